Background: an optimization exercise with open tools, aiming at small area, a short achievable clock period and few clock cycles. Do not read the settings as production practice. RTL that was checked went through simulation tests only; none was proved equivalent to the original. Order is by start time. A run may have started before the one above it ended, and the first run may already hold edits. Not every run is shown, and edits may drop behaviour that the tests do not exercise. For runs 4, 6 and 8, only the layout was checked, not whether the RTL still works. Power and IR drop assume default switching activity.

**flow/design.v**
```verilog
package tfsr_pkg;
  localparam int TRAIL_LENGTH_DEF  = 64;
  localparam int STRIP_COLUMNS_DEF = 8;
  localparam int X_W      = 9;
  localparam int Y_W      = 8;
  localparam int OFFSET_W = 3;
  localparam int COLOR_W  = 16;
  localparam int SEL_W    = 2;
  localparam int LIMIT_W  = 8;
  localparam int CFG_W    = 8;
  localparam logic FUNC_ADD    = 1'b0;
  localparam logic FUNC_RENDER = 1'b1;
  localparam logic [SEL_W-1:0] SEL_RED   = 2'd0;
  localparam logic [SEL_W-1:0] SEL_GREEN = 2'd1;
  localparam logic [SEL_W-1:0] SEL_BLUE  = 2'd2;
  localparam logic REG_COLOR  = 1'b0;
  localparam logic REG_REPEAT = 1'b1;
  localparam logic [LIMIT_W-1:0] REPEAT_LIMIT_RST = 8'd16;
  localparam logic [LIMIT_W-1:0] REPEAT_SAT       = 8'hFF;
  localparam int CH5_MAX = 'h1F;
  localparam int CH6_MAX = 'h3F;
  typedef struct packed {
    logic                hit;
    logic [OFFSET_W-1:0] line_offset;
    logic [Y_W-1:0]      row;
    logic [COLOR_W-1:0]  pixel_color;
    logic                last;
  } res_t;
  typedef struct packed {
    logic cand_valid;
    logic flush;
  } emit_ctl_t;
  typedef struct packed {
    logic stall;
    logic flush_done;
  } emit_sts_t;
endpackage
import tfsr_pkg::*;
module tfsr_store #(
  parameter int TRAIL_LENGTH = tfsr_pkg::TRAIL_LENGTH_DEF,
  parameter int PW           = $clog2(tfsr_pkg::TRAIL_LENGTH_DEF)
) (
  input  logic                   clk,
  input  logic                   rst,
  input  logic                   wr_en,
  input  logic [PW-1:0]          wr_addr,
  input  logic [tfsr_pkg::X_W-1:0] wr_x,
  input  logic [tfsr_pkg::Y_W-1:0] wr_y,
  input  logic                   rd_en,
  input  logic [PW-1:0]          rd_addr,
  output logic [tfsr_pkg::X_W-1:0] rd_x,
  output logic [tfsr_pkg::Y_W-1:0] rd_y,
  output logic                   rd_valid
);
  logic [X_W+Y_W-1:0] mem [TRAIL_LENGTH];
  logic [TRAIL_LENGTH-1:0] valid;
  always_ff @(posedge clk) begin
    if (wr_en) begin
      mem[wr_addr] <= {wr_y, wr_x};
    end
    if (rd_en) begin
      {rd_y, rd_x} <= mem[rd_addr];
    end
  end
  always_ff @(posedge clk) begin
    if (rst) begin
      valid    <= '0;
      rd_valid <= 1'b0;
    end else begin
      if (wr_en) begin
        valid[wr_addr] <= 1'b1;
      end
      if (rd_en) begin
        rd_valid <= valid[rd_addr];
      end
    end
  end
endmodule
import tfsr_pkg::*;
module tfsr_shade #(
  parameter int TRAIL_LENGTH  = tfsr_pkg::TRAIL_LENGTH_DEF,
  parameter int STRIP_COLUMNS = tfsr_pkg::STRIP_COLUMNS_DEF,
  parameter int PW            = $clog2(tfsr_pkg::TRAIL_LENGTH_DEF)
) (
  input  logic                       entry_valid,
  input  logic [tfsr_pkg::X_W-1:0]   entry_x,
  input  logic [tfsr_pkg::Y_W-1:0]   entry_y,
  input  logic [PW-1:0]              entry_idx,
  input  logic [PW-1:0]              write_pointer,
  input  logic [tfsr_pkg::X_W-1:0]   strip_start,
  input  logic [tfsr_pkg::SEL_W-1:0] color_select,
  output logic                       hit,
  output tfsr_pkg::res_t             res
);
  logic [4:0] ch5_tbl [TRAIL_LENGTH];
  logic [5:0] ch6_tbl [TRAIL_LENGTH];
  for (genvar g = 0; g < TRAIL_LENGTH; g++) begin : g_fade
    localparam int C5 = (CH5_MAX * (TRAIL_LENGTH - g)) / TRAIL_LENGTH;
    localparam int C6 = (CH6_MAX * (TRAIL_LENGTH - g)) / TRAIL_LENGTH;
    assign ch5_tbl[g] = 5'(C5);
    assign ch6_tbl[g] = 6'(C6);
  end
  logic [X_W:0]     strip_end;
  logic [X_W-1:0]   offset_full;
  logic [PW:0]      age_raw;
  logic [PW-1:0]    age;
  logic [4:0]       lvl5;
  logic [5:0]       lvl6;
  logic [COLOR_W-1:0] color;
  always_comb begin
    strip_end   = {1'b0, strip_start} + (X_W+1)'(STRIP_COLUMNS);
    hit         = entry_valid && (entry_x >= strip_start) && ({1'b0, entry_x} < strip_end);
    offset_full = entry_x - strip_start;
    age_raw     = {1'b0, write_pointer} + (PW+1)'(TRAIL_LENGTH - 1) - {1'b0, entry_idx};
    if (age_raw >= (PW+1)'(TRAIL_LENGTH)) begin
      age_raw = age_raw - (PW+1)'(TRAIL_LENGTH);
    end
    age  = age_raw[PW-1:0];
    lvl5 = ch5_tbl[age];
    lvl6 = ch6_tbl[age];
    unique case (color_select)
      SEL_RED:   color = {lvl5, 11'b0};
      SEL_GREEN: color = {5'b0, lvl6, 5'b0};
      SEL_BLUE:  color = {11'b0, lvl5};
      default:   color = '0;
    endcase
    res.hit         = 1'b1;
    res.line_offset = offset_full[OFFSET_W-1:0];
    res.row         = entry_y;
    res.pixel_color = color;
    res.last        = 1'b0;
  end
endmodule
import tfsr_pkg::*;
module tfsr_emit (
  input  logic                clk,
  input  logic                rst,
  input  tfsr_pkg::emit_ctl_t ctl,
  input  tfsr_pkg::res_t      cand,
  input  logic                out_ready,
  output tfsr_pkg::emit_sts_t sts,
  output logic                out_valid,
  output tfsr_pkg::res_t      out_res
);
  logic pend_valid;
  tfsr_pkg::res_t pend_res;
  tfsr_pkg::res_t flush_res;
  logic out_free;
  logic push_pend;
  logic load_pend;
  logic do_flush;
  always_comb begin
    out_free       = !out_valid || out_ready;
    push_pend      = ctl.cand_valid && pend_valid && out_free;
    load_pend      = ctl.cand_valid && (!pend_valid || out_free);
    do_flush       = ctl.flush && out_free;
    sts.stall      = ctl.cand_valid && pend_valid && !out_free;
    sts.flush_done = do_flush;
    if (pend_valid) begin
      flush_res = pend_res;
    end else begin
      flush_res = '0;
    end
    flush_res.last = 1'b1;
  end
  always_ff @(posedge clk) begin
    if (rst) begin
      out_valid  <= 1'b0;
      pend_valid <= 1'b0;
    end else begin
      if (push_pend || do_flush) begin
        out_valid <= 1'b1;
      end else if (out_ready) begin
        out_valid <= 1'b0;
      end
      if (do_flush) begin
        pend_valid <= 1'b0;
      end else if (load_pend) begin
        pend_valid <= 1'b1;
      end
    end
  end
  always_ff @(posedge clk) begin
    if (push_pend) begin
      out_res <= pend_res;
    end else if (do_flush) begin
      out_res <= flush_res;
    end
    if (load_pend) begin
      pend_res <= cand;
    end
  end
endmodule
import tfsr_pkg::*;
module trail_fade_strip_renderer_top #(
  parameter int TRAIL_LENGTH  = tfsr_pkg::TRAIL_LENGTH_DEF,
  parameter int STRIP_COLUMNS = tfsr_pkg::STRIP_COLUMNS_DEF
) (
  input  logic        clk,
  input  logic        rst,
  input  logic        s_tvalid,
  output logic        s_tready,
  input  logic [31:0] s_tdata,   
  input  logic        s_tuser,   
  output logic        m_tvalid,
  input  logic        m_tready,
  output logic [31:0] m_tdata,   
  output logic        m_tuser,   
  output logic        m_tlast,
  input  logic        cfg_we,
  input  logic        cfg_index,
  input  logic [tfsr_pkg::CFG_W-1:0] cfg_data
);
  localparam int PW = $clog2(TRAIL_LENGTH);
  typedef enum logic [1:0] {
    ST_IDLE,
    ST_SCAN,
    ST_FLUSH
  } state_t;
  state_t state;
  logic [SEL_W-1:0]   color_select;
  logic [LIMIT_W-1:0] repeat_limit;
  logic [PW-1:0]      write_pointer;
  logic [X_W-1:0]     last_x;
  logic [Y_W-1:0]     last_y;
  logic               last_valid;
  logic [LIMIT_W-1:0] repeat_count;
  logic [X_W-1:0]     strip_start;
  logic [PW-1:0]      scan_idx;
  logic               issuing;
  logic               s1_valid;
  logic [PW-1:0]      s1_idx;
  logic               s1_end;
  logic [X_W-1:0] in_x;
  logic [Y_W-1:0] in_y;
  logic [X_W-1:0] in_start;
  logic           accept;
  logic           add_store;
  logic           wr_en;
  logic           issue;
  logic           stall;
  logic [X_W-1:0] rd_x;
  logic [Y_W-1:0] rd_y;
  logic           rd_valid;
  logic           shade_hit;
  tfsr_pkg::res_t           shade_res;
  tfsr_pkg::emit_ctl_t      emit_ctl;
  tfsr_pkg::emit_sts_t      emit_sts;
  tfsr_pkg::res_t           out_res;
  assign in_x     = s_tdata[8:0];
  assign in_y     = s_tdata[16:9];
  assign in_start = s_tdata[25:17];
  assign s_tready = (state == ST_IDLE);
  assign accept   = s_tvalid && s_tready;
  always_comb begin
    add_store = !last_valid || (last_x != in_x) || (last_y != in_y) ||
                (repeat_count >= repeat_limit);
    wr_en     = accept && (s_tuser == FUNC_ADD) && add_store;
    stall     = emit_sts.stall;
    issue     = (state == ST_SCAN) && issuing && !stall;
    emit_ctl.cand_valid = s1_valid && shade_hit;
    emit_ctl.flush      = (state == ST_FLUSH);
  end
  always_ff @(posedge clk) begin
    if (rst) begin
      state         <= ST_IDLE;
      color_select  <= SEL_RED;
      repeat_limit  <= REPEAT_LIMIT_RST;
      write_pointer <= '0;
      last_valid    <= 1'b0;
      repeat_count  <= '0;
      issuing       <= 1'b0;
      s1_valid      <= 1'b0;
    end else begin
      if (cfg_we) begin
        unique case (cfg_index)
          REG_COLOR:  color_select <= cfg_data[SEL_W-1:0];
          REG_REPEAT: repeat_limit <= cfg_data[LIMIT_W-1:0];
          default:    ;
        endcase
      end
      unique case (state)
        ST_IDLE: begin
          if (accept && s_tuser == FUNC_ADD) begin
            if (add_store) begin
              last_valid    <= 1'b1;
              repeat_count  <= '0;
              write_pointer <= (write_pointer == PW'(TRAIL_LENGTH - 1)) ? '0
                               : write_pointer + 1'b1;
            end else if (repeat_count != REPEAT_SAT) begin
              repeat_count <= repeat_count + 1'b1;
            end
          end else if (accept) begin
            state   <= ST_SCAN;
            issuing <= 1'b1;
          end
        end
        ST_SCAN: begin
          if (!stall) begin
            s1_valid <= issue;
            if (issue && scan_idx == PW'(TRAIL_LENGTH - 1)) begin
              issuing <= 1'b0;
            end
            if (s1_valid && s1_end) begin
              state <= ST_FLUSH;
            end
          end
        end
        ST_FLUSH: begin
          if (emit_sts.flush_done) begin
            state <= ST_IDLE;
          end
        end
        default: state <= ST_IDLE;
      endcase
    end
  end
  always_ff @(posedge clk) begin
    if (wr_en) begin
      last_x <= in_x;
      last_y <= in_y;
    end
    if (accept && s_tuser == FUNC_RENDER) begin
      strip_start <= in_start;
      scan_idx    <= '0;
    end else if (issue) begin
      scan_idx <= scan_idx + 1'b1;
    end
    if (issue) begin
      s1_idx <= scan_idx;
      s1_end <= (scan_idx == PW'(TRAIL_LENGTH - 1));
    end
  end
  tfsr_store #(
    .TRAIL_LENGTH (TRAIL_LENGTH),
    .PW           (PW)
  ) u_store (
    .clk      (clk),
    .rst      (rst),
    .wr_en    (wr_en),
    .wr_addr  (write_pointer),
    .wr_x     (in_x),
    .wr_y     (in_y),
    .rd_en    (issue),
    .rd_addr  (scan_idx),
    .rd_x     (rd_x),
    .rd_y     (rd_y),
    .rd_valid (rd_valid)
  );
  tfsr_shade #(
    .TRAIL_LENGTH  (TRAIL_LENGTH),
    .STRIP_COLUMNS (STRIP_COLUMNS),
    .PW            (PW)
  ) u_shade (
    .entry_valid   (rd_valid),
    .entry_x       (rd_x),
    .entry_y       (rd_y),
    .entry_idx     (s1_idx),
    .write_pointer (write_pointer),
    .strip_start   (strip_start),
    .color_select  (color_select),
    .hit           (shade_hit),
    .res           (shade_res)
  );
  tfsr_emit u_emit (
    .clk       (clk),
    .rst       (rst),
    .ctl       (emit_ctl),
    .cand      (shade_res),
    .out_ready (m_tready),
    .sts       (emit_sts),
    .out_valid (m_tvalid),
    .out_res   (out_res)
  );
  assign m_tdata = {5'b0, out_res.pixel_color, out_res.row, out_res.line_offset};
  assign m_tuser = out_res.hit;
  assign m_tlast = out_res.last;
endmodule
```
**flow/run.sh**
```bash
#!/bin/bash
# synth_recipe.tcl (not shown) runs the flow's synth.tcl, then flattens the netlist and writes it again
# the make line also repeats each setting of config.mk as NAME=value (left out here)
make -C /OpenROAD-flow-scripts/flow DESIGN_CONFIG=/design/flow/config.mk WORK_HOME=/design/flow/orfs CLKGATE_MAP_FILE= SYNTH_SCRIPT=/design/flow/synth_recipe.tcl finish
```
**flow/config.mk**
```make
export PLATFORM = sky130hd
export DESIGN_NAME = trail_fade_strip_renderer_top
export DESIGN_NICKNAME = trail_fade_strip_renderer_top
export VERILOG_FILES = /design/flow/design.v
export SDC_FILE = /design/flow/constraint.sdc
export NUM_CORES = 4
export LEC_CHECK = 0
export CAP_MARGIN = 20
export CORE_MARGIN = 2
export CORE_UTILIZATION = 40
export SLEW_MARGIN = 20
```
**flow/constraint.sdc**
```tcl
create_clock -name core_clock -period 7.5 [get_ports {clk}]
set_input_delay 1.5000 -clock core_clock [delete_from_list [all_inputs] [get_ports {clk}]]
set_output_delay 1.5000 -clock core_clock [all_outputs]
set_load 0.01 [all_outputs]
```
==> results of run 1 <==
## worst register-to-register path, stage by stage (launching register included)
cell and delay [ns]:
dfxtp_1 0.36, inv_1 0.09, ha_1 0.27, nand2b_1 0.10, a2111oi_0 0.09, o21ai_0 0.49
a211oi_2 0.14, buf_4 0.20, nand2b_1 0.19, inv_1 0.16, nand4_1 0.92, nor2_2 0.92
buf_4 0.32
## stage by stage
stage                     power [mW]  cells  hold WS (ns)  setup slack, ns
final                          15.09   4342        0.4119            2.551
after global routing           15.54   4335        0.4289            2.509
after CTS                      15.22   4330        0.4137            2.599
after detailed placement       8.886   4095        0.4090            1.811
after global placement         8.865   4094        0.4083            1.828
after floorplan                8.554   2450        0.4003            3.706
## report_power, final
part	switching (mW)	internal, mW
sequential	0.0235	7.91
combinational	0.463	0.329
clock	2.70	3.67
## how the worst max path moves through the flow
stage | from | cells past startpoint | slack (ns) | endpoint
2_1_floorplan | s_tdata[8] | 10 | 3.71 | u_store.mem[60][0]
3_3_place_gp | s_tdata[1] | 10 | 1.83 | u_store.mem[62][1]
3_5_place_dp | s_tdata[1] | 11 | 1.81 | u_store.mem[0][5]
4_1_cts | s_tdata[1] | 11 | 2.60 | u_store.mem[0][5]
5_1_grt | s_tdata[1] | 11 | 2.51 | u_store.mem[32][7]
6_report | s_tdata[1] | 11 | 2.55 | u_store.mem[38][15]
## synthesized netlist by cell type (3+ instances only)
library cell,number
a211oi_1,6
a21o_1,6
a21oi_1,29
a221oi_1,4
a31oi_1,4
and2_1,29
and3_1,5
and4_1,4
buf_1,19
buf_2,28
buf_4,14
buf_6,5
clkbuf_1,63
dfxtp_1,102
edfxtp_1,1194
ha_1,36
inv_1,106
mux2i_1,5
mux4_2,373
nand2_1,48
nand2_2,3
nand2b_1,11
nand3_1,34
nand3b_1,7
nand4_1,4
nor2_1,104
nor2b_1,6
nor3_1,19
nor4_1,4
o211ai_1,6
o21a_1,3
o21ai_0,15
o22ai_1,64
o31ai_1,3
or2_2,3
or3_1,12
or4_1,3
xnor2_1,16
xor2_1,24
## state kept, by name (all words and copies together), names as in the netlist, 8 cells and up
name / flops
last_y: 8
last_x: 9
strip_start: 9
repeat_count: 8
u_emit.out_res: 29
u_store.mem: 1088
u_store.valid: 64
u_emit.pend_res: 27
repeat_limit: 8
u_store.rd_y: 8
u_store.rd_x: 9
## layout by cell type (no fill, tap or decap), drive strengths merged, types with 4 or more instances in the layout
master,n
xnor2,16
bufinv,5
dfxtp,102
mux2i,5
a21o,6
nand3b,7
clkdlybuf4s50,53
nor2,104
nand2,51
or3,12
a221oi,4
and2,29
nand2b,12
mux4,373
and4,4
a211oi,7
buf,77
nor2b,6
nand3,35
conb,5
diode,7
xor2,24
and3,5
nor4,4
a31oi,4
o21ai,15
edfxtp,1194
a21oi,29
clkbuf,178
ha,36
o22ai,64
o211ai,6
clkinv,43
nor3,19
inv,113
nand4,4
## cell families after synthesis
logic type | share of synthesized area (%)
AO/OA/AOI/OAI | 1.970
XOR/XNOR | 0.6912
adder cells (fa/ha/maj) | 0.9677
buffers and inverters | 1.997
flip-flops | 74.77
multiplexers | 16.67
other | 0.007399
AND/OR/NAND/NOR | 2.920
## per-layer routing
metal  routed length (um)  track usage [%]  up-vias
li1                     -                -    10310
met1                51730            26.64    13113
met2                58800            29.95      879
met3                 9126            4.091      176
met4                 2713            4.984       16
met5                  103                0        -
## final cells by class
cell class | count | area (um2) | share of cell area, %
clock inverters | 57 | 460.4 | 0.7973
repair buffers | 130 | 1146 | 1.984
diodes | 7 | 17.52 | 0.03033
inverters | 106 | 397.9 | 0.6889
well taps | 1650 | 2064 | 3.575
multi-input cells | 918 | 12030 | 20.82
clock buffers | 178 | 3729 | 6.456
flip-flops and latches | 1296 | 37910 | 65.65
==> results by group, run 1 <==
Run status
  – Status: no timing/DRC/antenna violations

Floorplan
  – FP Rows: 130
  – Core area: roughly 130000 um2
  – Die Y: approximately 360 um
  – I/O pin total: 83
  – Die area: between 100000 and 150000 um2
  – Starting density of the core: slightly above 40%
  – Die Width: ~360 um

Placed design
  – DP Wirelength: 75400 um
  – Dpl cell area: roughly 53000 um2
  – Routability cong.: ~0.82
  – # port buffers: 71

Clocking
  – Root Driver: clkbuf_16
  – H-tree Lvls: 4
  – Hold_buf cts: 0
  – Post-CTS setup buffers: 0
  – CTS sink cnt: ~1300
  – Clock Tree Buf Depth: 3
  – Clock Pin Slew Worst Setup and Hold Paths: roughly 0.06 ns
  – CTS tree: built
  – Clock latency on the worst-skew pair: 0.74 ns
  – CTS Buf Count: 135
  – Post-CTS Resized: 0

Yosys
  – Async SR Flop Fraction: 0%
  – Cell Area, Synth: ~50000 um2
  – Synth Warn #: 6
  – Post-synth top area cell: edfxtp_1
  – Synthesized flop and latch total: approximately 1300
  – Synth cell types: just under 60
  – Syn Area/Cell: around 21 um2
  – Synth top area share: 70.74%
  – Sequential-to-total area share from yosys stat: ~75%
  – Post-synth EDFFs: 1194
  – Synth top area cells: edfxtp_1 (71%), mux4_2 (17%), dfxtp_1 (4.0%)
  – Mapped Cells: around 2400
  – Main synth FF type: edfxtp_1

Min path
  – Worst Hold Launch: u_store.rd_y[2]
  – HP Class: flip-flop to flip-flop
  – Worst hold stages: 0
  – Worst hold endpoint: u_emit.pend_res[19]

Critical path
  – Setup crit start kind: input pin
  – Reg-to-reg slack, setup: ~3.0 ns
  – Critical path's largest stage delay: ~0.92 ns
  – Critical path fanouts, max: 9
  – FF-to-FF Start: repeat_count[0]
  – Critical Path Most Common Cell: buf_4
  – WP data arrival: ~5.4 ns
  – Worst Setup End Kind: flip-flop
  – Buf/Inv on CP: 4
  – Critical path class: input pin to flip-flop
  – Critical path required time: between 7 and 8 ns
  – Critical R2R Capture: u_store.mem[38][15]
  – FF-to-FF path depth: 12
  – Crit path max-delay cell type: nand4_1
  – Worst path top cell family by delay: simple AND/OR/NAND/NOR gates
  – Crit-path cells: buf_2 -> xor2_1 -> nor4_1 -> nand3_1 -> a211oi_2 -> buf_4 -> nand2b_1 -> inv_1 -> nand4_1 -> nor2_2 -> buf_4

STA
  – Period minus WS final: a little under 5 ns
  – Setup TNS: 0 ns
  – Slew of the pin with the lowest slew margin: ~1.2 ns
  – Fmax: between 200 and 250 MHz
  – Slew Limit Fails: 0
  – Worst clock skew: 0.03382 ns
  – Worst slew margin: a little over a fifth
  – RSZ-0062 raised after global routing: no
  – Tcrit/Tclk final: 65.99%
  – Finish-stage setup viols: 0
  – Final hold vios: 0

Route
  – Vias: about 24000
  – # DRC: 0
  – Antenna Nets Post-Route: 0
  – Post-Route WL: 122500 um
  – Iter 0 DRT Violations: between 2000 and 3000
  – Router iterations before antenna repair: 7
  – WL per Instance: roughly 28 um
  – Vias per Instance: between 5 and 6

Finish
  – Post-layout util: about 46%
  – Final nets: around 2700
  – Design area: roughly 58000 um2
  – Share of layout cells above drive strength 1: roughly a quarter
  – Area Overhead vs Synth: 13.95%
  – Filler cell count: between 10000 and 15000

Global routing
  – Total track usage: between 10% and 20%
  – Number of global-route vias before repair: 24863
  – Largest net degree at the start of global routing: roughly 150
  – First-pass GRT wire length: around 180000 um
  – Initial antenna violation count: 14
  – GR Overflow Total: 0

Pwr
  – Power density over cell area: between 200 and 300 nW/um2
  – Lkg Pwr: between 15 and 20 nW
  – Peak supply drop: 141.2 uV

Job
  – Max-Cap Viols: 0
Testbench counts, summed over its fixed seeds: cycles 57,008.
==> run 2: changes to the inputs <==
==> flow/design.v (replaced) <==
package tfsr_pkg;
  localparam int TRAIL_LENGTH_DEF  = 64;
  localparam int STRIP_COLUMNS_DEF = 8;
  localparam int X_W      = 9;
  localparam int Y_W      = 8;
  localparam int OFFSET_W = 3;
  localparam int COLOR_W  = 16;
  localparam int SEL_W    = 2;
  localparam int LIMIT_W  = 8;
  localparam int CFG_W    = 8;
endpackage
module tfsr_store (
  input  logic          clk,
  input  logic          rst,
  input  logic          wr_en,
  input  logic [63:0]   wr_sel,
  input  logic [8:0]    wr_x,
  input  logic [7:0]    wr_y,
  input  logic [5:0]    wp,
  input  logic          full,
  input  logic [8:0]    start,
  output logic [63:0]   hits,
  output logic [575:0]  all_x,
  output logic [511:0]  all_y
);
  logic [8:0] mx [64];
  logic [7:0] my [64];
  always_ff @(posedge clk) begin
    for (int i = 0; i < 64; i++) begin
      if (wr_en && wr_sel[i]) begin
        mx[i] <= wr_x;
        my[i] <= wr_y;
      end
    end
  end
  logic [5:0] s_hi;
  logic [2:0] s_lo;
  logic [6:0] s_hi1;
  logic       s1_ok;
  always_comb begin
    s_hi  = start[8:3];
    s_lo  = start[2:0];
    s_hi1 = {1'b0, s_hi} + 7'd1;
    s1_ok = !s_hi1[6];
    for (int i = 0; i < 64; i++) begin
      logic ge;
      logic vld;
      ge  = (mx[i][2:0] >= s_lo);
      vld = full || (6'(i) < wp);
      hits[i] = vld && ((mx[i][8:3] == s_hi && ge) ||
                        (s1_ok && mx[i][8:3] == s_hi1[5:0] && !ge));
      all_x[i*9 +: 9] = mx[i];
      all_y[i*8 +: 8] = my[i];
    end
  end
endmodule
module tfsr_shade (
  input  logic [5:0]  idx,
  input  logic [5:0]  wp,
  input  logic [1:0]  color_select,
  output logic [15:0] color
);
  logic [5:0] lvl6;
  logic [4:0] lvl5;
  always_comb begin
    lvl6 = idx - wp;
    lvl5 = lvl6[5:1] - {4'b0, (lvl6[5] && !lvl6[0])};
    case (color_select)
      2'd0:    color = {lvl5, 11'b0};
      2'd1:    color = {5'b0, lvl6, 5'b0};
      2'd2:    color = {11'b0, lvl5};
      default: color = '0;
    endcase
  end
endmodule
module tfsr_emit (
  input  logic          clk,
  input  logic          rst,
  input  logic          load,
  input  logic [63:0]   load_hits,
  input  logic [5:0]    load_wp,
  input  logic [2:0]    load_lo,
  input  logic [575:0]  all_x,
  input  logic [511:0]  all_y,
  input  logic [1:0]    color_select,
  input  logic          out_ready,
  output logic [63:0]   rem,
  output logic          free,
  output logic          out_valid,
  output logic [26:0]   out_data,
  output logic          out_hit,
  output logic          out_last
);
  logic        none;
  logic [5:0]  rem_wp;
  logic [2:0]  rem_lo;
  logic        b_v;
  logic        b_hit;
  logic        b_last;
  logic [7:0]  b_y;
  logic [2:0]  b_q;
  logic [2:0]  b_lo;
  logic [5:0]  b_idx;
  logic [5:0]  b_wp;
  logic [63:0] pre [7];
  logic [63:0] below;
  logic [63:0] oh;
  logic [63:0] rest;
  logic        any;
  logic        last;
  logic [7:0]  sel_y;
  logic [2:0]  sel_q;
  logic [5:0]  sel_idx;
  logic        out_free;
  logic        b_take;
  logic        pick;
  logic [15:0] color;
  always_comb begin
    pre[0] = rem;
    for (int l = 0; l < 6; l++) begin
      for (int i = 0; i < 64; i++) begin
        if (((i >> l) & 1) == 1) begin
          pre[l+1][i] = pre[l][i] | pre[l][((i >> l) << l) - 1];
        end else begin
          pre[l+1][i] = pre[l][i];
        end
      end
    end
    below = {pre[6][62:0], 1'b0};
    oh    = rem & ~below;
    rest  = rem & ~oh;
    any   = pre[6][63];
    last  = !(|rest);
    sel_y   = '0;
    sel_q   = '0;
    sel_idx = '0;
    for (int i = 0; i < 64; i++) begin
      sel_y   = sel_y | ({8{oh[i]}} & all_y[i*8 +: 8]);
      sel_q   = sel_q | ({3{oh[i]}} & all_x[i*9 +: 3]);
      sel_idx = sel_idx | ({6{oh[i]}} & 6'(i));
    end
    out_free = !out_valid || out_ready;
    b_take   = !b_v || out_free;
    pick     = (any || none) && b_take;
    free     = (!any && !none) || (pick && (!any || last));
  end
  always_ff @(posedge clk) begin
    if (rst) begin
      rem  <= '0;
      none <= 1'b0;
    end else if (load) begin
      rem  <= load_hits;
      none <= !(|load_hits);
    end else if (pick) begin
      rem  <= rest;
      if (!any) none <= 1'b0;
    end
  end
  always_ff @(posedge clk) begin
    if (load) begin
      rem_wp <= load_wp;
      rem_lo <= load_lo;
    end
  end
  always_ff @(posedge clk) begin
    if (rst) begin
      b_v <= 1'b0;
    end else if (pick) begin
      b_v <= 1'b1;
    end else if (out_free) begin
      b_v <= 1'b0;
    end
  end
  always_ff @(posedge clk) begin
    if (pick) begin
      b_hit  <= any;
      b_last <= !any || last;
      b_y    <= sel_y;
      b_q    <= sel_q;
      b_lo   <= rem_lo;
      b_idx  <= sel_idx;
      b_wp   <= rem_wp;
    end
  end
  tfsr_shade u_shade (
    .idx          (b_idx),
    .wp           (b_wp),
    .color_select (color_select),
    .color        (color)
  );
  always_ff @(posedge clk) begin
    if (rst) begin
      out_valid <= 1'b0;
    end else if (out_free) begin
      out_valid <= b_v;
    end
  end
  always_ff @(posedge clk) begin
    if (out_free && b_v) begin
      out_hit  <= b_hit;
      out_last <= b_last;
      if (b_hit) begin
        out_data <= {color, b_y, 3'(b_q - b_lo)};
      end else begin
        out_data <= '0;
      end
    end
  end
endmodule
module trail_fade_strip_renderer_top (
  input  logic        clk,
  input  logic        rst,
  input  logic        s_tvalid,
  output logic        s_tready,
  input  logic [31:0] s_tdata,   
  input  logic        s_tuser,   
  output logic        m_tvalid,
  input  logic        m_tready,
  output logic [31:0] m_tdata,   
  output logic        m_tuser,   
  output logic        m_tlast,
  input  logic        cfg_we,
  input  logic        cfg_index,
  input  logic [7:0]  cfg_data
);
  logic [1:0]  color_select;
  logic [7:0]  repeat_limit;
  logic [5:0]  wp;
  logic        full;
  logic [8:0]  last_x;
  logic [7:0]  last_y;
  logic        last_valid;
  logic [7:0]  repeat_count;
  logic        s_rdy;
  logic        ia_v;
  logic [8:0]  ia_x;
  logic [7:0]  ia_y;
  logic        pend_v;
  logic [8:0]  pend_s;
  logic        accept;
  logic        acc_add;
  logic        acc_render;
  logic        store;
  logic [63:0] wp_dec;
  logic [63:0] hits;
  logic [575:0] all_x;
  logic [511:0] all_y;
  logic [63:0] rem;
  logic        emit_free;
  logic        load;
  logic [63:0] owed;
  logic [63:0] window;
  logic        conflict;
  logic        pend_next;
  logic [26:0] out_data;
  assign s_tready   = s_rdy;
  assign accept     = s_tvalid && s_rdy;
  assign acc_add    = accept && !s_tuser;
  assign acc_render = accept && s_tuser;
  always_comb begin
    store = !last_valid || (last_x != ia_x) || (last_y != ia_y) ||
            (repeat_count >= repeat_limit);
    for (int i = 0; i < 64; i++) begin
      wp_dec[i] = (wp == 6'(i));
    end
    load = pend_v && emit_free;
    window = wp_dec | {wp_dec[62:0], wp_dec[63]} | {wp_dec[61:0], wp_dec[63:62]};
    owed     = load ? hits : rem;
    conflict = |(owed & window);
    pend_next = (pend_v && !load) || acc_render;
  end
  always_ff @(posedge clk) begin
    if (rst) begin
      s_rdy  <= 1'b1;
      ia_v   <= 1'b0;
      pend_v <= 1'b0;
    end else begin
      s_rdy  <= !pend_next && !conflict;
      ia_v   <= acc_add;
      pend_v <= pend_next;
    end
  end
  always_ff @(posedge clk) begin
    ia_x <= s_tdata[8:0];
    ia_y <= s_tdata[16:9];
    if (acc_render) begin
      pend_s <= s_tdata[25:17];
    end
  end
  always_ff @(posedge clk) begin
    if (rst) begin
      color_select <= 2'd0;
      repeat_limit <= 8'd16;
      wp           <= '0;
      full         <= 1'b0;
      last_valid   <= 1'b0;
      repeat_count <= '0;
    end else begin
      if (cfg_we) begin
        if (cfg_index) begin
          repeat_limit <= cfg_data;
        end else begin
          color_select <= cfg_data[1:0];
        end
      end
      if (ia_v) begin
        if (store) begin
          last_valid   <= 1'b1;
          repeat_count <= '0;
          wp           <= wp + 6'd1;
          if (wp == 6'd63) full <= 1'b1;
        end else if (repeat_count != 8'hFF) begin
          repeat_count <= repeat_count + 8'd1;
        end
      end
    end
  end
  always_ff @(posedge clk) begin
    if (ia_v && store) begin
      last_x <= ia_x;
      last_y <= ia_y;
    end
  end
  tfsr_store u_store (
    .clk    (clk),
    .rst    (rst),
    .wr_en  (ia_v && store),
    .wr_sel (wp_dec),
    .wr_x   (ia_x),
    .wr_y   (ia_y),
    .wp     (wp),
    .full   (full),
    .start  (pend_s),
    .hits   (hits),
    .all_x  (all_x),
    .all_y  (all_y)
  );
  tfsr_emit u_emit (
    .clk          (clk),
    .rst          (rst),
    .load         (load),
    .load_hits    (hits),
    .load_wp      (wp),
    .load_lo      (pend_s[2:0]),
    .all_x        (all_x),
    .all_y        (all_y),
    .color_select (color_select),
    .out_ready    (m_tready),
    .rem          (rem),
    .free         (emit_free),
    .out_valid    (m_tvalid),
    .out_data     (out_data),
    .out_hit      (m_tuser),
    .out_last     (m_tlast)
  );
  assign m_tdata = {5'b0, out_data};
endmodule
==> results by group, run 2 <==
Run status
  – Status: no timing/DRC/antenna violations

Clocking
  – Root Driver: clkbuf_16
  – Clock Pin Slew Worst Setup and Hold Paths: ~0.050 ns
  – Hold_buf cts: 0
  – H-tree Lvls: 4
  – CTS Buf Count: about 140
  – Clock Tree Buf Depth: 3
  – Clock latency on the worst-skew pair: around 0.84 ns
  – Post-CTS setup buffers: 0
  – Post-CTS Resized: 0
  – CTS sink cnt: ~1300
  – CTS tree: built

STA
  – Period minus WS final: about 6.3 ns
  – Slew Limit Fails: 0
  – Fmax: ~160 MHz
  – Setup TNS: 0 ns
  – Worst Slack Setup Final: approximately 1.2 ns
  – Tcrit/Tclk final: roughly 84%
  – Finish-stage setup viols: 0
  – Final hold vios: 0
  – Hold slack: 0.4176 ns
  – RSZ-0062 raised after global routing: no
  – Worst slew margin: roughly a fifth
  – Worst clock skew: 0.04362 ns
  – Slew of the pin with the lowest slew margin: ~1.2 ns

Finish
  – Max reg flops: 576
  – Design area: between 70000 and 80000 um2
  – Final nets: 5377
  – Most frequent cells in the layout: edfxtp_1 (1180), xnor2_1 (418), xor2_1 (316)
  – Commonest non-fill, non-tap cell in the layout: edfxtp_1
  – Share of layout cells above drive strength 1: ~12%
  – Filler cell count: roughly 14000
  – Register area: about 38000 um2
  – Area Overhead vs Synth: 15.23%
  – Reg with most FFs: u_store.mx
  – Non-Filler Instances: between 7000 and 8000
  – Multi-input logic area: roughly 23000 um2
  – Biggest regs: u_store.mx: 576 flops, u_store.my: 512 flops, u_emit.rem: 64 flops
  – Post-layout util: 46.39%

Global routing
  – Met3 Use GR: just under 9%
  – Met2 usage: a little under half
  – Largest net degree at the start of global routing: 64
  – First-pass GRT wire length: about 350000 um
  – Initial antenna violation count: 25
  – GR Overflow Total: 0
  – Total track usage: a little under a third
  – GRT busiest layer: met2
  – Met1 Track Usage GR: 43.76%
  – Number of global-route vias before repair: about 43000

Critical path
  – Worst Setup SP: u_emit.rem[2]
  – Worst path depth: 12
  – Critical path's largest stage delay: ~0.94 ns
  – WP data arrival: slightly above 7 ns
  – Crit-path cells: nor4_2 -> nand4_1 -> or3_1 -> o31ai_1 -> nand3_1 -> or4b_1 -> o31ai_1 -> a22oi_1 -> a2111oi_2 -> nand4_1 -> o41ai_2 -> buf_4
  – Critical path fanouts, max: 13
  – FF-to-FF Start: u_emit.rem[2]
  – FF-to-FF path depth: 12
  – Critical path class: flip-flop to flip-flop
  – Reg-to-reg slack, setup: between 1 and 1.5 ns
  – Worst setup path endpoint: s_rdy
  – Crit path max-delay cell type: or4b_1
  – Worst path top cell family by delay: simple AND/OR/NAND/NOR gates
  – Worst Setup End Kind: flip-flop
  – Critical R2R Capture: s_rdy
  – Setup crit start kind: flip-flop
  – Buf/Inv on CP: 1
  – Critical path required time: between 8 and 9 ns

Yosys
  – Post-synth EDFFs: roughly 1200
  – Main synth FF type: edfxtp_1
  – Synth cell types: 90
  – Mux contribution to synthesized area: less than 1%
  – Leading cell types by count after synthesis: edfxtp_1 (1180), xnor2_1 (418), xor2_1 (317)
  – Xor/xnor share of the synthesized area: a little over 10%
  – Synth top area cells: edfxtp_1 (57%), xnor2_1 (5.9%), xor2_1 (4.5%)
  – Leading cell type by number of instances after synthesis: edfxtp_1
  – Synthesized flop and latch total: 1293
  – Adder-cell share of the synthesized area: under 10%
  – Synthesized-area fraction occupied by and/or/nand/nor cells: between 10% and 20%
  – Synth top area share: ~57%
  – Syn Area/Cell: around 13 um2
  – Async SR Flop Fraction: 0%
  – Largest family of logic cells by synthesized area: simple AND/OR/NAND/NOR gates
  – Synth Warn #: 7
  – Post-synth top area cell: edfxtp_1
  – Compound-Gate Fraction of Synth Area: 10.38%
  – Sequential-to-total area share from yosys stat: about three fifths
  – Cell Area, Synth: 62020 um2
  – Mapped Cells: 4895

Placed design
  – Dpl cell area: between 60000 and 70000 um2
  – Pre-CTS setup slack: ~1.3 ns
  – Routability cong.: between 1 and 1.5
  – DP Cell Count: 7011
  – # port buffers: 71
  – DP Wirelength: 177600 um

Floorplan
  – I/O pin total: 83
  – Starting density of the core: 40.26%
  – FP Rows: about 140
  – Core area: between 150000 and 200000 um2
  – Die Y: ~400 um
  – Die Width: approximately 400 um
  – Die area: roughly 160000 um2

Pwr
  – Peak supply drop: 243.6 uV
  – Power density over cell area: 220.5 nW/um2
  – Lkg Pwr: about 24 nW
  – Tot Pwr: ~16 mW

Route
  – Router iterations before antenna repair: 9
  – Antenna Nets Post-Route: 0
  – Post-Route WL: about 250000 um
  – Vias per Instance: ~6.3
  – Vias: approximately 46000
  – WL per Instance: approximately 35 um
  – # DRC: 0
  – Iter 0 DRT Violations: between 7000 and 8000

Job
  – Max-Cap Viols: 0

Min path
  – HP Class: flip-flop to flip-flop
-- run 2: cell type report --
cell class              count  area share, %
diodes                      8        0.02801
clock buffers             178          5.406
clock inverters            87          1.124
inverters                 111         0.5883
multi-input cells        3238          32.63
flip-flops and latches   1293          52.80
well taps                2044          3.579
repair buffers            326          3.843
-- run 2: how the worst min path moves through the flow --
stage | start | end | slack [ns] | cells past startpoint
after floorplan | u_emit.rem_lo[0] | u_emit.b_lo[0] | 0.40 | 0
after global placement | u_emit.rem_wp[0] | u_emit.b_wp[0] | 0.40 | 0
after detailed placement | u_emit.rem_wp[0] | u_emit.b_wp[0] | 0.40 | 0
after CTS | u_emit.rem_wp[0] | u_emit.b_wp[0] | 0.42 | 0
after global routing | u_emit.rem_lo[1] | u_emit.b_lo[1] | 0.43 | 0
final | u_emit.rem_lo[1] | u_emit.b_lo[1] | 0.42 | 0
-- run 2: where the power goes --
group / switching (mW) / leakage [nW] / internal, mW
Sequential: 0.0493 / 11.5 / 7.88
Combinational: 0.548 / 10.7 / 0.256
Clock: 3.08 / 2.27 / 3.95
Total: 3.68 / 24.5 / 12.1
-- run 2: kinds of logic after synthesis --
logic type      count (synthesis)
xor+xnor                      735
compound gates                907
flops                        1293
simple gates                 1339
fa+ha+maj                     221
buf+inv                       368
other cells                     1
mux                            31
-- run 2: worst reg2reg max path, delay by kind of cell, from the launching register on --
kind            cells  cell delay, ns
simple gates        6            3.44
buf+inv             1            0.18
compound gates      5            2.11
flops               1            0.54
-- run 2: metal layers --
layer  share of wire [%]  routed length, um
met3                  12              29770
met2                  43             109000
met1                  40             103100
met5               0.029                 73
met4                 5.1              12930
Testbench counts for the RTL of run 2, summed over its fixed seeds: cycles 10,780.
==> run 3: changes to the inputs <==
--- a/flow/design.v
+++ b/flow/design.v
@@ -233,8 +233,10 @@
   logic [7:0]  repeat_count;
-  logic        s_rdy;
-  logic        ia_v;
-  logic [8:0]  ia_x;
-  logic [7:0]  ia_y;
-  logic        pend_v;
-  logic [8:0]  pend_s;
+  logic        rdy_render;
+  logic        i_v;
+  logic        i_r;
+  logic [25:0] i_d;
+  logic        nxt_v;
+  logic [63:0] nxt;
+  logic [5:0]  nxt_wp;
+  logic [2:0]  nxt_lo;
   logic        accept;
@@ -242,3 +244,7 @@
   logic        acc_render;
+  logic        i_add;
+  logic        i_render;
   logic        store;
+  logic        stall;
+  logic        commit;
   logic [63:0] wp_dec;
@@ -248,11 +254,15 @@
   logic [63:0] rem;
+  logic [63:0] owed;
+  logic [63:0] owed_next;
   logic        emit_free;
   logic        load;
-  logic [63:0] owed;
-  logic [63:0] window;
-  logic        conflict;
-  logic        pend_next;
+  logic [63:0] load_vec;
+  logic [5:0]  load_wp;
+  logic [2:0]  load_lo;
+  logic        nxt_v_next;
+  logic        add_next;
+  logic        stall_next;
   logic [26:0] out_data;
-  assign s_tready   = s_rdy;
-  assign accept     = s_tvalid && s_rdy;
+  assign s_tready   = s_tuser ? rdy_render : !stall;
+  assign accept     = s_tvalid && s_tready;
   assign acc_add    = accept && !s_tuser;
@@ -260,3 +270,5 @@
   always_comb begin
-    store = !last_valid || (last_x != ia_x) || (last_y != ia_y) ||
+    i_add    = i_v && !i_r;
+    i_render = i_v && i_r;
+    store = !last_valid || (last_x != i_d[8:0]) || (last_y != i_d[16:9]) ||
             (repeat_count >= repeat_limit);
@@ -265,7 +277,13 @@
     end
-    load = pend_v && emit_free;
-    window = wp_dec | {wp_dec[62:0], wp_dec[63]} | {wp_dec[61:0], wp_dec[63:62]};
-    owed     = load ? hits : rem;
-    conflict = |(owed & window);
-    pend_next = (pend_v && !load) || acc_render;
+    owed   = rem | (nxt_v ? nxt : '0);
+    commit = i_add && !stall;
+    load     = emit_free && (nxt_v || i_render);
+    load_vec = nxt_v ? nxt : hits;
+    load_wp  = nxt_v ? nxt_wp : wp;
+    load_lo  = nxt_v ? nxt_lo : i_d[19:17];
+    nxt_v_next = (nxt_v && !emit_free) || (i_render && !(emit_free && !nxt_v));
+    owed_next  = owed | (i_render ? hits : '0);
+    add_next   = acc_add || stall;
+    stall_next = add_next &&
+                 |(owed_next & (wp_dec | {wp_dec[62:0], wp_dec[63]}));
   end
@@ -273,9 +291,13 @@
     if (rst) begin
-      s_rdy  <= 1'b1;
-      ia_v   <= 1'b0;
-      pend_v <= 1'b0;
+      stall      <= 1'b0;
+      rdy_render <= 1'b1;
+      i_v        <= 1'b0;
+      nxt_v      <= 1'b0;
     end else begin
-      s_rdy  <= !pend_next && !conflict;
-      ia_v   <= acc_add;
-      pend_v <= pend_next;
+      stall      <= stall_next;
+      rdy_render <= !stall_next && !nxt_v_next && !acc_render;
+      if (!stall) begin
+        i_v <= accept;
+      end
+      nxt_v <= nxt_v_next;
     end
@@ -283,6 +305,10 @@
   always_ff @(posedge clk) begin
-    ia_x <= s_tdata[8:0];
-    ia_y <= s_tdata[16:9];
-    if (acc_render) begin
-      pend_s <= s_tdata[25:17];
+    if (!stall) begin
+      i_r <= s_tuser;
+      i_d <= s_tdata[25:0];
+    end
+    if (i_render && !(emit_free && !nxt_v)) begin
+      nxt    <= hits;
+      nxt_wp <= wp;
+      nxt_lo <= i_d[19:17];
     end
@@ -305,3 +331,3 @@
       end
-      if (ia_v) begin
+      if (commit) begin
         if (store) begin
@@ -318,5 +344,5 @@
   always_ff @(posedge clk) begin
-    if (ia_v && store) begin
-      last_x <= ia_x;
-      last_y <= ia_y;
+    if (commit && store) begin
+      last_x <= i_d[8:0];
+      last_y <= i_d[16:9];
     end
@@ -326,9 +352,9 @@
     .rst    (rst),
-    .wr_en  (ia_v && store),
+    .wr_en  (commit && store),
     .wr_sel (wp_dec),
-    .wr_x   (ia_x),
-    .wr_y   (ia_y),
+    .wr_x   (i_d[8:0]),
+    .wr_y   (i_d[16:9]),
     .wp     (wp),
     .full   (full),
-    .start  (pend_s),
+    .start  (i_d[25:17]),
     .hits   (hits),
@@ -341,5 +367,5 @@
     .load         (load),
-    .load_hits    (hits),
-    .load_wp      (wp),
-    .load_lo      (pend_s[2:0]),
+    .load_hits    (load_vec),
+    .load_wp      (load_wp),
+    .load_lo      (load_lo),
     .all_x        (all_x),
--- a/flow/config.mk
+++ b/flow/config.mk
@@ -7,2 +7,3 @@
 export LEC_CHECK = 0
+export ABC_CLOCK_PERIOD_IN_PS = 4000
 export CAP_MARGIN = 20
@@ -10,2 +11,3 @@
 export CORE_UTILIZATION = 40
+export SETUP_SLACK_MARGIN = 3.0
 export SLEW_MARGIN = 20
==> results by group, run 3 <==
Pwr
  – Lkg Pwr: between 20 and 30 nW
  – Power density over cell area: approximately 220 nW/um2
  – Peak supply drop: ~190 uV

STA
  – Worst clock skew: 0.03842 ns
  – Slew Limit Fails: 0
  – Period minus WS final: approximately 4.6 ns
  – Finish-stage setup viols: 0
  – Final hold vios: 0
  – Worst slew margin: about 15%
  – Slew of the pin with the lowest slew margin: about 1.3 ns
  – Tcrit/Tclk final: 60.96%
  – Setup TNS: 0 ns
  – Fmax: 218.7 MHz
  – RSZ-0062 raised after global routing: yes

Route
  – # DRC: 0
  – Vias per Instance: 6.399
  – Post-Route WL: 288100 um
  – Antenna Nets Post-Route: 0
  – WL per Instance: between 30 and 40 um
  – Vias: just over 50000
  – Iter 0 DRT Violations: approximately 8000
  – Router iterations before antenna repair: 8

Finish
  – Biggest regs: u_store.mx: 576 flops, u_store.my: 512 flops
  – Multi-input logic area: 25860 um2
  – Reg with most FFs: u_store.mx
  – Filler cell count: between 10000 and 15000
  – Design area: ~77000 um2
  – Most frequent cells in the layout: edfxtp_1 (1271), xnor2_1 (394), nand2_1 (339)
  – Area Overhead vs Synth: 15.56%
  – Max reg flops: roughly 580
  – Register area: between 40000 and 50000 um2
  – Final nets: 5898
  – Commonest non-fill, non-tap cell in the layout: edfxtp_1
  – Share of layout cells above drive strength 1: approximately an eighth

Global routing
  – Largest net degree at the start of global routing: 67
  – GR Overflow Total: 0
  – First-pass GRT wire length: between 300000 and 400000 um
  – Total track usage: ~33%
  – Initial antenna violation count: 25
  – Number of global-route vias before repair: between 40000 and 50000

Critical path
  – Worst Setup End Kind: flip-flop
  – Critical path fanouts, max: 13
  – Critical path's largest stage delay: around 0.94 ns
  – Critical path class: flip-flop to flip-flop
  – Crit path max-delay cell type: a222oi_1
  – Critical Path Most Common Cell: nand4_1
  – WP data arrival: between 5 and 6 ns
  – Crit-path cells: nor4_4 -> nand3_4 -> nor2_1 -> and2_1 -> a222oi_1 -> nand4_1 -> a2111oi_1 -> nand4_1
  – Setup crit start kind: flip-flop
  – Critical path required time: slightly below 8 ns

Yosys
  – Syn Area/Cell: around 12 um2
  – Async SR Flop Fraction: 0%
  – Mapped Cells: approximately 5400
  – Synth Warn #: 7
  – Synth top area share: 56.97%
  – Cell Area, Synth: about 67000 um2
  – Synth top area cells: edfxtp_1 (57%), xnor2_1 (5.2%), ha_1 (4.0%)
  – Post-synth top area cell: edfxtp_1
  – Main synth FF type: edfxtp_1
  – Sequential-to-total area share from yosys stat: 59.87%
  – Leading cell types by count after synthesis: edfxtp_1 (1271), xnor2_1 (395), nand2_1 (346)
  – Leading cell type by number of instances after synthesis: edfxtp_1
  – Post-synth EDFFs: 1271
  – Synthesized flop and latch total: around 1400
  – Synth cell types: about 100

Clocking
  – Clock Pin Slew Worst Setup and Hold Paths: ~0.06 ns
  – H-tree Lvls: 4
  – CTS Buf Count: 150
  – Clock latency on the worst-skew pair: roughly 0.83 ns
  – Root Driver: clkbuf_16
  – Hold_buf cts: 0
  – CTS tree: built
  – CTS sink cnt: 1368
  – Clock Tree Buf Depth: 3

Run status
  – Status: no timing/DRC/antenna violations

Floorplan
  – FP Rows: 150
  – Die Y: a little over 400 um
  – Core area: about 170000 um2
  – Starting density of the core: 40.15%
  – Die Width: slightly above 400 um
  – I/O pin total: 83
  – Die area: 170800 um2

Placed design
  – DP Wirelength: ~200000 um
  – Dpl cell area: 71820 um2
  – # port buffers: between 70 and 80
  – Routability cong.: 1.040

Min path
  – HP Class: flip-flop to flip-flop

Job
  – Max-Cap Viols: 0
## run 3: cell families (layout without fill, tap and decap cells)
kind of cell | count (synthesis) | count (layout) | share of synthesized area [%]
other cells | 1 | 15 | 0.005597
buf+inv | 442 | 799 | 2.762
xor+xnor | 682 | 682 | 8.981
compound gates | 1092 | 1092 | 11.40
fa+ha+maj | 218 | 218 | 4.086
flops | 1368 | 1368 | 59.87
mux | 51 | 51 | 0.8180
simple gates | 1542 | 1543 | 12.08
## run 3: path summary, 6_finish.rpt
path,cells past startpoint,slack [ns],to,startpoint
max reg2reg,8,2.93,u_emit.b_y[3],u_emit.rem[6]
min,0,0.42,u_emit.b_wp[2],u_emit.rem_wp[2]
min reg2reg,0,0.42,u_emit.b_wp[2],u_emit.rem_wp[2]
max,8,2.93,u_emit.b_y[3],u_emit.rem[6]
## run 3: cell type report
| type | count | area share (%) |
|---|---|---|
| repair inverters | 2 | 0.02263 |
| multi-input cells | 3591 | 33.41 |
| clock inverters | 95 | 1.183 |
| flip-flops and latches | 1368 | 51.82 |
| diodes | 10 | 0.03232 |
| clock buffers | 180 | 5.089 |
| repair buffers | 375 | 4.136 |
| well taps | 2204 | 3.562 |
| inverters | 147 | 0.7499 |
## run 3: worst max-delay path: cells and delay by family, from the launching register on
kind               cells  cell delay, ns
and+or+nand+nor        6            2.07
AOI/OAI and AO/OA      2            1.46
DFF                    1            0.64
## run 3: repair_timing
item	CTS	global route
endpoints found under the setup margin	1036	857
setup buffers	23	3
resized for setup	55	40
cloned	0	3
pin swaps	11	8
## run 3: per-stage QoR
stage	setup WS, ns	power (mW)	instances	util, %	hold slack, ns
after global placement	1.991	9.446	7655	43.01	0.4016
after global routing	2.970	17.20	7964	46.39	0.4291
after detailed placement	1.969	9.462	7657	43.05	0.4045
final	2.928	16.80	7972	46.40	0.4183
after floorplan	3.497	9.069	5400	-	0.4003
after CTS	2.844	16.84	7955	46.24	0.4182
## run 3: per-layer routing
metal	global-route usage, %	part of all wire, %	wire (um)	vias up
met5	0	0.044	127	-
met1	44.36	38	110700	25703
met3	8.157	12	33790	724
li1	-	-	-	21146
met2	49.35	43	124800	3422
met4	18.38	6.5	18650	20
## run 3: where the power goes
part           switching (mW)  internal, mW
clock                    3.23          4.22
sequential             0.0227          8.35
combinational           0.669         0.303
total                    3.93          12.9
Testbench counts for the RTL of run 3, summed over its fixed seeds: cycles 10,190.
==> run 4: changes to the inputs <==
--- a/flow/design.v
+++ b/flow/design.v
@@ -236,2 +236,9 @@
   logic        i_r;
+  logic        st;
+  logic        st_next;
+  logic        upd;
+  logic [8:0]  cur_x;
+  logic [7:0]  cur_y;
+  logic        cur_valid;
+  logic        cur_sat;
   logic [25:0] i_d;
@@ -272,4 +279,15 @@
     i_render = i_v && i_r;
-    store = !last_valid || (last_x != i_d[8:0]) || (last_y != i_d[16:9]) ||
-            (repeat_count >= repeat_limit);
+    store = st;
+    upd       = i_add && !stall;
+    cur_x     = (upd && st) ? i_d[8:0] : last_x;
+    cur_y     = (upd && st) ? i_d[16:9] : last_y;
+    cur_valid = last_valid || (upd && st);
+    if (upd && st) begin
+      cur_sat = (repeat_limit == 8'd0);
+    end else if (upd) begin
+      cur_sat = (repeat_count == 8'hFF) || (repeat_count + 8'd1 >= repeat_limit);
+    end else begin
+      cur_sat = (repeat_count >= repeat_limit);
+    end
+    st_next = !cur_valid || (cur_x != s_tdata[8:0]) || (cur_y != s_tdata[16:9]) || cur_sat;
     for (int i = 0; i < 64; i++) begin
@@ -306,2 +324,3 @@
     if (!stall) begin
+      st  <= st_next;
       i_r <= s_tuser;
--- a/flow/config.mk
+++ b/flow/config.mk
@@ -7,3 +7,3 @@
 export LEC_CHECK = 0
-export ABC_CLOCK_PERIOD_IN_PS = 4000
+export ABC_CLOCK_PERIOD_IN_PS = 3000
 export CAP_MARGIN = 20
@@ -11,3 +11,4 @@
 export CORE_UTILIZATION = 40
-export SETUP_SLACK_MARGIN = 3.0
+export SETUP_SLACK_MARGIN = 4.0
 export SLEW_MARGIN = 20
+export TNS_END_PERCENT = 5
==> results by group, run 4 <==
Yosys
  – Compound-Gate Fraction of Synth Area: roughly an eighth
  – Mapped Cells: 5526
  – Sequential-to-total area share from yosys stat: roughly 59%
  – Synth top area share: a little under three fifths
  – Largest family of logic cells by synthesized area: simple AND/OR/NAND/NOR gates
  – Synth Warn #: 7
  – Leading cell types by count after synthesis: edfxtp_1 (1255), nand2_1 (404), xor2_1 (357)
  – Synth top area cells: edfxtp_1 (56%), xor2_1 (4.6%), ha_1 (4.1%)
  – Syn Area/Cell: about 12 um2
  – Adder-cell share of the synthesized area: ~4.2%
  – Mux contribution to synthesized area: 0.9070%
  – Synth cell types: between 90 and 100
  – Xor/xnor share of the synthesized area: under 10%
  – Post-synth EDFFs: 1255
  – Synthesized-area fraction occupied by and/or/nand/nor cells: between 10% and 20%
  – Leading cell type by number of instances after synthesis: edfxtp_1
  – Post-synth top area cell: edfxtp_1
  – Synthesized flop and latch total: roughly 1400
  – Cell Area, Synth: just under 70000 um2
  – Main synth FF type: edfxtp_1
  – Async SR Flop Fraction: 0%

Global routing
  – First-pass GRT wire length: between 300000 and 400000 um
  – Total track usage: a little under a third
  – Number of global-route vias before repair: 47922
  – GR Overflow Total: 0
  – Largest net degree at the start of global routing: 85
  – Initial antenna violation count: 30

Pwr
  – Switch Pwr: roughly 4.0 mW
  – Clock network fraction of design power: between 40 and 50%
  – Internal cell power: about 13 mW
  – Combinational power share: 6.7%
  – Part of the power in registers: 50.2%
  – Peak supply drop: 224.0 uV
  – Tot Pwr: 16.70 mW
  – Switching Share: between 20% and 30%
  – Power density over cell area: around 210 nW/um2
  – Lkg Pwr: around 28 nW

Clocking
  – Root Driver: clkbuf_16
  – Clock latency on the worst-skew pair: 0.84 ns
  – Clock Pin Slew Worst Setup and Hold Paths: 0.06 ns
  – CTS tree: built
  – Hold_buf cts: 0
  – H-tree Lvls: 4
  – Clock Tree Buf Depth: 3
  – CTS sink cnt: about 1400
  – CTS Buf Count: 150

Route
  – Router iterations before antenna repair: 7
  – Antenna Nets Post-Route: 0
  – # DRC: 0
  – Iter 0 DRT Violations: 7834
  – Vias: 51287
  – WL per Instance: about 35 um
  – Vias per Instance: 6.314
  – Post-Route WL: ~280000 um

STA
  – RSZ-0062 raised after global routing: yes
  – Period minus WS final: approximately 4.2 ns
  – Tcrit/Tclk final: 56.17%
  – Hold slack: approximately 0.42 ns
  – Setup TNS: 0 ns
  – Final hold vios: 0
  – Slew of the pin with the lowest slew margin: about 1.3 ns
  – Slew Limit Fails: 0
  – Worst clock skew: around 0.058 ns
  – Worst slew margin: 15.33%
  – Finish-stage setup viols: 0
  – Fmax: roughly 240 MHz

Critical path
  – Crit-path cells: buf_12 -> nor4_4 -> nand4_4 -> buf_4 -> nor3_2 -> buf_4 -> a22oi_1 -> nand4_1 -> a221oi_2 -> and4_1 -> nand4_1
  – Worst path top cell family by delay: simple AND/OR/NAND/NOR gates
  – Worst path depth: 11
  – Reg-to-reg slack, setup: about 3.3 ns
  – Crit path max-delay cell type: nor3_2
  – Critical R2R Capture: u_emit.b_q[1]
  – Critical path class: flip-flop to flip-flop
  – Critical path fanouts, max: 11
  – Worst setup path endpoint: u_emit.b_q[1]
  – FF-to-FF Start: u_emit.rem[1]
  – Worst Setup SP: u_emit.rem[1]
  – Critical path required time: around 8.1 ns
  – Buf/Inv on CP: 3
  – Worst Setup End Kind: flip-flop
  – Setup crit start kind: flip-flop
  – Critical path's largest stage delay: ~0.97 ns
  – WP data arrival: ~4.8 ns
  – FF-to-FF path depth: 11

Floorplan
  – Die area: roughly 170000 um2
  – Core area: between 150000 and 200000 um2
  – Starting density of the core: around 40%
  – I/O pin total: 83
  – Die Width: approximately 420 um
  – FP Rows: 150
  – Die Y: just over 400 um

Min path
  – Worst hold stages: 0
  – HP Class: flip-flop to flip-flop

Placed design
  – DP Wirelength: approximately 190000 um
  – # port buffers: 71
  – Routability cong.: 1.064
  – Dpl cell area: between 70000 and 80000 um2

Finish
  – Most frequent cells in the layout: edfxtp_1 (1255), nand2_1 (394), xor2_1 (356)
  – Reg with most FFs: u_store.mx
  – Max reg flops: between 500 and 600
  – Final nets: a little over 6000
  – Design area: approximately 80000 um2
  – Biggest regs: u_store.mx: 576 flops, u_store.my: 512 flops
  – Share of layout cells above drive strength 1: 16.32%
  – Commonest non-fill, non-tap cell in the layout: edfxtp_1
  – Area Overhead vs Synth: 18.89%

Run status
  – Status: no timing/DRC/antenna violations

Job
  – Max-Cap Viols: 0
## run 4: worst reg2reg max path: cells and delay by family (launching register included)
kind / cells / cell delay (ns)
and+or+nand+nor: 6 / 2.51
DFF: 1 / 0.35
AOI/OAI and AO/OA: 2 / 0.26
buffers and inverters: 3 / 0.85
## run 4: timing repair
item	in CTS	in global routing
gates resized for setup	309	124
pin swaps	76	54
setup buffers	95	31
endpoints found under the setup margin	993	1141
cloned	12	4
## run 4: stage by stage
step / utilization, % / cells / setup WS, ns
2_1_floorplan: - / 5530 / 3.503
5_1_grt: 47.94 / 8117 / 3.367
6_report: 47.95 / 8123 / 3.287
3_3_place_gp: 42.92 / 7704 / 1.831
4_1_cts: 47.36 / 8081 / 3.489
3_5_place_dp: 42.93 / 7704 / 1.891
## run 4: routing by layer
| layer | vias to the layer above | routed length (um) | track usage, % |
|---|---|---|---|
| met4 | 8 | 18290 | 17.69 |
| met5 | - | 53 | 0 |
| met1 | 25687 | 108400 | 42.17 |
| met2 | 3247 | 124500 | 48.44 |
| li1 | 21636 | - | - |
| met3 | 709 | 31030 | 7.127 |
## run 4: logic make-up after synthesis
| logic type | after synthesis |
|---|---|
| xor gates and xnor gates | 656 |
| adders and majority gates | 226 |
| buffers and inverters | 455 |
| AOI/OAI and AO/OA | 1141 |
| and+or+nand+nor | 1620 |
| other | 1 |
| muxes | 58 |
| DFF | 1369 |
## run 4: cell type report
cell class | count | area [um2]
Clock buffer | 196 | 3990
Timing Repair Buffer | 425 | 4343
Antenna cell | 6 | 15.01
Inverter | 140 | 549.3
Fill cell | 14707 | 87230
Tap cell | 2204 | 2758
Multi-Input combinational cell | 3709 | 27960
Clock inverter | 74 | 744.5
Sequential cell | 1369 | 40000
## run 4: power by group through the flow
stage               combinational (mW)  sequential (mW)  clock [mW]
global placement                 0.925             8.54           0
detailed placement               0.940             8.55           0
global route                      1.16             8.38        7.54
finish                            1.11             8.38        7.20
floorplan                        0.542             8.58           0
CTS                               1.06             8.38        7.26
## run 4: how the worst min path moves through the flow
stage                                start             end  slack [ns]
after floorplan           u_emit.rem_lo[0]  u_emit.b_lo[0]        0.40
after global placement    u_emit.rem_wp[2]  u_emit.b_wp[2]        0.40
after detailed placement  u_emit.rem_wp[4]  u_emit.b_wp[4]        0.40
after CTS                 u_emit.rem_wp[4]  u_emit.b_wp[4]        0.41
after global routing      u_emit.rem_wp[5]  u_emit.b_wp[5]        0.42
final                     u_emit.rem_wp[4]  u_emit.b_wp[4]        0.42
==> run 5: changes to the inputs <==
--- a/flow/design.v
+++ b/flow/design.v
@@ -236,9 +236,2 @@
   logic        i_r;
-  logic        st;
-  logic        st_next;
-  logic        upd;
-  logic [8:0]  cur_x;
-  logic [7:0]  cur_y;
-  logic        cur_valid;
-  logic        cur_sat;
   logic [25:0] i_d;
@@ -279,15 +272,4 @@
     i_render = i_v && i_r;
-    store = st;
-    upd       = i_add && !stall;
-    cur_x     = (upd && st) ? i_d[8:0] : last_x;
-    cur_y     = (upd && st) ? i_d[16:9] : last_y;
-    cur_valid = last_valid || (upd && st);
-    if (upd && st) begin
-      cur_sat = (repeat_limit == 8'd0);
-    end else if (upd) begin
-      cur_sat = (repeat_count == 8'hFF) || (repeat_count + 8'd1 >= repeat_limit);
-    end else begin
-      cur_sat = (repeat_count >= repeat_limit);
-    end
-    st_next = !cur_valid || (cur_x != s_tdata[8:0]) || (cur_y != s_tdata[16:9]) || cur_sat;
+    store = !last_valid || (last_x != i_d[8:0]) || (last_y != i_d[16:9]) ||
+            (repeat_count >= repeat_limit);
     for (int i = 0; i < 64; i++) begin
@@ -324,3 +306,2 @@
     if (!stall) begin
-      st  <= st_next;
       i_r <= s_tuser;
--- a/flow/config.mk
+++ b/flow/config.mk
@@ -13,2 +13 @@
 export SLEW_MARGIN = 20
-export TNS_END_PERCENT = 5
==> results by group, run 5 <==
Run status
  – Status: no timing/DRC/antenna violations

STA
  – Setup TNS: 0 ns
  – Tcrit/Tclk final: 52.26%
  – Hold slack: 0.4191 ns
  – Fmax: about 260 MHz
  – Worst clock skew: about 0.036 ns
  – RSZ-0062 raised after global routing: yes
  – Slew of the pin with the lowest slew margin: approximately 1.2 ns
  – Period minus WS final: roughly 4 ns
  – Finish-stage setup viols: 0
  – Final hold vios: 0
  – Slew Limit Fails: 0
  – Worst slew margin: between 10% and 20%
  – Worst Slack Setup Final: roughly 3.6 ns

Finish
  – Biggest regs: u_store.mx: 576 flops, u_store.my: 512 flops
  – Filler cell count: ~14000
  – Reg with most FFs: u_store.mx
  – Final nets: 6214
  – Max reg flops: 576
  – Design area: 84490 um2
  – Commonest non-fill, non-tap cell in the layout: edfxtp_1
  – Area Overhead vs Synth: 26.12%
  – Post-layout util: 50.64%
  – Non-Filler Instances: a little over 8000
  – Multi-input logic area: between 20000 and 30000 um2
  – Register area: 40220 um2
  – Share of layout cells above drive strength 1: between 20% and 30%
  – Most frequent cells in the layout: edfxtp_1 (1271), buf_4 (398), xnor2_1 (393)

Placed design
  – Dpl cell area: 71960 um2
  – Routability cong.: between 1 and 1.5
  – Pre-CTS setup slack: about 2.0 ns
  – DP Cell Count: ~7600
  – # port buffers: 71
  – DP Wirelength: between 200000 and 250000 um

Floorplan
  – Die Width: roughly 410 um
  – Core area: about 170000 um2
  – I/O pin total: 83
  – Starting density of the core: between 40% and 50%
  – Die area: 170800 um2
  – FP Rows: 150
  – Die Y: 413.3 um

Clocking
  – Clock Pin Slew Worst Setup and Hold Paths: 0.06 ns
  – CTS tree: built
  – Clock Tree Buf Depth: 3
  – CTS Buf Count: 151
  – CTS sink cnt: 1368
  – Hold_buf cts: 0
  – Root Driver: clkbuf_16
  – H-tree Lvls: 4
  – Clock latency on the worst-skew pair: ~0.85 ns

Pwr
  – Lkg Pwr: between 20 and 30 nW
  – Power density over cell area: 202.5 nW/um2
  – Peak supply drop: approximately 210 uV
  – Tot Pwr: around 17 mW

Route
  – Met3 WL: 41740 um
  – Vias: 53752
  – Iter 0 DRT Violations: just over 9000
  – WL per Instance: about 38 um
  – Post-Route WL: 312600 um
  – Antenna Nets Post-Route: 0
  – DR top layer: met5
  – Router iterations before antenna repair: 6
  – Vias per Instance: between 6 and 7
  – Met2 Wirelength: ~130000 um
  – # DRC: 0
  – Met1 WL: roughly 110000 um

Yosys
  – Main synth FF type: edfxtp_1
  – Synth top area cells: edfxtp_1 (57%), xnor2_1 (5.2%), ha_1 (4.0%)
  – Sequential-to-total area share from yosys stat: about 60%
  – Mapped Cells: roughly 5400
  – Synth top area share: 56.97%
  – Post-synth EDFFs: 1271
  – Compound-Gate Fraction of Synth Area: between 10% and 20%
  – Synth cell types: 99
  – Cell Area, Synth: ~67000 um2
  – Mux contribution to synthesized area: less than 1%
  – Synth Warn #: 7
  – Largest family of logic cells by synthesized area: simple AND/OR/NAND/NOR gates
  – Syn Area/Cell: 12.42 um2
  – Leading cell types by count after synthesis: edfxtp_1 (1271), xnor2_1 (395), nand2_1 (346)
  – Leading cell type by number of instances after synthesis: edfxtp_1
  – Adder-cell share of the synthesized area: approximately 4.1%
  – Async SR Flop Fraction: 0%
  – Synthesized flop and latch total: about 1400
  – Post-synth top area cell: edfxtp_1
  – Xor/xnor share of the synthesized area: 8.981%
  – Synthesized-area fraction occupied by and/or/nand/nor cells: between 10% and 20%

Critical path
  – WP data arrival: about 4.4 ns
  – Setup crit start kind: flip-flop
  – Worst Setup End Kind: flip-flop
  – Critical path fanouts, max: 13
  – FF-to-FF path depth: 11
  – Critical path class: flip-flop to flip-flop
  – Critical path required time: about 8.0 ns

Global routing
  – Initial antenna violation count: 28
  – Total track usage: a little over a third
  – Number of global-route vias before repair: roughly 49000
  – GR Overflow Total: 0
  – First-pass GRT wire length: roughly 420000 um
  – Largest net degree at the start of global routing: approximately 120

Min path
  – HP Class: flip-flop to flip-flop
  – Worst hold stages: 0

Job
  – Max-Cap Viols: 0
run 5: cells by family after synthesis:
group	count (synthesis)
other	1
adders and majority gates	218
xor gates and xnor gates	682
AOI/OAI and AO/OA	1092
DFF	1368
buffers and inverters	442
muxes	51
and+or+nand+nor	1542
run 5: layer usage:
layer	track usage [%]	up-vias
met4	24.07	10
met5	0	-
li1	-	21791
met1	45.98	26863
met3	10.43	981
met2	51.60	4107
run 5: worst max-delay path, stage by stage (launching register included):
cell and delay (ns):
dfxtp_2 0.42, nor4_4 0.09, buf_4 0.16, nand3_2 0.20
nor4_2 0.10, buf_6 0.19, a222oi_1 0.69, nand2_1 0.18
a221oi_4 0.32, nand4_1 0.55, a211oi_2 0.46, nand3_1 0.21
run 5: area by class of cell:
type | count | area share [%]
sequential | 1368 | 47.60
timing repair buffer | 684 | 9.070
multi-input combinational | 3594 | 33.45
tap | 2204 | 3.264
antenna | 12 | 0.03554
inverter | 147 | 0.7241
clock buffer | 188 | 4.734
clock inverter | 84 | 1.048
timing repair inverter | 5 | 0.07256
run 5: timing repair:
action / 4_1_cts / 5_1_grt
hold endpoints to repair: 0 / 0
endpoints found under the setup margin: 1243 / 834
pin swaps: 121 / 129
resized for setup: 622 / 254
setup buffers: 199 / 113
cloned: 38 / 8
run 5: worst paths after layout:
check / start / endpoint / slack [ns]
min reg2reg: u_emit.rem_wp[5] / u_emit.b_wp[5] / 0.42
max: u_emit.rem[15] / u_emit.b_q[0] / 3.58
max reg2reg: u_emit.rem[15] / u_emit.b_q[0] / 3.58
min: u_emit.rem_wp[5] / u_emit.b_wp[5] / 0.42
run 5: where the power goes:
group / total (mW) / switching (mW) / internal (mW)
clock: 7.54 / 3.28 / 4.26
sequential: 8.35 / 0.0137 / 8.34
combinational: 1.22 / 0.793 / 0.432
Testbench counts for the RTL of run 5, summed over its fixed seeds: cycles 10,190.
==> run 6: changes to the inputs <==
--- a/flow/design.v
+++ b/flow/design.v
@@ -21,2 +21,4 @@
   input  logic [8:0]    start,
+  input  logic          mask,
+  input  logic [5:0]    mask_wp,
   output logic [63:0]   hits,
@@ -46,7 +48,33 @@
       logic ge;
+      logic qge;
       logic vld;
-      ge  = (mx[i][2:0] >= s_lo);
-      vld = full || (6'(i) < wp);
-      hits[i] = vld && ((mx[i][8:3] == s_hi && ge) ||
-                        (s1_ok && mx[i][8:3] == s_hi1[5:0] && !ge));
+      logic lt;
+      logic wr;
+      qge = (mx[i][2] && !s_lo[2]) ||
+            ((mx[i][2] == s_lo[2]) && ((mx[i][1] && !s_lo[1]) ||
+                                       ((mx[i][1] == s_lo[1]) && (mx[i][0] || !s_lo[0]))));
+      lt  = 1'b0;
+      for (int b = 0; b < 6; b++) begin
+        if (((i >> b) & 1) == 1) begin
+          lt = wp[b] && lt;
+        end else begin
+          lt = wp[b] || lt;
+        end
+      end
+      ge  = 1'b1;
+      for (int b = 0; b < 6; b++) begin
+        if (((i >> b) & 1) == 1) begin
+          ge = !mask_wp[b] || ge;
+        end else begin
+          ge = !mask_wp[b] && ge;
+        end
+      end
+      if (mask_wp <= wp) begin
+        wr = ge && lt;
+      end else begin
+        wr = ge || lt;
+      end
+      vld = (full || lt) && !(mask && wr);
+      hits[i] = vld && ((mx[i][8:3] == s_hi && qge) ||
+                        (s1_ok && mx[i][8:3] == s_hi1[5:0] && !qge));
       all_x[i*9 +: 9] = mx[i];
@@ -80,2 +108,3 @@
   input  logic [63:0]   load_hits,
+  input  logic          load_none,
   input  logic [5:0]    load_wp,
@@ -86,3 +115,3 @@
   input  logic          out_ready,
-  output logic [63:0]   rem,
+  output logic [63:0]   owed,
   output logic          free,
@@ -93,2 +122,3 @@
 );
+  logic [63:0] rem;
   logic        none;
@@ -96,10 +126,8 @@
   logic [2:0]  rem_lo;
-  logic        b_v;
-  logic        b_hit;
-  logic        b_last;
-  logic [7:0]  b_y;
-  logic [2:0]  b_q;
-  logic [2:0]  b_lo;
-  logic [5:0]  b_idx;
-  logic [5:0]  b_wp;
+  logic        p_v;
+  logic        p_hit;
+  logic        p_last;
+  logic [63:0] p_oh;
+  logic [5:0]  p_wp;
+  logic [2:0]  p_lo;
   logic [63:0] pre [7];
@@ -108,2 +136,4 @@
   logic [63:0] rest;
+  logic [63:0] t_any [7];
+  logic [63:0] t_mul [7];
   logic        any;
@@ -114,3 +144,3 @@
   logic        out_free;
-  logic        b_take;
+  logic        p_take;
   logic        pick;
@@ -131,15 +161,19 @@
     rest  = rem & ~oh;
-    any   = pre[6][63];
-    last  = !(|rest);
-    sel_y   = '0;
-    sel_q   = '0;
-    sel_idx = '0;
-    for (int i = 0; i < 64; i++) begin
-      sel_y   = sel_y | ({8{oh[i]}} & all_y[i*8 +: 8]);
-      sel_q   = sel_q | ({3{oh[i]}} & all_x[i*9 +: 3]);
-      sel_idx = sel_idx | ({6{oh[i]}} & 6'(i));
+    t_any[0] = rem;
+    t_mul[0] = '0;
+    for (int l = 0; l < 6; l++) begin
+      t_any[l+1] = '0;
+      t_mul[l+1] = '0;
+      for (int i = 0; i < (32 >> l); i++) begin
+        t_any[l+1][i] = t_any[l][2*i] | t_any[l][2*i+1];
+        t_mul[l+1][i] = t_mul[l][2*i] | t_mul[l][2*i+1] |
+                        (t_any[l][2*i] & t_any[l][2*i+1]);
+      end
     end
+    owed = rem | (p_v ? p_oh : '0);
+    any  = t_any[6][0];
+    last = !t_mul[6][0];
     out_free = !out_valid || out_ready;
-    b_take   = !b_v || out_free;
-    pick     = (any || none) && b_take;
+    p_take   = !p_v || out_free;
+    pick     = (any || none) && p_take;
     free     = (!any && !none) || (pick && (!any || last));
@@ -152,3 +186,3 @@
       rem  <= load_hits;
-      none <= !(|load_hits);
+      none <= load_none;
     end else if (pick) begin
@@ -166,7 +200,7 @@
     if (rst) begin
-      b_v <= 1'b0;
+      p_v <= 1'b0;
     end else if (pick) begin
-      b_v <= 1'b1;
+      p_v <= 1'b1;
     end else if (out_free) begin
-      b_v <= 1'b0;
+      p_v <= 1'b0;
     end
@@ -175,9 +209,17 @@
     if (pick) begin
-      b_hit  <= any;
-      b_last <= !any || last;
-      b_y    <= sel_y;
-      b_q    <= sel_q;
-      b_lo   <= rem_lo;
-      b_idx  <= sel_idx;
-      b_wp   <= rem_wp;
+      p_hit  <= any;
+      p_last <= !any || last;
+      p_oh   <= oh;
+      p_wp   <= rem_wp;
+      p_lo   <= rem_lo;
+    end
+  end
+  always_comb begin
+    sel_y   = '0;
+    sel_q   = '0;
+    sel_idx = '0;
+    for (int i = 0; i < 64; i++) begin
+      sel_y   = sel_y | ({8{p_oh[i]}} & all_y[i*8 +: 8]);
+      sel_q   = sel_q | ({3{p_oh[i]}} & all_x[i*9 +: 3]);
+      sel_idx = sel_idx | ({6{p_oh[i]}} & 6'(i));
     end
@@ -185,4 +227,4 @@
   tfsr_shade u_shade (
-    .idx          (b_idx),
-    .wp           (b_wp),
+    .idx          (sel_idx),
+    .wp           (p_wp),
     .color_select (color_select),
@@ -194,3 +236,3 @@
     end else if (out_free) begin
-      out_valid <= b_v;
+      out_valid <= p_v;
     end
@@ -198,7 +240,7 @@
   always_ff @(posedge clk) begin
-    if (out_free && b_v) begin
-      out_hit  <= b_hit;
-      out_last <= b_last;
-      if (b_hit) begin
-        out_data <= {color, b_y, 3'(b_q - b_lo)};
+    if (out_free && p_v) begin
+      out_hit  <= p_hit;
+      out_last <= p_last;
+      if (p_hit) begin
+        out_data <= {color, sel_y, 3'(sel_q - p_lo)};
       end else begin
@@ -236,7 +278,16 @@
   logic        i_r;
+  logic        st;
+  logic        st_next;
+  logic        upd;
+  logic [8:0]  cur_x;
+  logic [7:0]  cur_y;
+  logic        cur_valid;
+  logic        cur_sat;
   logic [25:0] i_d;
-  logic        nxt_v;
-  logic [63:0] nxt;
-  logic [5:0]  nxt_wp;
-  logic [2:0]  nxt_lo;
+  logic        pend_v;
+  logic [8:0]  pend_s;
+  logic [5:0]  pend_wp;
+  logic        load_none;
+  logic [8:0]  start;
+  logic        lap;
   logic        accept;
@@ -253,4 +304,3 @@
   logic [511:0] all_y;
-  logic [63:0] rem;
-  logic [63:0] owed;
+  logic [63:0] emit_owed;
   logic [63:0] owed_next;
@@ -258,6 +308,5 @@
   logic        load;
-  logic [63:0] load_vec;
   logic [5:0]  load_wp;
   logic [2:0]  load_lo;
-  logic        nxt_v_next;
+  logic        pend_next;
   logic        add_next;
@@ -272,4 +321,15 @@
     i_render = i_v && i_r;
-    store = !last_valid || (last_x != i_d[8:0]) || (last_y != i_d[16:9]) ||
-            (repeat_count >= repeat_limit);
+    store = st;
+    upd       = i_add && !stall;
+    cur_x     = (upd && st) ? i_d[8:0] : last_x;
+    cur_y     = (upd && st) ? i_d[16:9] : last_y;
+    cur_valid = last_valid || (upd && st);
+    if (upd && st) begin
+      cur_sat = (repeat_limit == 8'd0);
+    end else if (upd) begin
+      cur_sat = (repeat_count == 8'hFF) || (repeat_count + 8'd1 >= repeat_limit);
+    end else begin
+      cur_sat = (repeat_count >= repeat_limit);
+    end
+    st_next = !cur_valid || (cur_x != s_tdata[8:0]) || (cur_y != s_tdata[16:9]) || cur_sat;
     for (int i = 0; i < 64; i++) begin
@@ -277,13 +337,14 @@
     end
-    owed   = rem | (nxt_v ? nxt : '0);
+    start  = pend_v ? pend_s : i_d[25:17];
     commit = i_add && !stall;
-    load     = emit_free && (nxt_v || i_render);
-    load_vec = nxt_v ? nxt : hits;
-    load_wp  = nxt_v ? nxt_wp : wp;
-    load_lo  = nxt_v ? nxt_lo : i_d[19:17];
-    nxt_v_next = (nxt_v && !emit_free) || (i_render && !(emit_free && !nxt_v));
-    owed_next  = owed | (i_render ? hits : '0);
+    load      = emit_free && (pend_v || i_render);
+    load_none = !(|hits);
+    load_wp   = pend_v ? pend_wp : wp;
+    load_lo   = start[2:0];
+    pend_next = (pend_v || i_render) && !emit_free;
+    owed_next  = emit_owed | ((pend_v || i_render) ? hits : '0);
+    lap        = pend_v && ((wp + 6'd1 == pend_wp) || (wp + 6'd2 == pend_wp));
     add_next   = acc_add || stall;
     stall_next = add_next &&
-                 |(owed_next & (wp_dec | {wp_dec[62:0], wp_dec[63]}));
+                 (lap || |(owed_next & (wp_dec | {wp_dec[62:0], wp_dec[63]})));
   end
@@ -294,6 +355,6 @@
       i_v        <= 1'b0;
-      nxt_v      <= 1'b0;
+      pend_v     <= 1'b0;
     end else begin
       stall      <= stall_next;
-      rdy_render <= !stall_next && !nxt_v_next && !acc_render;
+      rdy_render <= !stall_next && !pend_next && !acc_render;
       if (!stall) begin
@@ -301,3 +362,3 @@
       end
-      nxt_v <= nxt_v_next;
+      pend_v <= pend_next;
     end
@@ -306,2 +367,3 @@
     if (!stall) begin
+      st  <= st_next;
       i_r <= s_tuser;
@@ -309,6 +371,5 @@
     end
-    if (i_render && !(emit_free && !nxt_v)) begin
-      nxt    <= hits;
-      nxt_wp <= wp;
-      nxt_lo <= i_d[19:17];
+    if (i_render) begin
+      pend_s  <= i_d[25:17];
+      pend_wp <= wp;
     end
@@ -358,3 +419,5 @@
     .full   (full),
-    .start  (i_d[25:17]),
+    .start  (start),
+    .mask   (pend_v),
+    .mask_wp(pend_wp),
     .hits   (hits),
@@ -367,3 +430,4 @@
     .load         (load),
-    .load_hits    (load_vec),
+    .load_hits    (hits),
+    .load_none    (load_none),
     .load_wp      (load_wp),
@@ -374,3 +438,3 @@
     .out_ready    (m_tready),
-    .rem          (rem),
+    .owed         (emit_owed),
     .free         (emit_free),
==> results by group, run 6 <==
Finish
  – Register area: about 40000 um2
  – Max reg flops: around 580
  – Post-layout util: 48.74%
  – Final nets: between 5000 and 6000
  – Most frequent cells in the layout: edfxtp_1 (1244), xnor2_1 (498), buf_4 (330)
  – Share of layout cells above drive strength 1: a little under a fifth
  – Design area: approximately 80000 um2
  – Filler cell count: roughly 14000
  – Commonest non-fill, non-tap cell in the layout: edfxtp_1
  – Biggest regs: u_store.mx: 576 flops, u_store.my: 512 flops
  – Reg with most FFs: u_store.mx
  – Non-Filler Instances: 7852
  – Multi-input logic area: about 27000 um2
  – Area Overhead vs Synth: 20.91%

STA
  – Slew Limit Fails: 0
  – Worst slew margin: 16.92%
  – Worst clock skew: between 0.04 and 0.05 ns
  – RSZ-0062 raised after global routing: yes
  – Slew of the pin with the lowest slew margin: 1.243 ns
  – Setup TNS: 0 ns
  – Worst Slack Setup Final: between 3 and 4 ns
  – Hold slack: about 0.42 ns
  – Period minus WS final: between 4 and 5 ns
  – Finish-stage setup viols: 0
  – Fmax: 237.0 MHz
  – Tcrit/Tclk final: a little under three fifths
  – Final hold vios: 0

Clocking
  – H-tree Lvls: 4
  – CTS tree: built
  – Clock latency on the worst-skew pair: 0.81 ns
  – Clock Tree Buf Depth: 3
  – Clock Pin Slew Worst Setup and Hold Paths: about 0.06 ns
  – CTS sink cnt: roughly 1400
  – CTS Buf Count: 151
  – Root Driver: clkbuf_16
  – Hold_buf cts: 0

Yosys
  – Main synth FF type: edfxtp_1
  – Synth Warn #: 9
  – Adder-cell share of the synthesized area: under 10%
  – Post-synth EDFFs: between 1000 and 1500
  – Leading cell type by number of instances after synthesis: edfxtp_1
  – Post-synth top area cell: edfxtp_1
  – Synthesized flop and latch total: between 1000 and 1500
  – Xor/xnor share of the synthesized area: slightly above 9%
  – Sequential-to-total area share from yosys stat: 60.41%
  – Synthesized-area fraction occupied by and/or/nand/nor cells: 10.58%
  – Syn Area/Cell: 12.65 um2
  – Largest family of logic cells by synthesized area: compound AO/OA/AOI/OAI gates
  – Mux contribution to synthesized area: 0.4844%
  – Synth cell types: between 90 and 100
  – Synth top area share: a little under three fifths
  – Synth top area cells: edfxtp_1 (57%), xnor2_1 (6.8%), dfxtp_1 (3.5%)
  – Leading cell types by count after synthesis: edfxtp_1 (1244), xnor2_1 (506), nor2_1 (330)
  – Compound-Gate Fraction of Synth Area: roughly an eighth
  – Mapped Cells: around 5200
  – Async SR Flop Fraction: 0%
  – Cell Area, Synth: 65610 um2

Global routing
  – Initial antenna violation count: 20
  – First-pass GRT wire length: between 300000 and 400000 um
  – GR Overflow Total: 0
  – Met3 Use GR: 9.202%
  – Number of global-route vias before repair: about 48000
  – GRT busiest layer: met2
  – Largest net degree at the start of global routing: between 60 and 70
  – Met2 usage: approximately half
  – Met1 Track Usage GR: a little under half
  – Total track usage: between 30 and 40%

Floorplan
  – Die Width: 409.0 um
  – Die area: between 150000 and 200000 um2
  – Starting density of the core: 40.31%
  – Core area: 162800 um2
  – I/O pin total: 83
  – Die Y: between 400 and 500 um
  – FP Rows: 148

Route
  – # DRC: 0
  – Vias per Instance: 6.602
  – Antenna Nets Post-Route: 0
  – WL per Instance: 37.74 um
  – Router iterations before antenna repair: 6
  – Vias: around 52000
  – Iter 0 DRT Violations: 8031
  – Post-Route WL: 296300 um

Pwr
  – Tot Pwr: 16.76 mW
  – Peak supply drop: around 220 uV
  – Power density over cell area: approximately 210 nW/um2
  – Lkg Pwr: 26.33 nW

Placed design
  – # port buffers: slightly above 70
  – Dpl cell area: roughly 70000 um2
  – Pre-CTS setup slack: approximately 2 ns
  – DP Wirelength: between 150000 and 200000 um
  – DP Cell Count: between 7000 and 8000
  – Routability cong.: 1.056

Critical path
  – Setup crit start kind: flip-flop
  – Critical path class: flip-flop to flip-flop
  – Worst Setup End Kind: flip-flop
  – WP data arrival: slightly below 5 ns
  – Critical path fanouts, max: 10
  – Critical path required time: between 8 and 9 ns

Run status
  – Status: no timing/DRC/antenna violations

Min path
  – HP Class: flip-flop to flip-flop

Job
  – Max-Cap Viols: 0
-- run 6: changes by cell type in the layout (fill, tap and decap cells not counted), sizes merged, moves of 93 or more --
cell	previous run	this run
a22o	35	139
xnor2	396	513
buf	591	444
nand2	349	256
a221oi	49	151
inv	148	51
xor2	284	176
-- run 6: critical path, cell delays in order (launching register included) --
cell,delay [ns]
dfxtp_4,0.35
buf_4,0.15
mux2i_4,0.24
buf_12,0.18
buf_4,0.23
ha_1,0.25
o21ai_0,0.07
nand2b_1,0.08
a21oi_1,0.61
o41a_1,0.40
nor4_2,0.12
or3_1,0.34
nor4_2,0.25
nand4_1,0.24
or4_4,0.49
o41ai_1,0.08
-- run 6: layout make-up --
| cell class | instances | area share [%] |
|---|---|---|
| clock inverter | 68 | 0.7680 |
| inverter | 50 | 0.2618 |
| sequential | 1358 | 50.00 |
| multi-input combinational | 3472 | 33.65 |
| timing repair buffer | 519 | 6.772 |
| clock buffer | 201 | 5.091 |
| tap | 2175 | 3.430 |
| antenna | 9 | 0.02839 |
-- run 6: logic make-up (layout without fill, tap and decap cells) --
kind of cell,after synthesis,count (layout)
AO/OA/AOI/OAI,1213,1214
flip-flops,1358,1358
XOR/XNOR,689,689
AND/OR/NAND/NOR,1342,1344
other,1,14
adder cells (fa/ha/maj),190,190
buffers and inverters,363,838
multiplexers,30,30
-- run 6: per-layer routing --
metal	vias to the layer above	share of wire, %
met3	850	13
met4	10	7.4
met2	3969	42
met5	-	0.022
met1	26161	37
li1	20845	-
-- run 6: final timing paths --
| kind | startpoint | end | slack (ns) | cells past startpoint |
|---|---|---|---|---|
| setup reg to reg | pend_v | u_emit.none | 3.28 | 15 |
| hold / removal | u_emit.rem_wp[2] | u_emit.p_wp[2] | 0.42 | 0 |
| setup / recovery | pend_v | u_emit.none | 3.28 | 15 |
| hold reg to reg | u_emit.rem_wp[2] | u_emit.p_wp[2] | 0.42 | 0 |
-- run 6: repair_timing --
item                                    4_1_cts  5_1_grt
resized for setup                           326      125
endpoints found under the setup margin      553      213
pin swaps                                    91       59
setup buffers                               140       61
gates cloned                                  9        3
-- run 6: power breakdown --
group          switching, mW  internal, mW  leakage (nW)
sequential            0.0334          8.30          12.2
combinational          0.839         0.449          11.9
clock                   3.16          3.98          2.24
==> run 7: changes to the inputs <==
--- a/flow/design.v
+++ b/flow/design.v
@@ -21,2 +21,3 @@
   input  logic [8:0]    start,
+  input  logic [6:0]    start_hi1,
   input  logic          mask,
@@ -44,3 +45,3 @@
     s_lo  = start[2:0];
-    s_hi1 = {1'b0, s_hi} + 7'd1;
+    s_hi1 = start_hi1;
     s1_ok = !s_hi1[6];
@@ -285,5 +286,4 @@
   logic        cur_sat;
-  logic [25:0] i_d;
+  logic [16:0] i_d;
   logic        pend_v;
-  logic [8:0]  pend_s;
   logic [5:0]  pend_wp;
@@ -291,2 +291,3 @@
   logic [8:0]  start;
+  logic [6:0]  start_hi1;
   logic        lap;
@@ -337,3 +338,2 @@
     end
-    start  = pend_v ? pend_s : i_d[25:17];
     commit = i_add && !stall;
@@ -369,8 +369,11 @@
       i_r <= s_tuser;
-      i_d <= s_tdata[25:0];
+      i_d <= s_tdata[16:0];
     end
     if (i_render) begin
-      pend_s  <= i_d[25:17];
       pend_wp <= wp;
     end
+    if (acc_render) begin
+      start     <= s_tdata[25:17];
+      start_hi1 <= {1'b0, s_tdata[25:20]} + 7'd1;
+    end
   end
@@ -420,2 +423,3 @@
     .start  (start),
+    .start_hi1 (start_hi1),
     .mask   (pend_v),
==> results by group, run 7 <==
Finish
  – Biggest regs: u_store.mx: 576 flops, u_store.my: 512 flops
  – Share of layout cells above drive strength 1: 18.00%
  – Commonest non-fill, non-tap cell in the layout: edfxtp_1
  – Final nets: about 5700
  – Design area: slightly below 80000 um2
  – Most frequent cells in the layout: edfxtp_1 (1242), xor2_1 (506), buf_4 (305)
  – Reg with most FFs: u_store.mx
  – Area Overhead vs Synth: 20.62%
  – Max reg flops: 576

Yosys
  – Synthesized flop and latch total: 1356
  – Synth Warn #: 9
  – Post-synth top area cell: edfxtp_1
  – Post-synth EDFFs: around 1200
  – Async SR Flop Fraction: 0%
  – Main synth FF type: edfxtp_1
  – Synth top area cells: edfxtp_1 (57%), xor2_1 (6.8%), xnor2_1 (4.1%)
  – Leading cell type by number of instances after synthesis: edfxtp_1
  – Synth cell types: 91
  – Leading cell types by count after synthesis: edfxtp_1 (1242), xor2_1 (508), nor2_1 (351)
  – Syn Area/Cell: 12.68 um2
  – Synth top area share: between 50% and 60%
  – Cell Area, Synth: ~66000 um2
  – Mapped Cells: 5184
  – Sequential-to-total area share from yosys stat: 60.23%

Floorplan
  – Die Width: 409.3 um
  – Die area: between 150000 and 200000 um2
  – Die Y: about 410 um
  – Core area: between 150000 and 200000 um2
  – Starting density of the core: between 40% and 50%
  – I/O pin total: 83
  – FP Rows: 148

Clocking
  – CTS Buf Count: between 100 and 150
  – H-tree Lvls: 4
  – Clock latency on the worst-skew pair: 0.81 ns
  – Clock Tree Buf Depth: 3
  – Clock Pin Slew Worst Setup and Hold Paths: 0.06 ns
  – CTS tree: built
  – CTS sink cnt: ~1400
  – Root Driver: clkbuf_16

STA
  – Fmax: around 270 MHz
  – Final hold vios: 0
  – RSZ-0062 raised after global routing: yes
  – Slew of the pin with the lowest slew margin: 1.207 ns
  – Period minus WS final: 3.642 ns
  – Finish-stage setup viols: 0
  – Worst clock skew: between 0.03 and 0.04 ns
  – Worst slew margin: about a fifth
  – Slew Limit Fails: 0
  – Setup TNS: 0 ns
  – Tcrit/Tclk final: between 40% and 50%

Global routing
  – Largest net degree at the start of global routing: 66
  – Number of global-route vias before repair: ~47000
  – First-pass GRT wire length: approximately 390000 um
  – Total track usage: roughly a third
  – Initial antenna violation count: 17
  – GR Overflow Total: 0

Critical path
  – Buf/Inv on CP: 4
  – Critical path required time: between 8 and 9 ns
  – Worst Setup SP: start[2]
  – Critical R2R Capture: rdy_render
  – Critical path class: flip-flop to flip-flop
  – Crit-path cells: buf_4 -> clkinvlp_4 -> buf_6 -> buf_12 -> ha_1 -> a21o_1 -> a31oi_4 -> nor4_1 -> o221ai_2 -> o31ai_1 -> a22oi_2 -> o2111a_1 -> nand4_1 -> or3_4 -> o31ai_2
  – WP data arrival: 4.34 ns
  – Crit path max-delay cell type: or3_4
  – Reg-to-reg slack, setup: ~3.9 ns
  – Critical path fanouts, max: 7
  – FF-to-FF Start: start[2]
  – Critical path's largest stage delay: ~0.45 ns
  – Setup crit start kind: flip-flop
  – Worst path top cell family by delay: compound AO/OA/AOI/OAI gates
  – FF-to-FF path depth: 15
  – Worst Setup End Kind: flip-flop

Job
  – Max-Cap Viols: 0

Route
  – Vias: 50189
  – # DRC: 0
  – Router iterations before antenna repair: 8
  – WL per Instance: ~37 um
  – Iter 0 DRT Violations: about 7800
  – Antenna Nets Post-Route: 0
  – Post-Route WL: 288300 um
  – Vias per Instance: about 6.4

Placed design
  – Routability cong.: between 0.9 and 1
  – Dpl cell area: 69800 um2
  – DP Wirelength: 182500 um
  – # port buffers: about 70

Min path
  – Worst hold endpoint: u_emit.out_last
  – HP Class: flip-flop to flip-flop
  – Worst Hold Launch: u_emit.p_last
  – Worst hold stages: 0

Pwr
  – Lkg Pwr: ~26 nW
  – Power density over cell area: about 210 nW/um2
  – Peak supply drop: 248.9 uV

Run status
  – Status: no timing/DRC/antenna violations
run 7: cell count changes in the layout (fill, tap and decap cells not counted), sizes merged, moves of 43 or more:
cell	change
nor4	+46
o21ai	-50
o21a	-43
xnor2	-205
buf	-58
xor2	+332
run 7: layout make-up:
class	instances	area, um2
multi-input cells	3476	27200
clock inverters	84	929.6
fillers	14250	83690
flip-flops and latches	1356	39600
repair inverters	2	15.01
clock buffers	180	3918
diodes	3	7.507
repair buffers	463	4609
inverters	56	259.0
well taps	2175	2721
run 7: cells by family (layout without fill, tap and decap cells):
family / after synthesis / after routing / synth area share [%]
multiplexers: 54 / 54 / 0.8473
XOR/XNOR: 816 / 816 / 10.88
other: 1 / 8 / 0.005706
AND/OR/NAND/NOR: 1384 / 1384 / 10.76
adder cells (fa/ha/maj): 186 / 186 / 3.515
flip-flops: 1356 / 1356 / 60.23
buffers and inverters: 356 / 785 / 2.511
AO/OA/AOI/OAI: 1031 / 1031 / 11.26
run 7: worst max-delay path by stage:
stage | to | cells past startpoint
floorplan | u_emit.none | 10
global placement | rdy_render | 12
detailed placement | rdy_render | 12
CTS | rdy_render | 16
global route | u_emit.out_data[26] | 17
finish | rdy_render | 15
run 7: where the power goes:
part           internal (mW)  switching (mW)  leakage, nW
Combinational          0.316           0.677         11.9
Clock                   4.33            3.11         2.37
Sequential              8.29          0.0275         12.2
run 7: metal layers:
metal  part of all wire [%]  up-vias  track usage (%)
met2                     42     3489            48.28
met3                     13      839            9.489
met1                     38    25375            45.03
met5                   0.13        -                0
li1                       -    20464                -
met4                    7.2       22            18.74
run 7: through the flow:
step / setup slack [ns] / instances / hold slack (ns) / total power, mW / utilization (%)
global placement: 2.352 / 7331 / 0.4043 / 9.316 / 42.83
floorplan: 3.953 / 5188 / 0.4003 / 8.965 / -
global route: 3.776 / 7792 / 0.4239 / 17.13 / 48.64
detailed placement: 2.388 / 7331 / 0.4116 / 9.330 / 42.83
CTS: 3.910 / 7728 / 0.4190 / 16.72 / 47.80
finish: 3.858 / 7795 / 0.4120 / 16.75 / 48.64
run 7: what timing repair did:
action | CTS | global route
hold buffers | 0 | 0
setup endpoints to repair | 841 | 56
gates cloned | 7 | 6
setup buffers | 126 | 57
resized for setup | 406 | 157
pin swaps | 69 | 86
run 7: worst reg2reg max path, cell delays in order (launching register included):
cell	delay [ns]
edfxtp_1	0.32
buf_4	0.17
clkinvlp_4	0.10
buf_6	0.17
buf_12	0.15
ha_1	0.32
a21o_1	0.20
a31oi_4	0.25
nor4_1	0.13
o221ai_2	0.33
o31ai_1	0.13
a22oi_2	0.17
o2111a_1	0.22
nand4_1	0.21
or3_4	0.45
o31ai_2	0.24
Testbench counts for the RTL of run 7, summed over its fixed seeds: cycles 10,243.
==> run 8: changes to the inputs <==
--- a/flow/design.v
+++ b/flow/design.v
@@ -24,2 +24,3 @@
   input  logic [5:0]    mask_wp,
+  input  logic          mask_wrap,
   output logic [63:0]   hits,
@@ -72,3 +73,3 @@
       end
-      if (mask_wp <= wp) begin
+      if (!mask_wrap) begin
         wr = ge && lt;
@@ -132,2 +133,4 @@
   logic [5:0]  p_wp;
+  logic [5:0]  p_idx;
+  logic [5:0]  oh_idx;
   logic [2:0]  p_lo;
@@ -143,3 +146,2 @@
   logic [2:0]  sel_q;
-  logic [5:0]  sel_idx;
   logic        out_free;
@@ -174,2 +176,6 @@
     owed = rem | (p_v ? p_oh : '0);
+    oh_idx = '0;
+    for (int i = 0; i < 64; i++) begin
+      oh_idx = oh_idx | ({6{oh[i]}} & 6'(i));
+    end
     any  = t_any[6][0];
@@ -213,2 +219,3 @@
       p_oh   <= oh;
+      p_idx  <= oh_idx;
       p_wp   <= rem_wp;
@@ -220,3 +227,2 @@
     sel_q   = '0;
-    sel_idx = '0;
     for (int i = 0; i < 64; i++) begin
@@ -224,3 +230,2 @@
       sel_q   = sel_q | ({3{p_oh[i]}} & all_x[i*9 +: 3]);
-      sel_idx = sel_idx | ({6{p_oh[i]}} & 6'(i));
     end
@@ -228,3 +233,3 @@
   tfsr_shade u_shade (
-    .idx          (sel_idx),
+    .idx          (p_idx),
     .wp           (p_wp),
@@ -289,2 +294,3 @@
   logic [5:0]  pend_wp;
+  logic        pend_wrap;
   logic        load_none;
@@ -372,3 +378,6 @@
     if (i_render) begin
-      pend_wp <= wp;
+      pend_wp   <= wp;
+      pend_wrap <= 1'b0;
+    end else if (commit && store && wp == 6'd63) begin
+      pend_wrap <= 1'b1;
     end
@@ -426,2 +435,3 @@
     .mask_wp(pend_wp),
+    .mask_wrap(pend_wrap),
     .hits   (hits),
==> results by group, run 8 <==
STA
  – Worst slew margin: between 10% and 20%
  – Fmax: between 200 and 300 MHz
  – Slew Limit Fails: 0
  – Slew of the pin with the lowest slew margin: 1.232 ns
  – Period minus WS final: ~3.8 ns
  – RSZ-0062 raised after global routing: yes
  – Tcrit/Tclk final: around 50%
  – Finish-stage setup viols: 0
  – Setup TNS: 0 ns
  – Final hold vios: 0
  – Worst clock skew: roughly 0.037 ns

Yosys
  – Leading cell types by count after synthesis: edfxtp_1 (1248), xor2_1 (484), xnor2_1 (330)
  – Synth top area share: between 50% and 60%
  – Sequential-to-total area share from yosys stat: about 60%
  – Synth Warn #: 9
  – Synthesized flop and latch total: 1363
  – Main synth FF type: edfxtp_1
  – Cell Area, Synth: roughly 66000 um2
  – Mapped Cells: between 5000 and 6000
  – Leading cell type by number of instances after synthesis: edfxtp_1
  – Synth cell types: between 90 and 100
  – Post-synth top area cell: edfxtp_1
  – Post-synth EDFFs: between 1000 and 1500
  – Synth top area cells: edfxtp_1 (57%), xor2_1 (6.4%), xnor2_1 (4.4%)
  – Syn Area/Cell: roughly 13 um2
  – Async SR Flop Fraction: 0%

Route
  – WL per Instance: 37.44 um
  – Post-Route WL: around 290000 um
  – Router iterations before antenna repair: 7
  – Vias per Instance: between 6 and 7
  – Antenna Nets Post-Route: 0
  – Iter 0 DRT Violations: a little under 8000
  – # DRC: 0
  – Vias: between 50000 and 60000

Job
  – Max-Cap Viols: 0

Global routing
  – GR Overflow Total: 0
  – Total track usage: 33.58%
  – Number of global-route vias before repair: 46820
  – Largest net degree at the start of global routing: 97
  – First-pass GRT wire length: between 300000 and 400000 um
  – Initial antenna violation count: 7

Clocking
  – Clock latency on the worst-skew pair: approximately 0.82 ns
  – CTS sink cnt: around 1400
  – Hold_buf cts: 0
  – CTS Buf Count: about 150
  – Clock Pin Slew Worst Setup and Hold Paths: approximately 0.060 ns
  – Clock Tree Buf Depth: 3
  – CTS tree: built
  – Root Driver: clkbuf_16
  – H-tree Lvls: 4

Critical path
  – FF-to-FF path depth: 13
  – Worst Setup End Kind: flip-flop
  – WP data arrival: about 4.5 ns
  – Crit-path cells: clkinvlp_4 -> buf_12 -> buf_16 -> buf_12 -> ha_1 -> o21ai_0 -> a21oi_1 -> mux2i_2 -> o211a_1 -> a21oi_1 -> o2111a_1 -> nand3_1 -> o31ai_2
  – Critical path class: flip-flop to flip-flop
  – Crit path max-delay cell type: a21oi_1
  – Critical path fanouts, max: 7
  – Setup crit start kind: flip-flop
  – Critical path's largest stage delay: 0.60 ns
  – Critical path required time: about 8.2 ns

Finish
  – Area Overhead vs Synth: 17.68%
  – Final nets: approximately 5700
  – Design area: 77870 um2
  – Post-layout util: a little under half
  – Reg with most FFs: u_store.mx
  – Biggest regs: u_store.mx: 576 flops, u_store.my: 512 flops
  – Most frequent cells in the layout: edfxtp_1 (1248), xor2_1 (484), xnor2_1 (330)
  – Non-Filler Instances: between 7000 and 8000
  – Commonest non-fill, non-tap cell in the layout: edfxtp_1
  – Max reg flops: around 580
  – Share of layout cells above drive strength 1: 15.53%

Floorplan
  – Die Width: about 410 um
  – Die area: approximately 170000 um2
  – I/O pin total: 83
  – FP Rows: 149
  – Die Y: between 400 and 500 um
  – Core area: between 150000 and 200000 um2
  – Starting density of the core: 40.20%

Pwr
  – Lkg Pwr: ~26 nW
  – Power density over cell area: around 210 nW/um2
  – Peak supply drop: 247.0 uV
  – Tot Pwr: roughly 17 mW

Run status
  – Status: no timing/DRC/antenna violations

Placed design
  – # port buffers: 71
  – Routability cong.: approximately 1.1
  – Dpl cell area: between 70000 and 80000 um2
  – DP Wirelength: between 150000 and 200000 um
  – DP Cell Count: roughly 7400

Min path
  – HP Class: flip-flop to flip-flop
  – Worst hold stages: 0
[run 8: path summary, 6_finish.rpt]
| check | from | endpoint | slack, ns |
|---|---|---|---|
| worst max-delay path | start[1] | rdy_render | 3.72 |
| worst min-delay path | u_emit.rem_wp[4] | u_emit.p_wp[4] | 0.42 |
| worst max register to register | start[1] | rdy_render | 3.72 |
| worst min register to register | u_emit.rem_wp[4] | u_emit.p_wp[4] | 0.42 |
[run 8: cell families (layout without fill, tap and decap cells)]
kind of cell / count (synthesis) / in the layout / share of synthesized area (%)
mux: 58 / 58 / 0.8887
flops: 1363 / 1363 / 60.12
xor+xnor: 814 / 814 / 10.77
fa+ha+maj: 186 / 186 / 3.466
buf+inv: 387 / 690 / 2.492
other cells: 1 / 12 / 0.005667
simple gates: 1339 / 1339 / 10.47
compound gates: 1097 / 1097 / 11.78
[run 8: stage by stage]
stage	hold slack, ns	setup WS, ns
3_5_place_dp	0.4120	2.552
2_1_floorplan	0.4003	3.908
3_3_place_gp	0.4047	2.566
6_report	0.4233	3.718
4_1_cts	0.4252	3.840
5_1_grt	0.4358	3.756
[run 8: per-layer routing]
metal  vias up  routed length [um]  track usage [%]
li1      20430                   -                -
met3       779               36240            9.370
met5         -                  39                0
met1     25312              113100            45.77
met2      3589              119100            47.59
met4         6               21630            19.81
[run 8: timing repair]
item	CTS	global route
gates resized for setup	280	86
setup buffers	82	18
setup endpoints to repair	1033	402
gates cloned	7	2
pin swaps	72	31
[run 8: power breakdown]
part	internal [mW]	switching, mW	total, mW
Combinational	0.293	0.649	0.942
Sequential	8.33	0.0305	8.36
Clock	4.06	3.18	7.25
[run 8: final cells by class]
class                      instances  area [um2]
tap                             2189        2739
clock buffer                     182        3819
sequential                      1363       39820
fill                           14474       86750
timing repair inverter             1       7.507
clock inverter                    80       877.1
timing repair buffer             371        3618
multi-input combinational       3499       26730
inverter                          56       242.7
antenna                            7       17.52
[run 8: critical path: cells and delay by family (launching register included)]
| family | cells | cell delay (ns) |
|---|---|---|
| buffers and inverters | 4 | 0.66 |
| muxes | 1 | 0.51 |
| adders and majority gates | 1 | 0.25 |
| AOI/OAI and AO/OA | 6 | 1.58 |
| and+or+nand+nor | 1 | 0.12 |
| DFF | 1 | 0.51 |
==> run 9: changes to the inputs <==
--- a/flow/design.v
+++ b/flow/design.v
@@ -175,2 +175,5 @@
     end
+    for (int i = 0; i < 64; i++) begin
+      p_oh[i] = p_hit && (p_idx == 6'(i));
+    end
     owed = rem | (p_v ? p_oh : '0);
@@ -218,3 +221,2 @@
       p_last <= !any || last;
-      p_oh   <= oh;
       p_idx  <= oh_idx;
@@ -313,2 +315,5 @@
   logic [63:0] owed_next;
+  logic        wp_inc;
+  logic [5:0]  wp_n;
+  logic [63:0] win;
   logic        emit_free;
@@ -350,7 +355,9 @@
     pend_next = (pend_v || i_render) && !emit_free;
+    wp_inc     = commit && store;
+    wp_n       = wp + {5'b0, wp_inc};
+    win        = wp_inc ? {wp_dec[62:0], wp_dec[63]} : wp_dec;
     owed_next  = emit_owed | ((pend_v || i_render) ? hits : '0);
-    lap        = pend_v && ((wp + 6'd1 == pend_wp) || (wp + 6'd2 == pend_wp));
+    lap        = pend_v && (wp_n + 6'd1 == pend_wp);
     add_next   = acc_add || stall;
-    stall_next = add_next &&
-                 (lap || |(owed_next & (wp_dec | {wp_dec[62:0], wp_dec[63]})));
+    stall_next = add_next && (lap || |(owed_next & win));
   end
--- a/flow/config.mk
+++ b/flow/config.mk
@@ -10,3 +10,4 @@
 export CORE_MARGIN = 2
-export CORE_UTILIZATION = 40
+export CORE_UTILIZATION = 50
+export CTS_BUF_LIST = sky130_fd_sc_hd__clkbuf_4 sky130_fd_sc_hd__clkbuf_8
 export SETUP_SLACK_MARGIN = 4.0
==> results by group, run 9 <==
Run status
  – Status: no timing/DRC/antenna violations

Route
  – Antenna Nets Post-Route: 0
  – Met1 WL: 106300 um
  – Post-Route WL: between 200000 and 300000 um
  – Met2 Wirelength: between 100000 and 150000 um
  – Vias per Instance: around 7
  – # DRC: 0
  – Met3 WL: approximately 33000 um
  – Iter 0 DRT Violations: between 7000 and 8000
  – Router iterations before antenna repair: 11
  – WL per Instance: approximately 38 um
  – Vias: about 50000
  – DR top layer: met5

Yosys
  – Async SR Flop Fraction: 0%
  – Post-synth top area cell: edfxtp_1
  – Synth top area cells: edfxtp_1 (55%), xor2_1 (6.7%), xnor2_1 (4.3%)
  – Sequential-to-total area share from yosys stat: around three fifths
  – Leading cell type by number of instances after synthesis: edfxtp_1
  – Post-synth EDFFs: 1184
  – Main synth FF type: edfxtp_1
  – Mapped Cells: slightly above 5000
  – Synth top area share: between 50% and 60%
  – Syn Area/Cell: between 10 and 15 um2
  – Synthesized flop and latch total: ~1300
  – Synth Warn #: 9
  – Cell Area, Synth: between 60000 and 70000 um2
  – Leading cell types by count after synthesis: edfxtp_1 (1184), xor2_1 (492), xnor2_1 (319)
  – Synth cell types: between 90 and 100

Critical path
  – Worst Setup SP: u_emit.p_idx[4]
  – Critical path required time: slightly above 8 ns
  – Worst path top cell family by delay: simple AND/OR/NAND/NOR gates
  – Buf/Inv on CP: 3
  – Critical Path Most Common Cell: buf_6
  – Critical path fanouts, max: 11
  – Critical path's largest stage delay: 0.77 ns
  – WP data arrival: approximately 4.8 ns
  – Crit-path cells: nand3b_1 -> buf_6 -> nor2_1 -> buf_6 -> a22o_1 -> a221oi_2 -> nand4_1 -> nor4_4 -> ha_2 -> inv_2 -> fa_2 -> xnor2_2 -> xnor2_1 -> and2_1
  – Critical path class: flip-flop to flip-flop
  – Setup crit start kind: flip-flop
  – FF-to-FF Start: u_emit.p_idx[4]
  – Worst Setup End Kind: flip-flop
  – Crit path max-delay cell type: nor4_4

Clocking
  – Clock latency on the worst-skew pair: between 0.9 and 1 ns
  – Hold_buf cts: 0
  – Clock Pin Slew Worst Setup and Hold Paths: 0.06 ns
  – CTS tree: built
  – H-tree Lvls: 4
  – CTS Buf Count: 209
  – CTS sink cnt: around 1300
  – Root Driver: clkbuf_8
  – Clock Tree Buf Depth: 3

Placed design
  – Dpl cell area: between 60000 and 70000 um2
  – DP Wirelength: 186500 um
  – # port buffers: about 70
  – Routability cong.: roughly 1.1
  – Pre-CTS setup slack: ~2.5 ns

STA
  – Final hold vios: 0
  – Worst Slack Setup Final: 3.349 ns
  – Hold slack: a little over 0.4 ns
  – Finish-stage setup viols: 0
  – Worst slew margin: between 20% and 30%
  – Worst clock skew: just over 0.08 ns
  – Slew Limit Fails: 0
  – Fmax: roughly 240 MHz
  – Setup TNS: 0 ns
  – RSZ-0062 raised after global routing: yes
  – Period minus WS final: 4.151 ns
  – Tcrit/Tclk final: 55.35%
  – Slew of the pin with the lowest slew margin: 1.136 ns

Finish
  – Share of layout cells above drive strength 1: between 10% and 20%
  – Design area: 75700 um2
  – Post-layout util: between 50% and 60%
  – Most frequent cells in the layout: edfxtp_1 (1184), xor2_1 (492), xnor2_1 (318)
  – Final nets: 5712
  – Max reg flops: ~580
  – Reg with most FFs: u_store.mx
  – Biggest regs: u_store.mx: 576 flops, u_store.my: 512 flops, u_emit.rem: 64 flops
  – Area Overhead vs Synth: 17.42%
  – Commonest non-fill, non-tap cell in the layout: edfxtp_1

Global routing
  – First-pass GRT wire length: ~380000 um
  – Initial antenna violation count: 15
  – GR Overflow Total: 0
  – Largest net degree at the start of global routing: between 80 and 90
  – Number of global-route vias before repair: about 47000
  – Total track usage: 41.99%

Job
  – Max-Cap Viols: 0

Floorplan
  – Die area: around 130000 um2
  – Core area: about 130000 um2
  – I/O pin total: 83
  – Die Y: around 360 um
  – FP Rows: between 100 and 150
  – Starting density of the core: between 50% and 60%
  – Die Width: approximately 360 um

Pwr
  – Peak supply drop: approximately 240 uV
  – Power density over cell area: 197.4 nW/um2
  – Lkg Pwr: 25.87 nW

Min path
  – Worst Hold Launch: u_emit.rem_wp[2]
  – HP Class: flip-flop to flip-flop
## run 9: cell types whose count changed in the layout (fill, tap and decap cells not counted), sizes merged, moves of 17 or more
cell	change
a21o	+19
a21oi	-19
a221oi	+47
a22o	+47
a22oi	-86
and2	-17
buf	+78
clkbuf	+112
edfxtp	-64
inv	+23
nand2b	+24
## run 9: cell families after synthesis
group           after synthesis  share of synthesized area [%]
simple gates               1326                          10.78
flops                      1299                          58.72
compound gates             1079                          12.13
xor+xnor                    811                          11.02
buf+inv                     414                          2.793
fa+ha+maj                   190                          3.610
mux                          60                         0.9529
other cells                   1                       0.005816
## run 9: repair_timing
item | 4_1_cts | 5_1_grt
resized for setup | 398 | 84
setup endpoints to repair | 268 | 117
setup buffers | 113 | 36
pin swaps | 73 | 41
gates cloned | 4 | 1
## run 9: worst reg2reg max path, cell delays in order (launching register included)
cell and delay [ns]:
edfxtp_1 0.53, nand3b_1 0.33, buf_6 0.16, nor2_1 0.05, buf_6 0.17, a22o_1 0.26
a221oi_2 0.28, nand4_1 0.22, nor4_4 0.77, ha_2 0.33, inv_2 0.04, fa_2 0.34
xnor2_2 0.14, xnor2_1 0.12, and2_1 0.17
## run 9: area by class of cell
| class | instances | area [um2] |
|---|---|---|
| Inverter | 73 | 294.0 |
| Multi-Input combinational cell | 3472 | 27210 |
| Tap cell | 1662 | 2079 |
| Clock inverter | 83 | 546.8 |
| Sequential cell | 1299 | 37870 |
| Clock buffer | 296 | 3567 |
| Antenna cell | 6 | 15.01 |
| Fill cell | 10422 | 51980 |
| Timing Repair inverter | 1 | 7.507 |
| Timing Repair Buffer | 445 | 4109 |
## run 9: power by group
| group | switching (mW) | leakage (nW) | internal (mW) |
|---|---|---|---|
| combinational | 0.589 | 12.1 | 0.274 |
| clock | 2.97 | 2.17 | 3.15 |
| sequential | 0.0241 | 11.6 | 7.93 |
## run 9: final timing paths
kind,end,slack (ns),depth (start not counted)
max reg2reg,u_emit.out_data[2],3.35,14
min,u_emit.p_wp[2],0.42,0
min reg2reg,u_emit.p_wp[2],0.42,0
max,u_emit.out_data[2],3.35,14
## run 9: per-layer routing
metal | vias to the layer above | global-route usage [%]
li1 | 20443 | -
met1 | 25047 | 54.90
met2 | 3550 | 62.06
met3 | 887 | 11.83
met4 | 10 | 25.56
met5 | - | 0.4720
## run 9: stage by stage
step	instances	total power, mW
2_1_floorplan	5184	8.547
3_3_place_gp	6796	8.862
3_5_place_dp	6798	8.873
5_1_grt	7332	15.31
4_1_cts	7294	14.95
6_report	7337	14.94
Testbench counts for the RTL of run 9, summed over its fixed seeds: cycles 10,196.
==> run 10: changes to the inputs <==
--- a/flow/config.mk
+++ b/flow/config.mk
@@ -10,4 +10,3 @@
 export CORE_MARGIN = 2
-export CORE_UTILIZATION = 50
-export CTS_BUF_LIST = sky130_fd_sc_hd__clkbuf_4 sky130_fd_sc_hd__clkbuf_8
+export CORE_UTILIZATION = 40
 export SETUP_SLACK_MARGIN = 4.0
==> results by group, run 10 <==
Run status
  – Status: no timing/DRC/antenna violations

Critical path
  – Critical Path Most Common Cell: buf_12
  – Critical path required time: roughly 8.2 ns
  – Crit path max-delay cell type: mux2i_2
  – Worst Setup SP: start[1]
  – Critical path fanouts, max: 8
  – Reg-to-reg slack, setup: 3.69 ns
  – Setup crit start kind: flip-flop
  – Crit-path cells: buf_6 -> clkinvlp_4 -> buf_12 -> buf_12 -> buf_4 -> ha_1 -> a21o_1 -> a21oi_2 -> mux2i_2 -> o2111a_2 -> nand2_1 -> o21ai_2 -> a211o_1 -> o41ai_4 -> a31o_1
  – Critical path class: flip-flop to flip-flop
  – Worst path top cell family by delay: compound AO/OA/AOI/OAI gates
  – Critical R2R Capture: rdy_render
  – Buf/Inv on CP: 5
  – FF-to-FF path depth: 15
  – Worst setup path endpoint: rdy_render
  – WP data arrival: between 4 and 5 ns
  – Worst path depth: 15
  – Worst Setup End Kind: flip-flop
  – FF-to-FF Start: start[1]
  – Critical path's largest stage delay: between 0.4 and 0.5 ns

Yosys
  – Post-synth EDFFs: roughly 1200
  – Sequential-to-total area share from yosys stat: between 50% and 60%
  – Adder-cell share of the synthesized area: about 3.6%
  – Synth cell types: slightly below 100
  – Synth Warn #: 9
  – Synthesized flop and latch total: 1299
  – Mapped Cells: around 5200
  – Async SR Flop Fraction: 0%
  – Synth top area share: ~55%
  – Leading cell type by number of instances after synthesis: edfxtp_1
  – Xor/xnor share of the synthesized area: 11.02%
  – Largest family of logic cells by synthesized area: compound AO/OA/AOI/OAI gates
  – Syn Area/Cell: ~12 um2
  – Cell Area, Synth: ~64000 um2
  – Main synth FF type: edfxtp_1
  – Leading cell types by count after synthesis: edfxtp_1 (1184), xor2_1 (492), xnor2_1 (319)
  – Mux contribution to synthesized area: less than 1%
  – Post-synth top area cell: edfxtp_1
  – Compound-Gate Fraction of Synth Area: between 10 and 15%
  – Synth top area cells: edfxtp_1 (55%), xor2_1 (6.7%), xnor2_1 (4.3%)
  – Synthesized-area fraction occupied by and/or/nand/nor cells: between 10% and 20%

Clocking
  – Clock latency on the worst-skew pair: approximately 0.84 ns
  – CTS tree: built
  – Clock Pin Slew Worst Setup and Hold Paths: ~0.060 ns
  – Root Driver: clkbuf_16
  – H-tree Lvls: 4
  – CTS Buf Count: approximately 140
  – Clock Tree Buf Depth: 3
  – CTS sink cnt: 1299

Global routing
  – Largest net degree at the start of global routing: between 90 and 100
  – Number of global-route vias before repair: between 40000 and 50000
  – Total track usage: 34.48%
  – First-pass GRT wire length: between 300000 and 400000 um
  – Initial antenna violation count: 8
  – GR Overflow Total: 0

Route
  – # DRC: 0
  – DR top layer: met5
  – Met2 Wirelength: around 120000 um
  – Vias: between 50000 and 60000
  – Iter 0 DRT Violations: approximately 8200
  – Met1 WL: roughly 110000 um
  – Met3 WL: 37040 um
  – Router iterations before antenna repair: 7
  – Vias per Instance: around 6.5
  – WL per Instance: about 37 um
  – Post-Route WL: between 200000 and 300000 um
  – Antenna Nets Post-Route: 0

STA
  – Worst clock skew: between 0.06 and 0.07 ns
  – Fmax: 262.5 MHz
  – Tcrit/Tclk final: approximately half
  – RSZ-0062 raised after global routing: yes
  – Final hold vios: 0
  – Setup TNS: 0 ns
  – Slew of the pin with the lowest slew margin: around 1.2 ns
  – Worst slew margin: 20.30%
  – Finish-stage setup viols: 0
  – Period minus WS final: 3.809 ns
  – Slew Limit Fails: 0

Pwr
  – Peak supply drop: ~210 uV
  – Lkg Pwr: roughly 26 nW
  – Power density over cell area: about 200 nW/um2
  – Tot Pwr: ~16 mW

Floorplan
  – FP Rows: 147
  – Die Y: 405.5 um
  – I/O pin total: a little over 80
  – Core area: around 160000 um2
  – Die area: between 150000 and 200000 um2
  – Starting density of the core: 40.20%
  – Die Width: 405.5 um

Placed design
  – Routability cong.: between 1 and 1.5
  – DP Wirelength: around 190000 um
  – # port buffers: between 70 and 80

Finish
  – Commonest non-fill, non-tap cell in the layout: edfxtp_1
  – Area Overhead vs Synth: 20.42%
  – Filler cell count: 14076
  – Most frequent cells in the layout: edfxtp_1 (1184), xor2_1 (492), buf_4 (321)
  – Max reg flops: about 580
  – Share of layout cells above drive strength 1: approximately a fifth
  – Reg with most FFs: u_store.mx
  – Biggest regs: u_store.mx: 576 flops, u_store.my: 512 flops, u_emit.rem: 64 flops
  – Final nets: 5694

Job
  – Max-Cap Viols: 0

Min path
  – HP Class: flip-flop to flip-flop
==> run 10: cell counts after synthesis <==
No cell type changed its count.
==> run 10: what timing repair did <==
| action | CTS | global route |
|---|---|---|
| resized for setup | 407 | 105 |
| setup buffers | 131 | 63 |
| hold buffers | 0 | 0 |
| pin swaps | 66 | 59 |
| hold endpoints to repair | 0 | 0 |
| cloned | 10 | 3 |
| endpoints found under the setup margin | 479 | 83 |
==> run 10: worst min-delay path by stage <==
stage	start	to	slack [ns]	cells past startpoint
floorplan	u_emit.p_last	u_emit.out_last	0.40	0
global placement	u_emit.rem_lo[2]	u_emit.p_lo[2]	0.40	0
detailed placement	u_emit.rem_wp[5]	u_emit.p_wp[5]	0.41	0
CTS	u_emit.rem_lo[2]	u_emit.p_lo[2]	0.42	0
global route	u_emit.rem_lo[1]	u_emit.p_lo[1]	0.43	0
finish	u_emit.rem_lo[2]	u_emit.p_lo[2]	0.42	0
==> run 10: metal layers <==
layer  up-vias  track usage [%]
met5         -                0
met4        12            21.86
met3       868            10.83
met2      3651            50.33
met1     25201            44.32
li1      20405                -
==> run 10: kinds of logic after synthesis <==
logic type	Yosys count
XOR/XNOR	811
multiplexers	60
buffers and inverters	414
adder cells (fa/ha/maj)	190
AO/OA/AOI/OAI	1079
AND/OR/NAND/NOR	1326
other	1
flip-flops	1299
==> run 10: area by class of cell <==
type / count / area [um2] / area share, %
clock inverters: 80 / 908.4 / 1.170
clock buffers: 174 / 3692 / 4.756
well taps: 2160 / 2703 / 3.481
flip-flops and latches: 1299 / 37880 / 48.79
repair inverters: 2 / 15.01 / 0.01934
inverters: 73 / 289.0 / 0.3723
multi-input cells: 3475 / 27410 / 35.30
diodes: 4 / 10.01 / 0.01289
repair buffers: 491 / 4736 / 6.100
==> run 10: where the power goes <==
| group | internal [mW] | total, mW | switching (mW) |
|---|---|---|---|
| sequential | 7.93 | 7.95 | 0.0203 |
| clock | 3.93 | 7.06 | 3.13 |
| combinational | 0.284 | 0.896 | 0.612 |
| total | 12.1 | 15.9 | 3.76 |
==> run 10: worst reg2reg max path, stage by stage, from the launching register on <==
cell	delay, ns
edfxtp_1	0.43
buf_6	0.15
clkinvlp_4	0.07
buf_12	0.16
buf_12	0.18
buf_4	0.14
ha_1	0.21
a21o_1	0.17
a21oi_2	0.44
mux2i_2	0.46
o2111a_2	0.45
nand2_1	0.17
o21ai_2	0.13
a211o_1	0.23
o41ai_4	0.11
a31o_1	0.19
==> run 10: per-stage QoR <==
| stage | instances | hold WS, ns | setup WS (ns) | utilization, % | instance area [um2] |
|---|---|---|---|---|---|
| floorplan | 5184 | 0.4003 | 3.967 | - | 64510 |
| finish | 7758 | 0.4193 | 3.691 | 48.41 | 77640 |
| detailed placement | 7290 | 0.4072 | 2.393 | 42.79 | 68630 |
| global placement | 7288 | 0.4033 | 2.389 | 42.77 | 68590 |
| CTS | 7685 | 0.4221 | 3.869 | 47.67 | 76460 |
| global route | 7754 | 0.4303 | 3.731 | 48.40 | 77630 |
==> run 11: changes to the inputs <==
--- a/flow/design.v
+++ b/flow/design.v
@@ -110,3 +110,2 @@
   input  logic [63:0]   load_hits,
-  input  logic          load_none,
   input  logic [5:0]    load_wp,
@@ -125,2 +124,3 @@
   logic [63:0] rem;
+  logic        fresh;
   logic        none;
@@ -184,2 +184,3 @@
     any  = t_any[6][0];
+    none = fresh && !any;
     last = !t_mul[6][0];
@@ -192,10 +193,10 @@
     if (rst) begin
-      rem  <= '0;
-      none <= 1'b0;
+      rem   <= '0;
+      fresh <= 1'b0;
     end else if (load) begin
-      rem  <= load_hits;
-      none <= load_none;
+      rem   <= load_hits;
+      fresh <= 1'b1;
     end else if (pick) begin
-      rem  <= rest;
-      if (!any) none <= 1'b0;
+      rem   <= rest;
+      fresh <= 1'b0;
     end
@@ -297,3 +298,2 @@
   logic        pend_wrap;
-  logic        load_none;
   logic [8:0]  start;
@@ -315,2 +315,3 @@
   logic [63:0] owed_next;
+  logic [63:0] phits;
   logic        wp_inc;
@@ -351,3 +352,2 @@
     load      = emit_free && (pend_v || i_render);
-    load_none = !(|hits);
     load_wp   = pend_v ? pend_wp : wp;
@@ -358,6 +358,6 @@
     win        = wp_inc ? {wp_dec[62:0], wp_dec[63]} : wp_dec;
-    owed_next  = emit_owed | ((pend_v || i_render) ? hits : '0);
+    owed_next  = emit_owed | (pend_v ? phits : '0);
     lap        = pend_v && (wp_n + 6'd1 == pend_wp);
     add_next   = acc_add || stall;
-    stall_next = add_next && (lap || |(owed_next & win));
+    stall_next = add_next && (i_render || lap || |(owed_next & win));
   end
@@ -384,2 +384,3 @@
     end
+    phits <= hits;
     if (i_render) begin
@@ -452,3 +453,2 @@
     .load_hits    (hits),
-    .load_none    (load_none),
     .load_wp      (load_wp),
==> results by group, run 11 <==
Yosys
  – Cell Area, Synth: 64790 um2
  – Synth top area cells: edfxtp_1 (55%), xor2_1 (6.2%), dfxtp_1 (5.5%)
  – Synth cell types: a little over 80
  – Synth Warn #: 9
  – Mapped Cells: 5224
  – Leading cell types by count after synthesis: edfxtp_1 (1184), xor2_1 (456), nand2_1 (366)
  – Synth top area share: approximately 55%
  – Main synth FF type: edfxtp_1
  – Post-synth top area cell: edfxtp_1
  – Synthesized flop and latch total: 1363
  – Async SR Flop Fraction: 0%
  – Syn Area/Cell: 12.40 um2
  – Leading cell type by number of instances after synthesis: edfxtp_1
  – Post-synth EDFFs: 1184
  – Sequential-to-total area share from yosys stat: around three fifths

Global routing
  – Initial antenna violation count: 4
  – Largest net degree at the start of global routing: 66
  – Total track usage: 31.88%
  – GR Overflow Total: 0
  – First-pass GRT wire length: about 360000 um
  – Number of global-route vias before repair: approximately 45000

Pwr
  – Power density over cell area: 216.1 nW/um2
  – Lkg Pwr: 25.43 nW
  – Peak supply drop: 247.3 uV

Critical path
  – Critical path's largest stage delay: 0.60 ns
  – Setup crit start kind: flip-flop
  – Crit-path cells: buf_6 -> or3b_4 -> buf_12 -> buf_4 -> nor2_1 -> buf_4 -> a22oi_2 -> nand4_1 -> nor3_2 -> nand4_1 -> fa_2 -> xor2_4 -> buf_12 -> nand3_1 -> nor3b_1
  – Critical path class: flip-flop to flip-flop
  – WP data arrival: between 4 and 5 ns
  – Critical path fanouts, max: 10
  – Critical path required time: approximately 8.1 ns
  – Crit path max-delay cell type: fa_2
  – Worst Setup End Kind: flip-flop

Finish
  – Commonest non-fill, non-tap cell in the layout: edfxtp_1
  – Most frequent cells in the layout: edfxtp_1 (1184), xor2_1 (455), nand2_1 (360)
  – Reg with most FFs: u_store.mx
  – Final nets: ~5600
  – Share of layout cells above drive strength 1: between 10% and 20%
  – Post-layout util: ~47%
  – Filler cell count: 14340
  – Area Overhead vs Synth: 16.43%
  – Design area: approximately 75000 um2
  – Biggest regs: u_store.mx: 576 flops, u_store.my: 512 flops
  – Max reg flops: between 500 and 600

STA
  – Fmax: 254.8 MHz
  – Worst Slack Setup Final: approximately 3.6 ns
  – Worst clock skew: 0.05813 ns
  – Slew Limit Fails: 0
  – RSZ-0062 raised after global routing: yes
  – Final hold vios: 0
  – Hold slack: 0.4212 ns
  – Period minus WS final: 3.925 ns
  – Setup TNS: 0 ns
  – Worst slew margin: a little under 20%
  – Finish-stage setup viols: 0
  – Tcrit/Tclk final: ~52%
  – Slew of the pin with the lowest slew margin: around 1.2 ns

Route
  – Vias per Instance: roughly 6.3
  – Vias: 48154
  – Post-Route WL: 267500 um
  – # DRC: 0
  – Router iterations before antenna repair: 6
  – Iter 0 DRT Violations: a little under 7000
  – Antenna Nets Post-Route: 0
  – WL per Instance: around 35 um

Clocking
  – H-tree Lvls: 4
  – CTS Buf Count: roughly 150
  – Clock Tree Buf Depth: 3
  – Clock latency on the worst-skew pair: ~0.84 ns
  – Root Driver: clkbuf_16
  – CTS sink cnt: 1363
  – CTS tree: built
  – Clock Pin Slew Worst Setup and Hold Paths: 0.06 ns
  – Hold_buf cts: 0

Floorplan
  – Die area: between 150000 and 200000 um2
  – Die Y: ~410 um
  – Core area: between 150000 and 200000 um2
  – Starting density of the core: between 40 and 50%
  – FP Rows: between 100 and 150
  – I/O pin total: 83
  – Die Width: a little over 400 um

Placed design
  – Dpl cell area: ~69000 um2
  – # port buffers: 71
  – DP Wirelength: around 170000 um
  – Pre-CTS setup slack: approximately 2.4 ns
  – Routability cong.: approximately 1.1

Min path
  – HP Class: flip-flop to flip-flop

Job
  – Max-Cap Viols: 0

Run status
  – Status: no timing/DRC/antenna violations
[run 11: cell types whose count changed after synthesis, sizes merged, moves of 29 or more]
cell    before  now
mux2i       55   15
nor3        60  116
nor2       318  288
xor2       492  456
a21oi      228  257
xnor2      319  358
buf        136   67
a22o       184   28
a221oi     193   36
nand2      261  366
nand3      133   70
dfxtp      115  179
clkbuf     205  258
a22oi       28  337
[run 11: what timing repair did]
action | 4_1_cts | 5_1_grt
setup buffers | 63 | 23
gates resized for setup | 154 | 67
setup endpoints to repair | 369 | 71
gates cloned | 5 | 2
pin swaps | 27 | 19
[run 11: routing by layer]
metal	global-route usage (%)	vias up	wire, um
li1	-	20062	-
met1	41.32	24165	101100
met2	47.38	3137	115400
met3	7.971	786	29580
met4	20.97	4	21410
met5	0	-	20
[run 11: kinds of logic after synthesis]
group                      after synthesis  share of synthesized area [%]
DFF                                   1363                          60.40
and+or+nand+nor                       1341                          10.53
AOI/OAI and AO/OA                     1094                          11.50
xor gates and xnor gates               814                          11.00
buffers and inverters                  380                          2.327
adders and majority gates              214                          3.963
muxes                                   17                         0.2665
other                                    1                       0.005788
[run 11: cell type report]
cell class / instances / area (um2) / share of cell area [%]
clock inverter: 75 / 857.1 / 1.136
sequential: 1363 / 39150 / 51.89
antenna: 2 / 5.005 / 0.006634
multi-input combinational: 3487 / 25390 / 33.66
inverter: 55 / 216.5 / 0.2869
clock buffer: 188 / 3885 / 5.150
tap: 2160 / 2703 / 3.583
timing repair buffer: 328 / 3233 / 4.286
[run 11: where the power goes]
part           switching [mW]  internal, mW
registers              0.0335          8.28
clock network            3.20          3.97
logic                   0.564         0.248
total                    3.80          12.5
[run 11: critical path: cells and delay by family, from the launching register on]
kind	cells	cell delay, ns
AND/OR/NAND/NOR	7	1.48
adder cells (fa/ha/maj)	1	0.60
XOR/XNOR	1	0.17
flip-flops	1	0.38
AO/OA/AOI/OAI	1	0.22
buffers and inverters	5	0.80
[run 11: worst paths after layout]
| kind | slack (ns) | cells after the start | to | startpoint |
|---|---|---|---|---|
| max | 3.58 | 15 | u_emit.out_data[2] | u_emit.p_hit |
| min | 0.42 | 0 | u_emit.p_lo[0] | u_emit.rem_lo[0] |
| max reg2reg | 3.58 | 15 | u_emit.out_data[2] | u_emit.p_hit |
| min reg2reg | 0.42 | 0 | u_emit.p_lo[0] | u_emit.rem_lo[0] |
[run 11: metrics by stage]
stage,power (mW),instances
floorplan,8.917,5228
global placement,9.232,7299
detailed placement,9.243,7299
CTS,16.32,7630
global route,16.69,7656
finish,16.30,7658
Testbench counts for the RTL of run 11, summed over its fixed seeds: cycles 10,344.
==> run 12: changes to the inputs <==
--- a/flow/design.v
+++ b/flow/design.v
@@ -175,5 +175,2 @@
     end
-    for (int i = 0; i < 64; i++) begin
-      p_oh[i] = p_hit && (p_idx == 6'(i));
-    end
     owed = rem | (p_v ? p_oh : '0);
@@ -223,2 +220,3 @@
       p_idx  <= oh_idx;
+      p_oh   <= oh;
       p_wp   <= rem_wp;
==> results by group, run 12 <==
Run status
  – Status: no timing/DRC/antenna violations

Clocking
  – Clock latency on the worst-skew pair: about 0.83 ns
  – Hold_buf cts: 0
  – Clock Pin Slew Worst Setup and Hold Paths: around 0.060 ns
  – Clock Tree Buf Depth: 3
  – CTS tree: built
  – Root Driver: clkbuf_16
  – CTS sink cnt: around 1400
  – CTS Buf Count: between 150 and 200
  – H-tree Lvls: 4

Min path
  – Worst hold endpoint: u_emit.out_last
  – Worst Hold Launch: u_emit.p_last
  – HP Class: flip-flop to flip-flop
  – Worst hold stages: 0

Placed design
  – Dpl cell area: 70340 um2
  – Routability cong.: around 1.0
  – DP Wirelength: ~180000 um
  – # port buffers: approximately 70

STA
  – Tcrit/Tclk final: between 40% and 50%
  – Slew Limit Fails: 0
  – Slew of the pin with the lowest slew margin: ~1.2 ns
  – Final hold vios: 0
  – Worst clock skew: roughly 0.05 ns
  – Finish-stage setup viols: 0
  – Fmax: roughly 280 MHz
  – Worst slew margin: 19.20%
  – RSZ-0062 raised after global routing: yes
  – Setup TNS: 0 ns
  – Period minus WS final: ~3.6 ns

Route
  – Antenna Nets Post-Route: 0
  – Vias: between 40000 and 50000
  – WL per Instance: around 37 um
  – Vias per Instance: 6.384
  – # DRC: 0
  – Router iterations before antenna repair: 6
  – Iter 0 DRT Violations: roughly 7200
  – Post-Route WL: between 200000 and 300000 um

Floorplan
  – I/O pin total: 83
  – Starting density of the core: between 40% and 50%
  – Die area: around 170000 um2
  – Core area: 165400 um2
  – FP Rows: roughly 150
  – Die Width: 412.6 um
  – Die Y: about 410 um

Critical path
  – Crit path max-delay cell type: a21oi_1
  – Setup crit start kind: flip-flop
  – Crit-path cells: inv_4 -> buf_8 -> ha_1 -> a21o_1 -> a21oi_1 -> o221ai_1 -> a21oi_1 -> nand3_1 -> a21oi_1
  – Reg-to-reg slack, setup: 3.95 ns
  – Critical path's largest stage delay: roughly 0.64 ns
  – Critical Path Most Common Cell: a21oi_1
  – Worst path top cell family by delay: compound AO/OA/AOI/OAI gates
  – FF-to-FF Start: start[1]
  – Buf/Inv on CP: 2
  – Critical path required time: 8.24 ns
  – Critical R2R Capture: u_emit.rem[40]
  – Critical path class: flip-flop to flip-flop
  – FF-to-FF path depth: 9
  – Worst Setup End Kind: flip-flop
  – Critical path fanouts, max: 41
  – WP data arrival: around 4.3 ns

Global routing
  – Number of global-route vias before repair: around 44000
  – First-pass GRT wire length: roughly 370000 um
  – Initial antenna violation count: 13
  – GR Overflow Total: 0
  – Total track usage: between 30% and 40%
  – Largest net degree at the start of global routing: 70

Pwr
  – Power density over cell area: around 220 nW/um2
  – Peak supply drop: approximately 290 uV
  – Lkg Pwr: 25.27 nW

Yosys
  – Synthesized flop and latch total: about 1400
  – Cell Area, Synth: 66780 um2
  – Post-synth top area cell: edfxtp_1
  – Leading cell types by count after synthesis: edfxtp_1 (1248), xor2_1 (424), xnor2_1 (395)
  – Synth cell types: 94
  – Async SR Flop Fraction: 0%
  – Synth top area cells: edfxtp_1 (56%), xor2_1 (5.6%), dfxtp_1 (5.4%)
  – Leading cell type by number of instances after synthesis: edfxtp_1
  – Post-synth EDFFs: between 1000 and 1500
  – Sequential-to-total area share from yosys stat: roughly three fifths
  – Main synth FF type: edfxtp_1
  – Syn Area/Cell: ~13 um2
  – Synth top area share: 56.12%
  – Mapped Cells: between 5000 and 6000
  – Synth Warn #: 9

Finish
  – Filler cell count: 14658
  – Share of layout cells above drive strength 1: 12.23%
  – Most frequent cells in the layout: edfxtp_1 (1248), xor2_1 (424), xnor2_1 (394)
  – Final nets: between 5000 and 6000
  – Reg with most FFs: u_store.mx
  – Commonest non-fill, non-tap cell in the layout: edfxtp_1
  – Max reg flops: approximately 580
  – Area Overhead vs Synth: 13.91%
  – Design area: approximately 76000 um2
  – Biggest regs: u_store.mx: 576 flops, u_store.my: 512 flops

Job
  – Max-Cap Viols: 0
==> run 12: metal layers <==
metal	vias up	GRT usage, %	part of all wire [%]
li1	19625	-	-
met1	24198	42.84	39
met2	3201	45.58	42
met3	647	8.343	12
met4	12	17.35	6.2
met5	-	0.7066	0.092
==> run 12: logic make-up after synthesis <==
family,share of synthesized area [%]
DFF,61.49
xor gates and xnor gates,10.74
muxes,0.3635
and+or+nand+nor,9.500
AOI/OAI and AO/OA,11.22
buffers and inverters,2.685
adders and majority gates,3.995
other,0.005616
==> run 12: cell type report <==
cell class / count / area, um2 / area share, %
sequential: 1427 / 41080 / 54.00
multi-input combinational: 3245 / 24750 / 32.54
clock buffer: 200 / 4098 / 5.387
tap: 2189 / 2739 / 3.601
timing repair buffer: 282 / 2489 / 3.272
clock inverter: 72 / 689.4 / 0.9064
inverter: 48 / 209.0 / 0.2747
antenna: 6 / 15.01 / 0.01974
==> run 12: worst max-delay path by stage <==
stage	depth (start not counted)	end	from
after floorplan	2	u_emit.out_data[0]	m_tready
after global placement	10	u_emit.rem[27]	m_tready
after detailed placement	10	u_emit.rem[27]	m_tready
after CTS	9	u_emit.p_idx[0]	u_emit.rem[0]
after global routing	9	u_emit.rem[24]	start[1]
final	9	u_emit.rem[40]	start[1]
==> run 12: what timing repair did <==
action | 4_1_cts | 5_1_grt
resized for setup | 76 | 46
endpoints found under the hold margin | 0 | 0
pin swaps | 7 | 11
setup buffers | 16 | 22
endpoints found under the setup margin | 208 | 153
==> run 12: power by group <==
group | internal (mW) | switching, mW
Clock | 4.14 | 3.23
Sequential | 8.70 | 0.0383
Combinational | 0.273 | 0.665
==> run 12: metrics by stage <==
step	instances	util, %	hold WS [ns]	setup WS [ns]	power (mW)
2_1_floorplan	5047	-	0.4003	4.195	9.413
3_3_place_gp	7148	42.54	0.4073	2.855	9.790
3_5_place_dp	7149	42.54	0.4045	2.804	9.805
4_1_cts	7437	45.70	0.4036	3.995	17.04
5_1_grt	7463	45.99	0.4117	3.964	17.42
6_report	7469	46.00	0.3974	3.947	17.04
Testbench counts for the RTL of run 12, summed over its fixed seeds: cycles 10,344.
==> run 13: changes to the inputs <==
--- a/flow/design.v
+++ b/flow/design.v
@@ -150,2 +150,3 @@
   logic [15:0] color;
+  logic [2:0]  off_tbl [8];
   always_comb begin
@@ -233,2 +234,7 @@
   end
+  always_comb begin
+    for (int v = 0; v < 8; v++) begin
+      off_tbl[v] = 3'(v) - p_lo;
+    end
+  end
   tfsr_shade u_shade (
@@ -251,3 +257,3 @@
       if (p_hit) begin
-        out_data <= {color, sel_y, 3'(sel_q - p_lo)};
+        out_data <= {color, sel_y, off_tbl[sel_q]};
       end else begin
==> results by group, run 13 <==
STA
  – Hold slack: about 0.42 ns
  – Slew of the pin with the lowest slew margin: 1.240 ns
  – Fmax: 277.3 MHz
  – Final hold vios: 0
  – RSZ-0062 raised after global routing: no
  – Period minus WS final: about 3.6 ns
  – Tcrit/Tclk final: between 40% and 50%
  – Worst clock skew: 0.04986 ns
  – Finish-stage setup viols: 0
  – Setup TNS: 0 ns
  – Worst slew margin: approximately 17%
  – Slew Limit Fails: 0

Run status
  – Status: no timing/DRC/antenna violations

Placed design
  – DP Cell Count: 7197
  – Routability cong.: 1.044
  – # port buffers: 71
  – DP Wirelength: about 170000 um

Job
  – Max-Cap Viols: 0

Route
  – # DRC: 0
  – Post-Route WL: approximately 270000 um
  – WL per Instance: 35.99 um
  – Iter 0 DRT Violations: between 8000 and 9000
  – Vias: ~48000
  – Vias per Instance: between 6 and 7
  – Router iterations before antenna repair: 9
  – Antenna Nets Post-Route: 0

Critical path
  – Worst path top cell family by delay: simple AND/OR/NAND/NOR gates
  – Setup crit start kind: flip-flop
  – Worst Setup SP: u_emit.rem[4]
  – Critical path required time: about 8 ns
  – Critical R2R Capture: u_emit.p_idx[0]
  – Critical path class: flip-flop to flip-flop
  – FF-to-FF path depth: 8
  – FF-to-FF Start: u_emit.rem[4]
  – Crit-path cells: nor4_4 -> nand3_1 -> nor2_1 -> and2_1 -> nor3_1 -> or4b_2 -> nor4_1 -> nand4b_1
  – WP data arrival: slightly above 4 ns
  – Worst setup path endpoint: u_emit.p_idx[0]
  – Critical path fanouts, max: 10
  – Worst path depth: 8
  – Crit path max-delay cell type: or4b_2
  – Reg-to-reg slack, setup: around 3.9 ns
  – Buf/Inv on CP: 0
  – Critical path's largest stage delay: roughly 0.65 ns
  – Worst Setup End Kind: flip-flop

Finish
  – Area Overhead vs Synth: 14.89%
  – Most frequent cells in the layout: edfxtp_1 (1248), xor2_1 (430), xnor2_1 (388)
  – Non-Filler Instances: around 7500
  – Biggest regs: u_store.mx: 576 flops, u_store.my: 512 flops
  – Max reg flops: around 580
  – Share of layout cells above drive strength 1: between 10% and 20%
  – Commonest non-fill, non-tap cell in the layout: edfxtp_1
  – Final nets: 5413
  – Reg with most FFs: u_store.mx
  – Filler cell count: ~15000

Yosys
  – Cell Area, Synth: approximately 66000 um2
  – Synth top area cells: edfxtp_1 (56%), xor2_1 (5.7%), dfxtp_1 (5.4%)
  – Synth Warn #: 10
  – Post-synth top area cell: edfxtp_1
  – Sequential-to-total area share from yosys stat: 61.88%
  – Main synth FF type: edfxtp_1
  – Synth cell types: between 80 and 90
  – Async SR Flop Fraction: 0%
  – Leading cell types by count after synthesis: edfxtp_1 (1248), xor2_1 (430), xnor2_1 (388)
  – Synth top area share: between 50% and 60%
  – Mapped Cells: between 5000 and 6000
  – Syn Area/Cell: ~13 um2
  – Post-synth EDFFs: 1248
  – Leading cell type by number of instances after synthesis: edfxtp_1
  – Synthesized flop and latch total: ~1400

Clocking
  – Root Driver: clkbuf_16
  – CTS Buf Count: roughly 150
  – CTS tree: built
  – Hold_buf cts: 0
  – Clock Pin Slew Worst Setup and Hold Paths: approximately 0.060 ns
  – CTS sink cnt: about 1400
  – H-tree Lvls: 4
  – Clock Tree Buf Depth: 3
  – Clock latency on the worst-skew pair: approximately 0.84 ns

Floorplan
  – Die Y: 411.3 um
  – Starting density of the core: between 40% and 50%
  – FP Rows: roughly 150
  – I/O pin total: 83
  – Die Width: roughly 410 um
  – Core area: approximately 160000 um2
  – Die area: roughly 170000 um2

Min path
  – HP Class: flip-flop to flip-flop

Pwr
  – Lkg Pwr: 25.49 nW
  – Power density over cell area: around 230 nW/um2
  – Peak supply drop: approximately 220 uV

Global routing
  – Number of global-route vias before repair: between 40000 and 50000
  – Largest net degree at the start of global routing: 75
  – GR Overflow Total: 0
  – Total track usage: 31.27%
  – First-pass GRT wire length: between 300000 and 400000 um
  – Initial antenna violation count: 17
-- run 13: changes by cell type after synthesis, moves of 17 or more --
cell      delta
a221o_1     +25
a221oi_1    -38
a22oi_1     +42
clkbuf_1    +36
nand2_1     +59
nand3_1     -44
nor2_1      +18
nor3_1      +19
o21ai_0     +28
o22ai_1     -17
or2b_2      -20
-- run 13: how the worst min path moves through the flow --
stage	startpoint	end	slack (ns)	cells after the start
2_1_floorplan	u_emit.p_last	u_emit.out_last	0.40	0
3_5_place_dp	u_emit.rem_wp[0]	u_emit.p_wp[0]	0.41	0
5_1_grt	u_emit.rem_wp[4]	u_emit.p_wp[4]	0.43	0
3_3_place_gp	u_emit.rem_wp[4]	u_emit.p_wp[4]	0.40	0
6_report	u_emit.rem_wp[5]	u_emit.p_wp[5]	0.42	0
4_1_cts	u_emit.rem_wp[5]	u_emit.p_wp[5]	0.42	0
-- run 13: layer usage --
| layer | routed length [um] | GRT usage [%] | vias up |
|---|---|---|---|
| met1 | 102500 | 41.78 | 24084 |
| met4 | 17650 | 17.12 | 2 |
| met5 | 11 | 0 | - |
| li1 | - | - | 19717 |
| met3 | 37360 | 9.990 | 723 |
| met2 | 113700 | 44.99 | 3686 |
-- run 13: layout make-up --
class / count / area (um2) / share of cell area (%)
Antenna cell: 15 / 37.54 / 0.04924
Clock buffer: 208 / 4273 / 5.605
Clock inverter: 79 / 835.8 / 1.096
Inverter: 45 / 173.9 / 0.2281
Multi-Input combinational cell: 3295 / 24600 / 32.28
Sequential cell: 1427 / 41080 / 53.89
Tap cell: 2189 / 2739 / 3.593
Timing Repair Buffer: 280 / 2490 / 3.266
-- run 13: repair_timing --
action                                  in CTS  in global routing
endpoints found under the setup margin     187                 81
gates resized for setup                     51                 51
setup buffers                                8                 27
cloned                                       0                  1
pin swaps                                    6                  7
-- run 13: metrics by stage --
step / setup WS, ns / cell area (um2) / total power, mW / util [%]
floorplan: 4.002 / 66390 / 9.357 / -
global placement: 3.180 / 70270 / 9.704 / 42.64
detailed placement: 3.144 / 70310 / 9.716 / 42.66
CTS: 4.002 / 75680 / 17.30 / 45.92
global route: 4.001 / 76200 / 17.69 / 46.24
finish: 3.893 / 76230 / 17.31 / 46.26
-- run 13: logic make-up after synthesis --
| family | share of synthesized area [%] |
|---|---|
| multiplexers | 0.2678 |
| AND/OR/NAND/NOR | 9.593 |
| AO/OA/AOI/OAI | 11.36 |
| XOR/XNOR | 10.80 |
| adder cells (fa/ha/maj) | 3.881 |
| flip-flops | 61.88 |
| buffers and inverters | 2.216 |
| other | 0.005652 |
-- run 13: where the power goes --
part / internal, mW / switching, mW / leakage [nW]
Clock: 4.36 / 3.37 / 2.49
Sequential: 8.68 / 0.0365 / 12.7
Combinational: 0.255 / 0.609 / 10.3
Total: 13.3 / 4.01 / 25.5
Testbench counts for the RTL of run 13, summed over its fixed seeds: cycles 10,344.
==> run 14: changes to the inputs <==
--- a/flow/config.mk
+++ b/flow/config.mk
@@ -11,2 +11,4 @@
 export CORE_UTILIZATION = 40
+export CTS_CLUSTER_DIAMETER = 60
+export CTS_CLUSTER_SIZE = 22
 export SETUP_SLACK_MARGIN = 4.0
==> results by group, run 14 <==
STA
  – Setup TNS: 0 ns
  – Tcrit/Tclk final: between 40% and 50%
  – Period minus WS final: ~3.6 ns
  – Worst clock skew: about 0.052 ns
  – Finish-stage setup viols: 0
  – Worst Slack Setup Final: ~3.9 ns
  – Slew Limit Fails: 0
  – Worst slew margin: ~21%
  – Fmax: between 200 and 300 MHz
  – Slew of the pin with the lowest slew margin: ~1.2 ns
  – RSZ-0062 raised after global routing: no
  – Final hold vios: 0

Floorplan
  – Die area: 169200 um2
  – Starting density of the core: 40.26%
  – Die Width: 411.3 um
  – FP Rows: 149
  – Die Y: 411.3 um
  – Core area: ~160000 um2
  – I/O pin total: just over 80

Route
  – Antenna Nets Post-Route: 0
  – Router iterations before antenna repair: 6
  – Vias per Instance: between 6 and 7
  – Iter 0 DRT Violations: 7861
  – WL per Instance: around 36 um
  – Post-Route WL: around 270000 um
  – # DRC: 0
  – Vias: 47877

Finish
  – Multi-input logic area: between 20000 and 25000 um2
  – Share of layout cells above drive strength 1: 11.14%
  – Max reg flops: about 580
  – Final nets: around 5400
  – Reg with most FFs: u_store.mx
  – Design area: 74970 um2
  – Most frequent cells in the layout: edfxtp_1 (1248), xor2_1 (430), xnor2_1 (388)
  – Commonest non-fill, non-tap cell in the layout: edfxtp_1
  – Post-layout util: between 40% and 50%
  – Area Overhead vs Synth: 12.99%
  – Biggest regs: u_store.mx: 576 flops, u_store.my: 512 flops
  – Register area: just over 40000 um2
  – Filler cell count: 14799

Global routing
  – Number of global-route vias before repair: ~44000
  – Largest net degree at the start of global routing: 75
  – Total track usage: between 30% and 40%
  – First-pass GRT wire length: 363100 um
  – Initial antenna violation count: 17
  – GR Overflow Total: 0

Critical path
  – FF-to-FF path depth: 8
  – Critical path required time: between 8 and 9 ns
  – Critical path fanouts, max: 40
  – Critical path class: flip-flop to flip-flop
  – Worst Setup End Kind: flip-flop
  – Setup crit start kind: flip-flop
  – WP data arrival: ~4.4 ns

Pwr
  – Peak supply drop: roughly 190 uV
  – Power density over cell area: around 210 nW/um2
  – Lkg Pwr: around 25 nW

Yosys
  – Synth top area cells: edfxtp_1 (56%), xor2_1 (5.7%), dfxtp_1 (5.4%)
  – Async SR Flop Fraction: 0%
  – Cell Area, Synth: approximately 66000 um2
  – Synth Warn #: 10
  – Synth top area share: roughly 56%
  – Syn Area/Cell: approximately 13 um2
  – Main synth FF type: edfxtp_1
  – Leading cell types by count after synthesis: edfxtp_1 (1248), xor2_1 (430), xnor2_1 (388)
  – Post-synth EDFFs: 1248
  – Post-synth top area cell: edfxtp_1
  – Synth cell types: slightly above 80
  – Sequential-to-total area share from yosys stat: between 60 and 70%
  – Leading cell type by number of instances after synthesis: edfxtp_1
  – Mapped Cells: just over 5000
  – Synthesized flop and latch total: around 1400

Clocking
  – Clock Tree Buf Depth: 3
  – Clock latency on the worst-skew pair: between 0.8 and 0.9 ns
  – CTS sink cnt: ~1400
  – CTS tree: built
  – Clock Pin Slew Worst Setup and Hold Paths: around 0.08 ns
  – CTS Buf Count: roughly 110
  – H-tree Lvls: 3
  – Root Driver: clkbuf_16

Run status
  – Status: no timing/DRC/antenna violations

Placed design
  – DP Wirelength: between 150000 and 200000 um
  – Pre-CTS setup slack: around 3.1 ns
  – Dpl cell area: approximately 70000 um2
  – Routability cong.: roughly 1.0
  – # port buffers: a little over 70

Job
  – Max-Cap Viols: 0

Min path
  – HP Class: flip-flop to flip-flop
  – Worst hold stages: 0
-- run 14: routing by layer --
metal | track usage (%) | up-vias | wire length [um]
met3 | 9.936 | 709 | 36810
met2 | 44.95 | 3457 | 113400
li1 | - | 19612 | -
met1 | 41.45 | 24091 | 102100
met4 | 16.49 | 8 | 17660
met5 | 0 | - | 72
-- run 14: through the flow --
stage | hold WS [ns] | power [mW] | instances
after floorplan | 0.4003 | 9.357 | 5087
after global placement | 0.4026 | 9.704 | 7195
after detailed placement | 0.4117 | 9.716 | 7197
after CTS | 0.4319 | 15.91 | 7411
after global routing | 0.4466 | 16.29 | 7440
final | 0.4314 | 15.93 | 7450
-- run 14: where the power goes --
| group | switching, mW | internal, mW | total, mW |
|---|---|---|---|
| clock | 3.22 | 3.14 | 6.36 |
| sequential | 0.0366 | 8.67 | 8.71 |
| combinational | 0.609 | 0.255 | 0.864 |
| total | 3.87 | 12.1 | 15.9 |
-- run 14: logic make-up (layout without fill, tap and decap cells) --
| logic type | count (synthesis) | in the layout | share of synthesized area (%) |
|---|---|---|---|
| muxes | 17 | 17 | 0.2678 |
| and+or+nand+nor | 1200 | 1201 | 9.593 |
| xor gates and xnor gates | 818 | 818 | 10.80 |
| AOI/OAI and AO/OA | 1039 | 1039 | 11.36 |
| DFF | 1427 | 1427 | 61.88 |
| buffers and inverters | 366 | 529 | 2.216 |
| other | 1 | 15 | 0.005652 |
| adders and majority gates | 215 | 215 | 3.881 |
-- run 14: final timing paths --
path | startpoint | endpoint | slack (ns)
max | start[2] | u_emit.rem[15] | 3.87
min | u_emit.rem_wp[5] | u_emit.p_wp[5] | 0.43
max reg2reg | start[2] | u_emit.rem[15] | 3.87
min reg2reg | u_emit.rem_wp[5] | u_emit.p_wp[5] | 0.43
-- run 14: layout make-up --
type	instances	share of cell area (%)
Multi-Input combinational cell	3295	32.83
Sequential cell	1427	54.79
Clock buffer	119	3.858
Inverter	45	0.2320
Antenna cell	10	0.03338
Clock inverter	87	1.300
Tap cell	2189	3.653
Timing Repair Buffer	278	3.304
-- run 14: worst max-delay path: stages, from the launching register on --
cell and delay (ns):
edfxtp_1 0.44, inv_2 0.57, buf_12 0.37, ha_1 0.29, a21oi_1 0.29, a31oi_1 0.42
a211oi_1 0.84, a22oi_1 0.19, nor2_1 0.11
-- run 14: timing repair --
item	in CTS	in global routing
pin swaps	5	7
gates cloned	0	1
gates resized for setup	54	48
setup buffers	8	25
setup endpoints to repair	200	82
hold buffers	0	0
==> run 15: changes to the inputs <==
--- a/flow/config.mk
+++ b/flow/config.mk
@@ -11,4 +11,4 @@
 export CORE_UTILIZATION = 40
-export CTS_CLUSTER_DIAMETER = 60
-export CTS_CLUSTER_SIZE = 22
+export CTS_CLUSTER_DIAMETER = 50
+export CTS_CLUSTER_SIZE = 18
 export SETUP_SLACK_MARGIN = 4.0
==> results by group, run 15 <==
Floorplan
  – FP Rows: 149
  – Starting density of the core: 40.26%
  – Core area: ~160000 um2
  – I/O pin total: 83
  – Die Width: just over 400 um
  – Die area: ~170000 um2
  – Die Y: 411.3 um

STA
  – Finish-stage setup viols: 0
  – Slew Limit Fails: 0
  – Fmax: approximately 280 MHz
  – Worst Slack Setup Final: around 3.9 ns
  – Final hold vios: 0
  – Slew of the pin with the lowest slew margin: 1.207 ns
  – Period minus WS final: roughly 3.6 ns
  – Setup TNS: 0 ns
  – Tcrit/Tclk final: a little under half
  – RSZ-0062 raised after global routing: yes
  – Worst slew margin: about a fifth
  – Worst clock skew: about 0.069 ns

Route
  – Met3 WL: 35920 um
  – Antenna Nets Post-Route: 0
  – Met2 Wirelength: approximately 110000 um
  – Post-Route WL: between 200000 and 300000 um
  – # DRC: 0
  – Vias: roughly 48000
  – WL per Instance: about 36 um
  – Vias per Instance: 6.386
  – Met1 WL: 102600 um
  – DR top layer: met5
  – Router iterations before antenna repair: 6
  – Iter 0 DRT Violations: 7710

Yosys
  – Xor/xnor share of the synthesized area: between 10% and 20%
  – Cell Area, Synth: approximately 66000 um2
  – Sequential-to-total area share from yosys stat: between 60% and 70%
  – Syn Area/Cell: 13.05 um2
  – Synthesized-area fraction occupied by and/or/nand/nor cells: around a tenth
  – Async SR Flop Fraction: 0%
  – Leading cell type by number of instances after synthesis: edfxtp_1
  – Largest family of logic cells by synthesized area: compound AO/OA/AOI/OAI gates
  – Adder-cell share of the synthesized area: about 3.9%
  – Synth top area share: between 50% and 60%
  – Synth Warn #: 10
  – Mapped Cells: around 5100
  – Leading cell types by count after synthesis: edfxtp_1 (1248), xor2_1 (430), xnor2_1 (388)
  – Mux contribution to synthesized area: less than 1%
  – Post-synth EDFFs: about 1200
  – Synth top area cells: edfxtp_1 (56%), xor2_1 (5.7%), dfxtp_1 (5.4%)
  – Synth cell types: 83
  – Synthesized flop and latch total: approximately 1400
  – Post-synth top area cell: edfxtp_1
  – Compound-Gate Fraction of Synth Area: between 10% and 20%
  – Main synth FF type: edfxtp_1

Finish
  – Most frequent cells in the layout: edfxtp_1 (1248), xor2_1 (430), xnor2_1 (388)
  – Non-Filler Instances: around 7500
  – Commonest non-fill, non-tap cell in the layout: edfxtp_1
  – Area Overhead vs Synth: 14.43%
  – Design area: between 70000 and 80000 um2
  – Final nets: 5401
  – Biggest regs: u_store.mx: 576 flops, u_store.my: 512 flops
  – Post-layout util: about 46%
  – Reg with most FFs: u_store.mx
  – Max reg flops: between 500 and 600
  – Share of layout cells above drive strength 1: roughly an eighth

Global routing
  – Largest net degree at the start of global routing: 75
  – Total track usage: between 30 and 40%
  – GR Overflow Total: 0
  – First-pass GRT wire length: ~360000 um
  – Number of global-route vias before repair: ~45000
  – Initial antenna violation count: 16

Pwr
  – Peak supply drop: roughly 230 uV
  – Power density over cell area: 224.0 nW/um2
  – Lkg Pwr: 25.33 nW

Critical path
  – Setup crit start kind: flip-flop
  – Worst Setup End Kind: flip-flop
  – Crit-path cells: nor4_4 -> nand3_1 -> nor2_1 -> and2_1 -> nor3_1 -> or4b_2 -> nor4_1 -> nand4b_1
  – Crit path max-delay cell type: dfxtp_1
  – Critical path fanouts, max: 10
  – WP data arrival: 4.06 ns
  – Critical path's largest stage delay: 0.65 ns
  – Critical path required time: ~8 ns
  – Critical path class: flip-flop to flip-flop

Clocking
  – H-tree Lvls: 4
  – Root Driver: clkbuf_16
  – Clock Tree Buf Depth: 3
  – Clock latency on the worst-skew pair: between 0.8 and 0.9 ns
  – Clock Pin Slew Worst Setup and Hold Paths: 0.07 ns
  – Hold_buf cts: 0
  – CTS sink cnt: 1427
  – CTS tree: built
  – CTS Buf Count: about 150

Run status
  – Status: no timing/DRC/antenna violations

Job
  – Max-Cap Viols: 0

Placed design
  – # port buffers: just over 70
  – Routability cong.: about 1.0
  – Dpl cell area: 70310 um2
  – DP Cell Count: 7197
  – DP Wirelength: around 170000 um
  – Pre-CTS setup slack: approximately 3.1 ns

Min path
  – HP Class: flip-flop to flip-flop
run 15: power breakdown:
part	switching (mW)	internal, mW	leakage, nW	total, mW
combinational	0.608	0.254	10.3	0.862
clock	3.48	3.95	2.34	7.43
sequential	0.0363	8.67	12.7	8.71
run 15: cell type report:
cell class,instances,area (um2)
antenna,16,40.04
clock buffer,159,3732
clock inverter,105,1119
fill,14642,88880
inverter,45,173.9
multi-input combinational,3295,24580
sequential,1427,41080
tap,2189,2739
timing repair buffer,277,2457
run 15: worst paths after layout:
kind                     endpoint        startpoint  slack [ns]  cells past startpoint
setup / recovery  u_emit.p_idx[0]     u_emit.rem[4]        3.95                      8
hold / removal     u_emit.p_wp[0]  u_emit.rem_wp[0]        0.42                      0
setup reg to reg  u_emit.p_idx[0]     u_emit.rem[4]        3.95                      8
hold reg to reg    u_emit.p_wp[0]  u_emit.rem_wp[0]        0.42                      0
run 15: metrics by stage:
| stage | power [mW] | hold WS, ns |
|---|---|---|
| 2_1_floorplan | 9.357 | 0.4003 |
| 3_3_place_gp | 9.704 | 0.4026 |
| 3_5_place_dp | 9.716 | 0.4117 |
| 4_1_cts | 17.01 | 0.4247 |
| 5_1_grt | 17.38 | 0.4374 |
| 6_report | 17.00 | 0.4187 |
run 15: kinds of logic (layout without fill, tap and decap cells):
group           Yosys count  count (layout)
buf+inv                 366             586
flops                  1427            1427
other cells               1              21
mux                      17              17
fa+ha+maj               215             215
compound gates         1039            1039
xor+xnor                818             818
simple gates           1200            1201
run 15: critical path: cells and delay by family, from the launching register on:
| family | cells | cell delay [ns] |
|---|---|---|
| flip-flops | 1 | 0.65 |
| AND/OR/NAND/NOR | 8 | 2.57 |
run 15: routing by layer:
| metal | vias up | global-route usage, % |
|---|---|---|
| met1 | 24166 | 41.51 |
| met4 | 8 | 17.05 |
| met3 | 727 | 9.929 |
| li1 | 19702 | - |
| met5 | - | 0 |
| met2 | 3376 | 45.09 |
run 15: repair_timing:
action / CTS / global route
setup buffers: 9 / 23
endpoints found under the setup margin: 188 / 121
pin swaps: 6 / 7
gates resized for setup: 51 / 45
cloned: 0 / 1
==> run 16: changes to the inputs <==
--- a/flow/design.v
+++ b/flow/design.v
@@ -150,3 +150,2 @@
   logic [15:0] color;
-  logic [2:0]  off_tbl [8];
   always_comb begin
@@ -234,7 +233,2 @@
   end
-  always_comb begin
-    for (int v = 0; v < 8; v++) begin
-      off_tbl[v] = 3'(v) - p_lo;
-    end
-  end
   tfsr_shade u_shade (
@@ -257,3 +251,3 @@
       if (p_hit) begin
-        out_data <= {color, sel_y, off_tbl[sel_q]};
+        out_data <= {color, sel_y, 3'(sel_q - p_lo)};
       end else begin
--- a/flow/config.mk
+++ b/flow/config.mk
@@ -11,4 +11,4 @@
 export CORE_UTILIZATION = 40
-export CTS_CLUSTER_DIAMETER = 50
-export CTS_CLUSTER_SIZE = 18
+export CTS_CLUSTER_DIAMETER = 100
+export CTS_CLUSTER_SIZE = 25
 export SETUP_SLACK_MARGIN = 4.0
==> results by group, run 16 <==
Run status
  – Status: no timing/DRC/antenna violations

Finish
  – Final nets: roughly 5300
  – Area Overhead vs Synth: 9.777%
  – Design area: approximately 73000 um2
  – Max reg flops: between 500 and 600
  – Post-layout util: roughly 44%
  – Commonest non-fill, non-tap cell in the layout: edfxtp_1
  – Most frequent cells in the layout: edfxtp_1 (1248), xor2_1 (424), xnor2_1 (395)
  – Register area: roughly 40000 um2
  – Biggest regs: u_store.mx: 576 flops, u_store.my: 512 flops
  – Reg with most FFs: u_store.mx
  – Share of layout cells above drive strength 1: about a tenth
  – Multi-input logic area: 24700 um2
  – Filler cell count: between 10000 and 15000

Route
  – Vias: between 40000 and 50000
  – Antenna Nets Post-Route: 0
  – WL per Instance: 37.10 um
  – Post-Route WL: roughly 270000 um
  – Iter 0 DRT Violations: between 7000 and 8000
  – # DRC: 0
  – Router iterations before antenna repair: 6
  – Vias per Instance: 6.427

Yosys
  – Synth Warn #: 9
  – Async SR Flop Fraction: 0%
  – Post-synth top area cell: edfxtp_1
  – Synth top area share: around 56%
  – Synth top area cells: edfxtp_1 (56%), xor2_1 (5.6%), dfxtp_1 (5.4%)
  – Synth cell types: 94
  – Cell Area, Synth: 66780 um2
  – Main synth FF type: edfxtp_1
  – Syn Area/Cell: between 10 and 15 um2
  – Post-synth EDFFs: about 1200
  – Synthesized flop and latch total: around 1400
  – Sequential-to-total area share from yosys stat: about three fifths
  – Leading cell type by number of instances after synthesis: edfxtp_1
  – Mapped Cells: ~5000
  – Leading cell types by count after synthesis: edfxtp_1 (1248), xor2_1 (424), xnor2_1 (395)

Floorplan
  – Die Width: 412.6 um
  – FP Rows: about 150
  – Starting density of the core: about two fifths
  – Die area: roughly 170000 um2
  – Core area: roughly 170000 um2
  – Die Y: between 400 and 500 um
  – I/O pin total: between 80 and 90

STA
  – Fmax: around 270 MHz
  – Slew Limit Fails: 0
  – Slew of the pin with the lowest slew margin: 1.271 ns
  – Worst clock skew: roughly 0.039 ns
  – Tcrit/Tclk final: about half
  – Worst slew margin: 15.06%
  – Period minus WS final: 3.638 ns
  – Setup TNS: 0 ns
  – Final hold vios: 0
  – RSZ-0062 raised after global routing: yes
  – Finish-stage setup viols: 0

Global routing
  – Initial antenna violation count: 11
  – GR Overflow Total: 0
  – Number of global-route vias before repair: around 44000
  – Largest net degree at the start of global routing: 70
  – First-pass GRT wire length: ~360000 um
  – Total track usage: 31.15%

Clocking
  – CTS Buf Count: 70
  – Root Driver: clkbuf_16
  – H-tree Lvls: 3
  – Clock Tree Buf Depth: 3
  – Clock Pin Slew Worst Setup and Hold Paths: around 0.11 ns
  – CTS tree: built
  – CTS sink cnt: between 1000 and 1500
  – Clock latency on the worst-skew pair: approximately 0.75 ns

Critical path
  – Critical path fanouts, max: 65
  – Setup crit start kind: flip-flop
  – Critical path class: flip-flop to flip-flop
  – Critical path required time: 8.18 ns
  – Worst Setup End Kind: flip-flop
  – WP data arrival: about 4.3 ns

Placed design
  – DP Wirelength: ~180000 um
  – Dpl cell area: roughly 70000 um2
  – Routability cong.: between 1 and 1.5
  – # port buffers: 71

Min path
  – HP Class: flip-flop to flip-flop

Pwr
  – Lkg Pwr: between 20 and 25 nW
  – Power density over cell area: just under 200 nW/um2
  – Peak supply drop: approximately 210 uV

Job
  – Max-Cap Viols: 0
run 16: final cells by class:
class | instances | share of cell area (%)
Sequential cell | 1427 | 56.04
Clock inverter | 19 | 0.3960
Antenna cell | 5 | 0.01707
Clock buffer | 84 | 2.461
Inverter | 48 | 0.2885
Multi-Input combinational cell | 3245 | 33.69
Timing Repair Buffer | 281 | 3.376
Tap cell | 2189 | 3.736
run 16: metrics by stage:
step                cells  hold slack (ns)  power [mW]  setup slack (ns)
detailed placement   7149           0.4045       9.805             2.804
CTS                  7271           0.4285       14.18             3.991
global placement     7148           0.4073       9.790             2.855
global route         7293           0.4317       14.49             3.970
floorplan            5047           0.4003       9.413             4.195
finish               7298           0.4305       14.18             3.862
run 16: report_power, final:
group          internal [mW]  total [mW]  switching [mW]
logic                  0.272       0.934           0.662
clock network           1.83        4.52            2.70
registers               8.68        8.72          0.0382
run 16: worst paths after layout:
path               startpoint  cells after the start             end  slack, ns
min reg2reg  u_emit.rem_lo[0]                      0  u_emit.p_lo[0]       0.43
min          u_emit.rem_lo[0]                      0  u_emit.p_lo[0]       0.43
max                  start[0]                      8  u_emit.rem[11]       3.86
max reg2reg          start[0]                      8  u_emit.rem[11]       3.86
run 16: repair_timing:
| item | in CTS | in global routing |
|---|---|---|
| endpoints found under the setup margin | 208 | 154 |
| gates resized for setup | 77 | 42 |
| gates cloned | 0 | 0 |
| hold buffers | 0 | 0 |
| endpoints found under the hold margin | 0 | 0 |
| pin swaps | 8 | 9 |
| setup buffers | 19 | 19 |
run 16: cell families after synthesis:
family                     after synthesis  share of synthesized area (%)
other                                    1                       0.005616
adders and majority gates              224                          3.995
AOI/OAI and AO/OA                     1019                          11.22
buffers and inverters                  375                          2.685
and+or+nand+nor                       1156                          9.500
xor gates and xnor gates               819                          10.74
muxes                                   22                         0.3635
DFF                                   1427                          61.49
run 16: routing by layer:
layer | wire (um) | global-route usage [%] | share of wire, %
met5 | 30 | 0 | 0.011
met4 | 17800 | 16.92 | 6.6
met3 | 33420 | 8.507 | 12
met2 | 114100 | 45.07 | 42
met1 | 105400 | 42.36 | 39
run 16: critical path, stage by stage, from the launching register on:
cell	delay, ns
edfxtp_1	0.33
buf_4	0.61
nand2b_1	0.20
a21o_1	0.25
a21oi_1	0.62
nand3_1	0.18
a222oi_1	0.87
nand3_1	0.21
a21oi_1	0.17
Testbench counts for the RTL of run 16, summed over its fixed seeds: cycles 10,344.
==> run 17: changes to the inputs <==
--- a/flow/design.v
+++ b/flow/design.v
@@ -150,2 +150,3 @@
   logic [15:0] color;
+  logic [2:0]  off_tbl [8];
   always_comb begin
@@ -233,2 +234,7 @@
   end
+  always_comb begin
+    for (int v = 0; v < 8; v++) begin
+      off_tbl[v] = 3'(v) - p_lo;
+    end
+  end
   tfsr_shade u_shade (
@@ -251,3 +257,3 @@
       if (p_hit) begin
-        out_data <= {color, sel_y, 3'(sel_q - p_lo)};
+        out_data <= {color, sel_y, off_tbl[sel_q]};
       end else begin
==> results by group, run 17 <==
Run status
  – Status: no timing/DRC/antenna violations

Global routing
  – GRT busiest layer: met2
  – Met3 Use GR: 9.581%
  – Largest net degree at the start of global routing: 75
  – Total track usage: approximately 31%
  – Number of global-route vias before repair: around 44000
  – Met1 Track Usage GR: just over 40%
  – First-pass GRT wire length: ~360000 um
  – Met2 usage: between 40% and 50%
  – Initial antenna violation count: 18
  – GR Overflow Total: 0

Finish
  – Multi-input logic area: approximately 25000 um2
  – Reg with most FFs: u_store.mx
  – Most frequent cells in the layout: edfxtp_1 (1248), xor2_1 (430), xnor2_1 (388)
  – Register area: ~40000 um2
  – Share of layout cells above drive strength 1: slightly above 9%
  – Area Overhead vs Synth: 10.33%
  – Non-Filler Instances: about 7400
  – Filler cell count: about 15000
  – Biggest regs: u_store.mx: 576 flops, u_store.my: 512 flops
  – Final nets: 5323
  – Commonest non-fill, non-tap cell in the layout: edfxtp_1
  – Max reg flops: 576

Pwr
  – Power density over cell area: 192.6 nW/um2
  – Lkg Pwr: between 20 and 25 nW
  – Peak supply drop: ~150 uV

Floorplan
  – FP Rows: 149
  – I/O pin total: just over 80
  – Die area: between 150000 and 200000 um2
  – Die Y: between 400 and 500 um
  – Starting density of the core: about 40%
  – Core area: about 160000 um2
  – Die Width: a little over 400 um

Yosys
  – Synthesized flop and latch total: ~1400
  – Post-synth top area cell: edfxtp_1
  – Leading cell type by number of instances after synthesis: edfxtp_1
  – Mapped Cells: 5083
  – Async SR Flop Fraction: 0%
  – Sequential-to-total area share from yosys stat: between 60% and 70%
  – Leading cell types by count after synthesis: edfxtp_1 (1248), xor2_1 (430), xnor2_1 (388)
  – Synth cell types: 83
  – Main synth FF type: edfxtp_1
  – Cell Area, Synth: 66350 um2
  – Synth top area cells: edfxtp_1 (56%), xor2_1 (5.7%), dfxtp_1 (5.4%)
  – Synth top area share: between 50 and 60%
  – Synth Warn #: 10
  – Post-synth EDFFs: roughly 1200
  – Syn Area/Cell: ~13 um2

Route
  – Router iterations before antenna repair: 6
  – Post-Route WL: around 270000 um
  – Antenna Nets Post-Route: 0
  – WL per Instance: around 36 um
  – Iter 0 DRT Violations: between 7000 and 8000
  – Vias per Instance: about 6.4
  – # DRC: 0
  – Vias: 47417

Placed design
  – DP Cell Count: around 7200
  – # port buffers: 71
  – Routability cong.: 1.044
  – DP Wirelength: around 170000 um

STA
  – Worst slew margin: a little over a fifth
  – Setup TNS: 0 ns
  – Final hold vios: 0
  – Period minus WS final: 3.600 ns
  – Finish-stage setup viols: 0
  – Tcrit/Tclk final: around half
  – Slew Limit Fails: 0
  – Fmax: between 200 and 300 MHz
  – RSZ-0062 raised after global routing: no
  – Slew of the pin with the lowest slew margin: between 1 and 1.5 ns
  – Worst clock skew: slightly above 0.05 ns

Critical path
  – Setup crit start kind: flip-flop
  – Crit-path cells: inv_2 -> buf_12 -> ha_1 -> a21oi_1 -> o221ai_1 -> a21oi_1 -> a22oi_1 -> nor2_1
  – Critical path required time: 8.19 ns
  – Worst Setup End Kind: flip-flop
  – WP data arrival: 4.29 ns
  – Critical path's largest stage delay: ~0.66 ns
  – Critical path class: flip-flop to flip-flop
  – Crit path max-delay cell type: a21oi_1
  – Critical path fanouts, max: 40
  – Critical Path Most Common Cell: a21oi_1

Clocking
  – H-tree Lvls: 3
  – Clock latency on the worst-skew pair: about 0.75 ns
  – Root Driver: clkbuf_16
  – Clock Pin Slew Worst Setup and Hold Paths: around 0.1 ns
  – Clock Tree Buf Depth: 3
  – CTS tree: built
  – CTS sink cnt: about 1400
  – CTS Buf Count: 69

Job
  – Max-Cap Viols: 0

Min path
  – HP Class: flip-flop to flip-flop
-- run 17: changes by cell type in the layout (fill, tap and decap cells not counted), moves of 15 or more --
cell      before  now
nand2_1      197  258
or2b_2        20    0
o21ai_0       64   90
nor3_1        89  108
o22ai_1       35   18
nor2_1       151  169
a221o_1        6   31
a21oi_1      167  206
diode_2        5   20
nand3_1      125   82
a221oi_1     198  163
a22oi_1       91  133
a21oi_2       34   11
-- run 17: critical path, delay by kind of cell, from the launching register on --
kind | cells | cell delay [ns]
simple gates | 1 | 0.10
compound gates | 4 | 1.69
fa+ha+maj | 1 | 0.30
buf+inv | 2 | 0.93
flops | 1 | 0.44
-- run 17: final cells by class --
class	count	share of cell area, %
Sequential cell	1427	56.11
Multi-Input combinational cell	3295	33.62
Tap cell	2189	3.741
Timing Repair Buffer	275	3.334
Clock buffer	97	2.560
Clock inverter	14	0.3213
Inverter	45	0.2376
Antenna cell	20	0.06836
-- run 17: worst paths after layout --
path	depth (start not counted)	startpoint	to	slack, ns
worst max-delay path	8	start[2]	u_emit.rem[13]	3.90
worst min-delay path	0	u_emit.rem_wp[5]	u_emit.p_wp[5]	0.43
worst max register to register	8	start[2]	u_emit.rem[13]	3.90
worst min register to register	0	u_emit.rem_wp[5]	u_emit.p_wp[5]	0.43
-- run 17: per-layer routing --
metal	vias up	routed length (um)
li1	19456	-
met1	23893	102300
met2	3356	113000
met3	696	35450
met4	16	17610
met5	-	126
-- run 17: report_power, final --
part / leakage (nW) / switching (mW) / internal, mW
sequential: 12.7 / 0.0360 / 8.67
combinational: 10.2 / 0.607 / 0.255
clock: 1.01 / 2.66 / 1.88
total: 24.0 / 3.30 / 10.8
-- run 17: cell families (layout without fill, tap and decap cells) --
kind of cell | count (synthesis) | after routing | share of synthesized area (%)
fa+ha+maj | 215 | 215 | 3.881
other cells | 1 | 25 | 0.005652
flops | 1427 | 1427 | 61.88
compound gates | 1039 | 1039 | 11.36
mux | 17 | 17 | 0.2678
xor+xnor | 818 | 818 | 10.80
buf+inv | 366 | 431 | 2.216
simple gates | 1200 | 1201 | 9.593
-- run 17: stage by stage --
stage          area (um2)  util (%)  total power, mW  hold slack, ns  setup slack (ns)
2_1_floorplan       66390         -            9.357          0.4003             4.002
3_3_place_gp        70270     42.64            9.704          0.4026             3.180
3_5_place_dp        70310     42.66            9.716          0.4117             3.144
4_1_cts             72700     44.11            14.08          0.4348             3.997
5_1_grt             73160     44.39            14.40          0.4501             4.005
6_report            73210     44.42            14.10          0.4313             3.900
-- run 17: repair_timing --
action / 4_1_cts / 5_1_grt
pin swaps: 6 / 7
setup endpoints to repair: 180 / 81
setup buffers: 11 / 18
hold buffers: 0 / 0
gates cloned: 0 / 1
gates resized for setup: 51 / 50
Testbench counts for the RTL of run 17, summed over its fixed seeds: cycles 10,344.
==> run 18: changes to the inputs <==
--- a/flow/design.v
+++ b/flow/design.v
@@ -150,3 +150,2 @@
   logic [15:0] color;
-  logic [2:0]  off_tbl [8];
   always_comb begin
@@ -234,7 +233,2 @@
   end
-  always_comb begin
-    for (int v = 0; v < 8; v++) begin
-      off_tbl[v] = 3'(v) - p_lo;
-    end
-  end
   tfsr_shade u_shade (
@@ -257,3 +251,3 @@
       if (p_hit) begin
-        out_data <= {color, sel_y, off_tbl[sel_q]};
+        out_data <= {color, sel_y, 3'(sel_q - p_lo)};
       end else begin
--- a/flow/config.mk
+++ b/flow/config.mk
@@ -13,2 +13,3 @@
 export CTS_CLUSTER_SIZE = 25
+export PLACE_DENSITY = 0.68
 export SETUP_SLACK_MARGIN = 4.0
==> results by group, run 18 <==
Clocking
  – Clock Tree Buf Depth: 3
  – H-tree Lvls: 3
  – Clock Pin Slew Worst Setup and Hold Paths: 0.10 ns
  – CTS tree: built
  – Clock latency on the worst-skew pair: about 0.76 ns
  – CTS sink cnt: between 1000 and 1500
  – CTS Buf Count: 71
  – Root Driver: clkbuf_16

Pwr
  – Power density over cell area: 192.8 nW/um2
  – Part of the power in registers: between 60% and 70%
  – Switch Pwr: 3.332 mW
  – Lkg Pwr: 23.87 nW
  – Peak supply drop: about 170 uV
  – Combinational power share: 6.6%
  – Switching Share: a little under a quarter
  – Clock network fraction of design power: about a third
  – Internal cell power: about 11 mW

STA
  – Slew of the pin with the lowest slew margin: ~1.3 ns
  – Tcrit/Tclk final: about half
  – Setup TNS: 0 ns
  – Worst slew margin: around 15%
  – Period minus WS final: 3.606 ns
  – Worst clock skew: 0.03944 ns
  – Fmax: approximately 280 MHz
  – Final hold vios: 0
  – Finish-stage setup viols: 0
  – RSZ-0062 raised after global routing: yes
  – Slew Limit Fails: 0

Critical path
  – Critical path fanouts, max: 31
  – Critical path required time: a little over 8 ns
  – WP data arrival: between 4 and 5 ns
  – Crit-path cells: buf_4 -> nand2_2 -> nor2_1 -> o221ai_1 -> a21oi_1 -> nand3_1 -> a21oi_1
  – Reg-to-reg slack, setup: 3.89 ns
  – Worst Setup End Kind: flip-flop
  – Setup crit start kind: flip-flop
  – Critical path's largest stage delay: 0.83 ns
  – Critical path class: flip-flop to flip-flop
  – Critical Path Most Common Cell: a21oi_1
  – Crit path max-delay cell type: dfxtp_2

Global routing
  – First-pass GRT wire length: about 360000 um
  – Initial antenna violation count: 17
  – Total track usage: between 30% and 40%
  – GR Overflow Total: 0
  – Largest net degree at the start of global routing: 90
  – Number of global-route vias before repair: ~44000

Yosys
  – Post-synth EDFFs: about 1200
  – Mapped Cells: between 5000 and 6000
  – Synthesized flop and latch total: between 1000 and 1500
  – Cell Area, Synth: between 60000 and 70000 um2
  – Leading cell type by number of instances after synthesis: edfxtp_1
  – Synth top area cells: edfxtp_1 (56%), xor2_1 (5.6%), dfxtp_1 (5.4%)
  – Syn Area/Cell: approximately 13 um2
  – Main synth FF type: edfxtp_1
  – Async SR Flop Fraction: 0%
  – Leading cell types by count after synthesis: edfxtp_1 (1248), xor2_1 (424), xnor2_1 (395)
  – Post-synth top area cell: edfxtp_1
  – Sequential-to-total area share from yosys stat: between 60% and 70%
  – Synth Warn #: 9
  – Synth top area share: 56.12%
  – Synth cell types: 94

Route
  – Vias: 47002
  – Antenna Nets Post-Route: 0
  – Router iterations before antenna repair: 6
  – # DRC: 0
  – Iter 0 DRT Violations: 7974
  – Vias per Instance: about 6.5
  – Post-Route WL: approximately 260000 um
  – WL per Instance: 36.18 um

Floorplan
  – Core area: 165400 um2
  – Die Width: 412.6 um
  – I/O pin total: slightly above 80
  – Die area: roughly 170000 um2
  – FP Rows: ~150
  – Starting density of the core: between 40% and 50%
  – Die Y: between 400 and 500 um

Placed design
  – DP Cell Count: 7140
  – Dpl cell area: about 70000 um2
  – Routability cong.: 1.018
  – DP Wirelength: between 150000 and 200000 um
  – # port buffers: 71

Finish
  – Post-layout util: ~44%
  – Commonest non-fill, non-tap cell in the layout: edfxtp_1
  – Max reg flops: around 580
  – Reg with most FFs: u_store.mx
  – Area Overhead vs Synth: 9.833%
  – Design area: roughly 73000 um2
  – Biggest regs: u_store.mx: 576 flops, u_store.my: 512 flops
  – Share of layout cells above drive strength 1: a little over a tenth
  – Final nets: 5269
  – Non-Filler Instances: just over 7000
  – Most frequent cells in the layout: edfxtp_1 (1248), xor2_1 (424), xnor2_1 (393)

Job
  – Max-Cap Viols: 0

Min path
  – HP Class: flip-flop to flip-flop

Run status
  – Status: no timing/DRC/antenna violations
run 18: cell types whose count changed after synthesis, sizes merged, moves of 18 or more:
cell and change:
buf +23, or2b +21, nand2 -56, o21ai -23
clkbuf -22, a221o -25, a221oi +38, a22oi -42
nor2 -18, nand3 +45
run 18: per-layer routing:
layer  GRT usage, %  up-vias  wire [um]
met3          8.423      713      34970
met5              0        -         83
met4          15.84       12      17270
li1               -    19303          -
met2          43.60     3448     110600
met1          41.22    23526     100400
run 18: per-stage QoR:
stage                     power, mW  setup WS, ns  hold slack, ns
final                         14.14         3.894          0.4193
after global routing          14.44         3.997          0.4290
after CTS                     14.09         3.870          0.4126
after detailed placement      9.791         3.210          0.4056
after global placement        9.774         3.214          0.4031
after floorplan               9.413         4.195          0.4003
run 18: worst max-delay path, delay by kind of cell (launching register included):
kind	cells	cell delay [ns]
flip-flops	1	0.83
AO/OA/AOI/OAI	3	1.11
buffers and inverters	1	0.49
AND/OR/NAND/NOR	3	1.08
run 18: layout make-up:
class                   instances  area [um2]
well taps                    2189        2739
inverters                      48       190.2
clock buffers                  86        1897
fillers                     14719       92020
clock inverters                15       190.2
diodes                          3       7.507
repair buffers                265        2346
flip-flops and latches       1427       41080
multi-input cells            3245       24890
run 18: timing repair:
action                                  in CTS  in global routing
pin swaps                                    7                 10
resized for setup                           81                 59
endpoints found under the setup margin     196                 74
setup buffers                               20                 11
hold buffers                                 0                  0
run 18: power by group through the flow:
stage                     sequential [mW]  clock [mW]  combinational (mW)
final                                8.72        4.49               0.930
after detailed placement             8.91           0               0.883
after floorplan                      8.94           0               0.473
after global routing                 8.73        4.74               0.970
after global placement               8.91           0               0.869
after CTS                            8.72        4.47               0.899
run 18: final timing paths:
check / start / endpoint / depth (start not counted)
worst min-delay path: u_emit.p_last / u_emit.out_last / 0
worst min register to register: u_emit.p_last / u_emit.out_last / 0
worst max-delay path: wp[5] / u_emit.rem[53] / 7
worst max register to register: wp[5] / u_emit.rem[53] / 7
run 18: logic make-up after synthesis:
family | synth area share, %
compound gates | 11.22
fa+ha+maj | 3.995
other cells | 0.005616
simple gates | 9.500
mux | 0.3635
buf+inv | 2.685
xor+xnor | 10.74
flops | 61.49
Testbench counts for the RTL of run 18, summed over its fixed seeds: cycles 10,344.
==> run 19: changes to the inputs <==
--- a/flow/design.v
+++ b/flow/design.v
@@ -150,2 +150,3 @@
   logic [15:0] color;
+  logic [2:0]  off_tbl [8];
   always_comb begin
@@ -233,2 +234,7 @@
   end
+  always_comb begin
+    for (int v = 0; v < 8; v++) begin
+      off_tbl[v] = 3'(v) - p_lo;
+    end
+  end
   tfsr_shade u_shade (
@@ -251,3 +257,3 @@
       if (p_hit) begin
-        out_data <= {color, sel_y, 3'(sel_q - p_lo)};
+        out_data <= {color, sel_y, off_tbl[sel_q]};
       end else begin
--- a/flow/config.mk
+++ b/flow/config.mk
@@ -13,4 +13,3 @@
 export CTS_CLUSTER_SIZE = 25
-export PLACE_DENSITY = 0.68
-export SETUP_SLACK_MARGIN = 4.0
+export SETUP_SLACK_MARGIN = 4.2
 export SLEW_MARGIN = 20
==> results by group, run 19 <==
Run status
  – Status: no timing/DRC/antenna violations

Placed design
  – Routability cong.: between 1 and 1.5
  – DP Wirelength: roughly 180000 um
  – # port buffers: about 70

Clocking
  – CTS Buf Count: between 70 and 80
  – Root Driver: clkbuf_16
  – Clock latency on the worst-skew pair: approximately 0.74 ns
  – H-tree Lvls: 3
  – Clock Tree Buf Depth: 3
  – CTS tree: built
  – Clock Pin Slew Worst Setup and Hold Paths: between 0.1 and 0.15 ns
  – CTS sink cnt: 1427

Global routing
  – GRT busiest layer: met2
  – Number of global-route vias before repair: 44088
  – Met3 Use GR: a little under a tenth
  – Met2 usage: between 40% and 50%
  – Met1 Track Usage GR: 42.78%
  – Largest net degree at the start of global routing: 66
  – Total track usage: a little under a third
  – GR Overflow Total: 0
  – Initial antenna violation count: 21
  – First-pass GRT wire length: roughly 370000 um

Critical path
  – Critical Path Most Common Cell: a21oi_1
  – Worst path top cell family by delay: compound AO/OA/AOI/OAI gates
  – Crit path max-delay cell type: o21ai_0
  – Critical path's largest stage delay: between 0.9 and 1 ns
  – Worst Setup End Kind: flip-flop
  – Crit-path cells: buf_4 -> clkinv_1 -> o21ai_0 -> o221ai_1 -> a21oi_1 -> nand2_1 -> a21oi_1
  – WP data arrival: 4.13 ns
  – Critical path required time: around 8 ns
  – Setup crit start kind: flip-flop
  – Buf/Inv on CP: 2
  – Critical path class: flip-flop to flip-flop
  – Critical path fanouts, max: 36

Min path
  – HP Class: flip-flop to flip-flop

Yosys
  – Cell Area, Synth: roughly 66000 um2
  – Synth top area cells: edfxtp_1 (56%), xor2_1 (5.7%), dfxtp_1 (5.4%)
  – Syn Area/Cell: ~13 um2
  – Async SR Flop Fraction: 0%
  – Post-synth EDFFs: 1248
  – Mapped Cells: between 5000 and 6000
  – Synth top area share: between 50% and 60%
  – Synthesized flop and latch total: about 1400
  – Synth cell types: 83
  – Sequential-to-total area share from yosys stat: a little over 60%
  – Synth Warn #: 10
  – Leading cell type by number of instances after synthesis: edfxtp_1
  – Leading cell types by count after synthesis: edfxtp_1 (1248), xor2_1 (430), xnor2_1 (388)
  – Post-synth top area cell: edfxtp_1
  – Main synth FF type: edfxtp_1

STA
  – Period minus WS final: between 3 and 4 ns
  – RSZ-0062 raised after global routing: yes
  – Fmax: a little under 300 MHz
  – Slew of the pin with the lowest slew margin: between 1 and 1.5 ns
  – Final hold vios: 0
  – Finish-stage setup viols: 0
  – Worst clock skew: between 0.04 and 0.05 ns
  – Hold slack: about 0.43 ns
  – Tcrit/Tclk final: between 40% and 50%
  – Worst slew margin: ~23%
  – Slew Limit Fails: 0
  – Setup TNS: 0 ns

Route
  – Antenna Nets Post-Route: 0
  – Vias: 47772
  – Iter 0 DRT Violations: 8100
  – Vias per Instance: ~6.5
  – # DRC: 0
  – WL per Instance: 36.94 um
  – Router iterations before antenna repair: 6
  – Post-Route WL: around 270000 um

Floorplan
  – Die Width: roughly 410 um
  – Die area: 169200 um2
  – FP Rows: approximately 150
  – Core area: between 150000 and 200000 um2
  – Die Y: 411.3 um
  – I/O pin total: between 80 and 90
  – Starting density of the core: approximately two fifths

Finish
  – Biggest regs: u_store.mx: 576 flops, u_store.my: 512 flops
  – Final nets: about 5400
  – Reg with most FFs: u_store.mx
  – Area Overhead vs Synth: 11.64%
  – Commonest non-fill, non-tap cell in the layout: edfxtp_1
  – Most frequent cells in the layout: edfxtp_1 (1248), xor2_1 (430), xnor2_1 (388)
  – Share of layout cells above drive strength 1: between 10% and 20%
  – Max reg flops: roughly 580

Pwr
  – Switching Share: between 20% and 30%
  – Internal cell power: between 10 and 15 mW
  – Combinational power share: 6.3%
  – Lkg Pwr: ~24 nW
  – Power density over cell area: 190.4 nW/um2
  – Part of the power in registers: 61.6%
  – Switch Pwr: around 3.3 mW
  – Clock network fraction of design power: 32.1%
  – Peak supply drop: between 150 and 200 uV

Job
  – Max-Cap Viols: 0
-- run 19: cell count changes after synthesis, sizes merged, moves of 18 or more --
cell	previous run	this run
o21ai	72	95
a22oi	91	133
a221o	6	31
buf	113	90
clkbuf	209	231
nor2	211	229
a221oi	216	178
nand3	127	82
nand2	202	258
or2b	21	0
-- run 19: kinds of logic after synthesis --
family / Yosys count / synth area share (%)
flip-flops: 1427 / 61.88
AND/OR/NAND/NOR: 1200 / 9.593
multiplexers: 17 / 0.2678
XOR/XNOR: 818 / 10.80
other: 1 / 0.005652
buffers and inverters: 366 / 2.216
AO/OA/AOI/OAI: 1039 / 11.36
adder cells (fa/ha/maj): 215 / 3.881
-- run 19: power groups by stage --
stage               Combinational (mW)  Sequential (mW)  Clock, mW
floorplan                        0.442             8.92          0
global placement                 0.833             8.88          0
detailed placement               0.844             8.88          0
CTS                              0.864             8.69       4.52
global route                     0.931             8.70       4.77
finish                           0.888             8.69       4.52
-- run 19: final timing paths --
kind,startpoint,end,slack [ns],depth (start not counted)
worst max-delay path,wp[4],u_emit.rem[17],4.04,7
worst min-delay path,u_emit.rem_lo[1],u_emit.p_lo[1],0.43,0
worst max register to register,wp[4],u_emit.rem[17],4.04,7
worst min register to register,u_emit.rem_lo[1],u_emit.p_lo[1],0.43,0
-- run 19: cell type report --
type,instances,area (um2)
fillers,14907,90730
flip-flops and latches,1427,41080
multi-input cells,3295,24920
repair buffers,314,3057
well taps,2189,2739
clock buffers,92,1887
clock inverters,15,190.2
inverters,45,178.9
diodes,8,20.02
-- run 19: metal layers --
metal  vias to the layer above  share of wire, %
met5                         -             0.041
met3                       656                14
met2                      3388                42
met4                        18               5.8
met1                     24230                38
li1                      19480                 -
-- run 19: metrics by stage --
| step | area (um2) | utilization [%] | power [mW] | cells | setup WS [ns] |
|---|---|---|---|---|---|
| after floorplan | 66420 | - | 9.358 | 5087 | 4.195 |
| after global placement | 70330 | 42.67 | 9.710 | 7199 | 2.933 |
| after detailed placement | 70400 | 42.72 | 9.722 | 7203 | 2.866 |
| after CTS | 73330 | 44.49 | 14.08 | 7340 | 3.932 |
| after global routing | 74060 | 44.94 | 14.40 | 7378 | 3.969 |
| final | 74080 | 44.95 | 14.10 | 7385 | 4.036 |
-- run 19: timing repair --
item                                    4_1_cts  5_1_grt
resized for setup                           118       78
gates cloned                                  1        0
endpoints found under the setup margin      425      335
hold buffers                                  0        0
setup buffers                                29       36
pin swaps                                    15       23
Testbench counts for the RTL of run 19, summed over its fixed seeds: cycles 10,344.

## separate check: timing with driven ports
In the flow no input, the clock included, has a driving cell. The finished layouts below were timed again as built, in two steps.
Step 1, drivers: a clkbuf_16 drives clk and a buf_2 each remaining input, both assumed.
Step 2 times the ports against the registers' clock, not the clock port: input delays grow and output delays shrink by t, the midpoint of the rising clock arrivals with the driver on.
Slacks: ideal ports / drivers / drivers and shift; pairs: ideal ports / drivers.
run	shift t [ns]	setup slack, ns	slew at the worst register clock pin (ns)	pins driven straight from the clock port
run 1	0.801	2.551 / 2.582 / 1.781	0.06 / 0.06	1
run 2	0.903	1.198 / 1.198 / 1.198	0.07 / 0.07	1
run 3	0.896	2.928 / 2.928 / 2.325	0.07 / 0.07	1
run 4	0.896	3.287 / 3.287 / 3.287	0.06 / 0.06	1
run 5	0.907	3.580 / 3.580 / 3.449	0.07 / 0.07	1
run 6	0.877	3.281 / 3.281 / 3.281	0.07 / 0.07	1
run 7	0.871	3.858 / 3.858 / 3.469	0.07 / 0.07	1
run 8	0.903	3.718 / 3.718 / 3.295	0.07 / 0.07	1
run 9	1.010	3.349 / 3.349 / 3.349	0.07 / 0.07	1
run 10	0.889	3.691 / 3.691 / 3.560	0.07 / 0.07	1
run 11	0.893	3.575 / 3.575 / 3.574	0.07 / 0.07	1
run 12	0.889	3.947 / 3.947 / 3.567	0.07 / 0.07	1
run 13	0.902	3.893 / 3.893 / 3.448	0.07 / 0.07	1
run 14	0.869	3.871 / 3.871 / 3.496	0.09 / 0.09	1
run 15	0.897	3.947 / 3.947 / 3.491	0.08 / 0.08	1
run 16	0.812	3.862 / 3.862 / 3.555	0.11 / 0.11	1
run 17	0.811	3.900 / 3.900 / 3.477	0.11 / 0.11	1
run 18	0.821	3.894 / 3.894 / 3.578	0.11 / 0.11	1
run 19	0.797	4.036 / 4.036 / 3.617	0.11 / 0.11	1
After both steps setup and hold are still met in every run listed. For run 1, which loses most, drivers alone change the setup slack by +0.031 ns; drivers and shift together by -0.770 ns.
